What follows belongs to an exercise in optimizing a design on an open flow for small area and a short achievable clock period; a production flow would make more cautious choices. RTL that was checked went through simulation tests only; none was proved equivalent to the original. The runs stand in the order in which they began. Some may have run side by side, so a run need not build on the results above it, and the first need not be the original design. Some runs may be left out. An edit can pass the tests and still lose a function that they never use. Function not checked in runs 3 to 5, 10 to 17 and 19 to 22: the RTL went through the layout flow alone.

==> flow/config.mk <==
export PLATFORM = sky130hd
export DESIGN_NAME = core_trace_buf
export DESIGN_NICKNAME = core_trace_buf
export VERILOG_FILES = /design/flow/design.v
export SDC_FILE = /design/flow/constraint.sdc
export NUM_CORES = 4
export LEC_CHECK = 0
export CAP_MARGIN = 20
export CORE_MARGIN = 2
export CORE_UTILIZATION = 40
export SLEW_MARGIN = 20
==> flow/run.sh <==
#!/bin/bash
# synth_recipe.tcl (not shown) runs the flow's synth.tcl, then flattens the netlist and writes it again
# the make line also repeats each setting of config.mk as NAME=value (left out here)
make -C /OpenROAD-flow-scripts/flow DESIGN_CONFIG=/design/flow/config.mk WORK_HOME=/design/flow/orfs CLKGATE_MAP_FILE= SYNTH_SCRIPT=/design/flow/synth_recipe.tcl finish
==> flow/design.v <==
module core_trace_buf #(
  parameter int DEPTH_LOG2 = 4,
  parameter int SEQ_W      = 16
) (
  input  logic                  clk,
  input  logic                  rst,
  input  logic                  trace_en,
  input  logic                  clear,
  input  logic [31:0]           core_pc,
  input  logic [31:0]           core_inst,
  input  logic                  core_rf_we,
  input  logic [4:0]            core_rf_waddr,
  input  logic [31:0]           core_rf_wdata,
  output logic                  out_valid,
  input  logic                  out_ready,
  output logic [SEQ_W-1:0]      out_seq,
  output logic [31:0]           out_pc,
  output logic [31:0]           out_inst,
  output logic                  out_rd_we,
  output logic [4:0]            out_rd,
  output logic [31:0]           out_rd_data,
  output logic [DEPTH_LOG2:0]   count,
  output logic                  overflow,
  output logic [SEQ_W-1:0]      drop_cnt
);
  localparam int DEPTH = 1 << DEPTH_LOG2;
  localparam int REC_W = SEQ_W + 32 + 32 + 1 + 5 + 32;
  logic [REC_W-1:0]      r_mem [DEPTH];
  logic [DEPTH_LOG2-1:0] r_wptr, r_rptr;
  logic [DEPTH_LOG2:0]   r_count;
  logic [SEQ_W-1:0]      r_seq, r_drop;
  logic                  r_ovf;
  logic                  w_attempt, w_full, w_pop, w_push, w_drop;
  logic [REC_W-1:0]      w_rec;
  assign w_attempt = trace_en & ~clear;
  assign w_full    = r_count[DEPTH_LOG2];
  assign out_valid = r_count != '0;
  assign w_pop     = out_valid & out_ready & ~clear;
  assign w_push    = w_attempt & (~w_full | w_pop);
  assign w_drop    = w_attempt & w_full & ~w_pop;
  assign w_rec     = {r_seq, core_pc, core_inst, core_rf_we & (core_rf_waddr != 5'd0), core_rf_waddr, core_rf_wdata};
  assign {out_seq, out_pc, out_inst, out_rd_we, out_rd, out_rd_data} = out_valid ? r_mem[r_rptr] : '0;
  assign count     = r_count;
  assign overflow  = r_ovf;
  assign drop_cnt  = r_drop;
  always_ff @(posedge clk)
    if (w_push) r_mem[r_wptr] <= w_rec;
  always_ff @(posedge clk or posedge rst)
    if (rst) begin
      r_wptr  <= '0;
      r_rptr  <= '0;
      r_count <= '0;
      r_seq   <= '0;
      r_drop  <= '0;
      r_ovf   <= 1'b0;
    end else if (clear) begin
      r_wptr  <= '0;
      r_rptr  <= '0;
      r_count <= '0;
      r_seq   <= '0;
      r_drop  <= '0;
      r_ovf   <= 1'b0;
    end else begin
      r_wptr  <= w_push ? r_wptr + 1'b1 : r_wptr;
      r_rptr  <= w_pop ? r_rptr + 1'b1 : r_rptr;
      r_count <= r_count + (DEPTH_LOG2+1)'(w_push) - (DEPTH_LOG2+1)'(w_pop);
      r_seq   <= w_attempt ? r_seq + 1'b1 : r_seq;
      r_drop  <= (w_drop && r_drop != '1) ? r_drop + 1'b1 : r_drop;
      r_ovf   <= r_ovf | w_drop;
    end
endmodule
==> flow/constraint.sdc <==
create_clock -name core_clock -period 5.5 [get_ports {clk}]
set_input_delay 1.1000 -clock core_clock [delete_from_list [all_inputs] [get_ports {clk}]]
set_output_delay 1.1000 -clock core_clock [all_outputs]
set_load 0.01 [all_outputs]
==> summary.md, run 1 <==
| Metric | Value |
|---|---|
| Outcome | `timing/DRC/antenna clean` |
| Synth top area cells | `edfxtp_1, mux4_2, mux2i_1` |
| Postcts setup bufs | `0` |
| Area grow syn2layout | `16.5%` |
| Cell variety after synth | `55` |
| Adder-cell share of the synthesized area | `less than 1%` |
| Clock tree from TritonCTS | `built` |
| Mean post-synth cell area | `approximately 22 um2` |
| Clock Latency Late Sink | `0.84 ns` |
| Vias per cell | `roughly 5.5` |
| RePlAce Congestion | `between 0.7 and 0.8` |
| Largest net degree at the start of global routing | `99` |
| Pins Over Slew Limit | `0` |
| Max Buffers Root-to-Sink | `3` |
| First-pass GRT wire length | `254 mm` |
| Crit path kind | `reg2out` |
| Die Ht | `435 um` |
| Simple-gate area share of the yosys netlist | `2.17%` |
| Number of synthesized flops with an enable pin | `1888` |
| Crit path launch type | `flip-flop` |
| Ys async rst share | `2.38%` |
| Vias in the first global route | `36500` |
| Number of antenna-violating nets in the routed design | `0` |
| Worst hold-check path type | `reg2reg` |
| Xor and xnor area share after synthesis | `0.200%` |
| Complex-gate fraction of the synthesized area | `2.55%` |
| CTS buffer count | `198` |
| Filler instances | `15400` |
| Max-cap violations | `0` |
| Main combinational cell family by area after synthesis | `multiplexers` |
| CTS H-tree lvls | `4` |
| Routed vias | `about 35000` |
| Post-CTS resize count | `0` |
| Critical Path AT | `4.13 ns` |
| Die W | `435 um` |
| Cell Rows | `158` |
| Dominant cell type by area after synthesis | `edfxtp_1` |
| WHS | `between 0.5 and 0.6 ns` |
| Final instance area | `between 0.08 and 0.09 mm2` |
| Slew HR | `37.0%` |
| Sequential cell area fraction in the yosys report | `between 70% and 80%` |
| Hold-fix buffers, CTS | `0` |
| Drt wl/cell | `roughly 27 um` |
| Core Area | `between 0.15 and 0.2 mm2` |
| # nets final | `3851` |
| Area of the die | `0.189 mm2` |
| Gr usage total | `18.2%` |
| GRT Residual Overflow | `0` |
| Root buf cell | `clkbuf_16` |
| Dpl cell area | `slightly above 0.08 mm2` |
| Commonest non-fill, non-tap cell in the layout | `edfxtp_1` |
| Cell Area, Synth | `0.0744 mm2` |
| Highest-count cells in the layout ignoring fill and taps | `edfxtp_1, mux4_2, clkdlybuf4s50_1` |
| Synth warn | `1` |
| Mux cell area share after synthesis | `15.7%` |
| Final wirelength | `173 mm` |
| Register cell area after layout | `0.0579 mm2` |
| Area of the multi-input gates | `0.0156 mm2` |
| Clock sink total | `1934` |
| Top_reg_cell synth | `edfxtp_1` |
| Synth Register Bits | `1934` |
| Worst path required time | `4.40 ns` |
| Final Hold Vio Count | `0` |
| Post-DP HPWL | `roughly 94 mm` |
| Post-layout util | `46.8%` |
| Post-Syn Instances | `3364` |
| 1st-pass router iterations | `5` |
| Fraction of layout cells with a size suffix above 1 | `21.6%` |
| Initial antenna violation count | `13` |
| Initial Utilization | `40.2%` |
| Fin crit share | `95.2%` |
| Critical Path Sink Type | `primary output` |
| Max Freq | `191 MHz` |
| Yosys top cell area share | `76.2%` |
| Final Setup Violations | `0` |
| Setup tns final | `0 ns` |
| # port buffers | `247` |
| Clock-pin slew on the worst setup and hold paths | `approximately 0.060 ns` |
| Final Critical Period | `~5.2 ns` |
| Setup Skew | `0.0744 ns` |
| Crit path max fanout | `28` |
| Actual slew at the worst max-slew pin | `0.946 ns` |
| RSZ-0062 raised after global routing | `no` |
| Post-route DRC violation count | `0` |
| DRT iter0 DRCs | `3280` |
| I/O pins | `248` |
## cells by family after synthesis
logic type                 count (synthesis)
xor gates and xnor gates                  17
and+or+nand+nor                          296
AOI/OAI and AO/OA                        265
buffers and inverters                    205
adders and majority gates                 14
muxes                                    633
DFF                                     1934
## routing by layer
layer,GRT usage (%),vias up,share of wire [%]
met2,29.6,963,49
li1,-,15000,-
met4,4.51,12,2.0
met5,0,-,0.038
met1,25.3,18900,44
met3,3.37,227,5.3
## stage by stage
step	instances	worst slack, ns
2_1_floorplan	3364	0.418
3_3_place_gp	6010	1.07
3_5_place_dp	6010	1.11
4_1_cts	6375	0.151
5_1_grt	6376	0.0680
6_report	6377	0.266
## layout make-up
type,count,area share [%]
Sequential cell,1934,66.8
Multi-Input combinational cell,1225,18.0
Clock buffer,249,5.99
Timing Repair Buffer,354,4.54
Tap cell,2480,3.58
Clock inverter,116,1.00
Inverter,17,0.0824
Antenna cell,2,0.00578
## cell usage after synthesis, drive strengths merged, types with 17 or more instances
master / count
a221o: 18
buf: 110
clkbuf: 78
nand2: 49
nor3: 25
mux2i: 202
o211ai: 28
nand3: 63
and2: 18
a22oi: 56
nor2b: 64
o31ai: 26
o22ai: 72
a211oi: 37
edfxtp: 1888
nor2: 31
a21oi: 17
dfrtp: 46
inv: 17
mux4: 426
## flip-flops by register name, indices dropped and copies added, names as in the netlist
name,flops
r_count,5
r_seq,16
r_drop,16
r_wptr,4
r_rptr,4
r_ovf,1
r_mem,1888
## path summary, 6_finish.rpt
check	slack [ns]	start	end	cells after the start
max	0.27	r_count[2]$_DFF_PP0_	out_rd[2]	8
min	0.51	r_ovf$_DFF_PP0_	r_ovf$_DFF_PP0_	2
max reg2reg	2.36	r_count[2]$_DFF_PP0_	r_count[4]$_DFF_PP0_	14
min reg2reg	0.51	r_ovf$_DFF_PP0_	r_ovf$_DFF_PP0_	2
max in group asynchronous	4.17	rst	r_rptr[1]$_DFFE_PP0P_	3
min in group asynchronous	0.75	rst	r_ovf$_DFF_PP0_	3
## worst max-delay path, stage by stage, from the launching register on
cell and delay (ns):
dfrtp_1 0.38, inv_1 0.07, ha_1 0.18, or4b_4 0.41, buf_4 0.27, nor2b_4 0.79, a22oi_1 0.16, o211ai_1 0.38
clkdlybuf4s50_1 0.62
Power of run 1 is not shown: the default activity estimate is doubtful for this run.
==> run 2: changes to the inputs <==
==> flow/design.v (replaced) <==
module core_trace_buf #(
  parameter int DEPTH_LOG2 = 4,
  parameter int SEQ_W      = 16
) (
  input  logic                  clk,
  input  logic                  rst,
  input  logic                  trace_en,
  input  logic                  clear,
  input  logic [31:0]           core_pc,
  input  logic [31:0]           core_inst,
  input  logic                  core_rf_we,
  input  logic [4:0]            core_rf_waddr,
  input  logic [31:0]           core_rf_wdata,
  output logic                  out_valid,
  input  logic                  out_ready,
  output logic [SEQ_W-1:0]      out_seq,
  output logic [31:0]           out_pc,
  output logic [31:0]           out_inst,
  output logic                  out_rd_we,
  output logic [4:0]            out_rd,
  output logic [31:0]           out_rd_data,
  output logic [DEPTH_LOG2:0]   count,
  output logic                  overflow,
  output logic [SEQ_W-1:0]      drop_cnt
);
  localparam int DEPTH = 1 << DEPTH_LOG2;
  localparam int NS    = DEPTH - 1;                   
  localparam int REC_W = SEQ_W + 32 + 32 + 1 + 5 + 32;
  logic [REC_W-1:0]      r_mem [NS];
  logic [REC_W-1:0]      r_head;
  logic [NS-1:0]         r_wptr;                      
  logic [NS:0]           r_hsel;                      
  logic [DEPTH_LOG2:0]   r_count;
  logic                  r_valid, r_full, r_le1;
  logic [SEQ_W-1:0]      r_seq, r_drop;
  logic                  r_ovf;
  logic                  w_attempt, w_pop, w_push, w_drop, w_to_mem, w_rd_adv;
  logic [REC_W-1:0]      w_rec, w_head_d;
  logic [DEPTH_LOG2:0]   w_count_n;
  logic [NS-1:0]         w_wen;
  assign w_attempt = trace_en & ~clear;
  assign w_pop     = r_valid & out_ready & ~clear;
  assign w_push    = w_attempt & (~r_full | w_pop);
  assign w_drop    = w_attempt & r_full & ~w_pop;
  assign w_to_mem  = w_push & ~r_le1 | w_push & r_valid & ~out_ready;
  assign w_rd_adv  = w_pop & ~r_le1;
  assign w_count_n = r_count + (DEPTH_LOG2+1)'(w_push) - (DEPTH_LOG2+1)'(w_pop);
  assign w_rec     = {r_seq, core_pc, core_inst, core_rf_we & (core_rf_waddr != 5'd0), core_rf_waddr, core_rf_wdata};
  assign {out_seq, out_pc, out_inst, out_rd_we, out_rd, out_rd_data} = r_head;
  assign out_valid = r_valid;
  assign count     = r_count;
  assign overflow  = r_ovf;
  assign drop_cnt  = r_drop;
  always_comb begin
    w_head_d = r_hsel[NS] ? w_rec : '0;
    for (int i = 0; i < NS; i++)
      w_head_d = w_head_d | (r_hsel[i] ? r_mem[i] : '0);
  end
  always_comb
    for (int i = 0; i < NS; i++)
      w_wen[i] = r_wptr[i] & (~r_full | out_ready);
  always_ff @(posedge clk)
    for (int i = 0; i < NS; i++)
      if (w_wen[i]) r_mem[i] <= w_rec;
  always_ff @(posedge clk)
    if (~r_valid | out_ready) r_head <= w_head_d;
  always_ff @(posedge clk or posedge rst)
    if (rst) begin
      r_wptr  <= NS'(1);
      r_hsel  <= (NS+1)'(1) << NS;
      r_count <= '0;
      r_valid <= 1'b0;
      r_full  <= 1'b0;
      r_le1   <= 1'b1;
      r_seq   <= '0;
      r_drop  <= '0;
      r_ovf   <= 1'b0;
    end else if (clear) begin
      r_wptr  <= NS'(1);
      r_hsel  <= (NS+1)'(1) << NS;
      r_count <= '0;
      r_valid <= 1'b0;
      r_full  <= 1'b0;
      r_le1   <= 1'b1;
      r_seq   <= '0;
      r_drop  <= '0;
      r_ovf   <= 1'b0;
    end else begin
      if (w_to_mem) r_wptr <= {r_wptr[NS-2:0], r_wptr[NS-1]};
      if (w_count_n <= (DEPTH_LOG2+1)'(1))
        r_hsel <= (NS+1)'(1) << NS;
      else if (w_rd_adv)
        r_hsel <= {1'b0, r_hsel[NS-2:0], r_hsel[NS-1]};
      else if (r_le1)
        r_hsel <= {1'b0, r_wptr};
      r_count <= w_count_n;
      r_valid <= w_count_n != '0;
      r_full  <= w_count_n[DEPTH_LOG2];
      r_le1   <= w_count_n <= (DEPTH_LOG2+1)'(1);
      r_seq   <= w_attempt ? r_seq + 1'b1 : r_seq;
      r_drop  <= (w_drop && r_drop != '1) ? r_drop + 1'b1 : r_drop;
      r_ovf   <= r_ovf | w_drop;
    end
endmodule
==> summary.md, run 2 <==
| Metric | Value |
|---|---|
| Outcome | `timing/DRC/antenna clean` |
| Dominant cell type by area after synthesis | `edfxtp_1` |
| RSZ-0062 raised after global routing | `no` |
| Internal reg-to-reg setup slack | `2.46 ns (+0.10 ns)` |
| Cell Rows | `153 (-3.2%)` |
| Setup tns final | `0 ns (unchanged)` |
| Met1 usage | `30.3% (+4.9 points)` |
| Actual slew at the worst max-slew pin | `1.14 ns (+0.193 ns)` |
| Initial Utilization | `40.3% (+0.12 points)` |
| Vias per cell | `6.06 (+10%)` |
| Max-cap violations | `0 (unchanged)` |
| Setup Skew | `0.0315 ns (-0.0429 ns)` |
| Pre-CTS setup slack | `1.13 ns (+0.0193 ns)` |
| Post-Syn Instances | `3534 (+5.1%)` |
| Drt wl/cell | `31.4 um (+15%)` |
| Number of synthesized flops with an enable pin | `1888 (unchanged)` |
| Die Ht | `423 um (-2.8%)` |
| Die W | `423 um (-2.8%)` |
| Clock Latency Late Sink | `0.84 ns (about the same)` |
| Final WS setup | `1.99 ns (+1.72 ns)` |
| Fin cells | `6342 (-0.55%)` |
| Gr usage total | `21.7% (+3.6 points)` |
| Core Area | `0.174 mm2 (-5.9%)` |
| Post-DP HPWL | `98.7 mm (+4.8%)` |
| RePlAce Congestion | `0.757 (+4.3%)` |
| Area of the die | `0.179 mm2 (-5.5%)` |
| Yosys top cell area share | `80.7% (+4.5 points)` |
| Reg with most FFs | `r_mem` |
| # nets final | `3963 (+2.9%)` |
| # port buffers | `247 (unchanged)` |
| Hold depth | `2 (unchanged)` |
| Synth Register Bits | `1959 (+1.3%)` |
| Adder-cell share of the synthesized area | `0.153% (-0.092 points)` |
| Simple-gate area share of the yosys netlist | `2.33% (+0.17 points)` |
| Cell Area, Synth | `0.0702 mm2 (-5.6%)` |
| Mux cell area share after synthesis | `0.442% (-15 points)` |
| First-pass GRT wire length | `281 mm (+10%)` |
| Post-route DRC violation count | `0 (unchanged)` |
| Reg2reg end | `r_hsel[10]$_DFFE_PP0P_` |
| Root buf cell | `clkbuf_16` |
| Final wirelength | `199 mm (+15%)` |
| 1st-pass router iterations | `7 (+2)` |
| GRT Residual Overflow | `0 (unchanged)` |
| WP buf/inv | `4 (+1)` |
| Gr busiest metal | `met2` |
| Max FFs per register | `1770 (-6.3%)` |
| CTS H-tree lvls | `4 (unchanged)` |
| Hold path startpoint | `r_ovf$_DFF_PP0_` |
| Clock-pin slew on the worst setup and hold paths | `0.06 ns (about the same)` |
| Critical Path AT | `4.20 ns (+0.07 ns)` |
| Critical path's slowest cell | `clkdlybuf4s50_1` |
| Hold-fix buffers, CTS | `0 (unchanged)` |
| Max Freq | `285 MHz (+49%)` |
| Sequential cell area fraction in the yosys report | `83.3% (+5.5 points)` |
| Final Critical Period | `3.51 ns (-1.72 ns)` |
| Filler instances | `14500 (-5.9%)` |
| Ys async rst share | `3.62% (+1.2 points)` |
| Post-CTS resize count | `0 (unchanged)` |
| Number of antenna-violating nets in the routed design | `0 (unchanged)` |
| Worst path required time | `6.19 ns (+1.79 ns)` |
| Synth warn | `2 (+1)` |
| Synth top area cells | `edfxtp_1, a221oi_1, a22o_1` |
| Crit path launch type | `primary input` |
| Routed vias | `38400 (+9.6%)` |
| FF-to-FF Start | `r_valid$_DFF_PP0_` |
| Top flop regs | `r_mem x1770, r_head x118` |
| Critical Path Sink Type | `flip-flop` |
| Worst Hold End | `r_ovf$_DFF_PP0_` |
| Area grow syn2layout | `16.6%` |
| Final Setup Violations | `0 (unchanged)` |
| Vias in the first global route | `38100 (+4.5%)` |
| Mean post-synth cell area | `19.9 um2 (-10%)` |
| Initial antenna violation count | `18 (+5)` |
| Fin crit share | `63.8% (-31 points)` |
| Dpl cells | `5977 (-0.55%)` |
| Crit-path cells | `clkdlybuf4s50_1 > buf_4 > and2b_1 > nand2_1 > ha_1 > inv_1 > ha_1 > fa_1 > nand3_1 > a21oi_1 > a2111oi_2 > or2_1 > buf_4 > nor2_1` |
| Postcts setup bufs | `0 (unchanged)` |
| CP peak stage delay | `0.48 ns (-0.31 ns)` |
| Clock sink total | `1959 (+1.3%)` |
| Xor and xnor area share after synthesis | `0.299% (+0.099 points)` |
| Crit path max fanout | `17 (-39%)` |
| Largest net degree at the start of global routing | `119 (+20%)` |
| M3 GR Usage | `4.27% (+0.90 points)` |
| Most common cell in the netlist | `edfxtp_1` |
| CP top delay family | `buffers and inverters` |
| Pins Over Slew Limit | `0 (unchanged)` |
| Clock tree from TritonCTS | `built` |
| Post-layout util | `47.0% (+0.22 points)` |
| R2r worst-path depth | `13 (-1)` |
| Top_reg_cell synth | `edfxtp_1` |
| Slew HR | `24.1% (-13 points)` |
| Cell variety after synth | `60 (+9.1%)` |
| Fraction of layout cells with a size suffix above 1 | `10.1% (-12 points)` |
| CTS buffer count | `194 (-2.0%)` |
| Complex-gate fraction of the synthesized area | `12.2% (+9.6 points)` |
| Commonest non-fill, non-tap cell in the layout | `edfxtp_1` |
| Crit path kind | `in2reg` |
| DRT iter0 DRCs | `4600 (+40%)` |
| Main combinational cell family by area after synthesis | `compound AO/OA/AOI/OAI gates` |
| M2 GR Usage | `35.1% (+5.4 points)` |
| Worst hold-check path type | `reg2reg` |
| Highest-count cells in the layout ignoring fill and taps | `edfxtp_1, a22o_1, a221oi_1` |
| Max Buffers Root-to-Sink | `3 (unchanged)` |
| Commonest cells in the netlist | `edfxtp_1, a221oi_1, a22o_1, clkbuf_1, nand4_1` |
| I/O pins | `248 (unchanged)` |
| Final Hold Vio Count | `0 (unchanged)` |
## run 2: changes by cell type after synthesis, sizes merged, moves of 72 or more
cell,delta
nand4,+117
buf,-84
a22o,+468
a221oi,+468
clkbuf,+122
mux4,-426
mux2i,-171
o22ai,-72
## run 2: area by class of cell
class	count	area [um2]	share of cell area [%]
Antenna cell	6	15.0	0.0183
Clock buffer	242	5090	6.21
Clock inverter	117	848	1.04
Inverter	14	52.6	0.0642
Multi-Input combinational cell	1335	10900	13.2
Sequential cell	1959	58500	71.5
Tap cell	2325	2910	3.55
Timing Repair Buffer	344	3610	4.41
## run 2: cell families after synthesis
family | Yosys count
compound gates | 990
xor+xnor | 24
fa+ha+maj | 8
buf+inv | 240
flops | 1959
mux | 31
simple gates | 282
## run 2: worst reg2reg max path: stages, from the launching register on
cell and delay (ns):
dfrtp_1 0.48, nand3b_1 0.17, nand2_1 0.10, nand2_1 0.06
ha_1 0.28, inv_1 0.04, ha_1 0.20, fa_1 0.44
nand3_1 0.10, a21oi_1 0.10, a2111oi_2 0.36, or2_1 0.15
buf_4 0.33, nor2_1 0.12
## run 2: worst max-delay path by stage
stage,startpoint,endpoint,slack (ns),cells past startpoint
final,trace_en,r_hsel[10]$_DFFE_PP0P_,1.99,14
after global routing,trace_en,r_hsel[12]$_DFFE_PP0P_,1.76,14
after CTS,trace_en,r_hsel[10]$_DFFE_PP0P_,2.03,14
after detailed placement,trace_en,r_hsel[10]$_DFFE_PP0P_,1.13,14
after global placement,trace_en,r_hsel[11]$_DFFE_PP0P_,1.04,14
after floorplan,out_ready,r_wptr[12]$_DFFE_PP0P_,0.05,6
## run 2: per-layer routing
| metal | wire length (um) | up-vias |
|---|---|---|
| met1 | 82800 | 20500 |
| met5 | 128 | - |
| li1 | - | 15900 |
| met2 | 95400 | 1705 |
| met4 | 4770 | 20 |
| met3 | 15800 | 271 |
## run 2: stage by stage
| step | hold slack [ns] | area [um2] |
|---|---|---|
| 2_1_floorplan | 0.515 | 70200 |
| 3_3_place_gp | 0.523 | 76000 |
| 3_5_place_dp | 0.515 | 76000 |
| 4_1_cts | 0.538 | 81900 |
| 5_1_grt | 0.553 | 81900 |
| 6_report | 0.530 | 81900 |
Power of run 2 is not shown: the default activity estimate is doubtful for this run.
==> run 3: changes to the inputs <==
--- a/flow/design.v
+++ b/flow/design.v
@@ -25,36 +25,40 @@
 );
   localparam int DEPTH = 1 << DEPTH_LOG2;
   localparam int NS    = DEPTH - 1;                   
+  localparam int CW    = DEPTH_LOG2 + 1;
   localparam int REC_W = SEQ_W + 32 + 32 + 1 + 5 + 32;
   logic [REC_W-1:0]      r_mem [NS];
   logic [REC_W-1:0]      r_head;
   logic [NS-1:0]         r_wptr;                      
   logic [NS:0]           r_hsel;                      
-  logic [DEPTH_LOG2:0]   r_count;
-  logic                  r_valid, r_full, r_le1;
+  logic [CW-1:0]         r_count;
+  logic                  r_valid, r_c1, r_c2, r_full;  
   logic [SEQ_W-1:0]      r_seq, r_drop;
   logic                  r_ovf;
-  logic                  w_attempt, w_pop, w_push, w_drop, w_to_mem, w_rd_adv;
+  logic                  w_attempt, w_pop, w_push, w_drop, w_up, w_dn, w_to_mem, w_le1_n, w_hold;
   logic [REC_W-1:0]      w_rec, w_head_d;
-  logic [DEPTH_LOG2:0]   w_count_n;
+  logic [NS:0]           w_hld;
   logic [NS-1:0]         w_wen;
   assign w_attempt = trace_en & ~clear;
   assign w_pop     = r_valid & out_ready & ~clear;
   assign w_push    = w_attempt & (~r_full | w_pop);
   assign w_drop    = w_attempt & r_full & ~w_pop;
-  assign w_to_mem  = w_push & ~r_le1 | w_push & r_valid & ~out_ready;
-  assign w_rd_adv  = w_pop & ~r_le1;
-  assign w_count_n = r_count + (DEPTH_LOG2+1)'(w_push) - (DEPTH_LOG2+1)'(w_pop);
+  assign w_up      = w_push & ~w_pop;
+  assign w_dn      = w_pop & ~w_push;
+  assign w_to_mem  = w_push & r_valid & ~(r_c1 & out_ready);
+  assign w_le1_n   = clear | ~r_valid | r_c1 & ~w_up | r_c2 & w_dn;
   assign w_rec     = {r_seq, core_pc, core_inst, core_rf_we & (core_rf_waddr != 5'd0), core_rf_waddr, core_rf_wdata};
   assign {out_seq, out_pc, out_inst, out_rd_we, out_rd, out_rd_data} = r_head;
   assign out_valid = r_valid;
   assign count     = r_count;
   assign overflow  = r_ovf;
   assign drop_cnt  = r_drop;
+  assign w_hold = r_valid & ~out_ready;
+  assign w_hld  = w_hold ? '0 : r_hsel;
   always_comb begin
-    w_head_d = r_hsel[NS] ? w_rec : '0;
+    w_head_d = (w_hold ? r_head : '0) | (w_hld[NS] ? w_rec : '0);
     for (int i = 0; i < NS; i++)
-      w_head_d = w_head_d | (r_hsel[i] ? r_mem[i] : '0);
+      w_head_d = w_head_d | (w_hld[i] ? r_mem[i] : '0);
   end
   always_comb
     for (int i = 0; i < NS; i++)
@@ -63,15 +67,16 @@
     for (int i = 0; i < NS; i++)
       if (w_wen[i]) r_mem[i] <= w_rec;
   always_ff @(posedge clk)
-    if (~r_valid | out_ready) r_head <= w_head_d;
+    r_head <= w_head_d;
   always_ff @(posedge clk or posedge rst)
     if (rst) begin
       r_wptr  <= NS'(1);
       r_hsel  <= (NS+1)'(1) << NS;
       r_count <= '0;
       r_valid <= 1'b0;
+      r_c1    <= 1'b0;
+      r_c2    <= 1'b0;
       r_full  <= 1'b0;
-      r_le1   <= 1'b1;
       r_seq   <= '0;
       r_drop  <= '0;
       r_ovf   <= 1'b0;
@@ -80,23 +85,33 @@
       r_hsel  <= (NS+1)'(1) << NS;
       r_count <= '0;
       r_valid <= 1'b0;
+      r_c1    <= 1'b0;
+      r_c2    <= 1'b0;
       r_full  <= 1'b0;
-      r_le1   <= 1'b1;
       r_seq   <= '0;
       r_drop  <= '0;
       r_ovf   <= 1'b0;
     end else begin
       if (w_to_mem) r_wptr <= {r_wptr[NS-2:0], r_wptr[NS-1]};
-      if (w_count_n <= (DEPTH_LOG2+1)'(1))
+      if (w_le1_n)
         r_hsel <= (NS+1)'(1) << NS;
-      else if (w_rd_adv)
+      else if (w_pop)
         r_hsel <= {1'b0, r_hsel[NS-2:0], r_hsel[NS-1]};
-      else if (r_le1)
+      else if (r_c1)
         r_hsel <= {1'b0, r_wptr};
-      r_count <= w_count_n;
-      r_valid <= w_count_n != '0;
-      r_full  <= w_count_n[DEPTH_LOG2];
-      r_le1   <= w_count_n <= (DEPTH_LOG2+1)'(1);
+      if (w_up) begin
+        r_count <= r_count + 1'b1;
+        r_valid <= 1'b1;
+        r_c1    <= ~r_valid;
+        r_c2    <= r_c1;
+        r_full  <= r_count == CW'(DEPTH - 1);
+      end else if (w_dn) begin
+        r_count <= r_count - 1'b1;
+        r_valid <= ~r_c1;
+        r_c1    <= r_c2;
+        r_c2    <= r_count == CW'(3);
+        r_full  <= 1'b0;
+      end
       r_seq   <= w_attempt ? r_seq + 1'b1 : r_seq;
       r_drop  <= (w_drop && r_drop != '1) ? r_drop + 1'b1 : r_drop;
       r_ovf   <= r_ovf | w_drop;
--- a/flow/config.mk
+++ b/flow/config.mk
@@ -8,4 +8,5 @@
 export CAP_MARGIN = 20
 export CORE_MARGIN = 2
 export CORE_UTILIZATION = 40
+export SETUP_SLACK_MARGIN = 3.2
 export SLEW_MARGIN = 20
==> summary.md, run 3 <==
| Metric | Value |
|---|---|
| Mean post-synth cell area | `18.3 um2 (-8.1%)` |
| Number of synthesized flops with an enable pin | `1770 (-6.3%)` |
| 1st-pass router iterations | `9 (+2)` |
| Highest-count cells in the layout ignoring fill and taps | `edfxtp_1, a22oi_1, a22o_1, a221oi_1, clkbuf_16` |
| Initial antenna violation count | `21 (+3)` |
| Die Ht | `423 um (+0.10%)` |
| Fraction of layout cells with a size suffix above 1 | `18.5% (+8.4 points)` |
| Max FFs per register | `1770 (unchanged)` |
| Routed vias | `41600 (+8.4%)` |
| Largest net degree at the start of global routing | `117 (-1.7%)` |
| # nets final | `4351 (+9.8%)` |
| First-pass GRT wire length | `306 mm (+8.9%)` |
| Number of antenna-violating nets in the routed design | `0 (unchanged)` |
| Crit path kind | `reg2out` |
| Gr usage total | `23.7% (+2.0 points)` |
| RSZ-0062 raised after global routing | `yes` |
| Ys async rst share | `3.72% (+0.098 points)` |
| Post-layout util | `48.2% (+1.2 points)` |
| Core Area | `0.174 mm2 (+0.11%)` |
| Commonest non-fill, non-tap cell in the layout | `edfxtp_1` |
| Most common cell in the netlist | `edfxtp_1` |
| Critical Path Sink Type | `primary output` |
| Crit path max fanout | `2 (-15)` |
| Fin cells | `6741 (+6.3%)` |
| Max Buffers Root-to-Sink | `3 (unchanged)` |
| GRT Residual Overflow | `0 (unchanged)` |
| Critical path's slowest cell | `dfrtp_1` |
| Outcome | `timing/DRC/antenna clean` |
| Yosys top cell area share | `75.5% (-5.2 points)` |
| Register cell area after layout | `0.0577 mm2 (-1.4%)` |
| Setup Skew | `0.0404 ns (+0.00890 ns)` |
| Simple-gate area share of the yosys netlist | `3.35% (+1.0 points)` |
| Drt wl/cell | `33.1 um (+5.6%)` |
| Post-route DRC violation count | `0 (unchanged)` |
| Clock sink total | `1961 (+0.10%)` |
| Final Hold Vio Count | `0 (unchanged)` |
| Reg with most FFs | `r_mem` |
| Area of the multi-input gates | `0.0122 mm2 (+13%)` |
| Main combinational cell family by area after synthesis | `compound AO/OA/AOI/OAI gates` |
| R2r worst-path depth | `11 (-2)` |
| Commonest cells in the netlist | `edfxtp_1, a22oi_1, a221oi_1, a22o_1, clkbuf_1` |
| Area of the die | `0.179 mm2 (+0.20%)` |
| Sequential cell area fraction in the yosys report | `81.5% (-1.8 points)` |
| Top flop regs | `r_mem x1770, r_head x118` |
| Cell Rows | `153 (unchanged)` |
| Synth top area cells | `edfxtp_1, a22oi_1, a221oi_1` |
| Crit path launch type | `flip-flop` |
| Clock Latency Late Sink | `0.85 ns (about the same)` |
| CTS buffer count | `193 (-0.52%)` |
| Final Critical Period | `2.50 ns (-1.01 ns)` |
| Vias per cell | `6.18 (+2.0%)` |
| Post-DP HPWL | `100 mm (+1.3%)` |
| Worst hold-check path type | `reg2reg` |
| Fin crit share | `45.5% (-18 points)` |
| Clock-pin slew on the worst setup and hold paths | `0.06 ns (about the same)` |
| Worst path required time | `4.40 ns (-1.79 ns)` |
| Area grow syn2layout | `19.4%` |
| Mux cell area share after synthesis | `0.322% (-0.12 points)` |
| Clock tree from TritonCTS | `built` |
| # port buffers | `247 (unchanged)` |
| Post-Syn Instances | `3853 (+9.0%)` |
| Pre-CTS setup slack | `1.48 ns (+0.358 ns)` |
| Cell Area, Synth | `0.0704 mm2 (+0.20%)` |
| Synth warn | `2 (unchanged)` |
| Dominant cell type by area after synthesis | `edfxtp_1` |
| Top_reg_cell synth | `edfxtp_1` |
| Setup tns final | `0 ns (unchanged)` |
| CP top delay family | `flip-flops` |
| Filler instances | `14300 (-0.99%)` |
| Final wirelength | `223 mm (+12%)` |
| I/O pins | `248 (unchanged)` |
| Synth Register Bits | `1961 (+0.10%)` |
| CTS H-tree lvls | `4 (unchanged)` |
| Hold depth | `2 (unchanged)` |
| Dpl cells | `6251 (+4.6%)` |
| DRT iter0 DRCs | `5307 (+15%)` |
| Max Freq | `400 MHz (+40%)` |
| Final Setup Violations | `0 (unchanged)` |
| Vias in the first global route | `40800 (+6.9%)` |
| Crit-path cells | `buf_6` |
| CP peak stage delay | `0.42 ns (-0.06 ns)` |
| Pins Over Slew Limit | `0 (unchanged)` |
| Complex-gate fraction of the synthesized area | `12.9% (+0.73 points)` |
| Max-cap violations | `0 (unchanged)` |
| Hold-fix buffers, CTS | `0 (unchanged)` |
| Worst path depth | `1 (-13)` |
| Adder-cell share of the synthesized area | `0.117% (-0.036 points)` |
| Xor and xnor area share after synthesis | `0.324% (+0.024 points)` |
| Final WS setup | `3.00 ns (+1.01 ns)` |
| WP buf/inv | `1 (-3)` |
| Root buf cell | `clkbuf_16` |
| Slew HR | `37.2% (+13 points)` |
| RePlAce Congestion | `0.754 (-0.40%)` |
| Initial Utilization | `40.3% (about the same)` |
| Critical Path AT | `1.40 ns (-2.80 ns)` |
| Cell variety after synth | `59 (-1.7%)` |
| Die W | `423 um (+0.10%)` |
| Actual slew at the worst max-slew pin | `0.937 ns (-0.201 ns)` |
## run 3: cell types whose count changed after synthesis, sizes merged, moves of 26 or more
cell    change
nor2       +72
nand4      -89
nand2      +50
and3       +89
buf        +54
a41oi      +91
a22oi     +328
nand3      +27
edfxtp    -118
o22ai      +27
a221oi    -195
dfxtp     +118
a22o      -195
a222oi     +26
## run 3: worst paths after layout
path | from | end | slack (ns)
setup / recovery | r_count[1]$_DFFE_PP0P_ | count[1] | 3.00
hold / removal | r_mem[1][114]$_DFFE_PP_ | r_head[114]$_DFF_P_ | 0.44
setup reg to reg | r_valid$_DFFE_PP0P_ | r_count[4]$_DFFE_PP0P_ | 3.22
hold reg to reg | r_mem[1][114]$_DFFE_PP_ | r_head[114]$_DFF_P_ | 0.44
max in group asynchronous | rst | r_hsel[6]$_DFFE_PP0P_ | 3.67
min in group asynchronous | rst | r_drop[14]$_DFFE_PP0P_ | 0.72
## run 3: cells by family (layout without fill, tap and decap cells)
| group | after synthesis | in the layout |
|---|---|---|
| muxes | 22 | 22 |
| other | 0 | 8 |
| DFF | 1961 | 1961 |
| xor gates and xnor gates | 26 | 26 |
| and+or+nand+nor | 455 | 471 |
| buffers and inverters | 264 | 803 |
| AOI/OAI and AO/OA | 1119 | 1119 |
| adders and majority gates | 6 | 6 |
## run 3: repair_timing
action,in CTS,in global routing
cloned,16,5
gates resized for setup,932,24
pin swaps,13,3
setup buffers,75,21
endpoints found under the setup margin,2082,300
## run 3: final cells by class
type,instances,area share (%)
inverter,8,0.0402
antenna,8,0.0238
tap,2325,3.46
sequential,1961,68.7
clock inverter,101,1.19
multi-input combinational,1644,14.5
timing repair buffer,430,5.80
clock buffer,264,6.23
## run 3: metrics by stage
stage	hold WS [ns]	area, um2
after floorplan	0.420	70500
after global placement	0.436	76000
after detailed placement	0.431	76000
after CTS	0.441	83600
after global routing	0.472	84000
final	0.441	84000
## run 3: routing by layer
metal | part of all wire, % | vias up | GRT usage [%]
met1 | 40 | 22000 | 32.1
li1 | - | 17100 | -
met5 | 0.046 | - | 0
met3 | 8.8 | 343 | 4.30
met2 | 48 | 2206 | 38.5
met4 | 3.2 | 16 | 8.25
Power of run 3 is not shown: the default activity estimate is doubtful for this run.
==> run 4: changes to the inputs <==
--- a/flow/config.mk
+++ b/flow/config.mk
@@ -8,5 +8,4 @@
 export CAP_MARGIN = 20
 export CORE_MARGIN = 2
 export CORE_UTILIZATION = 40
-export SETUP_SLACK_MARGIN = 3.2
 export SLEW_MARGIN = 20
==> summary.md, run 4 <==
| Metric | Value |
|---|---|
| Outcome | `timing/DRC/antenna clean` |
| Mean post-synth cell area | `18.3 um2 (unchanged)` |
| Max FFs per register | `1770 (unchanged)` |
| Routed vias | `40300 (-3.2%)` |
| Pins Over Slew Limit | `0 (unchanged)` |
| Dominant cell type by area after synthesis | `edfxtp_1` |
| Sequential cell area fraction in the yosys report | `81.5% (unchanged)` |
| Commonest cells in the netlist | `edfxtp_1, a22oi_1, a221oi_1, a22o_1, clkbuf_1` |
| Critical path's slowest cell | `and2_4` |
| Synth warn | `2 (unchanged)` |
| Vias in the first global route | `40300 (-1.3%)` |
| Clock-pin slew on the worst setup and hold paths | `0.06 ns (about the same)` |
| Fraction of layout cells with a size suffix above 1 | `9.60% (-8.9 points)` |
| Initial antenna violation count | `19 (-9.5%)` |
| CP peak stage delay | `0.97 ns (+0.55 ns)` |
| Area of the die | `0.179 mm2 (unchanged)` |
| # nets final | `4243 (-2.5%)` |
| Top_reg_cell synth | `edfxtp_1` |
| Final Critical Period | `3.44 ns (+0.937 ns)` |
| CTS buffer count | `192 (-0.52%)` |
| DRT iter0 DRCs | `4913 (-7.4%)` |
| I/O pins | `248 (unchanged)` |
| Critical Path Sink Type | `flip-flop` |
| CTS H-tree lvls | `4 (unchanged)` |
| Reg with most FFs | `r_mem` |
| Max Freq | `291 MHz (-27%)` |
| Yosys top cell area share | `75.5% (unchanged)` |
| Crit path launch type | `primary input` |
| Gr usage total | `22.3% (-1.4 points)` |
| Fin crit share | `62.5% (+17 points)` |
| Number of synthesized flops with an enable pin | `1770 (unchanged)` |
| WP buf/inv | `2 (+1)` |
| Hold path startpoint | `r_mem[1][48]$_DFFE_PP_` |
| CP top delay family | `simple AND/OR/NAND/NOR gates` |
| Number of antenna-violating nets in the routed design | `0 (unchanged)` |
| Slew HR | `30.0% (-7.3 points)` |
| Max-cap violations | `0 (unchanged)` |
| Crit-path cells | `clkdlybuf4s50_1 > nand2b_1 > and2_4 > buf_4` |
| R2r worst-path depth | `3 (-8)` |
| Drt wl/cell | `30.8 um (-7.1%)` |
| RSZ-0062 raised after global routing | `no` |
| Commonest non-fill, non-tap cell in the layout | `edfxtp_1` |
| # port buffers | `247 (unchanged)` |
| Post-CTS resize count | `0 (-100%)` |
| Worst setup path startpoint | `out_ready` |
| Cell Area, Synth | `0.0704 mm2 (unchanged)` |
| Post-layout util | `47.2% (-1.0 points)` |
| RePlAce Congestion | `0.751 (-0.33%)` |
| Reg2reg end | `r_mem[11][60]$_DFFE_PP_` |
| Synth Register Bits | `1961 (unchanged)` |
| Worst Hold End | `r_head[48]$_DFF_P_` |
| Crit path max fanout | `40 (+38)` |
| Cell Rows | `153 (unchanged)` |
| Critical Path AT | `3.95 ns (+2.55 ns)` |
| 1st-pass router iterations | `8 (-1)` |
| Final Hold Vio Count | `0 (unchanged)` |
| Final Setup Violations | `0 (unchanged)` |
| Post-DP HPWL | `103 mm (+2.9%)` |
| First-pass GRT wire length | `291 mm (-4.7%)` |
| Clock sink total | `1961 (unchanged)` |
| Synth top area cells | `edfxtp_1, a22oi_1, a221oi_1` |
| Area grow syn2layout | `16.9%` |
| Core Area | `0.174 mm2 (unchanged)` |
| Ys async rst share | `3.72% (unchanged)` |
| Highest-count cells in the layout ignoring fill and taps | `edfxtp_1, a22oi_1, a22o_1, a221oi_1, clkdlybuf4s50_1` |
| Setup tns final | `0 ns (unchanged)` |
| Crit path kind | `in2reg` |
| Max Buffers Root-to-Sink | `3 (unchanged)` |
| Vias per cell | `6.08 (-1.6%)` |
| Postcts setup bufs | `0 (-100%)` |
| Setup Skew | `0.0278 ns (-0.0126 ns)` |
| Worst path required time | `6.01 ns (+1.61 ns)` |
| Largest net degree at the start of global routing | `100 (-15%)` |
| Die Ht | `423 um (unchanged)` |
| Hold-fix buffers, CTS | `0 (unchanged)` |
| Most common cell in the netlist | `edfxtp_1` |
| Actual slew at the worst max-slew pin | `1.05 ns (+0.114 ns)` |
| Top flop regs | `r_mem x1770, r_head x118` |
| Filler instances | `14400 (+0.75%)` |
| Root buf cell | `clkbuf_16` |
| FF-to-FF Start | `r_full$_DFFE_PP0P_` |
| Clock Latency Late Sink | `0.83 ns (-0.02 ns)` |
| Post-Syn Instances | `3853 (unchanged)` |
| Initial Utilization | `40.3% (unchanged)` |
| Internal reg-to-reg setup slack | `2.69 ns (-0.53 ns)` |
| Cell variety after synth | `59 (unchanged)` |
| Worst hold-check path type | `reg2reg` |
| Die W | `423 um (unchanged)` |
| Final wirelength | `204 mm (-8.6%)` |
| GRT Residual Overflow | `0 (unchanged)` |
| Post-route DRC violation count | `0 (unchanged)` |
| Hold depth | `2 (unchanged)` |
| Clock tree from TritonCTS | `built` |
## run 4: metal layers
metal	track usage, %	up-vias	share of wire (%)
met4	6.10	10	2.2
li1	-	16800	-
met5	0	-	0.030
met3	3.44	285	7.9
met1	30.8	21300	41
met2	36.9	1922	49
## run 4: cell families (layout without fill, tap and decap cells)
group,Yosys count,after routing,synth area share (%)
compound gates,1119,1119,12.9
xor+xnor,26,26,0.324
fa+ha+maj,6,6,0.117
buf+inv,264,704,1.50
flops,1961,1961,81.5
mux,22,22,0.322
other cells,0,9,0
simple gates,455,455,3.35
## run 4: worst reg2reg max path: cells and delay by family (launching register included)
family,cells,cell delay (ns)
simple gates,2,1.58
flops,1,0.52
buf+inv,1,0.39
## run 4: worst max-delay path by stage
stage,end,slack [ns],cells past startpoint
6_report,r_mem[11][60]$_DFFE_PP_,2.06,4
2_1_floorplan,r_mem[0][0]$_DFFE_PP_,0.57,4
5_1_grt,r_mem[12][94]$_DFFE_PP_,1.97,4
3_5_place_dp,r_mem[11][68]$_DFFE_PP_,1.26,4
4_1_cts,r_mem[11][43]$_DFFE_PP_,2.13,4
3_3_place_gp,r_mem[11][61]$_DFFE_PP_,1.31,4
## run 4: per-stage QoR
stage	hold slack [ns]	area, um2	worst slack [ns]	instances
6_report	0.449	82200	2.06	6627
5_1_grt	0.465	82200	1.97	6625
4_1_cts	0.451	82200	2.13	6618
3_5_place_dp	0.431	76000	1.26	6261
3_3_place_gp	0.425	76000	1.31	6261
2_1_floorplan	0.420	70400	0.573	3853
## run 4: cell type report
class	count	area [um2]	share of cell area [%]
Timing Repair Buffer	339	3680	4.48
Tap cell	2325	2910	3.54
Antenna cell	9	22.5	0.0274
Inverter	8	30.0	0.0365
Clock inverter	74	672	0.817
Clock buffer	283	5480	6.67
Sequential cell	1961	57400	69.8
Multi-Input combinational cell	1628	12000	14.6
Power of run 4 is not shown: the default activity estimate is doubtful for this run.
==> run 5: changes to the inputs <==
--- a/flow/config.mk
+++ b/flow/config.mk
@@ -8,4 +8,7 @@
 export CAP_MARGIN = 20
 export CORE_MARGIN = 2
 export CORE_UTILIZATION = 40
+export CTS_CLUSTER_DIAMETER = 60
+export CTS_CLUSTER_SIZE = 30
+export SETUP_SLACK_MARGIN = 3.2
 export SLEW_MARGIN = 20
==> summary.md, run 5 <==
| Metric | Value |
|---|---|
| Outcome | `timing/DRC/antenna clean` |
| Critical Path AT | `1.36 ns (-2.59 ns)` |
| Highest-count cells in the layout ignoring fill and taps | `edfxtp_1, a22oi_1, a22o_1, a221oi_1, nor2_1` |
| Number of antenna-violating nets in the routed design | `0 (unchanged)` |
| Fraction of layout cells with a size suffix above 1 | `17.7% (+8.1 points)` |
| Register cell area after layout | `0.0577 mm2 (+0.56%)` |
| Crit path kind | `reg2out` |
| Dpl cell area | `0.0760 mm2 (about the same)` |
| RSZ-0062 raised after global routing | `yes` |
| Top_reg_cell synth | `edfxtp_1` |
| Top flop regs | `r_mem x1770, r_head x118` |
| Hold-fix buffers, CTS | `0 (unchanged)` |
| Drt wl/cell | `33.3 um (+8.3%)` |
| Complex-gate fraction of the synthesized area | `12.9% (unchanged)` |
| CTS H-tree lvls | `3 (-1)` |
| Post-route DRC violation count | `0 (unchanged)` |
| First-pass GRT wire length | `300 mm (+2.8%)` |
| Clock sink total | `1961 (unchanged)` |
| Clock-pin slew on the worst setup and hold paths | `0.10 ns (+0.04 ns)` |
| Final wirelength | `220 mm (+7.9%)` |
| Commonest non-fill, non-tap cell in the layout | `edfxtp_1` |
| Worst path required time | `4.40 ns (-1.61 ns)` |
| Reg with most FFs | `r_mem` |
| Post-Syn Instances | `3853 (unchanged)` |
| 1st-pass router iterations | `6 (-2)` |
| Dominant cell type by area after synthesis | `edfxtp_1` |
| Core Area | `0.174 mm2 (unchanged)` |
| Fin crit share | `44.7% (-18 points)` |
| Worst hold-check path type | `reg2reg` |
| CP peak stage delay | `0.44 ns (-0.53 ns)` |
| Yosys top cell area share | `75.5% (unchanged)` |
| Max Freq | `407 MHz (+40%)` |
| Cell Rows | `153 (unchanged)` |
| DRT iter0 DRCs | `5406 (+10%)` |
| # port buffers | `247 (unchanged)` |
| Ys async rst share | `3.72% (unchanged)` |
| Setup tns final | `0 ns (unchanged)` |
| Vias in the first global route | `39600 (-1.6%)` |
| Most common cell in the netlist | `edfxtp_1` |
| M2 GR Usage | `38.2% (+1.3 points)` |
| Area of the multi-input gates | `0.0122 mm2 (+1.6%)` |
| Commonest cells in the netlist | `edfxtp_1, a22oi_1, a221oi_1, a22o_1, clkbuf_1` |
| Max-cap violations | `0 (unchanged)` |
| Synth top area cells | `edfxtp_1, a22oi_1, a221oi_1` |
| Critical Path Sink Type | `primary output` |
| # nets final | `4279 (+0.85%)` |
| Gr busiest metal | `met2` |
| Crit path launch type | `flip-flop` |
| WP buf/inv | `1 (-1)` |
| Area of the die | `0.179 mm2 (unchanged)` |
| Post-layout util | `47.1% (-0.098 points)` |
| Final instance area | `0.0821 mm2 (-0.21%)` |
| Cell Area, Synth | `0.0704 mm2 (unchanged)` |
| FF-to-FF Start | `r_hsel[3]$_DFFE_PP0P_` |
| Pins Over Slew Limit | `0 (unchanged)` |
| Setup Skew | `0.0335 ns (+0.00576 ns)` |
| Synth Register Bits | `1961 (unchanged)` |
| Final Hold Vio Count | `0 (unchanged)` |
| Slew HR | `39.5% (+9.6 points)` |
| Routed vias | `41000 (+1.8%)` |
| Die W | `423 um (unchanged)` |
| Number of synthesized flops with an enable pin | `1770 (unchanged)` |
| Adder-cell share of the synthesized area | `0.117% (unchanged)` |
| GRT Residual Overflow | `0 (unchanged)` |
| Clock Latency Late Sink | `0.78 ns (-0.05 ns)` |
| Actual slew at the worst max-slew pin | `0.903 ns (-0.148 ns)` |
| Worst path depth | `1 (-3)` |
| CTS buffer count | `116 (-40%)` |
| M3 GR Usage | `3.64% (+0.19 points)` |
| Sequential cell area fraction in the yosys report | `81.5% (unchanged)` |
| Initial antenna violation count | `15 (-4)` |
| Dpl cells | `6251 (-0.16%)` |
| Final Critical Period | `2.46 ns (-0.979 ns)` |
| Final Setup Violations | `0 (unchanged)` |
| Filler instances | `14500 (+0.39%)` |
| Root buf cell | `clkbuf_16` |
| RePlAce Congestion | `0.754 (+0.33%)` |
| Vias per cell | `6.21 (+2.2%)` |
| Main combinational cell family by area after synthesis | `compound AO/OA/AOI/OAI gates` |
| Worst setup path startpoint | `r_head[109]$_DFF_P_` |
| Simple-gate area share of the yosys netlist | `3.35% (unchanged)` |
| Clock tree from TritonCTS | `built` |
| Hold depth | `2 (unchanged)` |
| Met1 usage | `31.7% (+0.97 points)` |
| Crit path max fanout | `2 (-95%)` |
| Mean post-synth cell area | `18.3 um2 (unchanged)` |
| Hold path startpoint | `r_mem[1][22]$_DFFE_PP_` |
| Xor and xnor area share after synthesis | `0.324% (unchanged)` |
| Area grow syn2layout | `16.6%` |
| Post-DP HPWL | `100 mm (-2.8%)` |
| Crit-path cells | `buf_6` |
| Gr usage total | `23.2% (+0.84 points)` |
| Die Ht | `423 um (unchanged)` |
| Fin cells | `6601 (-0.39%)` |
| Cell variety after synth | `59 (unchanged)` |
| Initial Utilization | `40.3% (unchanged)` |
| Max FFs per register | `1770 (unchanged)` |
| Mux cell area share after synthesis | `0.322% (unchanged)` |
| Largest net degree at the start of global routing | `119 (+19%)` |
| CP top delay family | `flip-flops` |
| Synth warn | `2 (unchanged)` |
| Max Buffers Root-to-Sink | `3 (unchanged)` |
| Critical path's slowest cell | `dfxtp_4` |
| R2r worst-path depth | `5 (+2)` |
| I/O pins | `248 (unchanged)` |
-- run 5: cell counts after synthesis --
Identical to the previous run, type by type.
-- run 5: path summary, 6_finish.rpt --
path / to / slack, ns
worst max-delay path: out_seq[7] / 3.04
worst min-delay path: r_head[22]$_DFF_P_ / 0.45
worst max register to register: r_head[46]$_DFF_P_ / 3.14
worst min register to register: r_head[22]$_DFF_P_ / 0.45
max in group asynchronous: r_hsel[7]$_DFFE_PP0P_ / 3.59
min in group asynchronous: r_drop[14]$_DFFE_PP0P_ / 0.77
-- run 5: area by class of cell --
cell class | count | area share, %
inverters | 8 | 0.0412
clock inverters | 96 | 1.53
diodes | 10 | 0.0305
well taps | 2325 | 3.54
repair buffers | 436 | 6.03
flip-flops and latches | 1961 | 70.3
clock buffers | 122 | 3.60
multi-input cells | 1643 | 14.9
-- run 5: cell families after synthesis --
logic type               Yosys count
buffers and inverters            264
XOR/XNOR                          26
adder cells (fa/ha/maj)            6
AO/OA/AOI/OAI                   1119
multiplexers                      22
AND/OR/NAND/NOR                  455
flip-flops                      1961
-- run 5: timing repair --
| item | 4_1_cts | 5_1_grt |
|---|---|---|
| gates cloned | 14 | 6 |
| endpoints found under the setup margin | 2086 | 222 |
| pin swaps | 12 | 6 |
| gates resized for setup | 935 | 29 |
| setup buffers | 66 | 36 |
| hold endpoints to repair | 0 | 0 |
-- run 5: per-layer routing --
metal | vias up | share of wire, %
li1 | 16900 | -
met1 | 21700 | 40
met2 | 2122 | 48
met3 | 306 | 8.7
met4 | 4 | 3.1
met5 | - | 0.012
-- run 5: per-stage QoR --
step	worst slack [ns]	hold slack [ns]
after global placement	1.51	0.436
after floorplan	2.71	0.420
after CTS	2.98	0.458
final	3.04	0.455
after global routing	3.00	0.477
after detailed placement	1.48	0.431
Power of run 5 is not shown: the default activity estimate is doubtful for this run.
==> run 6: changes to the inputs <==
--- a/flow/design.v
+++ b/flow/design.v
@@ -29,7 +29,8 @@
   localparam int REC_W = SEQ_W + 32 + 32 + 1 + 5 + 32;
   logic [REC_W-1:0]      r_mem [NS];
   logic [REC_W-1:0]      r_head;
-  logic [NS-1:0]         r_wptr;                      
+  logic [NS-1:0]         r_wa, r_wb;                  
+  logic [NS-1:0]         w_wptr;
   logic [NS:0]           r_hsel;                      
   logic [CW-1:0]         r_count;
   logic                  r_valid, r_c1, r_c2, r_full;  
@@ -62,15 +63,50 @@
   end
   always_comb
     for (int i = 0; i < NS; i++)
-      w_wen[i] = r_wptr[i] & (~r_full | out_ready);
+      w_wen[i] = r_wa[i] | r_wb[i] & out_ready;
   always_ff @(posedge clk)
     for (int i = 0; i < NS; i++)
       if (w_wen[i]) r_mem[i] <= w_rec;
   always_ff @(posedge clk)
     r_head <= w_head_d;
+  assign w_wptr = r_wa | r_wb;
+  logic [NS-1:0]  n_wptr;
+  logic [NS:0]    n_hsel;
+  logic [CW-1:0]  n_count;
+  logic           n_valid, n_c1, n_c2, n_full;
+  always_comb begin
+    n_wptr  = w_wptr;
+    n_hsel  = r_hsel;
+    n_count = r_count;
+    n_valid = r_valid;
+    n_c1    = r_c1;
+    n_c2    = r_c2;
+    n_full  = r_full;
+    if (w_to_mem) n_wptr = {w_wptr[NS-2:0], w_wptr[NS-1]};
+    if (w_le1_n)
+      n_hsel = (NS+1)'(1) << NS;
+    else if (w_pop)
+      n_hsel = {1'b0, r_hsel[NS-2:0], r_hsel[NS-1]};
+    else if (r_c1)
+      n_hsel = {1'b0, w_wptr};
+    if (w_up) begin
+      n_count = r_count + 1'b1;
+      n_valid = 1'b1;
+      n_c1    = ~r_valid;
+      n_c2    = r_c1;
+      n_full  = r_count == CW'(DEPTH - 1);
+    end else if (w_dn) begin
+      n_count = r_count - 1'b1;
+      n_valid = ~r_c1;
+      n_c1    = r_c2;
+      n_c2    = r_count == CW'(3);
+      n_full  = 1'b0;
+    end
+  end
   always_ff @(posedge clk or posedge rst)
     if (rst) begin
-      r_wptr  <= NS'(1);
+      r_wa    <= NS'(1);
+      r_wb    <= '0;
       r_hsel  <= (NS+1)'(1) << NS;
       r_count <= '0;
       r_valid <= 1'b0;
@@ -81,7 +117,8 @@
       r_drop  <= '0;
       r_ovf   <= 1'b0;
     end else if (clear) begin
-      r_wptr  <= NS'(1);
+      r_wa    <= NS'(1);
+      r_wb    <= '0;
       r_hsel  <= (NS+1)'(1) << NS;
       r_count <= '0;
       r_valid <= 1'b0;
@@ -92,26 +129,14 @@
       r_drop  <= '0;
       r_ovf   <= 1'b0;
     end else begin
-      if (w_to_mem) r_wptr <= {r_wptr[NS-2:0], r_wptr[NS-1]};
-      if (w_le1_n)
-        r_hsel <= (NS+1)'(1) << NS;
-      else if (w_pop)
-        r_hsel <= {1'b0, r_hsel[NS-2:0], r_hsel[NS-1]};
-      else if (r_c1)
-        r_hsel <= {1'b0, r_wptr};
-      if (w_up) begin
-        r_count <= r_count + 1'b1;
-        r_valid <= 1'b1;
-        r_c1    <= ~r_valid;
-        r_c2    <= r_c1;
-        r_full  <= r_count == CW'(DEPTH - 1);
-      end else if (w_dn) begin
-        r_count <= r_count - 1'b1;
-        r_valid <= ~r_c1;
-        r_c1    <= r_c2;
-        r_c2    <= r_count == CW'(3);
-        r_full  <= 1'b0;
-      end
+      r_wa    <= n_full ? '0 : n_wptr;
+      r_wb    <= n_full ? n_wptr : '0;
+      r_hsel  <= n_hsel;
+      r_count <= n_count;
+      r_valid <= n_valid;
+      r_c1    <= n_c1;
+      r_c2    <= n_c2;
+      r_full  <= n_full;
       r_seq   <= w_attempt ? r_seq + 1'b1 : r_seq;
       r_drop  <= (w_drop && r_drop != '1) ? r_drop + 1'b1 : r_drop;
       r_ovf   <= r_ovf | w_drop;
--- a/flow/config.mk
+++ b/flow/config.mk
@@ -7,8 +7,8 @@
 export LEC_CHECK = 0
 export CAP_MARGIN = 20
 export CORE_MARGIN = 2
-export CORE_UTILIZATION = 40
-export CTS_CLUSTER_DIAMETER = 60
-export CTS_CLUSTER_SIZE = 30
-export SETUP_SLACK_MARGIN = 3.2
+export CORE_UTILIZATION = 55
+export CTS_CLUSTER_DIAMETER = 80
+export CTS_CLUSTER_SIZE = 24
+export SETUP_SLACK_MARGIN = 3.4
 export SLEW_MARGIN = 20
==> summary.md, run 6 <==
| Metric | Value |
|---|---|
| Number of synthesized flops with an enable pin | `1770 (unchanged)` |
| Largest net degree at the start of global routing | `84 (-29%)` |
| Gr usage total | `33.5% (+10 points)` |
| Vias per cell | `7.02 (+13%)` |
| I/O pins | `248 (unchanged)` |
| Post-Syn Instances | `3995 (+3.7%)` |
| Clock-pin slew on the worst setup and hold paths | `0.10 ns (about the same)` |
| Synth Register Bits | `1976 (+0.76%)` |
| Mean post-synth cell area | `17.7 um2 (-2.8%)` |
| Max-cap violations | `0 (unchanged)` |
| Crit path max fanout | `6 (+4)` |
| RePlAce Congestion | `0.760 (+0.85%)` |
| Crit-path cells | `buf_6` |
| Routed vias | `42900 (+4.5%)` |
| Pins Over Slew Limit | `0 (unchanged)` |
| Cell variety after synth | `51 (-14%)` |
| # port buffers | `247 (unchanged)` |
| Number of antenna-violating nets in the routed design | `0 (unchanged)` |
| Yosys top cell area share | `75.0% (-0.55 points)` |
| Area grow syn2layout | `15.1%` |
| RSZ-0062 raised after global routing | `yes` |
| Max FFs per register | `1770 (unchanged)` |
| Max Freq | `415 MHz (+2.0%)` |
| Hold-fix buffers, CTS | `0 (unchanged)` |
| Setup tns final | `0 ns (unchanged)` |
| Clock Latency Late Sink | `0.73 ns (-0.05 ns)` |
| CP peak stage delay | `0.46 ns (+0.02 ns)` |
| Area of the die | `0.132 mm2 (-27%)` |
| Root buf cell | `clkbuf_16` |
| Commonest cells in the netlist | `edfxtp_1, a22oi_1, nor2_1, a221oi_1, a22o_1` |
| Crit path launch type | `flip-flop` |
| GRT Residual Overflow | `0 (unchanged)` |
| Ys async rst share | `4.45% (+0.73 points)` |
| Highest-count cells in the layout ignoring fill and taps | `edfxtp_1, a22oi_1, nor2_1` |
| Final Setup Violations | `0 (unchanged)` |
| Actual slew at the worst max-slew pin | `0.930 ns (+0.0265 ns)` |
| Die W | `363 um (-14%)` |
| Final Hold Vio Count | `0 (unchanged)` |
| Most common cell in the netlist | `edfxtp_1` |
| Worst path required time | `4.40 ns (about the same)` |
| Crit path kind | `reg2out` |
| Slew HR | `38.0% (-1.5 points)` |
| Die Ht | `363 um (-14%)` |
| Critical Path AT | `1.31 ns (-0.05 ns)` |
| Dominant cell type by area after synthesis | `edfxtp_1` |
| DRT iter0 DRCs | `6520 (+21%)` |
| Drt wl/cell | `37.2 um (+12%)` |
| Worst hold-check path type | `reg2reg` |
| Commonest non-fill, non-tap cell in the layout | `edfxtp_1` |
| CP top delay family | `flip-flops` |
| Synth top area cells | `edfxtp_1, a22oi_1, dfxtp_1` |
| Final wirelength | `227 mm (+3.1%)` |
| Clock sink total | `1976 (+0.76%)` |
| Sequential cell area fraction in the yosys report | `81.4% (about the same)` |
| Critical Path Sink Type | `primary output` |
| Cell Rows | `131 (-14%)` |
| Clock tree from TritonCTS | `built` |
| Post-route DRC violation count | `0 (unchanged)` |
| Critical path's slowest cell | `dfrtp_2` |
| # nets final | `4473 (+4.5%)` |
| Reg with most FFs | `r_mem` |
| Vias in the first global route | `40300 (+1.6%)` |
| Fraction of layout cells with a size suffix above 1 | `17.2% (-0.45 points)` |
| Core Area | `0.128 mm2 (-27%)` |
| Fin crit share | `43.8% (-0.87 points)` |
| CTS H-tree lvls | `3 (unchanged)` |
| Top flop regs | `r_mem x1770, r_head x118` |
| Initial antenna violation count | `9 (-6)` |
| First-pass GRT wire length | `310 mm (+3.6%)` |
| Final Critical Period | `2.41 ns (-0.0478 ns)` |
| Synth warn | `2 (unchanged)` |
| Max Buffers Root-to-Sink | `3 (unchanged)` |
| Initial Utilization | `55.5% (+15 points)` |
| 1st-pass router iterations | `8 (+2)` |
| Cell Area, Synth | `0.0709 mm2 (+0.74%)` |
| Post-DP HPWL | `96.0 mm (-4.0%)` |
| Outcome | `timing/DRC/antenna clean` |
| CTS buffer count | `94 (-19%)` |
| Setup Skew | `0.0315 ns (-0.00200 ns)` |
| WP buf/inv | `1 (unchanged)` |
| Top_reg_cell synth | `edfxtp_1` |
-- run 6: cell count changes after synthesis, moves of 37 or more --
cell | before | now
and3_1 | 95 | 58
nand3_1 | 36 | 130
nand2_1 | 62 | 17
a22oi_1 | 334 | 479
a221oi_1 | 273 | 232
nor2_1 | 149 | 298
a22o_1 | 273 | 232
a31oi_1 | 1 | 59
-- run 6: stage by stage --
stage / setup slack (ns) / area (um2) / cells / hold slack, ns / util, %
finish: 3.09 / 81600 / 6101 / 0.496 / 63.9
global route: 3.03 / 81600 / 6100 / 0.514 / 63.9
detailed placement: 1.81 / 75800 / 5734 / 0.479 / 59.4
CTS: 3.02 / 80900 / 6043 / 0.496 / 63.3
global placement: 1.78 / 75800 / 5734 / 0.476 / 59.4
floorplan: 2.79 / 71200 / 3995 / 0.508 / -
-- run 6: kinds of logic (layout without fill, tap and decap cells) --
logic type / count (synthesis) / after routing / synth area share [%]
simple gates: 547 / 550 / 3.52
fa+ha+maj: 6 / 6 / 0.117
buf+inv: 274 / 691 / 1.48
compound gates: 1144 / 1165 / 12.8
mux: 17 / 17 / 0.265
xor+xnor: 31 / 31 / 0.383
flops: 1976 / 1976 / 81.4
other cells: 0 / 3 / 0
-- run 6: final timing paths --
path	startpoint	to	slack, ns	cells past startpoint
setup / recovery	r_drop[5]$_DFFE_PP0P_	drop_cnt[5]	3.09	1
hold / removal	r_head[61]$_DFF_P_	r_head[61]$_DFF_P_	0.50	2
setup reg to reg	r_valid$_DFFE_PP0P_	r_count[4]$_DFFE_PP0P_	3.32	10
hold reg to reg	r_head[61]$_DFF_P_	r_head[61]$_DFF_P_	0.50	2
max in group asynchronous	rst	r_hsel[3]$_DFFE_PP0P_	3.77	3
min in group asynchronous	rst	r_count[3]$_DFFE_PP0P_	0.68	2
-- run 6: timing repair --
action / in CTS / in global routing
setup buffers: 110 / 46
pin swaps: 18 / 16
hold endpoints to repair: 0 / 0
gates cloned: 27 / 9
resized for setup: 952 / 56
endpoints found under the setup margin: 2110 / 618
-- run 6: layout make-up --
| cell class | instances | area (um2) |
|---|---|---|
| diodes | 3 | 7.51 |
| clock buffers | 158 | 2700 |
| clock inverters | 14 | 109 |
| fillers | 8996 | 46100 |
| inverters | 16 | 66.3 |
| multi-input cells | 1769 | 12700 |
| flip-flops and latches | 1976 | 58100 |
| well taps | 1662 | 2080 |
| repair buffers | 503 | 5920 |
-- run 6: layer usage --
metal / share of wire [%] / wire, um / track usage [%]
met2: 47 / 106000 / 52.0
met3: 11 / 24500 / 5.82
met1: 40 / 91100 / 50.2
met5: 0.024 / 55 / 0
met4: 2.5 / 5570 / 7.74
Power of run 6 is not shown: the default activity estimate is doubtful for this run.
==> run 7: changes to the inputs <==
--- a/flow/config.mk
+++ b/flow/config.mk
@@ -9,6 +9,6 @@
 export CORE_MARGIN = 2
 export CORE_UTILIZATION = 55
 export CTS_CLUSTER_DIAMETER = 80
-export CTS_CLUSTER_SIZE = 24
-export SETUP_SLACK_MARGIN = 3.4
+export CTS_CLUSTER_SIZE = 28
+export SETUP_SLACK_MARGIN = 3.2
 export SLEW_MARGIN = 20
==> summary.md, run 7 <==
| Metric | Value |
|---|---|
| Outcome | `timing/DRC/antenna clean` |
| Root buf cell | `clkbuf_16` |
| # nets final | `4379 (-2.1%)` |
| # diodes | `0 (-3)` |
| Max FFs per register | `1770 (unchanged)` |
| Crit path kind | `reg2out` |
| GRT Residual Overflow | `0 (unchanged)` |
| Clock sink total | `1976 (unchanged)` |
| Number of synthesized flops with an enable pin | `1770 (unchanged)` |
| Routed vias | `41900 (-2.3%)` |
| Pins Over Slew Limit | `0 (unchanged)` |
| Max Buffers Root-to-Sink | `3 (unchanged)` |
| Most common cell in the netlist | `edfxtp_1` |
| Commonest non-fill, non-tap cell in the layout | `edfxtp_1` |
| Largest net degree at the start of global routing | `87 (+3.6%)` |
| Critical Path AT | `1.30 ns (about the same)` |
| Core Area | `0.128 mm2 (unchanged)` |
| CP peak stage delay | `0.45 ns (about the same)` |
| Hold-fix buffers, CTS | `0 (unchanged)` |
| I/O pins | `248 (unchanged)` |
| R2r worst-path depth | `6 (-4)` |
| RSZ-0062 raised after global routing | `yes` |
| Vias per cell | `6.98 (-0.67%)` |
| Dpl cells | `5739 (+0.087%)` |
| Commonest cells in the netlist | `edfxtp_1, a22oi_1, nor2_1, a221oi_1, a22o_1` |
| Initial Utilization | `55.5% (unchanged)` |
| Setup Skew | `0.0306 ns (-0.000944 ns)` |
| Critical path's slowest cell | `dfrtp_2` |
| Pre-CTS setup slack | `1.78 ns (-0.0348 ns)` |
| Final wirelength | `216 mm (-4.8%)` |
| Vias in the first global route | `40000 (-0.66%)` |
| Fin cells | `6002 (-1.6%)` |
| Internal reg-to-reg setup slack | `3.18 ns (-0.14 ns)` |
| Worst setup path startpoint | `r_drop[14]$_DFFE_PP0P_` |
| Final WS setup | `3.10 ns (+0.0126 ns)` |
| Top flop regs | `r_mem x1770, r_head x118` |
| CTS buffer count | `87 (-7.4%)` |
| Dominant cell type by area after synthesis | `edfxtp_1` |
| WP buf/inv | `1 (unchanged)` |
| Max Freq | `417 MHz (+0.52%)` |
| Fin crit share | `43.6% (-0.23 points)` |
| Synth top area cells | `edfxtp_1, a22oi_1, dfxtp_1` |
| Final Critical Period | `2.40 ns (-0.0126 ns)` |
| Crit path max fanout | `2 (-4)` |
| RePlAce Congestion | `0.767 (+0.92%)` |
| Clock-pin slew on the worst setup and hold paths | `0.11 ns (about the same)` |
| Critical Path Sink Type | `primary output` |
| Cell Rows | `131 (unchanged)` |
| Actual slew at the worst max-slew pin | `0.976 ns (+0.0462 ns)` |
| Highest-count cells in the layout ignoring fill and taps | `edfxtp_1, a22oi_1, nor2_1` |
| Fraction of layout cells with a size suffix above 1 | `15.5% (-1.7 points)` |
| Worst path required time | `4.40 ns (about the same)` |
| Critical Path End | `drop_cnt[14]` |
| Synth Register Bits | `1976 (unchanged)` |
| Area grow syn2layout | `13.5%` |
| Clock Latency Late Sink | `0.73 ns (about the same)` |
| Crit-path cells | `buf_6` |
| Mean post-synth cell area | `17.7 um2 (unchanged)` |
| Worst path depth | `1 (unchanged)` |
| Gr usage total | `32.1% (-1.4 points)` |
| Setup tns final | `0 ns (unchanged)` |
| Area of the die | `0.132 mm2 (unchanged)` |
| Clock tree from TritonCTS | `built` |
| Yosys top cell area share | `75.0% (unchanged)` |
| Initial antenna violation count | `1 (-8)` |
| Post-Syn Instances | `3995 (unchanged)` |
| Cell Area, Synth | `0.0709 mm2 (unchanged)` |
| Drt wl/cell | `36.0 um (-3.2%)` |
| Synth warn | `2 (unchanged)` |
| DRT iter0 DRCs | `6096 (-6.5%)` |
| Sequential cell area fraction in the yosys report | `81.4% (unchanged)` |
| Die W | `363 um (unchanged)` |
| Top_reg_cell synth | `edfxtp_1` |
| Die Ht | `363 um (unchanged)` |
| Worst hold-check path type | `reg2reg` |
| 1st-pass router iterations | `6 (-2)` |
| Crit path launch type | `flip-flop` |
| Post-DP HPWL | `95.2 mm (-0.83%)` |
| Slew HR | `34.9% (-3.1 points)` |
| Reg2reg end | `r_head[84]$_DFF_P_` |
| Final Setup Violations | `0 (unchanged)` |
| Post-route DRC violation count | `0 (unchanged)` |
| CP top delay family | `flip-flops` |
| Cell variety after synth | `51 (unchanged)` |
| FF-to-FF Start | `r_hsel[2]$_DFFE_PP0P_` |
| Reg with most FFs | `r_mem` |
| # port buffers | `247 (unchanged)` |
| CTS H-tree lvls | `3 (unchanged)` |
| First-pass GRT wire length | `300 mm (-3.3%)` |
| Number of antenna-violating nets in the routed design | `0 (unchanged)` |
| Max-cap violations | `0 (unchanged)` |
| Final Hold Vio Count | `0 (unchanged)` |
| Ys async rst share | `4.45% (unchanged)` |
[run 7: worst min path at each step]
stage	start	endpoint	slack, ns	cells after the start
4_1_cts	r_head[82]$_DFF_P_	r_head[82]$_DFF_P_	0.49	2
3_3_place_gp	r_head[15]$_DFF_P_	r_head[15]$_DFF_P_	0.47	2
5_1_grt	r_head[21]$_DFF_P_	r_head[21]$_DFF_P_	0.52	2
3_5_place_dp	r_head[68]$_DFF_P_	r_head[68]$_DFF_P_	0.48	2
6_report	r_head[14]$_DFF_P_	r_head[14]$_DFF_P_	0.50	2
2_1_floorplan	r_head[0]$_DFF_P_	r_head[0]$_DFF_P_	0.51	2
[run 7: routing by layer]
| layer | share of wire (%) | wire, um | track usage (%) |
|---|---|---|---|
| met3 | 9.6 | 20800 | 4.45 |
| met5 | 0 | 0 | 0 |
| met4 | 2.3 | 4960 | 7.14 |
| met2 | 47 | 101000 | 50.6 |
| met1 | 41 | 89100 | 48.4 |
[run 7: logic make-up (layout without fill, tap and decap cells)]
family                     Yosys count  in the layout  synth area share [%]
adders and majority gates            6              6                 0.117
muxes                               17             17                 0.265
and+or+nand+nor                    547            548                  3.52
DFF                               1976           1976                  81.4
buffers and inverters              274            607                  1.48
xor gates and xnor gates            31             31                 0.383
AOI/OAI and AO/OA                 1144           1155                  12.8
[run 7: repair_timing]
| action | in CTS | in global routing |
|---|---|---|
| setup buffers | 57 | 25 |
| pin swaps | 14 | 7 |
| resized for setup | 897 | 53 |
| cloned | 17 | 1 |
| setup endpoints to repair | 1802 | 175 |
[run 7: layout make-up]
class	instances	area (um2)
timing repair buffer	428	4970
clock inverter	28	310
fill	9038	47200
sequential	1976	58100
clock buffer	135	2490
tap	1662	2080
multi-input combinational	1757	12500
inverter	16	66.3
[run 7: stage by stage]
stage | hold WS (ns) | instance area [um2] | utilization (%)
2_1_floorplan | 0.508 | 71100 | -
3_3_place_gp | 0.472 | 75900 | 59.4
3_5_place_dp | 0.478 | 75900 | 59.4
4_1_cts | 0.492 | 80000 | 62.7
5_1_grt | 0.523 | 80500 | 63.0
6_report | 0.497 | 80500 | 63.0
Power of run 7 is not shown: the default activity estimate is doubtful for this run.
==> run 8: changes to the inputs <==
--- a/flow/config.mk
+++ b/flow/config.mk
@@ -7,8 +7,8 @@
 export LEC_CHECK = 0
 export CAP_MARGIN = 20
 export CORE_MARGIN = 2
-export CORE_UTILIZATION = 55
-export CTS_CLUSTER_DIAMETER = 80
+export CORE_UTILIZATION = 68
+export CTS_CLUSTER_DIAMETER = 60
 export CTS_CLUSTER_SIZE = 28
-export SETUP_SLACK_MARGIN = 3.2
+export SETUP_SLACK_MARGIN = 3.3
 export SLEW_MARGIN = 20
==> summary.md, run 8 <==
| Metric | Value |
|---|---|
| # port buffers | `247 (unchanged)` |
| Clock sink total | `1976 (unchanged)` |
| R2r worst-path depth | `5 (-1)` |
| Cell variety after synth | `51 (unchanged)` |
| # nets final | `4457 (+1.8%)` |
| Outcome | `timing/DRC/antenna clean` |
| Hold path startpoint | `r_head[53]$_DFF_P_` |
| Final Setup Violations | `0 (unchanged)` |
| FF-to-FF Start | `r_hsel[10]$_DFFE_PP0P_` |
| Internal reg-to-reg setup slack | `3.25 ns (+0.07 ns)` |
| Final WS setup | `3.06 ns (-0.0391 ns)` |
| Crit path max fanout | `2 (unchanged)` |
| Slew HR | `38.4% (+3.4 points)` |
| Clock-pin slew on the worst setup and hold paths | `0.10 ns (about the same)` |
| Crit path launch type | `flip-flop` |
| Cell Area, Synth | `0.0709 mm2 (unchanged)` |
| Ys async rst share | `4.45% (unchanged)` |
| Setup Skew | `0.0333 ns (+0.00267 ns)` |
| Post-Syn Instances | `3995 (unchanged)` |
| Routed vias | `44100 (+5.4%)` |
| Worst Hold End | `r_head[53]$_DFF_P_` |
| Cell Rows | `118 (-9.9%)` |
| Vias in the first global route | `43000 (+7.4%)` |
| Final Hold Vio Count | `0 (unchanged)` |
| WL met2 | `102 mm (+1.2%)` |
| Top flop regs | `r_mem x1770, r_head x118` |
| Worst path required time | `4.40 ns (about the same)` |
| Hold-fix buffers, CTS | `0 (unchanged)` |
| First-pass GRT wire length | `304 mm (+1.2%)` |
| Drt wl/cell | `37.3 um (+3.6%)` |
| Die W | `327 um (-10%)` |
| Root buf cell | `clkbuf_16` |
| RePlAce Congestion | `0.826 (+7.7%)` |
| Mean post-synth cell area | `17.7 um2 (unchanged)` |
| Max layer used | `met5` |
| Fin cells | `5841 (-2.7%)` |
| CTS buffer count | `132 (+52%)` |
| GRT Residual Overflow | `0 (unchanged)` |
| Initial antenna violation count | `10 (+9)` |
| Pre-CTS setup slack | `1.87 ns (+0.0876 ns)` |
| WP buf/inv | `1 (unchanged)` |
| Final wirelength | `218 mm (+0.84%)` |
| Worst hold-check path type | `reg2reg` |
| Dpl cells | `5447 (-5.1%)` |
| Most common cell in the netlist | `edfxtp_1` |
| Metal1 wirelength | `75.7 mm (-15%)` |
| Clock Latency Late Sink | `0.78 ns (+0.05 ns)` |
| Synth top area cells | `edfxtp_1, a22oi_1, dfxtp_1` |
| Met3 WL | `29.6 mm (+42%)` |
| Actual slew at the worst max-slew pin | `0.925 ns (-0.0512 ns)` |
| Commonest non-fill, non-tap cell in the layout | `edfxtp_1` |
| Synth warn | `2 (unchanged)` |
| Sequential cell area fraction in the yosys report | `81.4% (unchanged)` |
| CTS H-tree lvls | `4 (+1)` |
| Gr usage total | `40.2% (+8.1 points)` |
| Synth Register Bits | `1976 (unchanged)` |
| Max Buffers Root-to-Sink | `3 (unchanged)` |
| Top_reg_cell synth | `edfxtp_1` |
| Commonest cells in the netlist | `edfxtp_1, a22oi_1, nor2_1, a221oi_1, a22o_1` |
| Post-DP HPWL | `93.7 mm (-1.6%)` |
| Area grow syn2layout | `16.4%` |
| CP peak stage delay | `0.43 ns (-0.02 ns)` |
| Post-route DRC violation count | `0 (unchanged)` |
| Pins Over Slew Limit | `0 (unchanged)` |
| Critical Path Sink Type | `primary output` |
| Die Ht | `327 um (-10%)` |
| Highest-count cells in the layout ignoring fill and taps | `edfxtp_1, a22oi_1, nor2_1` |
| Vias per cell | `7.55 (+8.3%)` |
| Fin crit share | `44.3% (+0.71 points)` |
| Crit path kind | `reg2out` |
| RSZ-0062 raised after global routing | `yes` |
| Final Critical Period | `2.44 ns (+0.0391 ns)` |
| Reg2reg end | `r_head[8]$_DFF_P_` |
| Dominant cell type by area after synthesis | `edfxtp_1` |
| Critical Path AT | `1.34 ns (+0.04 ns)` |
| Number of antenna-violating nets in the routed design | `0 (unchanged)` |
| Number of synthesized flops with an enable pin | `1770 (unchanged)` |
| Reg with most FFs | `r_mem` |
| DRT iter0 DRCs | `7584 (+24%)` |
| Fraction of layout cells with a size suffix above 1 | `18.4% (+2.9 points)` |
| Max Freq | `410 MHz (-1.6%)` |
| Max FFs per register | `1770 (unchanged)` |
| Crit-path cells | `buf_6` |
| Critical path's slowest cell | `dfxtp_4` |
| Initial Utilization | `68.5% (+13 points)` |
| Setup tns final | `0 ns (unchanged)` |
| CP top delay family | `flip-flops` |
| Hold depth | `2 (unchanged)` |
| Max-cap violations | `0 (unchanged)` |
| Area of the die | `0.107 mm2 (-19%)` |
| I/O pins | `248 (unchanged)` |
| 1st-pass router iterations | `6 (unchanged)` |
| Largest net degree at the start of global routing | `77 (-11%)` |
| Core Area | `0.103 mm2 (-19%)` |
| Clock tree from TritonCTS | `built` |
| Yosys top cell area share | `75.0% (unchanged)` |
## run 8: cell counts after synthesis
No cell type changed its count.
## run 8: routing by layer
metal / GRT usage [%] / vias to the layer above
met2: 63.4 / 3856
met4: 16.8 / 6
met5: 0 / -
met1: 56.3 / 22400
li1: - / 17300
met3: 7.85 / 606
## run 8: repair_timing
item / in CTS / in global routing
pin swaps: 20 / 12
gates cloned: 22 / 2
endpoints found under the setup margin: 1958 / 219
resized for setup: 926 / 42
setup buffers: 80 / 39
## run 8: how the worst max path moves through the flow
stage                           startpoint                      to  cells past startpoint
floorplan                        out_ready  r_mem[10][0]$_DFFE_PP_                      3
global route        r_drop[14]$_DFFE_PP0P_            drop_cnt[14]                      1
detailed placement                   clear  r_count[4]$_DFFE_PP0P_                     10
finish                 r_head[114]$_DFF_P_             out_seq[12]                      1
global placement                     clear  r_count[4]$_DFFE_PP0P_                     10
CTS                 r_drop[14]$_DFFE_PP0P_            drop_cnt[14]                      1
## run 8: kinds of logic (layout without fill, tap and decap cells)
group	count (synthesis)	in the layout	synth area share (%)
XOR/XNOR	31	31	0.383
AO/OA/AOI/OAI	1144	1155	12.8
AND/OR/NAND/NOR	547	548	3.52
other	0	10	0
multiplexers	17	17	0.265
flip-flops	1976	1976	81.4
buffers and inverters	274	718	1.48
adder cells (fa/ha/maj)	6	6	0.117
## run 8: metrics by stage
stage          area [um2]  utilization [%]  hold WS (ns)
3_3_place_gp        75500             73.0         0.475
2_1_floorplan       71100                -         0.508
5_1_grt             82500             79.7         0.513
4_1_cts             81900             79.1         0.496
6_report            82500             79.7         0.495
3_5_place_dp        75500             73.0         0.478
## run 8: area by class of cell
cell class	instances	area (um2)
fillers	5284	21000
repair buffers	461	5540
well taps	1380	1730
clock inverters	91	1050
diodes	10	25.0
inverters	16	66.3
multi-input cells	1757	12500
flip-flops and latches	1976	58000
clock buffers	150	3550
Power of run 8 is not shown: the default activity estimate is doubtful for this run.
==> run 9: changes to the inputs <==
--- a/flow/config.mk
+++ b/flow/config.mk
@@ -7,8 +7,8 @@
 export LEC_CHECK = 0
 export CAP_MARGIN = 20
 export CORE_MARGIN = 2
-export CORE_UTILIZATION = 68
-export CTS_CLUSTER_DIAMETER = 60
+export CORE_UTILIZATION = 55
+export CTS_CLUSTER_DIAMETER = 80
 export CTS_CLUSTER_SIZE = 28
-export SETUP_SLACK_MARGIN = 3.3
+export SETUP_SLACK_MARGIN = 3.0
 export SLEW_MARGIN = 20
==> summary.md, run 9 <==
| Metric | Value |
|---|---|
| Final Critical Period | `2.47 ns (+0.0322 ns)` |
| M3 GR Usage | `4.18% (-3.7 points)` |
| Area grow syn2layout | `11.3%` |
| Die Ht | `363 um (+11%)` |
| WP buf/inv | `1 (unchanged)` |
| Actual slew at the worst max-slew pin | `1.07 ns (+0.146 ns)` |
| Reg with most FFs | `r_mem` |
| Critical Path AT | `1.37 ns (+0.03 ns)` |
| Fraction of layout cells with a size suffix above 1 | `9.06% (-9.4 points)` |
| Internal reg-to-reg setup slack | `3.05 ns (-0.20 ns)` |
| Die W | `363 um (+11%)` |
| Clock tree from TritonCTS | `built` |
| Setup Skew | `0.0332 ns (-0.0000578 ns)` |
| First-pass GRT wire length | `279 mm (-8.1%)` |
| Slew HR | `28.6% (-9.7 points)` |
| RePlAce Congestion | `0.764 (-7.5%)` |
| Cell variety after synth | `51 (unchanged)` |
| Core Area | `0.128 mm2 (+23%)` |
| Gr usage total | `29.6% (-11 points)` |
| Synth Register Bits | `1976 (unchanged)` |
| Met1 usage | `44.0% (-12 points)` |
| Vias per cell | `6.78 (-10%)` |
| Clock-pin slew on the worst setup and hold paths | `0.11 ns (about the same)` |
| CTS H-tree lvls | `3 (-1)` |
| Crit path launch type | `flip-flop` |
| Initial antenna violation count | `8 (-2)` |
| Largest net degree at the start of global routing | `106 (+38%)` |
| Clock Latency Late Sink | `0.71 ns (-0.07 ns)` |
| CP peak stage delay | `0.38 ns (-0.05 ns)` |
| Outcome | `timing/DRC/antenna clean` |
| Post-DP HPWL | `95.9 mm (+2.3%)` |
| Initial Utilization | `55.5% (-13 points)` |
| Top flop regs | `r_mem x1770, r_head x118` |
| Ys async rst share | `4.45% (unchanged)` |
| Critical path's slowest cell | `dfxtp_4` |
| Crit path max fanout | `2 (unchanged)` |
| Vias in the first global route | `38600 (-10%)` |
| DRT iter0 DRCs | `5390 (-29%)` |
| Most common cell in the netlist | `edfxtp_1` |
| RSZ-0062 raised after global routing | `no` |
| Gr busiest metal | `met2` |
| Clock sink total | `1976 (unchanged)` |
| Cell Area, Synth | `0.0709 mm2 (unchanged)` |
| Final Setup Violations | `0 (unchanged)` |
| Crit-path cells | `dlygate4sd2_1` |
| Sequential cell area fraction in the yosys report | `81.4% (unchanged)` |
| 1st-pass router iterations | `6 (unchanged)` |
| Hold path startpoint | `r_head[47]$_DFF_P_` |
| Commonest cells in the netlist | `edfxtp_1, a22oi_1, nor2_1, a221oi_1, a22o_1` |
| Reg2reg end | `r_head[1]$_DFF_P_` |
| Final wirelength | `199 mm (-8.5%)` |
| Max FFs per register | `1770 (unchanged)` |
| Max Freq | `405 MHz (-1.3%)` |
| FF-to-FF Start | `r_hsel[0]$_DFFE_PP0P_` |
| Commonest non-fill, non-tap cell in the layout | `edfxtp_1` |
| Routed vias | `40100 (-9.0%)` |
| Drt wl/cell | `33.7 um (-9.7%)` |
| # nets final | `4298 (-3.6%)` |
| Fin crit share | `44.9% (+0.59 points)` |
| Top_reg_cell synth | `edfxtp_1` |
| Yosys top cell area share | `75.0% (unchanged)` |
| Max Buffers Root-to-Sink | `3 (unchanged)` |
| Number of antenna-violating nets in the routed design | `0 (unchanged)` |
| Hold depth | `2 (unchanged)` |
| Worst path required time | `4.40 ns (about the same)` |
| Post-Syn Instances | `3995 (unchanged)` |
| Max-cap violations | `0 (unchanged)` |
| Cell Rows | `131 (+11%)` |
| GRT Residual Overflow | `0 (unchanged)` |
| R2r worst-path depth | `6 (+1)` |
| Post-route DRC violation count | `0 (unchanged)` |
| WHS | `0.489 ns (-0.00554 ns)` |
| Pins Over Slew Limit | `0 (unchanged)` |
| Dominant cell type by area after synthesis | `edfxtp_1` |
| Critical Path Sink Type | `primary output` |
| CTS buffer count | `87 (-34%)` |
| Worst Hold End | `r_head[47]$_DFF_P_` |
| Synth warn | `2 (unchanged)` |
| # port buffers | `247 (unchanged)` |
| I/O pins | `248 (unchanged)` |
| Mean post-synth cell area | `17.7 um2 (unchanged)` |
| Highest-count cells in the layout ignoring fill and taps | `edfxtp_1, a22oi_1, nor2_1` |
| Setup tns final | `0 ns (unchanged)` |
| Area of the die | `0.132 mm2 (+23%)` |
| Final Hold Vio Count | `0 (unchanged)` |
| Number of synthesized flops with an enable pin | `1770 (unchanged)` |
| Crit path kind | `reg2out` |
| Synth top area cells | `edfxtp_1, a22oi_1, dfxtp_1` |
| M2 GR Usage | `47.3% (-16 points)` |
| CP top delay family | `flip-flops` |
| Root buf cell | `clkbuf_16` |
| Worst hold-check path type | `reg2reg` |
==> run 9: cell counts after synthesis <==
Identical to the previous run, type by type.
==> run 9: what timing repair did <==
action                     4_1_cts  5_1_grt
setup endpoints to repair     1397      184
setup buffers                   21        6
resized for setup              327       33
gates cloned                     2        0
pin swaps                        1        0
hold buffers                     0        0
==> run 9: routing by layer <==
metal / part of all wire (%) / wire, um / vias up
li1: - / - / 16800
met1: 42 / 83100 / 21100
met2: 48 / 95100 / 1994
met3: 8.8 / 17500 / 222
met4: 1.8 / 3580 / 4
met5: 0.013 / 26 / -
==> run 9: how the worst max path moves through the flow <==
| stage | from | to | slack, ns | cells past startpoint |
|---|---|---|---|---|
| floorplan | out_ready | r_mem[10][0]$_DFFE_PP_ | 2.30 | 3 |
| global placement | trace_en | r_count[4]$_DFFE_PP0P_ | 1.75 | 10 |
| detailed placement | trace_en | r_count[4]$_DFFE_PP0P_ | 1.77 | 10 |
| CTS | r_valid$_DFFE_PP0P_ | out_valid | 2.91 | 1 |
| global route | r_head[110]$_DFF_P_ | out_seq[8] | 3.00 | 1 |
| finish | r_head[41]$_DFF_P_ | out_inst[3] | 3.03 | 1 |
==> run 9: through the flow <==
stage	cells	cell area, um2	utilization (%)	setup slack [ns]
2_1_floorplan	3995	71000	-	2.30
3_3_place_gp	5729	75800	59.3	1.75
3_5_place_dp	5729	75800	59.3	1.77
4_1_cts	5905	78700	61.7	2.91
5_1_grt	5913	78900	61.8	3.00
6_report	5915	78900	61.8	3.03
==> run 9: cells by family (layout without fill, tap and decap cells) <==
family | count (synthesis) | after routing | synth area share, %
mux | 17 | 17 | 0.265
xor+xnor | 31 | 31 | 0.383
other cells | 0 | 4 | 0
buf+inv | 274 | 527 | 1.48
simple gates | 547 | 547 | 3.52
flops | 1976 | 1976 | 81.4
compound gates | 1144 | 1145 | 12.8
fa+ha+maj | 6 | 6 | 0.117
==> run 9: worst register-to-register path: cells and delay by family, from the launching register on <==
kind | cells | cell delay, ns
AO/OA/AOI/OAI | 3 | 0.79
buffers and inverters | 1 | 0.45
flip-flops | 1 | 0.79
AND/OR/NAND/NOR | 2 | 0.30
==> run 9: layout make-up <==
class	instances	area, um2
sequential	1976	57900
fill	9197	48800
multi-input combinational	1746	12300
timing repair buffer	358	3810
clock buffer	127	2390
tap	1662	2080
clock inverter	26	330
inverter	16	63.8
antenna	4	10.0
Power of run 9 is not shown: the default activity estimate is doubtful for this run.
==> run 10: changes to the inputs <==
--- a/flow/design.v
+++ b/flow/design.v
@@ -56,10 +56,37 @@
   assign drop_cnt  = r_drop;
   assign w_hold = r_valid & ~out_ready;
   assign w_hld  = w_hold ? '0 : r_hsel;
+  localparam int NT = NS + 2;                         
+  localparam int NG = (NT + 2) / 3;
+  logic [REC_W-1:0] w_dat [NG*3];
+  logic [NG*3-1:0]  w_sel;
+  logic [REC_W-1:0] w_grp_n [NG];
   always_comb begin
-    w_head_d = (w_hold ? r_head : '0) | (w_hld[NS] ? w_rec : '0);
-    for (int i = 0; i < NS; i++)
-      w_head_d = w_head_d | (w_hld[i] ? r_mem[i] : '0);
+    for (int t = 0; t < NG*3; t++) w_dat[t] = '0;
+    w_sel = '0;
+    w_dat[0] = r_head;
+    w_sel[0] = w_hold;
+    w_dat[1] = w_rec;
+    w_sel[1] = w_hld[NS];
+    for (int i = 0; i < NS; i++) begin
+      w_dat[i+2] = r_mem[i];
+      w_sel[i+2] = w_hld[i];
+    end
+  end
+  for (genvar g = 0; g < NG; g++) begin : g_grp
+    for (genvar b = 0; b < REC_W; b++) begin : g_bit
+      core_trace_buf_aoi3 u_aoi (
+        .a1(w_sel[3*g]),   .a2(w_dat[3*g][b]),
+        .b1(w_sel[3*g+1]), .b2(w_dat[3*g+1][b]),
+        .c1(w_sel[3*g+2]), .c2(w_dat[3*g+2][b]),
+        .y(w_grp_n[g][b])
+      );
+    end
+  end
+  always_comb begin
+    w_head_d = '1;
+    for (int g = 0; g < NG; g++) w_head_d = w_head_d & w_grp_n[g];
+    w_head_d = ~w_head_d;
   end
   always_comb
     for (int i = 0; i < NS; i++)
@@ -142,3 +169,9 @@
       r_ovf   <= r_ovf | w_drop;
     end
 endmodule
+module core_trace_buf_aoi3 (
+  input  logic a1, a2, b1, b2, c1, c2,
+  output logic y
+);
+  assign y = ~(a1 & a2 | b1 & b2 | c1 & c2);
+endmodule
--- a/flow/config.mk
+++ b/flow/config.mk
@@ -7,8 +7,10 @@
 export LEC_CHECK = 0
 export CAP_MARGIN = 20
 export CORE_MARGIN = 2
-export CORE_UTILIZATION = 55
-export CTS_CLUSTER_DIAMETER = 80
+export CORE_UTILIZATION = 48
+export CTS_CLUSTER_DIAMETER = 150
 export CTS_CLUSTER_SIZE = 28
-export SETUP_SLACK_MARGIN = 3.0
+export SETUP_SLACK_MARGIN = 3.2
 export SLEW_MARGIN = 20
+export SYNTH_HIERARCHICAL = 1
+export SYNTH_MINIMUM_KEEP_SIZE = 0
==> summary.md, run 10 <==
| Metric | Value |
|---|---|
| Outcome | `timing/DRC/antenna clean` |
| Core Area | `0.142 mm2 (+11%)` |
| Synth top area cells | `edfxtp_1, a222oi_1, dfxtp_1` |
| Post-Syn Instances | `3298 (-17%)` |
| Clock tree from TritonCTS | `built` |
| Crit path kind | `reg2out` |
| GRT Residual Overflow | `0 (unchanged)` |
| Ys async rst share | `4.45% (unchanged)` |
| Max-cap violations | `0 (unchanged)` |
| First-pass GRT wire length | `280 mm (+0.36%)` |
| CTS H-tree lvls | `3 (unchanged)` |
| Max Buffers Root-to-Sink | `3 (unchanged)` |
| Vias per cell | `6.66 (-1.8%)` |
| Setup Skew | `0.0379 ns (+0.00465 ns)` |
| Post-route DRC violation count | `0 (unchanged)` |
| Crit path launch type | `flip-flop` |
| Worst path required time | `4.40 ns (about the same)` |
| CP peak stage delay | `0.48 ns (+0.10 ns)` |
| Cell Area, Synth | `0.0686 mm2 (-3.2%)` |
| Top flop regs | `r_mem x1770, r_head x118` |
| Synth warn | `12 (+10)` |
| Max FFs per register | `1770 (unchanged)` |
| Worst setup path startpoint | `r_valid$_DFFE_PP0P_` |
| Critical Path Sink Type | `primary output` |
| Commonest non-fill, non-tap cell in the layout | `edfxtp_1` |
| Die Ht | `382 um (+5.3%)` |
| Vias in the first global route | `38400 (-0.60%)` |
| Critical Path AT | `1.35 ns (-0.02 ns)` |
| Filler instances | `10700 (+17%)` |
| Number of antenna-violating nets in the routed design | `0 (unchanged)` |
| Fraction of layout cells with a size suffix above 1 | `15.2% (+6.1 points)` |
| Drt wl/cell | `33.5 um (-0.66%)` |
| Crit-path cells | `buf_6` |
| Final wirelength | `200 mm (+0.55%)` |
| Max Freq | `408 MHz (+0.68%)` |
| Final Setup Violations | `0 (unchanged)` |
| Final Hold Vio Count | `0 (unchanged)` |
| Area grow syn2layout | `15.8%` |
| Highest-count cells in the layout ignoring fill and taps | `edfxtp_1, a222oi_1, conb_1` |
| Post-DP HPWL | `92.3 mm (-3.8%)` |
| Gr usage total | `26.7% (-2.9 points)` |
| CTS buffer count | `80 (-8.0%)` |
| Setup tns final | `0 ns (unchanged)` |
| Dominant cell type by area after synthesis | `edfxtp_1` |
| Largest net degree at the start of global routing | `100 (-5.7%)` |
| Worst hold-check path type | `reg2reg` |
| Initial antenna violation count | `15 (+7)` |
| WP buf/inv | `1 (unchanged)` |
| Dpl cell area | `0.0757 mm2 (about the same)` |
| Worst Hold End | `r_head[77]$_DFF_P_` |
| FF-to-FF Start | `r_valid$_DFFE_PP0P_` |
| Slew HR | `30.8% (+2.2 points)` |
| Reg2reg end | `r_head[60]$_DFF_P_` |
| Clock-pin slew on the worst setup and hold paths | `0.12 ns (about the same)` |
| Reg with most FFs | `r_mem` |
| Crit path max fanout | `3 (+1)` |
| RSZ-0062 raised after global routing | `yes` |
| Actual slew at the worst max-slew pin | `1.04 ns (-0.0333 ns)` |
| R2r worst-path depth | `8 (+2)` |
| Initial Utilization | `48.4% (-7.1 points)` |
| 1st-pass router iterations | `10 (+4)` |
| Final Critical Period | `2.45 ns (-0.0167 ns)` |
| Cell variety after synth | `54 (+5.9%)` |
| Hold depth | `2 (unchanged)` |
| Clock sink total | `1976 (unchanged)` |
| DRT iter0 DRCs | `7222 (+34%)` |
| Mean post-synth cell area | `20.8 um2 (+17%)` |
| Most common cell in the netlist | `edfxtp_1` |
| Routed vias | `39900 (-0.60%)` |
| Root buf cell | `clkbuf_16` |
| CP top delay family | `flip-flops` |
| RePlAce Congestion | `0.735 (-3.8%)` |
| Internal reg-to-reg setup slack | `3.26 ns (+0.21 ns)` |
| I/O pins | `248 (unchanged)` |
| Clock Latency Late Sink | `0.73 ns (+0.02 ns)` |
| Register cell area after layout | `0.0580 mm2 (+0.16%)` |
| Hold-fix buffers, CTS | `0 (unchanged)` |
| # port buffers | `247 (unchanged)` |
| Commonest cells in the netlist | `edfxtp_1, a222oi_1, nand3_1, and4_1, dfxtp_1` |
| Pins Over Slew Limit | `0 (unchanged)` |
| Hold path startpoint | `r_mem[2][77]$_DFFE_PP_` |
| # nets final | `4139 (-3.7%)` |
| Cell Rows | `138 (+5.3%)` |
| Top_reg_cell synth | `edfxtp_1` |
| Sequential cell area fraction in the yosys report | `84.1% (+2.7 points)` |
| Area of the die | `0.146 mm2 (+11%)` |
| Fin crit share | `44.6% (-0.30 points)` |
| Critical path's slowest cell | `dfrtp_2` |
| Yosys top cell area share | `77.4% (+2.4 points)` |
| Synth Register Bits | `1976 (unchanged)` |
| Die W | `382 um (+5.3%)` |
| Number of synthesized flops with an enable pin | `1770 (unchanged)` |
| Area of the multi-input gates | `0.0121 mm2 (-1.2%)` |
| Final instance area | `0.0795 mm2 (+0.84%)` |
[run 10: changes by cell type after synthesis, moves of 55 or more]
cell,delta
a222oi_1,+708
a22o_1,-232
clkbuf_1,-180
and3_1,-55
a22oi_1,-479
a31oi_1,-56
a41oi_1,-57
and4_1,+116
a221oi_1,-232
nor2_1,-183
[run 10: what timing repair did]
action	4_1_cts	5_1_grt
cloned	27	4
hold endpoints to repair	0	0
resized for setup	901	30
setup endpoints to repair	1960	410
pin swaps	29	15
setup buffers	47	20
[run 10: routing by layer]
| layer | GRT usage (%) | wire length, um | up-vias |
|---|---|---|---|
| met4 | 6.08 | 4090 | 18 |
| li1 | - | - | 16400 |
| met2 | 42.3 | 94100 | 2161 |
| met5 | 0 | 104 | - |
| met3 | 4.60 | 20800 | 233 |
| met1 | 39.0 | 81200 | 21000 |
[run 10: modules after synthesis, one instance, submodules excluded]
| module | cell area, um2 | cells | flops+latches |
|---|---|---|---|
| core_trace_buf | 61600 | 2590 | 1976 |
| core_trace_buf_aoi3 | 10.0 | 1 | 0 |
[run 10: cell families after synthesis]
group	after synthesis	share of synthesized area [%]
and+or+nand+nor	443	3.80
buffers and inverters	35	0.204
AOI/OAI and AO/OA	791	11.1
DFF	1976	84.1
other	1	0.00546
xor gates and xnor gates	27	0.345
adders and majority gates	7	0.139
muxes	18	0.288
[run 10: worst min-delay path: stages (launching register included)]
cell      delay [ns]
edfxtp_1        0.33
a222oi_1        0.06
nand3_1         0.06
[run 10: worst max-delay path by stage]
| stage | to | slack, ns | cells past startpoint |
|---|---|---|---|
| 4_1_cts | count[4] | 3.02 | 1 |
| 3_3_place_gp | r_count[4]$_DFFE_PP0P_ | 1.62 | 10 |
| 6_report | out_valid | 3.05 | 1 |
| 2_1_floorplan | r_head[0]$_DFF_P_ | 2.10 | 7 |
| 3_5_place_dp | r_count[4]$_DFFE_PP0P_ | 1.59 | 10 |
| 5_1_grt | count[4] | 3.02 | 1 |
[run 10: per-stage QoR]
stage | utilization (%) | cells | hold slack (ns) | worst slack, ns
floorplan | - | 3533 | 0.440 | 2.10
global placement | 53.4 | 5735 | 0.447 | 1.62
detailed placement | 53.4 | 5735 | 0.449 | 1.59
CTS | 55.8 | 5957 | 0.475 | 3.02
global route | 56.1 | 5984 | 0.489 | 3.02
finish | 56.1 | 5987 | 0.471 | 3.05
[run 10: layout make-up]
cell class	instances	area share [%]
well taps	1890	2.97
diodes	6	0.0189
inverters	10	0.0566
repair buffers	408	5.82
clock buffers	144	2.90
clock inverters	4	0.0535
multi-input cells	1549	15.2
flip-flops and latches	1976	72.9
Power of run 10 is not shown: the default activity estimate is doubtful for this run.
==> run 11: changes to the inputs <==
--- a/flow/config.mk
+++ b/flow/config.mk
@@ -8,7 +8,7 @@
 export CAP_MARGIN = 20
 export CORE_MARGIN = 2
 export CORE_UTILIZATION = 48
-export CTS_CLUSTER_DIAMETER = 150
+export CTS_CLUSTER_DIAMETER = 80
 export CTS_CLUSTER_SIZE = 28
 export SETUP_SLACK_MARGIN = 3.2
 export SLEW_MARGIN = 20
==> summary.md, run 11 <==
| Metric | Value |
|---|---|
| Top flop regs | `r_mem x1770, r_head x118` |
| Area of the multi-input gates | `0.0121 mm2 (about the same)` |
| Highest-count cells in the layout ignoring fill and taps | `edfxtp_1, a222oi_1, conb_1` |
| Cell Area, Synth | `0.0686 mm2 (unchanged)` |
| Critical path's slowest cell | `dfrtp_1` |
| RSZ-0062 raised after global routing | `yes` |
| Number of antenna-violating nets in the routed design | `0 (unchanged)` |
| Final Setup Violations | `0 (unchanged)` |
| Clock sink total | `1976 (unchanged)` |
| Actual slew at the worst max-slew pin | `1.06 ns (+0.0268 ns)` |
| 1st-pass router iterations | `10 (unchanged)` |
| Mean post-synth cell area | `20.8 um2 (unchanged)` |
| GRT Residual Overflow | `0 (unchanged)` |
| Routed vias | `39900 (+0.10%)` |
| Setup Skew | `0.0359 ns (-0.00198 ns)` |
| Outcome | `timing/DRC/antenna clean` |
| Most common cell in the netlist | `edfxtp_1` |
| Commonest cells in the netlist | `edfxtp_1, a222oi_1, nand3_1, and4_1, dfxtp_1` |
| Slew HR | `29.0% (-1.8 points)` |
| Drt wl/cell | `33.3 um (-0.44%)` |
| Max Freq | `410 MHz (+0.63%)` |
| Post-Syn Instances | `3298 (unchanged)` |
| Filler instances | `10700 (-0.73%)` |
| Number of synthesized flops with an enable pin | `1770 (unchanged)` |
| Worst setup path startpoint | `r_drop[15]$_DFFE_PP0P_` |
| Gr usage total | `26.7% (+0.029 points)` |
| Cell Rows | `138 (unchanged)` |
| Critical Path Sink Type | `primary output` |
| Post-route DRC violation count | `0 (unchanged)` |
| Hold-fix buffers, CTS | `0 (unchanged)` |
| Die W | `382 um (unchanged)` |
| R2r worst-path depth | `7 (-1)` |
| WP buf/inv | `1 (unchanged)` |
| FF-to-FF Start | `r_valid$_DFFE_PP0P_` |
| Fin crit share | `44.3% (-0.28 points)` |
| CP peak stage delay | `0.43 ns (-0.05 ns)` |
| Xor and xnor area share after synthesis | `0.345% (unchanged)` |
| Root buf cell | `clkbuf_16` |
| Simple-gate area share of the yosys netlist | `3.80% (unchanged)` |
| Post-DP HPWL | `92.3 mm (unchanged)` |
| Adder-cell share of the synthesized area | `0.139% (unchanged)` |
| Initial Utilization | `48.4% (unchanged)` |
| First-pass GRT wire length | `280 mm (about the same)` |
| Area of the die | `0.146 mm2 (unchanged)` |
| DRT iter0 DRCs | `6958 (-3.7%)` |
| Final wirelength | `200 mm (-0.16%)` |
| Yosys top cell area share | `77.4% (unchanged)` |
| Max-cap violations | `0 (unchanged)` |
| Complex-gate fraction of the synthesized area | `11.1% (unchanged)` |
| Critical Path AT | `1.34 ns (about the same)` |
| Crit path max fanout | `4 (+1)` |
| Top_reg_cell synth | `edfxtp_1` |
| Crit path kind | `reg2out` |
| Synth top area cells | `edfxtp_1, a222oi_1, dfxtp_1` |
| CP top delay family | `flip-flops` |
| Worst hold-check path type | `reg2reg` |
| RePlAce Congestion | `0.735 (unchanged)` |
| Worst path depth | `1 (unchanged)` |
| Clock Latency Late Sink | `0.76 ns (+0.03 ns)` |
| Internal reg-to-reg setup slack | `3.20 ns (-0.06 ns)` |
| CTS buffer count | `93 (+16%)` |
| Crit-path cells | `buf_2` |
| Main combinational cell family by area after synthesis | `compound AO/OA/AOI/OAI gates` |
| # port buffers | `247 (unchanged)` |
| Setup tns final | `0 ns (unchanged)` |
| Vias in the first global route | `38500 (+0.38%)` |
| Die Ht | `382 um (unchanged)` |
| Max Buffers Root-to-Sink | `3 (unchanged)` |
| CTS H-tree lvls | `3 (unchanged)` |
| Synth Register Bits | `1976 (unchanged)` |
| Worst path required time | `4.40 ns (about the same)` |
| Reg with most FFs | `r_mem` |
| Clock-pin slew on the worst setup and hold paths | `0.10 ns (-0.02 ns)` |
| Vias per cell | `6.65 (-0.18%)` |
| Pins Over Slew Limit | `0 (unchanged)` |
| Crit path launch type | `flip-flop` |
| Initial antenna violation count | `16 (+1)` |
| Fraction of layout cells with a size suffix above 1 | `16.2% (+1.0 points)` |
| Synth warn | `12 (unchanged)` |
| I/O pins | `248 (unchanged)` |
| # nets final | `4144 (+0.12%)` |
| Register cell area after layout | `0.0580 mm2 (about the same)` |
| Sequential cell area fraction in the yosys report | `84.1% (unchanged)` |
| Area grow syn2layout | `16.9%` |
| Mux cell area share after synthesis | `0.288% (unchanged)` |
| Commonest non-fill, non-tap cell in the layout | `edfxtp_1` |
| Cell variety after synth | `54 (unchanged)` |
| Final Critical Period | `2.44 ns (-0.0153 ns)` |
| Final Hold Vio Count | `0 (unchanged)` |
| Core Area | `0.142 mm2 (unchanged)` |
| Clock tree from TritonCTS | `built` |
| Critical Path End | `drop_cnt[15]` |
| Dominant cell type by area after synthesis | `edfxtp_1` |
| Reg2reg end | `r_head[17]$_DFF_P_` |
| Max FFs per register | `1770 (unchanged)` |
| Largest net degree at the start of global routing | `100 (unchanged)` |
| Ys async rst share | `4.45% (unchanged)` |
run 11: changes by cell type in the layout (fill, tap and decap cells not counted), moves of 4 or more:
cell       before  now
inv_6           3   13
clkinv_8        1    9
clkinv_4        0    6
clkbuf_1       61   30
buf_4          91   86
clkbuf_16      86   98
inv_8           0    7
clkbuf_8        0    4
bufinv_16       0    4
run 11: Yosys stat by module (local to each module, per instance):
module	cells	flip-flops and latches	times used	cell area (um2)
core_trace_buf	2590	1976	1	61600
core_trace_buf_aoi3	1	0	708	10.0
run 11: kinds of logic after synthesis:
kind of cell | after synthesis
flops | 1976
compound gates | 791
simple gates | 443
buf+inv | 35
xor+xnor | 27
mux | 18
fa+ha+maj | 7
other cells | 1
run 11: worst min-delay path by stage:
stage	cells past startpoint	end	start
after CTS	2	r_head[43]$_DFF_P_	r_mem[2][43]$_DFFE_PP_
after global placement	2	r_head[55]$_DFF_P_	r_mem[2][55]$_DFFE_PP_
after global routing	2	r_head[84]$_DFF_P_	r_mem[2][84]$_DFFE_PP_
after floorplan	2	r_head[0]$_DFF_P_	r_mem[2][0]$_DFFE_PP_
after detailed placement	2	r_head[27]$_DFF_P_	r_mem[2][27]$_DFFE_PP_
final	2	r_head[84]$_DFF_P_	r_mem[2][84]$_DFFE_PP_
run 11: cell type report:
type,count,area share [%]
Timing Repair Buffer,400,5.65
Clock inverter,46,0.750
Tap cell,1890,2.95
Sequential cell,1976,72.3
Multi-Input combinational cell,1549,15.1
Clock buffer,130,3.20
Antenna cell,3,0.00936
Inverter,10,0.0561
run 11: routing by layer:
metal / wire, um / track usage, % / part of all wire, %
met1: 80800 / 38.6 / 40
met4: 4500 / 6.43 / 2.3
met2: 94300 / 42.5 / 47
met5: 100 / 0 / 0.050
met3: 20300 / 4.77 / 10
run 11: timing repair:
item	4_1_cts	5_1_grt
pin swaps	29	10
setup buffers	48	12
gates cloned	27	3
resized for setup	899	21
endpoints found under the setup margin	1932	303
run 11: stage by stage:
| step | utilization [%] | area, um2 | hold slack [ns] | setup WS, ns | instances |
|---|---|---|---|---|---|
| final | 56.6 | 80200 | 0.464 | 3.06 | 6004 |
| after global routing | 56.6 | 80200 | 0.479 | 3.01 | 6003 |
| after CTS | 56.4 | 80000 | 0.470 | 3.00 | 5986 |
| after detailed placement | 53.4 | 75700 | 0.449 | 1.59 | 5735 |
| after global placement | 53.4 | 75700 | 0.447 | 1.62 | 5735 |
| after floorplan | - | 69700 | 0.440 | 2.10 | 3533 |
Power of run 11 is not shown: the default activity estimate is doubtful for this run.
==> run 12: changes to the inputs <==
--- a/flow/design.v
+++ b/flow/design.v
@@ -62,8 +62,6 @@
   logic [NG*3-1:0]  w_sel;
   logic [REC_W-1:0] w_grp_n [NG];
   always_comb begin
-    for (int t = 0; t < NG*3; t++) w_dat[t] = '0;
-    w_sel = '0;
     w_dat[0] = r_head;
     w_sel[0] = w_hold;
     w_dat[1] = w_rec;
@@ -71,6 +69,10 @@
     for (int i = 0; i < NS; i++) begin
       w_dat[i+2] = r_mem[i];
       w_sel[i+2] = w_hld[i];
+    end
+    for (int t = NT; t < NG*3; t++) begin
+      w_dat[t] = w_dat[3*(NG-1)];
+      w_sel[t] = w_sel[3*(NG-1)];
     end
   end
   for (genvar g = 0; g < NG; g++) begin : g_grp
--- a/flow/config.mk
+++ b/flow/config.mk
@@ -7,8 +7,8 @@
 export LEC_CHECK = 0
 export CAP_MARGIN = 20
 export CORE_MARGIN = 2
-export CORE_UTILIZATION = 48
-export CTS_CLUSTER_DIAMETER = 80
+export CORE_UTILIZATION = 56
+export CTS_CLUSTER_DIAMETER = 150
 export CTS_CLUSTER_SIZE = 28
 export SETUP_SLACK_MARGIN = 3.2
 export SLEW_MARGIN = 20
==> summary.md, run 12 <==
| Metric | Value |
|---|---|
| Routed vias | `41000 (+2.6%)` |
| Area grow syn2layout | `14.8%` |
| Commonest cells in the netlist | `edfxtp_1, a222oi_1, nand3_1, and4_1, dfxtp_1` |
| Ys async rst share | `4.45% (unchanged)` |
| Pins Over Slew Limit | `0 (unchanged)` |
| Clock-pin slew on the worst setup and hold paths | `0.11 ns (about the same)` |
| Clock tree from TritonCTS | `built` |
| Max-cap violations | `0 (unchanged)` |
| Max Freq | `409 MHz (-0.39%)` |
| Critical Path Sink Type | `primary output` |
| Root buf cell | `clkbuf_16` |
| Clock sink total | `1976 (unchanged)` |
| Post-route DRC violation count | `0 (unchanged)` |
| Crit path kind | `reg2out` |
| Synth warn | `12 (unchanged)` |
| Fraction of layout cells with a size suffix above 1 | `17.4% (+1.1 points)` |
| Sequential cell area fraction in the yosys report | `84.1% (about the same)` |
| Initial antenna violation count | `15 (-1)` |
| RePlAce Congestion | `0.787 (+7.0%)` |
| GRT Residual Overflow | `0 (unchanged)` |
| Drt wl/cell | `38.6 um (+16%)` |
| Final wirelength | `213 mm (+6.6%)` |
| Cell Area, Synth | `0.0686 mm2 (about the same)` |
| CTS H-tree lvls | `3 (unchanged)` |
| Final WS setup | `3.05 ns (-0.00943 ns)` |
| Synth Register Bits | `1976 (unchanged)` |
| # nets final | `3964 (-4.3%)` |
| Worst hold-check path type | `reg2reg` |
| Number of antenna-violating nets in the routed design | `0 (unchanged)` |
| WP buf/inv | `1 (unchanged)` |
| Reg with most FFs | `r_mem` |
| Crit path launch type | `flip-flop` |
| Gr usage total | `33.4% (+6.7 points)` |
| Area of the die | `0.125 mm2 (-14%)` |
| Mux cell area share after synthesis | `0.288% (about the same)` |
| Post-DP HPWL | `92.4 mm (+0.18%)` |
| Pre-CTS setup slack | `1.44 ns (-0.151 ns)` |
| Cell Rows | `128 (-7.2%)` |
| Final Hold Vio Count | `0 (unchanged)` |
| Critical Path AT | `1.35 ns (about the same)` |
| Crit-path cells | `buf_6` |
| Vias per cell | `7.41 (+11%)` |
| Worst path required time | `4.40 ns (about the same)` |
| Vias in the first global route | `39500 (+2.6%)` |
| CP peak stage delay | `0.51 ns (+0.08 ns)` |
| Setup Skew | `0.0296 ns (-0.00632 ns)` |
| I/O pins | `248 (unchanged)` |
| Core Area | `0.122 mm2 (-14%)` |
| Hold-fix buffers, CTS | `0 (unchanged)` |
| Fin crit share | `44.5% (+0.17 points)` |
| Most common cell in the netlist | `edfxtp_1` |
| Yosys top cell area share | `77.4% (about the same)` |
| Fin cells | `5529 (-7.9%)` |
| Post-Syn Instances | `3297 (-0.030%)` |
| Crit path max fanout | `2 (-2)` |
| Simple-gate area share of the yosys netlist | `3.80% (about the same)` |
| Highest-count cells in the layout ignoring fill and taps | `edfxtp_1, a222oi_1, buf_4` |
| Setup tns final | `0 ns (unchanged)` |
| CTS buffer count | `80 (-14%)` |
| Top_reg_cell synth | `edfxtp_1` |
| Outcome | `timing/DRC/antenna clean` |
| 1st-pass router iterations | `14 (+4)` |
| Max Buffers Root-to-Sink | `3 (unchanged)` |
| First-pass GRT wire length | `296 mm (+5.5%)` |
| Critical path's slowest cell | `dfrtp_4` |
| Dominant cell type by area after synthesis | `edfxtp_1` |
| Complex-gate fraction of the synthesized area | `11.1% (about the same)` |
| Commonest non-fill, non-tap cell in the layout | `edfxtp_1` |
| CP top delay family | `flip-flops` |
| Die W | `354 um (-7.3%)` |
| Number of synthesized flops with an enable pin | `1770 (unchanged)` |
| Synth top area cells | `edfxtp_1, a222oi_1, dfxtp_1` |
| Adder-cell share of the synthesized area | `0.139% (about the same)` |
| Main combinational cell family by area after synthesis | `compound AO/OA/AOI/OAI gates` |
| Final Setup Violations | `0 (unchanged)` |
| DRT iter0 DRCs | `8261 (+19%)` |
| Cell variety after synth | `53 (-1.9%)` |
| Initial Utilization | `56.4% (+8.0 points)` |
| Die Ht | `354 um (-7.3%)` |
| Clock Latency Late Sink | `0.71 ns (-0.05 ns)` |
| Xor and xnor area share after synthesis | `0.345% (about the same)` |
| Slew HR | `30.6% (+1.6 points)` |
| RSZ-0062 raised after global routing | `yes` |
| Actual slew at the worst max-slew pin | `1.04 ns (-0.0237 ns)` |
| Top flop regs | `r_mem x1770, r_head x118` |
| Max FFs per register | `1770 (unchanged)` |
| Mean post-synth cell area | `20.8 um2 (about the same)` |
| Final Critical Period | `2.45 ns (+0.00943 ns)` |
| # port buffers | `247 (unchanged)` |
| Dpl cells | `5248 (-8.5%)` |
| Largest net degree at the start of global routing | `119 (+19%)` |
-- run 12: logic make-up after synthesis --
group                      count (synthesis)
DFF                                     1976
xor gates and xnor gates                  27
and+or+nand+nor                          443
buffers and inverters                     35
adders and majority gates                  7
muxes                                     18
AOI/OAI and AO/OA                        791
-- run 12: through the flow --
stage	cell area, um2	hold WS, ns	utilization (%)
global route	78800	0.504	64.7
global placement	74600	0.447	61.3
finish	78800	0.470	64.7
detailed placement	74600	0.455	61.3
CTS	78600	0.480	64.6
floorplan	68700	0.440	-
-- run 12: timing repair --
| item | 4_1_cts | 5_1_grt |
|---|---|---|
| resized for setup | 928 | 26 |
| pin swaps | 53 | 28 |
| hold endpoints to repair | 0 | 0 |
| endpoints found under the setup margin | 2059 | 246 |
| setup buffers | 86 | 13 |
| cloned | 44 | 2 |
-- run 12: worst paths after layout --
kind	from	endpoint	slack [ns]	depth (start not counted)
setup / recovery	r_valid$_DFFE_PP0P_	out_valid	3.05	1
hold / removal	r_mem[2][9]$_DFFE_PP_	r_head[9]$_DFF_P_	0.47	2
setup reg to reg	r_valid$_DFFE_PP0P_	r_head[79]$_DFF_P_	3.15	6
hold reg to reg	r_mem[2][9]$_DFFE_PP_	r_head[9]$_DFF_P_	0.47	2
max in group asynchronous	rst	r_seq[6]$_DFFE_PP0P_	3.56	3
min in group asynchronous	rst	r_drop[2]$_DFFE_PP0P_	0.87	2
-- run 12: final cells by class --
class | instances | area, um2
inverters | 10 | 42.5
clock buffers | 130 | 2210
diodes | 5 | 12.5
well taps | 1625 | 2030
multi-input cells | 1318 | 11300
fillers | 8368 | 42900
flip-flops and latches | 1976 | 58000
clock inverters | 1 | 16.3
repair buffers | 464 | 5240
-- run 12: per-module statistics from Yosys, one instance, submodules excluded --
module	area [um2]	flops+latches	cells inside
core_trace_buf_aoi3	10.0	0	1
core_trace_buf	61600	1976	2589
-- run 12: per-layer routing --
layer  wire length (um)  up-vias  share of wire (%)  track usage [%]
met5                101        -              0.047                0
met4               7260       16                3.4             10.5
met3              27000      375                 13             5.90
met2             101000     2938                 47             53.3
met1              77900    21300                 37             47.5
li1                   -    16400                  -                -
-- run 12: worst reg2reg max path, delay by kind of cell (launching register included) --
kind / cells / cell delay [ns]
buffers and inverters: 2 / 0.50
and+or+nand+nor: 3 / 0.71
DFF: 1 / 0.45
AOI/OAI and AO/OA: 1 / 0.56
Power of run 12 is not shown: the default activity estimate is doubtful for this run.
==> run 13: changes to the inputs <==
--- a/flow/config.mk
+++ b/flow/config.mk
@@ -7,7 +7,7 @@
 export LEC_CHECK = 0
 export CAP_MARGIN = 20
 export CORE_MARGIN = 2
-export CORE_UTILIZATION = 56
+export CORE_UTILIZATION = 50
 export CTS_CLUSTER_DIAMETER = 150
 export CTS_CLUSTER_SIZE = 28
 export SETUP_SLACK_MARGIN = 3.2
==> summary.md, run 13 <==
| Metric | Value |
|---|---|
| Final Setup Violations | `0 (unchanged)` |
| Cell Rows | `135 (+5.5%)` |
| CTS buffer count | `80 (unchanged)` |
| Max Freq | `397 MHz (-2.8%)` |
| Root buf cell | `clkbuf_16` |
| Die W | `375 um (+5.8%)` |
| Sequential cell area fraction in the yosys report | `84.1% (unchanged)` |
| Crit path max fanout | `11 (+9)` |
| Synth top area cells | `edfxtp_1, a222oi_1, dfxtp_1` |
| Final Hold Vio Count | `0 (unchanged)` |
| Ys async rst share | `4.45% (unchanged)` |
| Critical Path AT | `3.12 ns (+1.77 ns)` |
| Actual slew at the worst max-slew pin | `1.02 ns (-0.0195 ns)` |
| Yosys top cell area share | `77.4% (unchanged)` |
| Core Area | `0.136 mm2 (+12%)` |
| Cell variety after synth | `53 (unchanged)` |
| Gr usage total | `32.5% (-0.89 points)` |
| Setup Skew | `0.0345 ns (+0.00496 ns)` |
| Initial Utilization | `50.5% (-5.9 points)` |
| RSZ-0062 raised after global routing | `yes` |
| Drt wl/cell | `40.6 um (+5.3%)` |
| Post-Syn Instances | `3297 (unchanged)` |
| Top_reg_cell synth | `edfxtp_1` |
| Most common cell in the netlist | `edfxtp_1` |
| Fraction of layout cells with a size suffix above 1 | `19.9% (+2.5 points)` |
| Highest-count cells in the layout ignoring fill and taps | `edfxtp_1, a222oi_1, buf_6` |
| Worst path required time | `6.10 ns (+1.70 ns)` |
| Post-DP HPWL | `93.4 mm (+1.0%)` |
| Crit path launch type | `primary input` |
| I/O pins | `248 (unchanged)` |
| Clock-pin slew on the worst setup and hold paths | `0.11 ns (about the same)` |
| Final wirelength | `236 mm (+11%)` |
| Cell Area, Synth | `0.0686 mm2 (unchanged)` |
| Synth warn | `12 (unchanged)` |
| Max Buffers Root-to-Sink | `3 (unchanged)` |
| GRT Residual Overflow | `0 (unchanged)` |
| Commonest cells in the netlist | `edfxtp_1, a222oi_1, nand3_1, and4_1, dfxtp_1` |
| Max FFs per register | `1770 (unchanged)` |
| Number of synthesized flops with an enable pin | `1770 (unchanged)` |
| Post-route DRC violation count | `0 (unchanged)` |
| Max-cap violations | `0 (unchanged)` |
| CTS H-tree lvls | `3 (unchanged)` |
| Setup tns final | `0 ns (unchanged)` |
| RePlAce Congestion | `0.781 (-0.65%)` |
| Commonest non-fill, non-tap cell in the layout | `edfxtp_1` |
| Vias in the first global route | `40100 (+1.4%)` |
| Mean post-synth cell area | `20.8 um2 (unchanged)` |
| Crit path kind | `in2reg` |
| Clock sink total | `1976 (unchanged)` |
| Area of the die | `0.140 mm2 (+12%)` |
| 1st-pass router iterations | `11 (-3)` |
| Routed vias | `42700 (+4.3%)` |
| # nets final | `4082 (+3.0%)` |
| Clock tree from TritonCTS | `built` |
| Reg with most FFs | `r_mem` |
| Number of antenna-violating nets in the routed design | `0 (unchanged)` |
| Outcome | `timing/DRC/antenna clean` |
| Worst hold-check path type | `reg2reg` |
| Critical Path Sink Type | `flip-flop` |
| Clock Latency Late Sink | `0.76 ns (+0.05 ns)` |
| Area grow syn2layout | `19.6%` |
| Synth Register Bits | `1976 (unchanged)` |
| Largest net degree at the start of global routing | `67 (-44%)` |
| Fin crit share | `45.8% (+1.3 points)` |
| Vias per cell | `7.34 (-0.85%)` |
| Hold-fix buffers, CTS | `0 (unchanged)` |
| Dominant cell type by area after synthesis | `edfxtp_1` |
| First-pass GRT wire length | `318 mm (+7.4%)` |
| Initial antenna violation count | `22 (+7)` |
| # port buffers | `247 (unchanged)` |
| DRT iter0 DRCs | `10000 (+21%)` |
| Top flop regs | `r_mem x1770, r_head x118` |
| Die Ht | `375 um (+5.8%)` |
| Slew HR | `31.9% (+1.3 points)` |
| Final Critical Period | `2.52 ns (+0.0696 ns)` |
| Pins Over Slew Limit | `0 (unchanged)` |
[run 13: metal layers]
| layer | up-vias | wire [um] | share of wire (%) | global-route usage [%] |
|---|---|---|---|---|
| met2 | 3642 | 106000 | 45 | 49.3 |
| li1 | 16600 | - | - | - |
| met4 | 20 | 8210 | 3.5 | 10.1 |
| met5 | - | 135 | 0.057 | 0 |
| met3 | 467 | 38700 | 16 | 8.60 |
| met1 | 21900 | 83100 | 35 | 46.3 |
[run 13: path summary, 6_finish.rpt]
| check | start | endpoint | slack (ns) | cells past startpoint |
|---|---|---|---|---|
| worst max-delay path | out_ready | r_head[22]$_DFF_P_ | 2.98 | 11 |
| worst min-delay path | r_mem[2][21]$_DFFE_PP_ | r_head[21]$_DFF_P_ | 0.47 | 2 |
| worst max register to register | r_valid$_DFFE_PP0P_ | r_count[4]$_DFFE_PP0P_ | 3.00 | 10 |
| worst min register to register | r_mem[2][21]$_DFFE_PP_ | r_head[21]$_DFF_P_ | 0.47 | 2 |
| max in group asynchronous | rst | r_drop[6]$_DFFE_PP0P_ | 3.58 | 3 |
| min in group asynchronous | rst | r_ovf$_DFF_PP0_ | 0.75 | 2 |
[run 13: cell families (layout without fill, tap and decap cells)]
logic type	after synthesis	in the layout	synth area share, %
simple gates	443	468	3.80
flops	1976	1976	84.1
mux	18	18	0.288
other cells	0	7	0
fa+ha+maj	7	7	0.139
xor+xnor	27	27	0.345
compound gates	791	806	11.1
buf+inv	35	726	0.204
[run 13: worst max-delay path, cell delays in order]
cell      delay [ns]
buf_4           0.19
nand2b_4        0.22
buf_6           0.14
buf_12          0.12
and2_4          0.19
buf_12          0.18
buf_6           0.14
buf_16          0.14
a222oi_1        0.32
and4_1          0.26
nand3_1         0.09
[run 13: layout make-up]
class	count	area (um2)
clock buffers	134	2230
fillers	9596	53700
well taps	1781	2230
multi-input cells	1326	11400
clock inverters	8	98.8
repair buffers	574	8100
diodes	7	17.5
inverters	10	42.5
flip-flops and latches	1976	58000
[run 13: modules after synthesis, one instance, submodules excluded]
module               copies in the design  cells
core_trace_buf_aoi3                   708      1
core_trace_buf                          1   2589
[run 13: timing repair]
| action | in CTS | in global routing |
|---|---|---|
| pin swaps | 250 | 207 |
| gates resized for setup | 1064 | 36 |
| setup buffers | 135 | 16 |
| endpoints found under the setup margin | 2052 | 501 |
| cloned | 105 | 14 |
[run 13: per-stage QoR]
| step | setup WS, ns | instances | cell area, um2 | hold slack, ns | util [%] |
|---|---|---|---|---|---|
| 4_1_cts | 2.98 | 5779 | 81500 | 0.475 | 60.0 |
| 3_5_place_dp | 1.28 | 5397 | 74900 | 0.452 | 55.1 |
| 5_1_grt | 2.91 | 5810 | 82100 | 0.496 | 60.4 |
| 3_3_place_gp | 1.08 | 5397 | 74900 | 0.445 | 55.1 |
| 2_1_floorplan | 1.97 | 3297 | 68700 | 0.440 | - |
| 6_report | 2.98 | 5816 | 82100 | 0.474 | 60.4 |
Power of run 13 is not shown: the default activity estimate is doubtful for this run.
==> run 14: changes to the inputs <==
--- a/flow/design.v
+++ b/flow/design.v
@@ -36,9 +36,13 @@
   logic                  r_valid, r_c1, r_c2, r_full;  
   logic [SEQ_W-1:0]      r_seq, r_drop;
   logic                  r_ovf;
+  logic [CW-1:0]         r_count_o;
+  logic                  r_valid_o;
+  logic [SEQ_W-1:0]      n_drop;
+  logic [CW-1:0]         n_count_o;
+  logic                  n_valid_o;
   logic                  w_attempt, w_pop, w_push, w_drop, w_up, w_dn, w_to_mem, w_le1_n, w_hold;
   logic [REC_W-1:0]      w_rec, w_head_d;
-  logic [NS:0]           w_hld;
   logic [NS-1:0]         w_wen;
   assign w_attempt = trace_en & ~clear;
   assign w_pop     = r_valid & out_ready & ~clear;
@@ -50,29 +54,27 @@
   assign w_le1_n   = clear | ~r_valid | r_c1 & ~w_up | r_c2 & w_dn;
   assign w_rec     = {r_seq, core_pc, core_inst, core_rf_we & (core_rf_waddr != 5'd0), core_rf_waddr, core_rf_wdata};
   assign {out_seq, out_pc, out_inst, out_rd_we, out_rd, out_rd_data} = r_head;
-  assign out_valid = r_valid;
-  assign count     = r_count;
+  assign out_valid = r_valid_o;
+  assign count     = r_count_o;
   assign overflow  = r_ovf;
   assign drop_cnt  = r_drop;
+  assign n_drop    = (w_drop && r_drop != '1) ? r_drop + 1'b1 : r_drop;
+  assign n_count_o = w_up ? r_count_o + 1'b1 : w_dn ? r_count_o - 1'b1 : r_count_o;
+  assign n_valid_o = w_up | (w_dn ? r_count_o != CW'(1) : r_valid_o);
+  localparam int NT = NS + 1;                         
+  localparam int NG = NT / 3;                         
+  logic [REC_W-1:0] w_dat [NT];
+  logic [NT-1:0]    w_sel;
+  logic [REC_W-1:0] w_grp_n [NG+1];
+  logic [REC_W-1:0] w_src;
+  logic w_load;
   assign w_hold = r_valid & ~out_ready;
-  assign w_hld  = w_hold ? '0 : r_hsel;
-  localparam int NT = NS + 2;                         
-  localparam int NG = (NT + 2) / 3;
-  logic [REC_W-1:0] w_dat [NG*3];
-  logic [NG*3-1:0]  w_sel;
-  logic [REC_W-1:0] w_grp_n [NG];
   always_comb begin
-    w_dat[0] = r_head;
-    w_sel[0] = w_hold;
-    w_dat[1] = w_rec;
-    w_sel[1] = w_hld[NS];
+    w_dat[0] = w_rec;
+    w_sel[0] = r_hsel[NS];
     for (int i = 0; i < NS; i++) begin
-      w_dat[i+2] = r_mem[i];
-      w_sel[i+2] = w_hld[i];
-    end
-    for (int t = NT; t < NG*3; t++) begin
-      w_dat[t] = w_dat[3*(NG-1)];
-      w_sel[t] = w_sel[3*(NG-1)];
+      w_dat[i+1] = r_mem[i];
+      w_sel[i+1] = r_hsel[i];
     end
   end
   for (genvar g = 0; g < NG; g++) begin : g_grp
@@ -86,9 +88,16 @@
     end
   end
   always_comb begin
-    w_head_d = '1;
-    for (int g = 0; g < NG; g++) w_head_d = w_head_d & w_grp_n[g];
-    w_head_d = ~w_head_d;
+    w_grp_n[NG] = '1;
+    for (int t = 3*NG; t < NT; t++)
+      w_grp_n[NG] = w_grp_n[NG] & ~(w_sel[t] ? w_dat[t] : '0);
+    w_src = '1;
+    for (int g = 0; g <= NG; g++) w_src = w_src & w_grp_n[g];
+    w_src = ~w_src;
+  end
+  assign w_load = ~r_valid | out_ready;
+  for (genvar b = 0; b < REC_W; b++) begin : g_head
+    core_trace_buf_ao22 u_mux (.a1(w_hold), .a2(r_head[b]), .b1(w_load), .b2(w_src[b]), .y(w_head_d[b]));
   end
   always_comb
     for (int i = 0; i < NS; i++)
@@ -139,6 +148,8 @@
       r_hsel  <= (NS+1)'(1) << NS;
       r_count <= '0;
       r_valid <= 1'b0;
+      r_count_o <= '0;
+      r_valid_o <= 1'b0;
       r_c1    <= 1'b0;
       r_c2    <= 1'b0;
       r_full  <= 1'b0;
@@ -151,6 +162,8 @@
       r_hsel  <= (NS+1)'(1) << NS;
       r_count <= '0;
       r_valid <= 1'b0;
+      r_count_o <= '0;
+      r_valid_o <= 1'b0;
       r_c1    <= 1'b0;
       r_c2    <= 1'b0;
       r_full  <= 1'b0;
@@ -163,11 +176,13 @@
       r_hsel  <= n_hsel;
       r_count <= n_count;
       r_valid <= n_valid;
+      r_count_o <= n_count_o;
+      r_valid_o <= n_valid_o;
       r_c1    <= n_c1;
       r_c2    <= n_c2;
       r_full  <= n_full;
       r_seq   <= w_attempt ? r_seq + 1'b1 : r_seq;
-      r_drop  <= (w_drop && r_drop != '1) ? r_drop + 1'b1 : r_drop;
+      r_drop  <= n_drop;
       r_ovf   <= r_ovf | w_drop;
     end
 endmodule
@@ -177,3 +192,9 @@
 );
   assign y = ~(a1 & a2 | b1 & b2 | c1 & c2);
 endmodule
+module core_trace_buf_ao22 (
+  input  logic a1, a2, b1, b2,
+  output logic y
+);
+  assign y = a1 & a2 | b1 & b2;
+endmodule
--- a/flow/config.mk
+++ b/flow/config.mk
@@ -7,7 +7,7 @@
 export LEC_CHECK = 0
 export CAP_MARGIN = 20
 export CORE_MARGIN = 2
-export CORE_UTILIZATION = 50
+export CORE_UTILIZATION = 55
 export CTS_CLUSTER_DIAMETER = 150
 export CTS_CLUSTER_SIZE = 28
 export SETUP_SLACK_MARGIN = 3.2
==> summary.md, run 14 <==
| Metric | Value |
|---|---|
| CP peak stage delay | `0.40 ns (+0.08 ns)` |
| Clock sink total | `1982 (+0.30%)` |
| Pins Over Slew Limit | `0 (unchanged)` |
| Reg with most FFs | `r_mem` |
| Worst setup path startpoint | `out_ready` |
| Top flop regs | `r_mem x1770, r_head x118` |
| Complex-gate fraction of the synthesized area | `11.7% (+0.54 points)` |
| Setup Skew | `0.0316 ns (-0.00287 ns)` |
| Core Area | `0.124 mm2 (-8.6%)` |
| # port buffers | `247 (unchanged)` |
| Max Freq | `401 MHz (+0.97%)` |
| Outcome | `timing/DRC/antenna clean` |
| Crit path max fanout | `5 (-6)` |
| Actual slew at the worst max-slew pin | `1.07 ns (+0.0450 ns)` |
| Most common cell in the netlist | `edfxtp_1` |
| Worst path required time | `6.14 ns (+0.04 ns)` |
| Mean post-synth cell area | `19.9 um2 (-4.3%)` |
| RePlAce Congestion | `0.811 (+3.8%)` |
| First-pass GRT wire length | `298 mm (-6.1%)` |
| Xor and xnor area share after synthesis | `0.432% (+0.087 points)` |
| Critical Path Sink Type | `flip-flop` |
| Cell Area, Synth | `0.0690 mm2 (+0.46%)` |
| Gr usage total | `33.2% (+0.72 points)` |
| Post-DP HPWL | `92.3 mm (-1.2%)` |
| Yosys top cell area share | `77.1% (-0.36 points)` |
| Drt wl/cell | `37.9 um (-6.7%)` |
| I/O pins | `248 (unchanged)` |
| FF-to-FF Start | `r_valid$_DFFE_PP0P_` |
| Clock-pin slew on the worst setup and hold paths | `0.11 ns (about the same)` |
| CP top delay family | `simple AND/OR/NAND/NOR gates` |
| RSZ-0062 raised after global routing | `yes` |
| Top_reg_cell synth | `edfxtp_1` |
| Die W | `358 um (-4.4%)` |
| Dominant cell type by area after synthesis | `edfxtp_1` |
| Clock Latency Late Sink | `0.71 ns (-0.05 ns)` |
| Worst hold-check path type | `reg2reg` |
| Root buf cell | `clkbuf_16` |
| Vias per cell | `7.28 (-0.93%)` |
| CTS buffer count | `80 (unchanged)` |
| Largest net degree at the start of global routing | `119 (+78%)` |
| Commonest cells in the netlist | `edfxtp_1, a222oi_1, a21oi_1, nand2_1, nand4_1` |
| 1st-pass router iterations | `9 (-2)` |
| Highest-count cells in the layout ignoring fill and taps | `edfxtp_1, a222oi_1, nand2_1, a21oi_1, buf_4` |
| Max-cap violations | `0 (unchanged)` |
| Cell variety after synth | `49 (-7.5%)` |
| Synth Register Bits | `1982 (+0.30%)` |
| Slew HR | `28.9% (-3.0 points)` |
| Routed vias | `41500 (-2.9%)` |
| Crit-path cells | `buf_8 > buf_12 > and2_4 > nor3_4 > inv_2 > fa_2 > a21o_1 > a21oi_2 > xnor2_1 > or3_1 > a21oi_2` |
| # nets final | `4102 (+0.49%)` |
| Commonest non-fill, non-tap cell in the layout | `edfxtp_1` |
| Number of antenna-violating nets in the routed design | `0 (unchanged)` |
| Number of synthesized flops with an enable pin | `1770 (unchanged)` |
| Die Ht | `358 um (-4.4%)` |
| Post-route DRC violation count | `0 (unchanged)` |
| Fin crit share | `45.3% (-0.44 points)` |
| Vias in the first global route | `40100 (+0.045%)` |
| Synth warn | `603 (+591)` |
| Synth top area cells | `edfxtp_1, a222oi_1, dfxtp_1` |
| Critical path's slowest cell | `or3_1` |
| Critical Path AT | `3.14 ns (+0.02 ns)` |
| Hold-fix buffers, CTS | `0 (unchanged)` |
| Simple-gate area share of the yosys netlist | `3.16% (-0.64 points)` |
| Post-Syn Instances | `3460 (+4.9%)` |
| Crit path kind | `in2reg` |
| Max Buffers Root-to-Sink | `3 (unchanged)` |
| Initial antenna violation count | `14 (-36%)` |
| DRT iter0 DRCs | `7979 (-20%)` |
| Internal reg-to-reg setup slack | `3.08 ns (+0.08 ns)` |
| Main combinational cell family by area after synthesis | `compound AO/OA/AOI/OAI gates` |
| Crit path launch type | `primary input` |
| Final Setup Violations | `0 (unchanged)` |
| Adder-cell share of the synthesized area | `0.192% (+0.054 points)` |
| CTS H-tree lvls | `3 (unchanged)` |
| Setup tns final | `0 ns (unchanged)` |
| Hold path startpoint | `r_head[46]$_DFF_P_` |
| CP most frequent cell | `a21oi_2` |
| Mux cell area share after synthesis | `0.307% (+0.019 points)` |
| Final Critical Period | `2.49 ns (-0.0241 ns)` |
| Final Hold Vio Count | `0 (unchanged)` |
| Clock tree from TritonCTS | `built` |
| Final wirelength | `216 mm (-8.6%)` |
| WP buf/inv | `3 (-3)` |
| Area grow syn2layout | `14.8%` |
| Area of the die | `0.128 mm2 (-8.6%)` |
| Sequential cell area fraction in the yosys report | `83.9% (-0.17 points)` |
| Filler instances | `8514 (-11%)` |
| Initial Utilization | `55.6% (+5.0 points)` |
| Max FFs per register | `1770 (unchanged)` |
| Ys async rst share | `4.74% (+0.29 points)` |
| GRT Residual Overflow | `0 (unchanged)` |
| Cell Rows | `129 (-4.4%)` |
| Fraction of layout cells with a size suffix above 1 | `16.9% (-3.1 points)` |
[run 14: path summary, 6_finish.rpt]
| path | cells past startpoint | endpoint |
|---|---|---|
| hold / removal | 1 | r_head[46]$_DFF_P_ |
| setup reg to reg | 9 | r_count[4]$_DFFE_PP0P_ |
| min in group asynchronous | 2 | r_wb[6]$_DFF_PP0_ |
| hold reg to reg | 1 | r_head[46]$_DFF_P_ |
| setup / recovery | 11 | r_count[4]$_DFFE_PP0P_ |
| max in group asynchronous | 3 | r_hsel[6]$_DFFE_PP0P_ |
[run 14: final cells by class]
cell class | instances | area, um2 | area share, %
Antenna cell | 8 | 20.0 | 0.0253
Clock buffer | 147 | 2360 | 2.98
Clock inverter | 3 | 26.3 | 0.0332
Inverter | 15 | 62.6 | 0.0791
Multi-Input combinational cell | 1434 | 11200 | 14.2
Sequential cell | 1982 | 58200 | 73.5
Tap cell | 1637 | 2050 | 2.59
Timing Repair Buffer | 472 | 5230 | 6.61
[run 14: cell families (layout without fill, tap and decap cells)]
family	after synthesis	count (layout)
xor gates and xnor gates	34	34
buffers and inverters	55	637
AOI/OAI and AO/OA	908	919
DFF	1982	1982
other	0	8
adders and majority gates	10	10
muxes	19	19
and+or+nand+nor	452	452
[run 14: timing repair]
action	CTS	global route
setup buffers	112	30
gates cloned	17	3
gates resized for setup	886	62
setup endpoints to repair	1628	454
pin swaps	14	20
[run 14: through the flow]
stage	std cells	cell area [um2]	util (%)	hold WS (ns)	worst slack (ns)
floorplan	3460	69000	-	0.513	1.61
global placement	5378	74300	59.9	0.460	1.31
detailed placement	5378	74300	59.9	0.466	1.37
CTS	5657	78600	63.3	0.474	3.04
global route	5692	79100	63.7	0.488	2.98
finish	5698	79100	63.8	0.477	3.01
[run 14: per-module statistics from Yosys (local to each module, per instance)]
module	flip-flops and latches	cells inside	area, um2	times used
core_trace_buf	1982	2752	62000	1
core_trace_buf_ao22	0	1	8.76	118
core_trace_buf_aoi3	0	1	10.0	590
[run 14: per-layer routing]
layer / vias up / GRT usage, % / routed length, um / part of all wire [%]
li1: 16500 / - / - / -
met1: 21500 / 48.3 / 80200 / 37
met2: 3069 / 51.7 / 100000 / 46
met3: 361 / 6.51 / 29200 / 14
met4: 14 / 9.93 / 6240 / 2.9
met5: - / 0 / 77 / 0.036
[run 14: worst register-to-register path: cells and delay by family, from the launching register on]
family                   cells  cell delay, ns
AND/OR/NAND/NOR              3            0.78
flip-flops                   1            0.51
AO/OA/AOI/OAI                3            0.50
adder cells (fa/ha/maj)      1            0.36
buffers and inverters        1            0.11
XOR/XNOR                     1            0.09
Power of run 14 is not shown: the default activity estimate is doubtful for this run.
==> run 15: changes to the inputs <==
--- a/flow/config.mk
+++ b/flow/config.mk
@@ -7,7 +7,7 @@
 export LEC_CHECK = 0
 export CAP_MARGIN = 20
 export CORE_MARGIN = 2
-export CORE_UTILIZATION = 55
+export CORE_UTILIZATION = 50
 export CTS_CLUSTER_DIAMETER = 150
 export CTS_CLUSTER_SIZE = 28
 export SETUP_SLACK_MARGIN = 3.2
==> summary.md, run 15 <==
| Metric | Value |
|---|---|
| Outcome | `timing/DRC/antenna clean` |
| Actual slew at the worst max-slew pin | `1.01 ns (-0.0596 ns)` |
| Ys async rst share | `4.74% (unchanged)` |
| Pins Over Slew Limit | `0 (unchanged)` |
| Max Freq | `415 MHz (+3.5%)` |
| Clock sink total | `1982 (unchanged)` |
| Final Setup Violations | `0 (unchanged)` |
| Number of synthesized flops with an enable pin | `1770 (unchanged)` |
| CP top delay family | `flip-flops` |
| Commonest non-fill, non-tap cell in the layout | `edfxtp_1` |
| Crit path max fanout | `4 (-1)` |
| Cell variety after synth | `49 (unchanged)` |
| RSZ-0062 raised after global routing | `yes` |
| Highest-count cells in the layout ignoring fill and taps | `edfxtp_1, a222oi_1, buf_6` |
| Reg2reg end | `r_count[4]$_DFFE_PP0P_` |
| I/O pins | `248 (unchanged)` |
| Vias per cell | `6.79 (-6.7%)` |
| CTS H-tree lvls | `3 (unchanged)` |
| Top_reg_cell synth | `edfxtp_1` |
| Critical Path AT | `1.31 ns (-1.83 ns)` |
| Fin crit share | `43.8% (-1.5 points)` |
| Vias in the first global route | `38400 (-4.3%)` |
| GRT Residual Overflow | `0 (unchanged)` |
| Xor and xnor area share after synthesis | `0.432% (unchanged)` |
| CP peak stage delay | `0.46 ns (+0.06 ns)` |
| RePlAce Congestion | `0.746 (-8.0%)` |
| WP buf/inv | `1 (-2)` |
| Crit path kind | `reg2out` |
| 1st-pass router iterations | `9 (unchanged)` |
| Reg with most FFs | `r_mem` |
| # port buffers | `247 (unchanged)` |
| Number of antenna-violating nets in the routed design | `0 (unchanged)` |
| R2r worst-path depth | `9 (unchanged)` |
| Post-route DRC violation count | `0 (unchanged)` |
| Worst path depth | `1 (-10)` |
| Complex-gate fraction of the synthesized area | `11.7% (unchanged)` |
| CTS buffer count | `80 (unchanged)` |
| Die W | `375 um (+4.8%)` |
| Hold-fix buffers, CTS | `0 (unchanged)` |
| Synth Register Bits | `1982 (unchanged)` |
| DRT iter0 DRCs | `7308 (-8.4%)` |
| Area of the die | `0.141 mm2 (+9.9%)` |
| Slew HR | `32.9% (+4.0 points)` |
| Critical Path End | `drop_cnt[11]` |
| Synth warn | `603 (unchanged)` |
| Dominant cell type by area after synthesis | `edfxtp_1` |
| Final Critical Period | `2.41 ns (-0.0837 ns)` |
| Final Hold Vio Count | `0 (unchanged)` |
| Yosys top cell area share | `77.1% (unchanged)` |
| Max FFs per register | `1770 (unchanged)` |
| Gr usage total | `26.9% (-6.3 points)` |
| Most common cell in the netlist | `edfxtp_1` |
| Post-DP HPWL | `91.1 mm (-1.3%)` |
| Critical Path Sink Type | `primary output` |
| Worst setup path startpoint | `r_drop[11]$_DFFE_PP0P_` |
| Crit-path cells | `buf_6` |
| Area grow syn2layout | `15.0%` |
| Cell Rows | `136 (+5.4%)` |
| Sequential cell area fraction in the yosys report | `83.9% (unchanged)` |
| Initial antenna violation count | `16 (+2)` |
| Adder-cell share of the synthesized area | `0.192% (unchanged)` |
| Routed vias | `39700 (-4.2%)` |
| Worst hold-check path type | `reg2reg` |
| Setup Skew | `0.0350 ns (+0.00334 ns)` |
| Core Area | `0.137 mm2 (+10%)` |
| Worst path required time | `4.40 ns (-1.74 ns)` |
| Fraction of layout cells with a size suffix above 1 | `17.0% (+0.18 points)` |
| Synth top area cells | `edfxtp_1, a222oi_1, dfxtp_1` |
| Simple-gate area share of the yosys netlist | `3.16% (unchanged)` |
| Max-cap violations | `0 (unchanged)` |
| Main combinational cell family by area after synthesis | `compound AO/OA/AOI/OAI gates` |
| Final wirelength | `194 mm (-10%)` |
| Critical path's slowest cell | `dfrtp_2` |
| Die Ht | `375 um (+4.8%)` |
| Drt wl/cell | `33.1 um (-13%)` |
| Post-layout util | `57.8% (-6.0 points)` |
| Root buf cell | `clkbuf_16` |
| Fin cells | `5853 (+2.7%)` |
| Mean post-synth cell area | `19.9 um2 (unchanged)` |
| Clock Latency Late Sink | `0.72 ns (about the same)` |
| Commonest cells in the netlist | `edfxtp_1, a222oi_1, a21oi_1, nand2_1, nand4_1` |
| # nets final | `4108 (+0.15%)` |
| Crit path launch type | `flip-flop` |
| Dpl cells | `5538 (+3.0%)` |
| WHS | `0.485 ns (+0.00822 ns)` |
| Setup tns final | `0 ns (unchanged)` |
| Max Buffers Root-to-Sink | `3 (unchanged)` |
| Largest net degree at the start of global routing | `119 (unchanged)` |
| Mux cell area share after synthesis | `0.307% (unchanged)` |
| FF-to-FF Start | `r_valid$_DFFE_PP0P_` |
| Internal reg-to-reg setup slack | `3.16 ns (+0.08 ns)` |
| Initial Utilization | `50.3% (-5.3 points)` |
| First-pass GRT wire length | `275 mm (-7.7%)` |
| Clock-pin slew on the worst setup and hold paths | `0.11 ns (about the same)` |
| Post-Syn Instances | `3460 (unchanged)` |
| Top flop regs | `r_mem x1770, r_head x118` |
| Clock tree from TritonCTS | `built` |
| Cell Area, Synth | `0.0690 mm2 (unchanged)` |
-- run 15: area by class of cell --
type	instances	area [um2]
Inverter	15	62.6
Timing Repair Buffer	474	5260
Clock buffer	144	2310
Tap cell	1794	2240
Antenna cell	3	7.51
Sequential cell	1982	58100
Fill cell	10300	57900
Clock inverter	3	41.3
Multi-Input combinational cell	1438	11200
-- run 15: cell families after synthesis --
| kind of cell | count (synthesis) |
|---|---|
| AOI/OAI and AO/OA | 908 |
| xor gates and xnor gates | 34 |
| adders and majority gates | 10 |
| buffers and inverters | 55 |
| DFF | 1982 |
| muxes | 19 |
| and+or+nand+nor | 452 |
-- run 15: routing by layer --
layer  global-route usage (%)  share of wire, %  up-vias
li1                         -                 -    16500
met1                     39.1                40    20800
met2                     43.2                48     2110
met3                     3.95               9.7      254
met4                     6.66               2.4       12
met5                        0             0.037        -
-- run 15: what timing repair did --
item	in CTS	in global routing
setup endpoints to repair	2001	707
endpoints found under the hold margin	0	0
cloned	17	4
resized for setup	911	68
pin swaps	19	22
setup buffers	106	38
-- run 15: worst min-delay path by stage --
| stage | slack (ns) | cells after the start | to | start |
|---|---|---|---|---|
| finish | 0.48 | 1 | r_head[2]$_DFF_P_ | r_head[2]$_DFF_P_ |
| global route | 0.50 | 1 | r_head[93]$_DFF_P_ | r_head[93]$_DFF_P_ |
| CTS | 0.49 | 1 | r_head[2]$_DFF_P_ | r_head[2]$_DFF_P_ |
| detailed placement | 0.46 | 1 | r_head[40]$_DFF_P_ | r_head[40]$_DFF_P_ |
| global placement | 0.46 | 1 | r_head[20]$_DFF_P_ | r_head[20]$_DFF_P_ |
| floorplan | 0.51 | 2 | r_count[4]$_DFFE_PP0P_ | r_count[4]$_DFFE_PP0P_ |
-- run 15: metrics by stage --
stage	cell area [um2]	worst slack, ns
floorplan	69000	1.61
global placement	74500	1.36
detailed placement	74500	1.38
CTS	78600	3.02
global route	79300	3.05
finish	79300	3.09
-- run 15: Yosys stat by module (local to each module, per instance) --
module               cells inside  copies in the design  flops+latches
core_trace_buf_ao22             1                   118              0
core_trace_buf               2752                     1           1982
core_trace_buf_aoi3             1                   590              0
Power of run 15 is not shown: the default activity estimate is doubtful for this run.
==> run 16: changes to the inputs <==
==> flow/design.v (replaced) <==
module core_trace_buf #(
  parameter int DEPTH_LOG2 = 4,
  parameter int SEQ_W      = 16
) (
  input  logic                  clk,
  input  logic                  rst,
  input  logic                  trace_en,
  input  logic                  clear,
  input  logic [31:0]           core_pc,
  input  logic [31:0]           core_inst,
  input  logic                  core_rf_we,
  input  logic [4:0]            core_rf_waddr,
  input  logic [31:0]           core_rf_wdata,
  output logic                  out_valid,
  input  logic                  out_ready,
  output logic [SEQ_W-1:0]      out_seq,
  output logic [31:0]           out_pc,
  output logic [31:0]           out_inst,
  output logic                  out_rd_we,
  output logic [4:0]            out_rd,
  output logic [31:0]           out_rd_data,
  output logic [DEPTH_LOG2:0]   count,
  output logic                  overflow,
  output logic [SEQ_W-1:0]      drop_cnt
);
  localparam int DEPTH = 1 << DEPTH_LOG2;
  localparam int NS    = DEPTH - 1;                   
  localparam int CW    = DEPTH_LOG2 + 1;
  localparam int REC_W = SEQ_W + 32 + 32 + 1 + 5 + 32;
  logic [REC_W-1:0]      r_mem [NS];
  logic [REC_W-1:0]      r_head;
  logic [NS-1:0]         r_wa, r_wb;                  
  logic [NS-1:0]         w_wptr;
  logic [NS:0]           r_hsel;                      
  logic [CW-1:0]         r_count;
  logic                  r_valid, r_c1, r_c2, r_full;  
  logic [SEQ_W-1:0]      r_seq, r_drop;
  logic                  r_ovf;
  logic                  w_attempt, w_pop, w_push, w_drop, w_up, w_dn, w_to_mem, w_le1_n, w_hold;
  logic [REC_W-1:0]      w_rec, w_head_d;
  logic [NS:0]           w_hld;
  logic [NS-1:0]         w_wen;
  assign w_attempt = trace_en & ~clear;
  assign w_pop     = r_valid & out_ready & ~clear;
  assign w_push    = w_attempt & (~r_full | w_pop);
  assign w_drop    = w_attempt & r_full & ~w_pop;
  assign w_up      = w_push & ~w_pop;
  assign w_dn      = w_pop & ~w_push;
  assign w_to_mem  = w_push & r_valid & ~(r_c1 & out_ready);
  assign w_le1_n   = clear | ~r_valid | r_c1 & ~w_up | r_c2 & w_dn;
  assign w_rec     = {r_seq, core_pc, core_inst, core_rf_we & (core_rf_waddr != 5'd0), core_rf_waddr, core_rf_wdata};
  assign {out_seq, out_pc, out_inst, out_rd_we, out_rd, out_rd_data} = r_head;
  assign out_valid = r_valid;
  assign count     = r_count;
  assign overflow  = r_ovf;
  assign drop_cnt  = r_drop;
  assign w_hold = r_valid & ~out_ready;
  assign w_hld  = w_hold ? '0 : r_hsel;
  always_comb begin
    w_head_d = (w_hold ? r_head : '0) | (w_hld[NS] ? w_rec : '0);
    for (int i = 0; i < NS; i++)
      w_head_d = w_head_d | (w_hld[i] ? r_mem[i] : '0);
  end
  always_comb
    for (int i = 0; i < NS; i++)
      w_wen[i] = r_wa[i] | r_wb[i] & out_ready;
  always_ff @(posedge clk)
    for (int i = 0; i < NS; i++)
      if (w_wen[i]) r_mem[i] <= w_rec;
  always_ff @(posedge clk)
    r_head <= w_head_d;
  assign w_wptr = r_wa | r_wb;
  logic [NS-1:0]  n_wptr;
  logic [NS:0]    n_hsel;
  logic [CW-1:0]  n_count;
  logic           n_valid, n_c1, n_c2, n_full;
  logic [CW-1:0]  w_count_inc, w_count_dec;
  assign w_count_inc = r_count + 1'b1;
  assign w_count_dec = r_count - 1'b1;
  always_comb begin
    n_wptr  = w_wptr;
    n_hsel  = r_hsel;
    n_valid = r_valid;
    n_c1    = r_c1;
    n_c2    = r_c2;
    n_full  = r_full;
    if (w_to_mem) n_wptr = {w_wptr[NS-2:0], w_wptr[NS-1]};
    if (w_le1_n)
      n_hsel = (NS+1)'(1) << NS;
    else if (w_pop)
      n_hsel = {1'b0, r_hsel[NS-2:0], r_hsel[NS-1]};
    else if (r_c1)
      n_hsel = {1'b0, w_wptr};
    n_count = {CW{w_up}} & w_count_inc | {CW{w_dn}} & w_count_dec | {CW{~w_up & ~w_dn}} & r_count;
    if (w_up) begin
      n_valid = 1'b1;
      n_c1    = ~r_valid;
      n_c2    = r_c1;
      n_full  = r_count == CW'(DEPTH - 1);
    end else if (w_dn) begin
      n_valid = ~r_c1;
      n_c1    = r_c2;
      n_c2    = r_count == CW'(3);
      n_full  = 1'b0;
    end
  end
  always_ff @(posedge clk or posedge rst)
    if (rst) begin
      r_wa    <= NS'(1);
      r_wb    <= '0;
      r_hsel  <= (NS+1)'(1) << NS;
      r_count <= '0;
      r_valid <= 1'b0;
      r_c1    <= 1'b0;
      r_c2    <= 1'b0;
      r_full  <= 1'b0;
      r_seq   <= '0;
      r_drop  <= '0;
      r_ovf   <= 1'b0;
    end else if (clear) begin
      r_wa    <= NS'(1);
      r_wb    <= '0;
      r_hsel  <= (NS+1)'(1) << NS;
      r_count <= '0;
      r_valid <= 1'b0;
      r_c1    <= 1'b0;
      r_c2    <= 1'b0;
      r_full  <= 1'b0;
      r_seq   <= '0;
      r_drop  <= '0;
      r_ovf   <= 1'b0;
    end else begin
      r_wa    <= n_full ? '0 : n_wptr;
      r_wb    <= n_full ? n_wptr : '0;
      r_hsel  <= n_hsel;
      r_count <= n_count;
      r_valid <= n_valid;
      r_c1    <= n_c1;
      r_c2    <= n_c2;
      r_full  <= n_full;
      r_seq   <= w_attempt ? r_seq + 1'b1 : r_seq;
      r_drop  <= (w_drop && r_drop != '1) ? r_drop + 1'b1 : r_drop;
      r_ovf   <= r_ovf | w_drop;
    end
endmodule
--- a/flow/config.mk
+++ b/flow/config.mk
@@ -7,10 +7,8 @@
 export LEC_CHECK = 0
 export CAP_MARGIN = 20
 export CORE_MARGIN = 2
-export CORE_UTILIZATION = 50
+export CORE_UTILIZATION = 55
 export CTS_CLUSTER_DIAMETER = 150
 export CTS_CLUSTER_SIZE = 28
 export SETUP_SLACK_MARGIN = 3.2
 export SLEW_MARGIN = 20
-export SYNTH_HIERARCHICAL = 1
-export SYNTH_MINIMUM_KEEP_SIZE = 0
==> summary.md, run 16 <==
| Metric | Value |
|---|---|
| Max Buffers Root-to-Sink | `3 (unchanged)` |
| Setup Skew | `0.0326 ns (-0.00236 ns)` |
| Number of synthesized flops with an enable pin | `1770 (unchanged)` |
| Clock sink total | `1976 (-0.30%)` |
| Drt wl/cell | `34.8 um (+5.1%)` |
| Root buf cell | `clkbuf_16` |
| Critical Path Sink Type | `primary output` |
| M3 GR Usage | `4.49% (+0.54 points)` |
| Crit path max fanout | `5 (+1)` |
| Max Freq | `416 MHz (+0.19%)` |
| Gr usage total | `29.8% (+2.9 points)` |
| Pins Over Slew Limit | `0 (unchanged)` |
| Dominant cell type by area after synthesis | `edfxtp_1` |
| Cell variety after synth | `59 (+20%)` |
| Synth top area cells | `edfxtp_1, a221oi_1, a22o_1` |
| M2 GR Usage | `47.7% (+4.5 points)` |
| CTS buffer count | `80 (unchanged)` |
| Fraction of layout cells with a size suffix above 1 | `15.0% (-2.1 points)` |
| Clock Latency Late Sink | `0.71 ns (about the same)` |
| Slew HR | `27.0% (-5.9 points)` |
| Yosys top cell area share | `74.8% (-2.3 points)` |
| Hold path startpoint | `r_head[80]$_DFF_P_` |
| Critical path's slowest cell | `dfrtp_2` |
| Critical Path End | `drop_cnt[13]` |
| Reg with most FFs | `r_mem` |
| CP top delay family | `flip-flops` |
| GRT Residual Overflow | `0 (unchanged)` |
| I/O pins | `248 (unchanged)` |
| CTS H-tree lvls | `3 (unchanged)` |
| Number of antenna-violating nets in the routed design | `0 (unchanged)` |
| Final Hold Vio Count | `0 (unchanged)` |
| Final Critical Period | `2.40 ns (-0.00469 ns)` |
| Most common cell in the netlist | `edfxtp_1` |
| Worst path required time | `4.40 ns (about the same)` |
| R2r worst-path depth | `13 (+4)` |
| Post-Syn Instances | `3882 (+12%)` |
| RSZ-0062 raised after global routing | `yes` |
| Vias in the first global route | `39200 (+2.1%)` |
| Critical Path AT | `1.30 ns (about the same)` |
| Area of the die | `0.132 mm2 (-6.3%)` |
| Vias per cell | `6.91 (+1.8%)` |
| Fin crit share | `43.7% (-0.085 points)` |
| Setup tns final | `0 ns (unchanged)` |
| Worst hold-check path type | `reg2reg` |
| Post-DP HPWL | `90.9 mm (-0.19%)` |
| Mean post-synth cell area | `18.3 um2 (-8.2%)` |
| Worst setup path startpoint | `r_drop[13]$_DFFE_PP0P_` |
| Highest-count cells in the layout ignoring fill and taps | `edfxtp_1, a221oi_1, a22o_1` |
| WP buf/inv | `1 (unchanged)` |
| # port buffers | `247 (unchanged)` |
| DRT iter0 DRCs | `5312 (-27%)` |
| First-pass GRT wire length | `282 mm (+2.3%)` |
| Commonest non-fill, non-tap cell in the layout | `edfxtp_1` |
| Post-route DRC violation count | `0 (unchanged)` |
| Outcome | `timing/DRC/antenna clean` |
| Routed vias | `40600 (+2.2%)` |
| Synth warn | `2 (-99.7%)` |
| Actual slew at the worst max-slew pin | `1.09 ns (+0.0884 ns)` |
| Commonest cells in the netlist | `edfxtp_1, a221oi_1, a22o_1, a22oi_1, nor2_1` |
| Crit-path cells | `buf_6` |
| Final Setup Violations | `0 (unchanged)` |
| Crit path kind | `reg2out` |
| Ys async rst share | `4.45% (-0.29 points)` |
| Max-cap violations | `0 (unchanged)` |
| Initial Utilization | `55.6% (+5.3 points)` |
| Die W | `363 um (-3.2%)` |
| Cell Area, Synth | `0.0710 mm2 (+3.0%)` |
| Final wirelength | `204 mm (+5.5%)` |
| Area of the multi-input gates | `0.0125 mm2 (+12%)` |
| Synth Register Bits | `1976 (-0.30%)` |
| Sequential cell area fraction in the yosys report | `81.2% (-2.7 points)` |
| Reg2reg end | `r_hsel[3]$_DFFE_PP0P_` |
| 1st-pass router iterations | `6 (-3)` |
| CP peak stage delay | `0.46 ns (about the same)` |
| FF-to-FF Start | `r_valid$_DFFE_PP0P_` |
| Filler instances | `9080 (-12%)` |
| Max FFs per register | `1770 (unchanged)` |
| Cell Rows | `131 (-3.7%)` |
| Core Area | `0.128 mm2 (-6.8%)` |
| # nets final | `4256 (+3.6%)` |
| Largest net degree at the start of global routing | `112 (-5.9%)` |
| Top_reg_cell synth | `edfxtp_1` |
| Met1 usage | `43.2% (+4.0 points)` |
| Gr busiest metal | `met2` |
| Crit path launch type | `flip-flop` |
| RePlAce Congestion | `0.755 (+1.2%)` |
| Top flop regs | `r_mem x1770, r_head x118` |
| Internal reg-to-reg setup slack | `3.22 ns (+0.06 ns)` |
| Die Ht | `363 um (-3.2%)` |
| Initial antenna violation count | `16 (unchanged)` |
| Worst path depth | `1 (unchanged)` |
| Register cell area after layout | `0.0580 mm2 (-0.15%)` |
| Clock tree from TritonCTS | `built` |
| Clock-pin slew on the worst setup and hold paths | `0.11 ns (about the same)` |
| Area grow syn2layout | `12.5%` |
-- run 16: metrics by stage --
step	instances	hold WS (ns)	instance area, um2	util (%)	setup slack (ns)
after floorplan	3882	0.512	71300	-	2.43
after global placement	5619	0.482	75900	59.3	1.59
after detailed placement	5619	0.484	75900	59.3	1.59
after CTS	5840	0.499	79500	62.2	3.04
after global routing	5872	0.529	79900	62.5	3.05
final	5874	0.497	79900	62.5	3.10
-- run 16: layout make-up --
cell class	count	area share, %
multi-input cells	1644	15.7
clock inverters	3	0.0423
flip-flops and latches	1976	72.6
clock buffers	142	2.93
diodes	7	0.0219
repair buffers	427	6.00
well taps	1662	2.60
inverters	13	0.0658
-- run 16: timing repair --
action | CTS | global route
cloned | 7 | 7
pin swaps | 4 | 8
setup buffers | 69 | 20
endpoints found under the setup margin | 1810 | 390
hold buffers | 0 | 0
gates resized for setup | 895 | 38
hold endpoints to repair | 0 | 0
-- run 16: kinds of logic (layout without fill, tap and decap cells) --
kind of cell	after synthesis	count (layout)	share of synthesized area, %
compound gates	1157	1162	13.5
mux	23	23	0.361
fa+ha+maj	7	7	0.123
buf+inv	269	585	1.52
other cells	0	7	0
xor+xnor	14	14	0.173
simple gates	436	438	3.06
flops	1976	1976	81.2
-- run 16: worst min-delay path by stage --
| stage | end | slack (ns) | depth (start not counted) |
|---|---|---|---|
| 2_1_floorplan | r_head[0]$_DFF_P_ | 0.51 | 2 |
| 3_3_place_gp | r_head[39]$_DFF_P_ | 0.48 | 2 |
| 3_5_place_dp | r_head[39]$_DFF_P_ | 0.48 | 2 |
| 4_1_cts | r_head[39]$_DFF_P_ | 0.50 | 2 |
| 5_1_grt | r_head[76]$_DFF_P_ | 0.53 | 2 |
| 6_report | r_head[80]$_DFF_P_ | 0.50 | 2 |
-- run 16: routing by layer --
layer / vias up / part of all wire [%]
li1: 16800 / -
met1: 21500 / 40
met2: 2010 / 48
met3: 244 / 9.1
met4: 12 / 2.7
met5: - / 0.030
-- run 16: tightest hold or removal path, stage by stage (launching register included) --
cell and delay [ns]:
dfxtp_2 0.33, nor2_1 0.09, a41oi_1 0.04
Power of run 16 is not shown: the default activity estimate is doubtful for this run.
==> run 17: changes to the inputs <==
--- a/flow/design.v
+++ b/flow/design.v
@@ -36,9 +36,13 @@
   logic                  r_valid, r_c1, r_c2, r_full;  
   logic [SEQ_W-1:0]      r_seq, r_drop;
   logic                  r_ovf;
+  logic [CW-1:0]         r_count_o;
+  logic                  r_valid_o;
+  logic [SEQ_W-1:0]      n_drop;
+  logic [CW-1:0]         n_count_o;
+  logic                  n_valid_o;
   logic                  w_attempt, w_pop, w_push, w_drop, w_up, w_dn, w_to_mem, w_le1_n, w_hold;
   logic [REC_W-1:0]      w_rec, w_head_d;
-  logic [NS:0]           w_hld;
   logic [NS-1:0]         w_wen;
   assign w_attempt = trace_en & ~clear;
   assign w_pop     = r_valid & out_ready & ~clear;
@@ -50,16 +54,50 @@
   assign w_le1_n   = clear | ~r_valid | r_c1 & ~w_up | r_c2 & w_dn;
   assign w_rec     = {r_seq, core_pc, core_inst, core_rf_we & (core_rf_waddr != 5'd0), core_rf_waddr, core_rf_wdata};
   assign {out_seq, out_pc, out_inst, out_rd_we, out_rd, out_rd_data} = r_head;
-  assign out_valid = r_valid;
-  assign count     = r_count;
+  assign out_valid = r_valid_o;
+  assign count     = r_count_o;
   assign overflow  = r_ovf;
   assign drop_cnt  = r_drop;
+  assign n_drop    = (w_drop && r_drop != '1) ? r_drop + 1'b1 : r_drop;
+  assign n_count_o = w_up ? r_count_o + 1'b1 : w_dn ? r_count_o - 1'b1 : r_count_o;
+  assign n_valid_o = w_up | (w_dn ? r_count_o != CW'(1) : r_valid_o);
+  localparam int NT = NS + 1;                         
+  localparam int NG = NT / 3;                         
+  logic [REC_W-1:0] w_dat [NT];
+  logic [NT-1:0]    w_sel;
+  logic [REC_W-1:0] w_grp_n [NG+1];
+  logic [REC_W-1:0] w_src;
+  logic w_load;
   assign w_hold = r_valid & ~out_ready;
-  assign w_hld  = w_hold ? '0 : r_hsel;
   always_comb begin
-    w_head_d = (w_hold ? r_head : '0) | (w_hld[NS] ? w_rec : '0);
-    for (int i = 0; i < NS; i++)
-      w_head_d = w_head_d | (w_hld[i] ? r_mem[i] : '0);
+    w_dat[0] = w_rec;
+    w_sel[0] = r_hsel[NS];
+    for (int i = 0; i < NS; i++) begin
+      w_dat[i+1] = r_mem[i];
+      w_sel[i+1] = r_hsel[i];
+    end
+  end
+  for (genvar g = 0; g < NG; g++) begin : g_grp
+    for (genvar b = 0; b < REC_W; b++) begin : g_bit
+      core_trace_buf_aoi3 u_aoi (
+        .a1(w_sel[3*g]),   .a2(w_dat[3*g][b]),
+        .b1(w_sel[3*g+1]), .b2(w_dat[3*g+1][b]),
+        .c1(w_sel[3*g+2]), .c2(w_dat[3*g+2][b]),
+        .y(w_grp_n[g][b])
+      );
+    end
+  end
+  always_comb begin
+    w_grp_n[NG] = '1;
+    for (int t = 3*NG; t < NT; t++)
+      w_grp_n[NG] = w_grp_n[NG] & ~(w_sel[t] ? w_dat[t] : '0);
+    w_src = '1;
+    for (int g = 0; g <= NG; g++) w_src = w_src & w_grp_n[g];
+    w_src = ~w_src;
+  end
+  assign w_load = ~r_valid | out_ready;
+  for (genvar b = 0; b < REC_W; b++) begin : g_head
+    core_trace_buf_ao22 u_mux (.a1(w_hold), .a2(r_head[b]), .b1(w_load), .b2(w_src[b]), .y(w_head_d[b]));
   end
   always_comb
     for (int i = 0; i < NS; i++)
@@ -111,6 +149,8 @@
       r_hsel  <= (NS+1)'(1) << NS;
       r_count <= '0;
       r_valid <= 1'b0;
+      r_count_o <= '0;
+      r_valid_o <= 1'b0;
       r_c1    <= 1'b0;
       r_c2    <= 1'b0;
       r_full  <= 1'b0;
@@ -123,6 +163,8 @@
       r_hsel  <= (NS+1)'(1) << NS;
       r_count <= '0;
       r_valid <= 1'b0;
+      r_count_o <= '0;
+      r_valid_o <= 1'b0;
       r_c1    <= 1'b0;
       r_c2    <= 1'b0;
       r_full  <= 1'b0;
@@ -135,11 +177,25 @@
       r_hsel  <= n_hsel;
       r_count <= n_count;
       r_valid <= n_valid;
+      r_count_o <= n_count_o;
+      r_valid_o <= n_valid_o;
       r_c1    <= n_c1;
       r_c2    <= n_c2;
       r_full  <= n_full;
       r_seq   <= w_attempt ? r_seq + 1'b1 : r_seq;
-      r_drop  <= (w_drop && r_drop != '1) ? r_drop + 1'b1 : r_drop;
+      r_drop  <= n_drop;
       r_ovf   <= r_ovf | w_drop;
     end
 endmodule
+module core_trace_buf_aoi3 (
+  input  logic a1, a2, b1, b2, c1, c2,
+  output logic y
+);
+  assign y = ~(a1 & a2 | b1 & b2 | c1 & c2);
+endmodule
+module core_trace_buf_ao22 (
+  input  logic a1, a2, b1, b2,
+  output logic y
+);
+  assign y = a1 & a2 | b1 & b2;
+endmodule
--- a/flow/config.mk
+++ b/flow/config.mk
@@ -7,8 +7,10 @@
 export LEC_CHECK = 0
 export CAP_MARGIN = 20
 export CORE_MARGIN = 2
-export CORE_UTILIZATION = 55
+export CORE_UTILIZATION = 50
 export CTS_CLUSTER_DIAMETER = 150
 export CTS_CLUSTER_SIZE = 28
 export SETUP_SLACK_MARGIN = 3.2
 export SLEW_MARGIN = 20
+export SYNTH_HIERARCHICAL = 1
+export SYNTH_MINIMUM_KEEP_SIZE = 0
==> summary.md, run 17 <==
| Metric | Value |
|---|---|
| Drt wl/cell | `34.5 um (-0.85%)` |
| First-pass GRT wire length | `284 mm (+0.68%)` |
| Vias per cell | `6.91 (about the same)` |
| Max layer used | `met5` |
| Fin cells | `5865 (-0.15%)` |
| Met3 WL | `23.0 mm (+23%)` |
| FF-to-FF Start | `r_hsel[6]$_DFFE_PP0P_` |
| Area grow syn2layout | `14.9%` |
| CTS H-tree lvls | `3 (unchanged)` |
| Cell Area, Synth | `0.0690 mm2 (-2.8%)` |
| Crit path kind | `reg2out` |
| Area of the die | `0.141 mm2 (+6.8%)` |
| Worst path required time | `4.40 ns (about the same)` |
| Largest net degree at the start of global routing | `78 (-30%)` |
| Setup Skew | `0.0294 ns (-0.00320 ns)` |
| Critical Path Sink Type | `primary output` |
| Number of synthesized flops with an enable pin | `1770 (unchanged)` |
| Crit path launch type | `flip-flop` |
| CP top delay family | `flip-flops` |
| Slew HR | `33.9% (+6.9 points)` |
| Initial Utilization | `50.3% (-5.3 points)` |
| Final wirelength | `202 mm (-1.0%)` |
| Post-route DRC violation count | `0 (unchanged)` |
| Initial antenna violation count | `12 (-4)` |
| RSZ-0062 raised after global routing | `yes` |
| Most common cell in the netlist | `edfxtp_1` |
| Commonest non-fill, non-tap cell in the layout | `edfxtp_1` |
| Top flop regs | `r_mem x1770, r_head x118` |
| Dpl cell area | `0.0747 mm2 (-1.6%)` |
| Commonest cells in the netlist | `edfxtp_1, a222oi_1, nand2_1, a21oi_1, nand4_1` |
| Highest-count cells in the layout ignoring fill and taps | `edfxtp_1, a222oi_1, nand2_1` |
| Clock Latency Late Sink | `0.75 ns (+0.04 ns)` |
| Final instance area | `0.0793 mm2 (-0.73%)` |
| Dominant cell type by area after synthesis | `edfxtp_1` |
| Top_reg_cell synth | `edfxtp_1` |
| Final Setup Violations | `0 (unchanged)` |
| Clock tree from TritonCTS | `built` |
| Metal1 wirelength | `79.9 mm (-3.2%)` |
| Cell variety after synth | `57 (-3.4%)` |
| I/O pins | `248 (unchanged)` |
| Max-cap violations | `0 (unchanged)` |
| # port buffers | `247 (unchanged)` |
| Die W | `376 um (+3.3%)` |
| Gr usage total | `28.0% (-1.8 points)` |
| # nets final | `4118 (-3.2%)` |
| Critical Path AT | `1.32 ns (+0.02 ns)` |
| Number of antenna-violating nets in the routed design | `0 (unchanged)` |
| Worst hold-check path type | `reg2reg` |
| Core Area | `0.137 mm2 (+7.4%)` |
| Yosys top cell area share | `77.0% (+2.2 points)` |
| Ys async rst share | `4.74% (+0.29 points)` |
| Die Ht | `376 um (+3.3%)` |
| R2r worst-path depth | `4 (-9)` |
| Final Critical Period | `2.42 ns (+0.0201 ns)` |
| Clock-pin slew on the worst setup and hold paths | `0.12 ns (about the same)` |
| Routed vias | `40500 (-0.12%)` |
| Max FFs per register | `1770 (unchanged)` |
| Final Hold Vio Count | `0 (unchanged)` |
| CP peak stage delay | `0.45 ns (about the same)` |
| Clock sink total | `1982 (+0.30%)` |
| CTS buffer count | `80 (unchanged)` |
| Hold depth | `1 (-1)` |
| Actual slew at the worst max-slew pin | `0.992 ns (-0.103 ns)` |
| Mean post-synth cell area | `20.0 um2 (+9.1%)` |
| Reg with most FFs | `r_mem` |
| 1st-pass router iterations | `9 (+3)` |
| Fin crit share | `44.1% (+0.36 points)` |
| Root buf cell | `clkbuf_16` |
| Vias in the first global route | `38600 (-1.4%)` |
| DRT iter0 DRCs | `7367 (+39%)` |
| Synth top area cells | `edfxtp_1, a222oi_1, dfxtp_1` |
| Cell Rows | `136 (+3.8%)` |
| Outcome | `timing/DRC/antenna clean` |
| Fraction of layout cells with a size suffix above 1 | `17.0% (+2.0 points)` |
| Pins Over Slew Limit | `0 (unchanged)` |
| Max Freq | `412 MHz (-0.83%)` |
| Max Buffers Root-to-Sink | `3 (unchanged)` |
| RePlAce Congestion | `0.757 (+0.30%)` |
| Dpl cells | `5546 (-1.3%)` |
| WHS | `0.491 ns (-0.00591 ns)` |
| Sequential cell area fraction in the yosys report | `83.8% (+2.6 points)` |
| Setup tns final | `0 ns (unchanged)` |
| Worst path depth | `1 (unchanged)` |
| Post-DP HPWL | `92.9 mm (+2.3%)` |
| Crit-path cells | `buf_6` |
| Synth Register Bits | `1982 (+0.30%)` |
| Post-Syn Instances | `3457 (-11%)` |
| WL met2 | `94.8 mm (-2.9%)` |
| Synth warn | `603 (+601)` |
| GRT Residual Overflow | `0 (unchanged)` |
| Crit path max fanout | `2 (-3)` |
| Hold path startpoint | `r_head[27]$_DFF_P_` |
| Critical path's slowest cell | `dfrtp_2` |
| Worst setup path startpoint | `r_count_o[2]$_DFFE_PP0P_` |
| WP buf/inv | `1 (unchanged)` |
run 17: changes by cell type after synthesis, sizes merged, moves of 111 or more:
cell	delta
a21oi	+117
nand4	+118
and3	-119
nand2	+111
a222oi	+591
a41oi	-118
a221oi	-349
clkbuf	-119
a22o	-232
a22oi	-241
run 17: final cells by class:
| cell class | count | area, um2 |
|---|---|---|
| Clock buffer | 143 | 2300 |
| Sequential cell | 1982 | 58100 |
| Antenna cell | 7 | 17.5 |
| Clock inverter | 4 | 35.0 |
| Fill cell | 10300 | 58000 |
| Tap cell | 1794 | 2240 |
| Timing Repair Buffer | 477 | 5210 |
| Inverter | 19 | 80.1 |
| Multi-Input combinational cell | 1439 | 11300 |
run 17: final timing paths:
kind,slack [ns],to
worst max-delay path,3.08,count[2]
max in group asynchronous,3.88,r_hsel[0]$_DFFE_PP0P_
worst min-delay path,0.49,r_head[27]$_DFF_P_
worst min register to register,0.49,r_head[27]$_DFF_P_
worst max register to register,3.23,r_head[88]$_DFF_P_
min in group asynchronous,0.85,r_drop[13]$_DFFE_PP0P_
run 17: stage by stage:
stage	util, %	worst slack, ns
finish	57.8	3.08
global route	57.8	3.05
CTS	57.4	3.02
detailed placement	54.4	1.52
global placement	54.4	1.56
floorplan	-	1.58
run 17: kinds of logic (layout without fill, tap and decap cells):
family                     count (synthesis)  count (layout)  share of synthesized area [%]
AOI/OAI and AO/OA                        930             946                           11.9
muxes                                     25              25                          0.395
xor gates and xnor gates                  19              19                          0.241
adders and majority gates                 12              12                          0.218
other                                      0               7                              0
DFF                                     1982            1982                           83.8
and+or+nand+nor                          436             437                           3.11
buffers and inverters                     53             643                          0.305
run 17: repair_timing:
item | in CTS | in global routing
pin swaps | 14 | 18
gates resized for setup | 908 | 47
hold buffers | 0 | 0
endpoints found under the setup margin | 2049 | 608
cloned | 17 | 4
setup buffers | 115 | 29
run 17: modules after synthesis (local to each module, per instance):
module / flops+latches / copies in the design / cell area, um2 / cells inside
core_trace_buf: 1982 / 1 / 62100 / 2749
core_trace_buf_aoi3: 0 / 590 / 10.0 / 1
core_trace_buf_ao22: 0 / 118 / 8.76 / 1
run 17: metal layers:
metal | up-vias | GRT usage, %
li1 | 16600 | -
met1 | 21200 | 40.9
met3 | 244 | 4.96
met2 | 2505 | 44.1
met5 | - | 0
met4 | 6 | 7.23
Power of run 17 is not shown: the default activity estimate is doubtful for this run.
==> run 18: changes to the inputs <==
==> flow/design.v: back to that of run 6 <==
--- a/flow/config.mk
+++ b/flow/config.mk
@@ -7,10 +7,8 @@
 export LEC_CHECK = 0
 export CAP_MARGIN = 20
 export CORE_MARGIN = 2
-export CORE_UTILIZATION = 50
+export CORE_UTILIZATION = 55
 export CTS_CLUSTER_DIAMETER = 150
 export CTS_CLUSTER_SIZE = 28
 export SETUP_SLACK_MARGIN = 3.2
 export SLEW_MARGIN = 20
-export SYNTH_HIERARCHICAL = 1
-export SYNTH_MINIMUM_KEEP_SIZE = 0
==> summary.md, run 18 <==
| Metric | Value |
|---|---|
| Hold depth | `2 (+1)` |
| Hold-fix buffers, CTS | `0 (unchanged)` |
| Final Hold Vio Count | `0 (unchanged)` |
| Initial antenna violation count | `2 (-10)` |
| Clock-pin slew on the worst setup and hold paths | `0.11 ns (about the same)` |
| Number of antenna-violating nets in the routed design | `0 (unchanged)` |
| I/O pins | `248 (unchanged)` |
| Hold path startpoint | `r_head[21]$_DFF_P_` |
| Yosys top cell area share | `75.0% (-2.0 points)` |
| First-pass GRT wire length | `299 mm (+5.5%)` |
| Area grow syn2layout | `12.8%` |
| Crit path max fanout | `2 (unchanged)` |
| RePlAce Congestion | `0.767 (+1.3%)` |
| Commonest cells in the netlist | `edfxtp_1, a22oi_1, nor2_1, a221oi_1, a22o_1` |
| Pins Over Slew Limit | `0 (unchanged)` |
| Critical Path Sink Type | `primary output` |
| Sequential cell area fraction in the yosys report | `81.4% (-2.4 points)` |
| Most common cell in the netlist | `edfxtp_1` |
| Clock tree from TritonCTS | `built` |
| CP top delay family | `flip-flops` |
| Max Buffers Root-to-Sink | `3 (unchanged)` |
| Setup tns final | `0 ns (unchanged)` |
| Synth top area cells | `edfxtp_1, a22oi_1, dfxtp_1` |
| FF-to-FF Start | `r_hsel[13]$_DFFE_PP0P_` |
| Routed vias | `41600 (+2.7%)` |
| Post-DP HPWL | `95.2 mm (+2.5%)` |
| GRT Residual Overflow | `0 (unchanged)` |
| M3 GR Usage | `4.29% (-0.68 points)` |
| Final Setup Violations | `0 (unchanged)` |
| # port buffers | `247 (unchanged)` |
| Post-Syn Instances | `3995 (+16%)` |
| Reg with most FFs | `r_mem` |
| Commonest non-fill, non-tap cell in the layout | `edfxtp_1` |
| CP peak stage delay | `0.45 ns (about the same)` |
| Max FFs per register | `1770 (unchanged)` |
| Worst hold-check path type | `reg2reg` |
| Max Freq | `419 MHz (+1.7%)` |
| Die W | `363 um (-3.3%)` |
| Reg2reg end | `r_head[21]$_DFF_P_` |
| Crit-path cells | `buf_6` |
| Number of synthesized flops with an enable pin | `1770 (unchanged)` |
| Core Area | `0.128 mm2 (-7.0%)` |
| Clock Latency Late Sink | `0.72 ns (-0.03 ns)` |
| Top flop regs | `r_mem x1770, r_head x118` |
| Critical Path AT | `1.28 ns (-0.04 ns)` |
| Fin crit share | `43.3% (-0.73 points)` |
| Fraction of layout cells with a size suffix above 1 | `14.7% (-2.3 points)` |
| Gr usage total | `32.0% (+4.0 points)` |
| Root buf cell | `clkbuf_16` |
| Drt wl/cell | `36.0 um (+4.3%)` |
| Ys async rst share | `4.45% (-0.29 points)` |
| CTS H-tree lvls | `3 (unchanged)` |
| WP buf/inv | `1 (unchanged)` |
| Cell Area, Synth | `0.0709 mm2 (+2.7%)` |
| Area of the die | `0.132 mm2 (-6.6%)` |
| Mean post-synth cell area | `17.7 um2 (-11%)` |
| Post-route DRC violation count | `0 (unchanged)` |
| Largest net degree at the start of global routing | `87 (+12%)` |
| Worst path required time | `4.40 ns (about the same)` |
| RSZ-0062 raised after global routing | `yes` |
| Synth Register Bits | `1976 (-0.30%)` |
| Actual slew at the worst max-slew pin | `0.986 ns (-0.00551 ns)` |
| Cell Rows | `131 (-3.7%)` |
| Outcome | `timing/DRC/antenna clean` |
| Setup Skew | `0.0355 ns (+0.00606 ns)` |
| Final Critical Period | `2.38 ns (-0.0400 ns)` |
| M2 GR Usage | `50.6% (+6.5 points)` |
| Cell variety after synth | `51 (-11%)` |
| Critical path's slowest cell | `dfrtp_2` |
| Initial Utilization | `55.5% (+5.2 points)` |
| Crit path kind | `reg2out` |
| Crit path launch type | `flip-flop` |
| Top_reg_cell synth | `edfxtp_1` |
| Slew HR | `34.2% (+0.37 points)` |
| Max-cap violations | `0 (unchanged)` |
| Worst Hold End | `r_head[21]$_DFF_P_` |
| Synth warn | `2 (-99.7%)` |
| 1st-pass router iterations | `5 (-4)` |
| Clock sink total | `1976 (-0.30%)` |
| Met1 usage | `48.3% (+7.4 points)` |
| Vias per cell | `6.95 (+0.59%)` |
| Dominant cell type by area after synthesis | `edfxtp_1` |
| CTS buffer count | `80 (unchanged)` |
| Vias in the first global route | `39700 (+2.9%)` |
| R2r worst-path depth | `6 (+2)` |
| Internal reg-to-reg setup slack | `3.19 ns (-0.04 ns)` |
| Final wirelength | `215 mm (+6.5%)` |
| # nets final | `4370 (+6.1%)` |
| DRT iter0 DRCs | `6082 (-17%)` |
| Gr busiest metal | `met2` |
| Highest-count cells in the layout ignoring fill and taps | `edfxtp_1, a22oi_1, nor2_1` |
| Die Ht | `363 um (-3.3%)` |
## run 18: cell types whose count changed in the layout (fill, tap and decap cells not counted), sizes merged, moves of 59 or more
cell    delta
buf       -59
a222oi   -592
nand2    -154
nand3    +122
a221oi   +230
a22oi    +479
nor2     +223
a21oi    -104
a22o     +114
nand4    -118
## run 18: metal layers
metal  routed length (um)  part of all wire, %
met1                88400                   41
met2               101000                   47
met3                21400                  9.9
met4                 4400                  2.0
met5                    0                    0
## run 18: logic make-up after synthesis
group	after synthesis	share of synthesized area, %
compound gates	1144	12.8
xor+xnor	31	0.383
fa+ha+maj	6	0.117
buf+inv	274	1.48
flops	1976	81.4
mux	17	0.265
simple gates	547	3.52
## run 18: worst max-delay path by stage
stage,start,end,slack [ns],cells past startpoint
global route,r_valid$_DFFE_PP0P_,out_valid,3.08,1
CTS,r_valid$_DFFE_PP0P_,out_valid,2.94,1
detailed placement,trace_en,r_count[4]$_DFFE_PP0P_,1.78,10
finish,r_drop[6]$_DFFE_PP0P_,drop_cnt[6],3.12,1
global placement,trace_en,r_count[4]$_DFFE_PP0P_,1.76,10
floorplan,out_ready,r_mem[10][0]$_DFFE_PP_,2.30,3
## run 18: cell type report
cell class | instances | area [um2]
multi-input combinational | 1757 | 12500
fill | 9070 | 47700
timing repair buffer | 426 | 4860
clock buffer | 147 | 2380
antenna | 1 | 2.50
sequential | 1976 | 58100
tap | 1662 | 2080
clock inverter | 2 | 32.5
inverter | 16 | 66.3
## run 18: timing repair
item,4_1_cts,5_1_grt
endpoints found under the hold margin,0,0
gates resized for setup,883,47
pin swaps,14,6
gates cloned,17,1
setup endpoints to repair,1816,159
setup buffers,60,20
## run 18: stage by stage
stage	hold WS (ns)	cells	area [um2]	util (%)	worst slack, ns
floorplan	0.508	3995	71100	-	2.30
global placement	0.472	5739	75900	59.4	1.76
detailed placement	0.478	5739	75900	59.4	1.78
CTS	0.489	5965	79600	62.3	2.94
global route	0.513	5987	80000	62.6	3.08
finish	0.490	5987	80000	62.6	3.12
Power of run 18 is not shown: the default activity estimate is doubtful for this run.
==> run 19: changes to the inputs <==
==> flow/design.v: back to that of run 17 <==
--- a/flow/config.mk
+++ b/flow/config.mk
@@ -7,8 +7,11 @@
 export LEC_CHECK = 0
 export CAP_MARGIN = 20
 export CORE_MARGIN = 2
-export CORE_UTILIZATION = 55
+export CORE_UTILIZATION = 50
 export CTS_CLUSTER_DIAMETER = 150
 export CTS_CLUSTER_SIZE = 28
+export PLACE_DENSITY = 0.72
 export SETUP_SLACK_MARGIN = 3.2
 export SLEW_MARGIN = 20
+export SYNTH_HIERARCHICAL = 1
+export SYNTH_MINIMUM_KEEP_SIZE = 0
==> summary.md, run 19 <==
| Metric | Value |
|---|---|
| Outcome | `timing/DRC/antenna clean` |
| Cell variety after synth | `57 (+12%)` |
| Reg with most FFs | `r_mem` |
| CP peak stage delay | `0.68 ns (+0.23 ns)` |
| Final instance area | `0.0793 mm2 (-0.81%)` |
| Routed vias | `39800 (-4.3%)` |
| Root buf cell | `clkbuf_16` |
| Cell Rows | `136 (+3.8%)` |
| CTS buffer count | `81 (+1.3%)` |
| Crit path max fanout | `40 (+38)` |
| Final Hold Vio Count | `0 (unchanged)` |
| Final Critical Period | `2.44 ns (+0.0592 ns)` |
| GRT Residual Overflow | `0 (unchanged)` |
| Dpl cell area | `0.0746 mm2 (-1.7%)` |
| Vias per cell | `6.81 (-2.0%)` |
| First-pass GRT wire length | `256 mm (-14%)` |
| Post-DP HPWL | `89.1 mm (-6.5%)` |
| Critical Path AT | `2.81 ns (+1.53 ns)` |
| Critical Path Sink Type | `flip-flop` |
| Max Buffers Root-to-Sink | `3 (unchanged)` |
| 1st-pass router iterations | `9 (+4)` |
| Slew HR | `40.4% (+6.1 points)` |
| Clock Latency Late Sink | `0.74 ns (+0.02 ns)` |
| Crit-path cells | `buf_8 > buf_12 > buf_4 > buf_4 > a21o_4 > buf_4` |
| DRT iter0 DRCs | `7990 (+31%)` |
| Final wirelength | `181 mm (-16%)` |
| Pre-CTS setup slack | `1.42 ns (-0.356 ns)` |
| Fraction of layout cells with a size suffix above 1 | `17.1% (+2.4 points)` |
| Final WS setup | `3.06 ns (-0.0592 ns)` |
| Commonest non-fill, non-tap cell in the layout | `edfxtp_1` |
| Top flop regs | `r_mem x1770, r_head x118` |
| Fin cells | `5848 (-2.3%)` |
| Initial Utilization | `50.3% (-5.2 points)` |
| Worst path required time | `5.87 ns (+1.47 ns)` |
| Setup Skew | `0.0456 ns (+0.0101 ns)` |
| Die W | `376 um (+3.5%)` |
| Number of antenna-violating nets in the routed design | `0 (unchanged)` |
| Crit path launch type | `primary input` |
| Final Setup Violations | `0 (unchanged)` |
| Mean post-synth cell area | `20.0 um2 (+13%)` |
| Die Ht | `376 um (+3.5%)` |
| Initial antenna violation count | `11 (+9)` |
| Setup tns final | `0 ns (unchanged)` |
| I/O pins | `248 (unchanged)` |
| Critical path's slowest cell | `a21o_4` |
| Synth top area cells | `edfxtp_1, a222oi_1, dfxtp_1` |
| WP buf/inv | `5 (+4)` |
| Crit path kind | `in2reg` |
| Synth Register Bits | `1982 (+0.30%)` |
| Internal reg-to-reg setup slack | `3.16 ns (-0.03 ns)` |
| Top_reg_cell synth | `edfxtp_1` |
| Core Area | `0.137 mm2 (+7.5%)` |
| # port buffers | `247 (unchanged)` |
| Worst hold-check path type | `reg2reg` |
| Area of the die | `0.141 mm2 (+7.0%)` |
| CP most frequent cell | `buf_4` |
| RSZ-0062 raised after global routing | `yes` |
| Largest net degree at the start of global routing | `80 (-8.0%)` |
| Clock-pin slew on the worst setup and hold paths | `0.10 ns (about the same)` |
| Post-Syn Instances | `3457 (-13%)` |
| Pins Over Slew Limit | `0 (unchanged)` |
| Number of synthesized flops with an enable pin | `1770 (unchanged)` |
| Sequential cell area fraction in the yosys report | `83.8% (+2.4 points)` |
| Highest-count cells in the layout ignoring fill and taps | `edfxtp_1, a222oi_1, nand2_1` |
| Max-cap violations | `0 (unchanged)` |
| Dpl cells | `5541 (-3.5%)` |
| Cell Area, Synth | `0.0690 mm2 (-2.6%)` |
| CTS H-tree lvls | `3 (unchanged)` |
| Most common cell in the netlist | `edfxtp_1` |
| Max FFs per register | `1770 (unchanged)` |
| Fin crit share | `44.4% (+1.1 points)` |
| Hold-fix buffers, CTS | `0 (unchanged)` |
| Actual slew at the worst max-slew pin | `0.895 ns (-0.0915 ns)` |
| Commonest cells in the netlist | `edfxtp_1, a222oi_1, nand2_1, a21oi_1, nand4_1` |
| RePlAce Congestion | `0.758 (-1.2%)` |
| Gr usage total | `24.7% (-7.3 points)` |
| Area grow syn2layout | `14.9%` |
| Clock sink total | `1982 (+0.30%)` |
| Dominant cell type by area after synthesis | `edfxtp_1` |
| Post-route DRC violation count | `0 (unchanged)` |
| Vias in the first global route | `38000 (-4.4%)` |
| CP top delay family | `buffers and inverters` |
| # nets final | `4101 (-6.2%)` |
| Synth warn | `603 (+601)` |
| Drt wl/cell | `31.0 um (-14%)` |
| Max Freq | `409 MHz (-2.4%)` |
| Yosys top cell area share | `77.0% (+2.0 points)` |
| Clock tree from TritonCTS | `built` |
| Ys async rst share | `4.74% (+0.29 points)` |
run 19: worst register-to-register path, cell delays in order (launching register included):
cell      delay (ns)
dfstp_4         1.00
buf_6           0.47
a222oi_1        0.22
nand4_1         0.38
a22o_1          0.19
run 19: kinds of logic after synthesis:
family | synth area share (%)
flops | 83.8
compound gates | 11.9
simple gates | 3.11
buf+inv | 0.305
mux | 0.395
xor+xnor | 0.241
fa+ha+maj | 0.218
run 19: modules after synthesis (local to each module, per instance):
module,flops+latches,times used
core_trace_buf,1982,1
core_trace_buf_aoi3,0,590
core_trace_buf_ao22,0,118
run 19: per-layer routing:
| metal | part of all wire [%] | track usage, % | wire length [um] | vias to the layer above |
|---|---|---|---|---|
| li1 | - | - | - | 16500 |
| met4 | 2.4 | 6.53 | 4290 | 12 |
| met3 | 13 | 5.55 | 23800 | 248 |
| met5 | 0.044 | 0 | 79 | - |
| met2 | 47 | 39.3 | 85700 | 2747 |
| met1 | 37 | 34.9 | 67600 | 20300 |
run 19: final timing paths:
| path | from | to | cells past startpoint |
|---|---|---|---|
| max | out_ready | r_mem[6][42]$_DFFE_PP_ | 6 |
| min in group asynchronous | rst | r_ovf$_DFF_PP0_ | 2 |
| max reg2reg | r_hsel[15]$_DFFE_PP1P_ | r_head[115]$_DFF_P_ | 4 |
| min reg2reg | r_head[64]$_DFF_P_ | r_head[64]$_DFF_P_ | 1 |
| min | r_head[64]$_DFF_P_ | r_head[64]$_DFF_P_ | 1 |
| max in group asynchronous | rst | r_seq[7]$_DFFE_PP0P_ | 3 |
run 19: area by class of cell:
type                       count  area (um2)
sequential                  1982       58100
fill                        9803       58000
multi-input combinational   1426       11300
timing repair buffer         472        5110
clock buffer                 147        2400
tap                         1794        2240
inverter                      19        80.1
clock inverter                 5        50.0
antenna                        3        7.51
run 19: per-stage QoR:
step	hold slack, ns	util [%]
floorplan	0.521	-
global placement	0.461	54.3
detailed placement	0.463	54.3
CTS	0.491	57.4
global route	0.502	57.8
finish	0.485	57.8
run 19: repair_timing:
action                                  4_1_cts  5_1_grt
setup buffers                               107       37
pin swaps                                    11       24
resized for setup                           921       77
endpoints found under the setup margin     1699      305
cloned                                        6        2
Power of run 19 is not shown: the default activity estimate is doubtful for this run.
==> run 20: changes to the inputs <==
==> flow/design.v: back to that of run 16 <==
--- a/flow/config.mk
+++ b/flow/config.mk
@@ -7,11 +7,9 @@
 export LEC_CHECK = 0
 export CAP_MARGIN = 20
 export CORE_MARGIN = 2
-export CORE_UTILIZATION = 50
+export CORE_UTILIZATION = 55
 export CTS_CLUSTER_DIAMETER = 150
 export CTS_CLUSTER_SIZE = 28
 export PLACE_DENSITY = 0.72
 export SETUP_SLACK_MARGIN = 3.2
 export SLEW_MARGIN = 20
-export SYNTH_HIERARCHICAL = 1
-export SYNTH_MINIMUM_KEEP_SIZE = 0
==> summary.md, run 20 <==
| Metric | Value |
|---|---|
| Gr usage total | `30.4% (+5.7 points)` |
| Met1 usage | `43.0% (+8.1 points)` |
| FF-to-FF Start | `r_valid$_DFFE_PP0P_` |
| Drt wl/cell | `34.9 um (+12%)` |
| Crit path kind | `reg2out` |
| M3 GR Usage | `5.30% (-0.25 points)` |
| R2r worst-path depth | `9 (+5)` |
| Max FFs per register | `1770 (unchanged)` |
| Area of the die | `0.132 mm2 (-6.4%)` |
| RePlAce Congestion | `0.779 (+2.8%)` |
| Clock Latency Late Sink | `0.70 ns (-0.04 ns)` |
| RSZ-0062 raised after global routing | `yes` |
| Internal reg-to-reg setup slack | `3.18 ns (+0.02 ns)` |
| Gr busiest metal | `met2` |
| Commonest cells in the netlist | `edfxtp_1, a221oi_1, a22o_1, a22oi_1, nor2_1` |
| # port buffers | `247 (unchanged)` |
| DRT iter0 DRCs | `6265 (-22%)` |
| Core Area | `0.128 mm2 (-6.9%)` |
| Vias in the first global route | `40300 (+6.3%)` |
| 1st-pass router iterations | `5 (-4)` |
| # nets final | `4246 (+3.5%)` |
| M2 GR Usage | `48.7% (+9.4 points)` |
| Area grow syn2layout | `12.0%` |
| Clock sink total | `1976 (-0.30%)` |
| Fin crit share | `43.2% (-1.2 points)` |
| CP peak stage delay | `0.42 ns (-0.26 ns)` |
| Top_reg_cell synth | `edfxtp_1` |
| Slew HR | `28.5% (-12 points)` |
| WP buf/inv | `1 (-4)` |
| Mean post-synth cell area | `18.3 um2 (-8.3%)` |
| I/O pins | `248 (unchanged)` |
| Worst hold-check path type | `reg2reg` |
| Crit-path cells | `buf_2` |
| Critical path's slowest cell | `dfrtp_1` |
| Post-Syn Instances | `3882 (+12%)` |
| Critical Path Sink Type | `primary output` |
| GRT Residual Overflow | `0 (unchanged)` |
| Initial antenna violation count | `14 (+3)` |
| Number of antenna-violating nets in the routed design | `0 (unchanged)` |
| Cell Area, Synth | `0.0710 mm2 (+2.9%)` |
| Initial Utilization | `55.6% (+5.3 points)` |
| Final Setup Violations | `0 (unchanged)` |
| Most common cell in the netlist | `edfxtp_1` |
| Clock tree from TritonCTS | `built` |
| Root buf cell | `clkbuf_16` |
| Final Hold Vio Count | `0 (unchanged)` |
| Synth warn | `2 (-99.7%)` |
| Fraction of layout cells with a size suffix above 1 | `14.6% (-2.5 points)` |
| Synth Register Bits | `1976 (-0.30%)` |
| CTS H-tree lvls | `3 (unchanged)` |
| Ys async rst share | `4.45% (-0.29 points)` |
| First-pass GRT wire length | `289 mm (+13%)` |
| Reg2reg end | `r_wb[7]$_DFF_PP0_` |
| Pins Over Slew Limit | `0 (unchanged)` |
| Crit path max fanout | `2 (-95%)` |
| Worst setup path startpoint | `r_drop[7]$_DFFE_PP0P_` |
| Max-cap violations | `0 (unchanged)` |
| Clock-pin slew on the worst setup and hold paths | `0.11 ns (about the same)` |
| Cell Rows | `131 (-3.7%)` |
| Worst path depth | `1 (-5)` |
| Routed vias | `41700 (+4.7%)` |
| CTS buffer count | `80 (-1.2%)` |
| Dominant cell type by area after synthesis | `edfxtp_1` |
| Highest-count cells in the layout ignoring fill and taps | `edfxtp_1, a221oi_1, a22o_1` |
| Cell variety after synth | `59 (+3.5%)` |
| Outcome | `timing/DRC/antenna clean` |
| Synth top area cells | `edfxtp_1, a221oi_1, a22o_1` |
| Max Buffers Root-to-Sink | `3 (unchanged)` |
| Worst path required time | `4.40 ns (-1.47 ns)` |
| CP top delay family | `flip-flops` |
| Setup Skew | `0.0327 ns (-0.0130 ns)` |
| Post-DP HPWL | `92.4 mm (+3.7%)` |
| Final Critical Period | `2.38 ns (-0.0666 ns)` |
| Post-route DRC violation count | `0 (unchanged)` |
| Die W | `363 um (-3.2%)` |
| Number of synthesized flops with an enable pin | `1770 (unchanged)` |
| Sequential cell area fraction in the yosys report | `81.2% (-2.6 points)` |
| Setup tns final | `0 ns (unchanged)` |
| Final wirelength | `205 mm (+13%)` |
| Critical Path End | `drop_cnt[7]` |
| Yosys top cell area share | `74.8% (-2.2 points)` |
| Reg with most FFs | `r_mem` |
| Die Ht | `363 um (-3.2%)` |
| Crit path launch type | `flip-flop` |
| Commonest non-fill, non-tap cell in the layout | `edfxtp_1` |
| Largest net degree at the start of global routing | `119 (+49%)` |
| Top flop regs | `r_mem x1770, r_head x118` |
| Critical Path AT | `1.28 ns (-1.53 ns)` |
| Actual slew at the worst max-slew pin | `1.07 ns (+0.178 ns)` |
| Vias per cell | `7.11 (+4.4%)` |
| Max Freq | `421 MHz (+2.8%)` |
## run 20: repair_timing
item	CTS	global route
pin swaps	13	2
endpoints found under the setup margin	2116	230
hold buffers	0	0
resized for setup	886	24
cloned	17	1
setup buffers	74	8
## run 20: stage by stage
step | utilization (%) | hold WS [ns] | cell area (um2) | worst slack [ns] | instances
2_1_floorplan | - | 0.512 | 71300 | 2.43 | 3882
5_1_grt | 62.2 | 0.515 | 79600 | 3.09 | 5867
3_3_place_gp | 59.3 | 0.478 | 75800 | 1.30 | 5612
3_5_place_dp | 59.3 | 0.474 | 75800 | 1.28 | 5612
6_report | 62.2 | 0.498 | 79600 | 3.12 | 5868
4_1_cts | 62.1 | 0.500 | 79400 | 3.09 | 5850
## run 20: cell type report
type | instances | area [um2]
fill | 8744 | 48300
multi-input combinational | 1653 | 12600
antenna | 9 | 22.5
sequential | 1976 | 58100
inverter | 13 | 52.6
clock buffer | 144 | 2350
tap | 1662 | 2080
clock inverter | 3 | 33.8
timing repair buffer | 408 | 4360
## run 20: worst min-delay path by stage
stage | startpoint | to | slack (ns) | cells after the start
global placement | r_ovf$_DFF_PP0_ | r_ovf$_DFF_PP0_ | 0.48 | 1
floorplan | r_head[0]$_DFF_P_ | r_head[0]$_DFF_P_ | 0.51 | 2
finish | r_ovf$_DFF_PP0_ | r_ovf$_DFF_PP0_ | 0.50 | 1
CTS | r_ovf$_DFF_PP0_ | r_ovf$_DFF_PP0_ | 0.50 | 1
global route | r_ovf$_DFF_PP0_ | r_ovf$_DFF_PP0_ | 0.51 | 1
detailed placement | r_ovf$_DFF_PP0_ | r_ovf$_DFF_PP0_ | 0.47 | 1
## run 20: logic make-up after synthesis
logic type | after synthesis | synth area share, %
DFF | 1976 | 81.2
xor gates and xnor gates | 14 | 0.173
muxes | 23 | 0.361
AOI/OAI and AO/OA | 1157 | 13.5
and+or+nand+nor | 436 | 3.06
buffers and inverters | 269 | 1.52
adders and majority gates | 7 | 0.123
## run 20: metal layers
layer	up-vias	share of wire [%]
li1	16800	-
met1	21600	37
met2	2931	47
met3	393	12
met4	8	3.5
met5	-	0.026
Power of run 20 is not shown: the default activity estimate is doubtful for this run.
==> run 21: changes to the inputs <==
--- a/flow/config.mk
+++ b/flow/config.mk
@@ -11,5 +11,5 @@
 export CTS_CLUSTER_DIAMETER = 150
 export CTS_CLUSTER_SIZE = 28
 export PLACE_DENSITY = 0.72
-export SETUP_SLACK_MARGIN = 3.2
+export SETUP_SLACK_MARGIN = 3.3
 export SLEW_MARGIN = 20
==> summary.md, run 21 <==
| Metric | Value |
|---|---|
| First-pass GRT wire length | `290 mm (+0.29%)` |
| Die Ht | `363 um (unchanged)` |
| Worst setup path startpoint | `r_drop[0]$_DFFE_PP0P_` |
| Post-DP HPWL | `93.0 mm (+0.66%)` |
| Highest-count cells in the layout ignoring fill and taps | `edfxtp_1, a221oi_1, a22o_1` |
| RSZ-0062 raised after global routing | `yes` |
| R2r worst-path depth | `13 (+4)` |
| Post-Syn Instances | `3882 (unchanged)` |
| Final Setup Violations | `0 (unchanged)` |
| Commonest non-fill, non-tap cell in the layout | `edfxtp_1` |
| Initial antenna violation count | `23 (+9)` |
| Core Area | `0.128 mm2 (unchanged)` |
| Hold path startpoint | `r_ovf$_DFF_PP0_` |
| Met1 usage | `44.0% (+0.96 points)` |
| FF-to-FF Start | `r_valid$_DFFE_PP0P_` |
| Post-route DRC violation count | `0 (unchanged)` |
| Critical Path Sink Type | `primary output` |
| Worst Hold End | `r_ovf$_DFF_PP0_` |
| Crit path max fanout | `5 (+3)` |
| Pins Over Slew Limit | `0 (unchanged)` |
| Top_reg_cell synth | `edfxtp_1` |
| Setup Skew | `0.0428 ns (+0.0102 ns)` |
| Largest net degree at the start of global routing | `119 (unchanged)` |
| Top flop regs | `r_mem x1770, r_head x118` |
| Clock tree from TritonCTS | `built` |
| Hold depth | `1 (unchanged)` |
| # nets final | `4310 (+1.5%)` |
| Vias per cell | `7.22 (+1.5%)` |
| Reg with most FFs | `r_mem` |
| Drt wl/cell | `36.4 um (+4.2%)` |
| Area of the die | `0.132 mm2 (unchanged)` |
| Final wirelength | `216 mm (+5.3%)` |
| Fraction of layout cells with a size suffix above 1 | `17.1% (+2.5 points)` |
| Synth Register Bits | `1976 (unchanged)` |
| Yosys top cell area share | `74.8% (unchanged)` |
| Outcome | `timing/DRC/antenna clean` |
| GRT Residual Overflow | `0 (unchanged)` |
| Cell Rows | `131 (unchanged)` |
| Ys async rst share | `4.45% (unchanged)` |
| Crit-path cells | `buf_6` |
| Mean post-synth cell area | `18.3 um2 (unchanged)` |
| Reg2reg end | `r_wb[3]$_DFF_PP0_` |
| Area grow syn2layout | `14.1%` |
| # port buffers | `247 (unchanged)` |
| CTS H-tree lvls | `3 (unchanged)` |
| Cell Area, Synth | `0.0710 mm2 (unchanged)` |
| I/O pins | `248 (unchanged)` |
| Gr busiest metal | `met2` |
| Crit path launch type | `flip-flop` |
| Number of antenna-violating nets in the routed design | `0 (unchanged)` |
| Sequential cell area fraction in the yosys report | `81.2% (unchanged)` |
| Critical path's slowest cell | `dfrtp_2` |
| Clock Latency Late Sink | `0.73 ns (+0.03 ns)` |
| Actual slew at the worst max-slew pin | `0.983 ns (-0.0899 ns)` |
| Routed vias | `42800 (+2.7%)` |
| RePlAce Congestion | `0.789 (+1.3%)` |
| Die W | `363 um (unchanged)` |
| Final Critical Period | `2.43 ns (+0.0577 ns)` |
| Max-cap violations | `0 (unchanged)` |
| CP peak stage delay | `0.47 ns (+0.05 ns)` |
| Synth warn | `2 (unchanged)` |
| Root buf cell | `clkbuf_16` |
| Clock sink total | `1976 (unchanged)` |
| Slew HR | `34.4% (+6.0 points)` |
| CP top delay family | `flip-flops` |
| CTS buffer count | `80 (unchanged)` |
| Commonest cells in the netlist | `edfxtp_1, a221oi_1, a22o_1, a22oi_1, nor2_1` |
| Initial Utilization | `55.6% (unchanged)` |
| Filler instances | `8559 (-2.1%)` |
| Max Buffers Root-to-Sink | `3 (unchanged)` |
| WP buf/inv | `1 (unchanged)` |
| M3 GR Usage | `5.50% (+0.20 points)` |
| Setup tns final | `0 ns (unchanged)` |
| Crit path kind | `reg2out` |
| Cell variety after synth | `59 (unchanged)` |
| Number of synthesized flops with an enable pin | `1770 (unchanged)` |
| DRT iter0 DRCs | `7282 (+16%)` |
| Internal reg-to-reg setup slack | `3.20 ns (+0.02 ns)` |
| Clock-pin slew on the worst setup and hold paths | `0.12 ns (about the same)` |
| M2 GR Usage | `48.4% (-0.33 points)` |
| Critical Path AT | `1.33 ns (+0.05 ns)` |
| Vias in the first global route | `40100 (-0.60%)` |
| Most common cell in the netlist | `edfxtp_1` |
| Dominant cell type by area after synthesis | `edfxtp_1` |
| Fin crit share | `44.3% (+1.0 points)` |
| 1st-pass router iterations | `5 (unchanged)` |
| Final Hold Vio Count | `0 (unchanged)` |
| Max FFs per register | `1770 (unchanged)` |
| Gr usage total | `30.6% (+0.16 points)` |
| Synth top area cells | `edfxtp_1, a221oi_1, a22o_1` |
| Worst hold-check path type | `reg2reg` |
| Max Freq | `411 MHz (-2.4%)` |
| Worst path required time | `4.40 ns (about the same)` |
==> run 21: cell count changes in the layout (fill, tap and decap cells not counted), sizes merged <==
| cell | change |
|---|---|
| clkbuf | +6 |
| diode | +1 |
| clkinvlp | +1 |
| buf | +52 |
| nand2 | +2 |
| clkdlybuf4s50 | -20 |
| dlymetal6s2s | +18 |
| dlygate4sd2 | +1 |
| clkdlybuf4s15 | +1 |
| bufbuf | +4 |
==> run 21: area by class of cell <==
| class | count | area (um2) | area share [%] |
|---|---|---|---|
| multi-input cells | 1655 | 12900 | 15.9 |
| clock buffers | 144 | 2350 | 2.90 |
| well taps | 1662 | 2080 | 2.56 |
| inverters | 13 | 61.3 | 0.0756 |
| repair buffers | 470 | 5570 | 6.87 |
| diodes | 10 | 25.0 | 0.0309 |
| clock inverters | 4 | 32.5 | 0.0401 |
| flip-flops and latches | 1976 | 58100 | 71.6 |
==> run 21: metrics by stage <==
stage	area [um2]	setup WS [ns]	hold slack, ns	cells	utilization [%]
after floorplan	71300	2.43	0.512	3882	-
after global placement	75800	1.65	0.476	5610	59.3
after detailed placement	75800	1.61	0.477	5611	59.3
after CTS	79800	3.01	0.501	5853	62.4
after global routing	81100	3.05	0.516	5929	63.4
final	81100	3.07	0.499	5934	63.4
==> run 21: what timing repair did <==
item | CTS | global route
gates resized for setup | 934 | 137
hold buffers | 0 | 0
setup buffers | 73 | 61
cloned | 21 | 10
setup endpoints to repair | 2101 | 588
pin swaps | 17 | 11
==> run 21: worst max path at each step <==
stage	end	slack [ns]	cells after the start
after floorplan	r_mem[10][0]$_DFFE_PP_	2.43	2
after global routing	drop_cnt[0]	3.05	1
after CTS	drop_cnt[0]	3.01	1
final	drop_cnt[0]	3.07	1
after detailed placement	r_hsel[6]$_DFFE_PP0P_	1.61	10
after global placement	r_hsel[4]$_DFFE_PP0P_	1.65	10
==> run 21: layer usage <==
layer  vias up  routed length (um)
met5         -                 109
met2      3524              101000
met3       393               29900
met1     21900               78300
met4        20                6780
li1      17000                   -
==> run 21: cells by family (layout without fill, tap and decap cells) <==
group                      after synthesis  count (layout)  share of synthesized area (%)
buffers and inverters                  269             631                           1.52
adders and majority gates                7               7                          0.123
other                                    0              10                              0
AOI/OAI and AO/OA                     1157            1171                           13.5
muxes                                   23              23                          0.361
DFF                                   1976            1976                           81.2
and+or+nand+nor                        436             440                           3.06
xor gates and xnor gates                14              14                          0.173
Power of run 21 is not shown: the default activity estimate is doubtful for this run.
==> run 22: changes to the inputs <==
--- a/flow/config.mk
+++ b/flow/config.mk
@@ -7,9 +7,9 @@
 export LEC_CHECK = 0
 export CAP_MARGIN = 20
 export CORE_MARGIN = 2
-export CORE_UTILIZATION = 55
+export CORE_UTILIZATION = 60
 export CTS_CLUSTER_DIAMETER = 150
 export CTS_CLUSTER_SIZE = 28
 export PLACE_DENSITY = 0.72
-export SETUP_SLACK_MARGIN = 3.3
+export SETUP_SLACK_MARGIN = 3.2
 export SLEW_MARGIN = 20
==> summary.md, run 22 <==
| Metric | Value |
|---|---|
| Outcome | `timing/DRC/antenna clean` |
| Sequential cell area fraction in the yosys report | `81.2% (unchanged)` |
| 1st-pass router iterations | `7 (+2)` |
| Dominant cell type by area after synthesis | `edfxtp_1` |
| Filler instances | `7415 (-13%)` |
| Final Critical Period | `2.40 ns (-0.0296 ns)` |
| Slew HR | `20.0% (-14 points)` |
| Final Hold Vio Count | `0 (unchanged)` |
| Die Ht | `348 um (-4.2%)` |
| Number of synthesized flops with an enable pin | `1770 (unchanged)` |
| Max Freq | `416 MHz (+1.2%)` |
| Post-DP HPWL | `89.7 mm (-3.6%)` |
| Commonest non-fill, non-tap cell in the layout | `edfxtp_1` |
| Clock tree from TritonCTS | `built` |
| Number of antenna-violating nets in the routed design | `0 (unchanged)` |
| Hold-fix buffers, CTS | `0 (unchanged)` |
| Max-cap violations | `0 (unchanged)` |
| Clock-pin slew on the worst setup and hold paths | `0.10 ns (-0.02 ns)` |
| Final WS setup | `3.10 ns (+0.0296 ns)` |
| WL met2 | `96.5 mm (-4.2%)` |
| Cell variety after synth | `59 (unchanged)` |
| Max layer used | `met5` |
| RePlAce Congestion | `0.781 (-1.1%)` |
| Critical Path AT | `1.30 ns (-0.03 ns)` |
| Pins Over Slew Limit | `0 (unchanged)` |
| Top_reg_cell synth | `edfxtp_1` |
| WP buf/inv | `1 (unchanged)` |
| Largest net degree at the start of global routing | `119 (unchanged)` |
| Reg with most FFs | `r_mem` |
| Area of the multi-input gates | `0.0126 mm2 (-1.7%)` |
| Final Setup Violations | `0 (unchanged)` |
| Internal reg-to-reg setup slack | `3.16 ns (-0.04 ns)` |
| Worst path depth | `1 (unchanged)` |
| Worst hold-check path type | `reg2reg` |
| Vias in the first global route | `40300 (+0.45%)` |
| Crit path kind | `reg2out` |
| Ys async rst share | `4.45% (unchanged)` |
| I/O pins | `248 (unchanged)` |
| Initial antenna violation count | `14 (-39%)` |
| Area grow syn2layout | `12.2%` |
| RSZ-0062 raised after global routing | `yes` |
| Worst Hold End | `r_head[24]$_DFF_P_` |
| Critical path's slowest cell | `dfrtp_1` |
| Clock sink total | `1976 (unchanged)` |
| Actual slew at the worst max-slew pin | `1.20 ns (+0.216 ns)` |
| Fraction of layout cells with a size suffix above 1 | `15.3% (-1.8 points)` |
| Max Buffers Root-to-Sink | `3 (unchanged)` |
| Most common cell in the netlist | `edfxtp_1` |
| Die W | `348 um (-4.2%)` |
| R2r worst-path depth | `12 (-1)` |
| Clock Latency Late Sink | `0.71 ns (-0.02 ns)` |
| Synth top area cells | `edfxtp_1, a221oi_1, a22o_1` |
| Hold depth | `2 (+1)` |
| CP top delay family | `flip-flops` |
| Fin crit share | `43.7% (-0.54 points)` |
| First-pass GRT wire length | `281 mm (-3.2%)` |
| Commonest cells in the netlist | `edfxtp_1, a221oi_1, a22o_1, a22oi_1, nor2_1` |
| Worst path required time | `4.40 ns (about the same)` |
| Crit-path cells | `buf_2` |
| CTS H-tree lvls | `3 (unchanged)` |
| CTS buffer count | `80 (unchanged)` |
| Synth warn | `2 (unchanged)` |
| Crit path max fanout | `4 (-1)` |
| # nets final | `4249 (-1.4%)` |
| Setup Skew | `0.0309 ns (-0.0119 ns)` |
| Synth Register Bits | `1976 (unchanged)` |
| Cell Area, Synth | `0.0710 mm2 (unchanged)` |
| Worst setup path startpoint | `r_drop[7]$_DFFE_PP0P_` |
| GRT Residual Overflow | `0 (unchanged)` |
| CP peak stage delay | `0.44 ns (-0.03 ns)` |
| Hold path startpoint | `r_head[24]$_DFF_P_` |
| Post-route DRC violation count | `0 (unchanged)` |
| Critical Path Sink Type | `primary output` |
| DRT iter0 DRCs | `5979 (-18%)` |
| Initial Utilization | `60.3% (+4.8 points)` |
| Max FFs per register | `1770 (unchanged)` |
| Setup tns final | `0 ns (unchanged)` |
| Highest-count cells in the layout ignoring fill and taps | `edfxtp_1, a221oi_1, a22o_1` |
| Crit path launch type | `flip-flop` |
| Final wirelength | `200 mm (-7.4%)` |
| Vias per cell | `7.23 (+0.10%)` |
| Area of the die | `0.121 mm2 (-8.2%)` |
| Routed vias | `41500 (-3.2%)` |
| Drt wl/cell | `34.8 um (-4.2%)` |
| Metal1 wirelength | `73.9 mm (-5.6%)` |
| Pre-CTS setup slack | `1.61 ns (+0.000700 ns)` |
| Gr usage total | `32.1% (+1.5 points)` |
| Mean post-synth cell area | `18.3 um2 (unchanged)` |
| Fin cells | `5740 (-3.3%)` |
| Core Area | `0.118 mm2 (-7.9%)` |
| Reg2reg end | `r_hsel[14]$_DFFE_PP0P_` |
| Root buf cell | `clkbuf_16` |
| FF-to-FF Start | `r_valid$_DFFE_PP0P_` |
| Cell Rows | `126 (-3.8%)` |
| Yosys top cell area share | `74.8% (unchanged)` |
| # port buffers | `247 (unchanged)` |
| Met3 WL | `23.2 mm (-22%)` |
| Post-Syn Instances | `3882 (unchanged)` |
| Register cell area after layout | `0.0581 mm2 (about the same)` |
| WHS | `0.498 ns (-0.000860 ns)` |
| Dpl cells | `5477 (-2.4%)` |
| Top flop regs | `r_mem x1770, r_head x118` |
[run 22: cell counts after synthesis]
Identical to the previous run, type by type.
[run 22: through the flow]
stage	util (%)	area (um2)
floorplan	-	71300
global placement	64.2	75600
detailed placement	64.2	75600
CTS	67.3	79200
global route	67.7	79700
finish	67.7	79700
[run 22: final cells by class]
class	instances	share of cell area, %
inverters	13	0.0659
flip-flops and latches	1976	72.8
diodes	8	0.0251
clock buffers	139	2.87
repair buffers	417	5.87
multi-input cells	1647	15.9
well taps	1536	2.41
clock inverters	4	0.0534
[run 22: cell families after synthesis]
logic type               after synthesis  synth area share (%)
XOR/XNOR                              14                 0.173
AO/OA/AOI/OAI                       1157                  13.5
AND/OR/NAND/NOR                      436                  3.06
buffers and inverters                269                  1.52
adder cells (fa/ha/maj)                7                 0.123
flip-flops                          1976                  81.2
multiplexers                          23                 0.361
[run 22: routing by layer]
metal  vias up  global-route usage [%]
met3       351                    4.72
met2      2904                    51.7
met5         -                       0
li1      16800                       -
met4         6                    10.1
met1     21400                    45.9
[run 22: worst max-delay path by stage]
| stage | endpoint | slack (ns) |
|---|---|---|
| 2_1_floorplan | r_mem[10][0]$_DFFE_PP_ | 2.43 |
| 3_3_place_gp | r_hsel[7]$_DFFE_PP0P_ | 1.65 |
| 3_5_place_dp | r_hsel[7]$_DFFE_PP0P_ | 1.61 |
| 4_1_cts | drop_cnt[7] | 3.06 |
| 5_1_grt | drop_cnt[7] | 3.08 |
| 6_report | drop_cnt[7] | 3.10 |
[run 22: timing repair]
| action | in CTS | in global routing |
|---|---|---|
| gates resized for setup | 889 | 68 |
| setup buffers | 75 | 20 |
| pin swaps | 3 | 5 |
| endpoints found under the setup margin | 1802 | 234 |
| cloned | 12 | 5 |
Power of run 22 is not shown: the default activity estimate is doubtful for this run.

port drivers added, routing unchanged:
The results above use ideal ports. As a check the final layouts listed here were re-extracted and re-timed, cells and wires unchanged. Step 1, drivers: a clkbuf_16 drives clk and a buf_2 each remaining input, both assumed. Step 2 also shifts input and output timing later by t, the mid clock arrival at the registers, as if the neighbouring blocks saw the same clock. Slacks: ideal ports / drivers / drivers and shift; pairs: ideal ports / drivers.
| run | shift t [ns] | setup WS [ns] | slew at the worst register clock pin (ns) |
|---|---|---|---|
| run 1 | 0.890 | 0.266 / 0.184 / 1.074 | 0.07 / 0.07 |
| run 2 | 0.897 | 1.990 / 2.042 / 1.145 | 0.07 / 0.07 |
| run 3 | 0.912 | 2.999 / 2.912 / 2.296 | 0.07 / 0.07 |
| run 4 | 0.909 | 2.062 / 2.102 / 1.193 | 0.07 / 0.07 |
| run 5 | 0.861 | 3.041 / 2.953 / 2.399 | 0.11 / 0.11 |
| run 6 | 0.796 | 3.089 / 3.004 / 2.430 | 0.11 / 0.11 |
| run 7 | 0.794 | 3.102 / 3.020 / 2.439 | 0.11 / 0.11 |
| run 8 | 0.845 | 3.063 / 2.981 / 2.385 | 0.10 / 0.10 |
| run 9 | 0.770 | 3.030 / 2.956 / 2.308 | 0.11 / 0.11 |
| run 10 | 0.798 | 3.047 / 2.964 / 2.465 | 0.12 / 0.12 |
| run 11 | 0.809 | 3.062 / 2.988 / 2.439 | 0.11 / 0.11 |
| run 12 | 0.781 | 3.053 / 2.969 / 2.390 | 0.11 / 0.11 |
| run 13 | 0.824 | 2.983 / 2.931 / 2.213 | 0.12 / 0.12 |
| run 14 | 0.783 | 3.007 / 3.036 / 2.266 | 0.11 / 0.11 |
| run 15 | 0.784 | 3.091 / 3.018 / 2.433 | 0.12 / 0.12 |
| run 16 | 0.766 | 3.096 / 3.020 / 2.384 | 0.11 / 0.11 |
| run 17 | 0.819 | 3.076 / 2.990 / 2.320 | 0.12 / 0.12 |
| run 18 | 0.777 | 3.116 / 3.040 / 2.424 | 0.12 / 0.12 |
| run 19 | 0.798 | 3.057 / 2.986 / 2.288 | 0.11 / 0.11 |
| run 20 | 0.773 | 3.123 / 3.038 / 2.437 | 0.11 / 0.11 |
| run 21 | 0.793 | 3.065 / 2.979 / 2.457 | 0.12 / 0.12 |
| run 22 | 0.774 | 3.095 / 3.016 / 2.373 | 0.11 / 0.11 |
After both steps setup and hold are still met in every run listed. The setup slack of run 4, which loses most, moves by +0.040 ns with the drivers and by -0.869 ns with both steps.
